Context: an optimization exercise on an open-source flow, tuned for small area. The choices shown serve that exercise and are no tape-out recipe. Where RTL was checked, it was by simulation tests only, not by an equivalence proof against the original. Runs are listed by start time; runs that overlapped did not see each other's results, and the first one shown may already differ from the original design. The series may have gaps, and a smaller design here may also do less where the tests do not look. For runs 18 to 21, only the layout was checked, not whether the RTL still works. Power and IR drop assume default switching activity.

File: design/flow/run.sh
#!/bin/bash
# synth_recipe.tcl (not shown) runs the flow's synth.tcl, then flattens the netlist and writes it again
# the make line also repeats each setting of config.mk as NAME=value (left out here)
make -C /OpenROAD-flow-scripts/flow DESIGN_CONFIG=/design/flow/config.mk WORK_HOME=/design/flow/orfs CLKGATE_MAP_FILE= SYNTH_SCRIPT=/design/flow/synth_recipe.tcl finish
File: design/flow/config.mk
export PLATFORM = sky130hd
export DESIGN_NAME = branch_checkpoint_table
export DESIGN_NICKNAME = branch_checkpoint_table
export VERILOG_FILES = /design/flow/design.v
export SDC_FILE = /design/flow/constraint.sdc
export NUM_CORES = 4
export LEC_CHECK = 0
export CAP_MARGIN = 20
export CORE_MARGIN = 2
export CORE_UTILIZATION = 40
export SLEW_MARGIN = 20
File: design/flow/constraint.sdc
create_clock -name core_clock -period 5.0 [get_ports {clk}]
set_input_delay 1.0000 -clock core_clock [delete_from_list [all_inputs] [get_ports {clk}]]
set_output_delay 1.0000 -clock core_clock [all_outputs]
set_load 0.01 [all_outputs]
File: design/flow/design.v
module branch_checkpoint_table #(
    parameter int CP_DEPTH = 4,
    parameter int D_REG    = 64,
    parameter int S_REG    = 16,
    parameter int ROB_LEN  = 32,
    localparam int IDW     = $clog2(CP_DEPTH),
    localparam int CW      = IDW + 1,
    localparam int DW      = $clog2(D_REG),
    localparam int SW      = $clog2(S_REG),
    localparam int RW      = $clog2(ROB_LEN)
) (
    input  logic                  clk,
    input  logic                  rst,
    input  logic                  alloc_valid,
    input  logic [D_REG-1:0]      alloc_r_free_list,
    input  logic [S_REG-1:0]      alloc_s_free_list,
    input  logic [15:0][DW-1:0]   alloc_d_translation,
    input  logic [SW-1:0]         alloc_s_translation,
    input  logic [RW-1:0]         alloc_rob_tail,
    output logic [IDW-1:0]        alloc_id,
    output logic                  full,
    output logic                  empty,
    input  logic                  resolve_valid,
    input  logic [IDW-1:0]        resolve_id,
    input  logic                  resolve_mispredict,
    input  logic                  free_valid,
    input  logic [DW-1:0]         free_reg,
    output logic [D_REG-1:0]      frl_r_cp,
    output logic [S_REG-1:0]      frl_s_cp,
    output logic [15:0][DW-1:0]   tt_d_cp,
    output logic [SW-1:0]         tt_s_cp,
    output logic [RW-1:0]         rob_tail_cp
);
    logic [CP_DEPTH-1:0][D_REG-1:0]     r_free_r;
    logic [CP_DEPTH-1:0][S_REG-1:0]     s_free_r;
    logic [CP_DEPTH-1:0][15:0][DW-1:0]  tt_d_r;
    logic [CP_DEPTH-1:0][SW-1:0]        tt_s_r;
    logic [CP_DEPTH-1:0][RW-1:0]        rob_tail_r;
    logic [CP_DEPTH-1:0]  valid_r;
    logic [IDW-1:0]       head_r;
    logic [IDW-1:0]       tail_r;
    logic [CW-1:0]        count_r;
    logic                 full_r;
    logic                 empty_r;
    logic                 correct_s;
    logic                 mispredict_s;
    logic                 alloc_s;
    logic [IDW-1:0]       resolve_pos_s;
    logic [CP_DEPTH-1:0]  valid_mid_s;
    logic [IDW-1:0]       tail_mid_s;
    logic [CW-1:0]        count_mid_s;
    logic [CP_DEPTH-1:0]  valid_next_s;
    logic [IDW-1:0]       tail_next_s;
    logic [CW-1:0]        count_alloc_s;
    logic [IDW-1:0]       head_next_s;
    logic [CW-1:0]        count_next_s;
    logic [CP_DEPTH-1:0][D_REG-1:0] r_free_next_s;
    always_comb begin
        correct_s     = resolve_valid && !resolve_mispredict && valid_r[resolve_id];
        mispredict_s  = resolve_valid && resolve_mispredict && valid_r[resolve_id];
        alloc_s       = alloc_valid && !full_r && !(resolve_valid && resolve_mispredict);
        resolve_pos_s = resolve_id - head_r;
        valid_mid_s   = valid_r;
        tail_mid_s    = tail_r;
        count_mid_s   = count_r;
        if (correct_s) begin
            valid_mid_s[resolve_id] = 1'b0;
        end else if (mispredict_s) begin
            for (int i = 0; i < CP_DEPTH; i++) begin
                if ((IDW'(i) - head_r) >= resolve_pos_s) begin
                    valid_mid_s[i] = 1'b0;
                end else begin
                    valid_mid_s[i] = valid_r[i];
                end
            end
            tail_mid_s  = resolve_id;
            count_mid_s = {1'b0, resolve_pos_s};
        end else begin
            valid_mid_s = valid_r;
        end
        valid_next_s  = valid_mid_s;
        tail_next_s   = tail_mid_s;
        count_alloc_s = count_mid_s;
        if (alloc_s) begin
            valid_next_s[tail_r] = 1'b1;
            tail_next_s          = tail_r + IDW'(1);
            count_alloc_s        = count_mid_s + CW'(1);
        end else begin
            tail_next_s          = tail_mid_s;
        end
        if ((count_mid_s != CW'(0)) && !valid_mid_s[head_r]) begin
            head_next_s  = head_r + IDW'(1);
            count_next_s = count_alloc_s - CW'(1);
        end else begin
            head_next_s  = head_r;
            count_next_s = count_alloc_s;
        end
    end
    always_comb begin
        r_free_next_s = r_free_r;
        for (int i = 0; i < CP_DEPTH; i++) begin
            if (alloc_s && (tail_r == IDW'(i))) begin
                r_free_next_s[i] = alloc_r_free_list;
            end else begin
                r_free_next_s[i] = r_free_r[i];
            end
            if (free_valid && (valid_mid_s[i] || (alloc_s && (tail_r == IDW'(i))))) begin
                r_free_next_s[i][free_reg] = 1'b1;
            end else begin
                r_free_next_s[i] = r_free_next_s[i];
            end
        end
    end
    always_ff @(posedge clk or posedge rst) begin
        if (rst) begin
            valid_r <= '0;
            head_r  <= '0;
            tail_r  <= '0;
            count_r <= '0;
            full_r  <= 1'b0;
            empty_r <= 1'b1;
        end else begin
            valid_r <= valid_next_s;
            head_r  <= head_next_s;
            tail_r  <= tail_next_s;
            count_r <= count_next_s;
            full_r  <= (count_next_s == CW'(CP_DEPTH));
            empty_r <= (count_next_s == CW'(0));
        end
    end
    always_ff @(posedge clk or posedge rst) begin
        if (rst) begin
            r_free_r   <= '0;
            s_free_r   <= '0;
            tt_d_r     <= '0;
            tt_s_r     <= '0;
            rob_tail_r <= '0;
        end else begin
            r_free_r <= r_free_next_s;
            if (alloc_s) begin
                s_free_r[tail_r]   <= alloc_s_free_list;
                tt_d_r[tail_r]     <= alloc_d_translation;
                tt_s_r[tail_r]     <= alloc_s_translation;
                rob_tail_r[tail_r] <= alloc_rob_tail;
            end else begin
                s_free_r   <= s_free_r;
                tt_d_r     <= tt_d_r;
                tt_s_r     <= tt_s_r;
                rob_tail_r <= rob_tail_r;
            end
        end
    end
    assign alloc_id    = tail_r;
    assign full        = full_r;
    assign empty       = empty_r;
    assign frl_r_cp    = r_free_r[resolve_id];
    assign frl_s_cp    = s_free_r[resolve_id];
    assign tt_d_cp     = tt_d_r[resolve_id];
    assign tt_s_cp     = tt_s_r[resolve_id];
    assign rob_tail_cp = rob_tail_r[resolve_id];
endmodule
==> impl_metrics.py, run 1 <==
metrics = {
    "synthesis": {
        "synthArstFlopShare_pct": 100.0,
        "synthFlopType": "dfrtp_1",
        "synth_nets": 3583,
        "synth-edff-count": 0,
        "syn_avg_cell_area_sq_um": 10.99,
        "netlist_area_sq_um": 36950,
        "synth_area_leaders": "dfrtp_1 51%, mux4_2 11%, a22o_1 10%",
        "yosysTopAreaCell": "dfrtp_1",
        "synth_top_cell_area_share_pct": 50.92,
        "postSynthCellCount": 3362,
        "yosysUniqueCellTypes": 66,
        "synth-seq-cells": 753,
        "synth_seq_area_share_pct": 50.99,
        "yosys_warnings": 1,
    },
    "setup_path": {
        "r2r_cells": 9,
        "critPathCaptureType": "output pin",
        "path_max_fanout": 43,
        "start_kind": "primary input",
        "critPathRequiredTime_ns": 4.00,
        "crit_type": "in -> out",
        "r2r_slack_ns": 1.08,
        "r2r-start": "tail_r[0]$_DFFE_PP0P_",
        "crit_arrival_ns": 2.96,
        "reg2reg_to": "tt_d_r[219]$_DFFE_PP0P_",
    },
    "clock_tree": {
        "cts_max_level": 3,
        "post_cts_buffers": 0,
        "clkSinkCount": 753,
        "cts_tree": "done",
        "clk_pin_slew_ns": 0.06,
        "cts_buffers": 86,
        "clock_latency_ns": 0.66,
        "cts_root_buf": "clkbuf_16",
        "holdBufCountCts": 0,
        "cts_resized": 0,
        "cts_max_path_buffers": 3,
    },
    "die": {
        "start_util_pct": 40.32,
        "rows": 111,
        "num_io_pins": 388,
        "die_w_um": 308.0,
        "fp.dieH_um": 308.0,
        "core-area_sq_um": 91660,
        "die_area_sq_um": 94830,
    },
    "sta": {
        "slew_headroom_pct": 28.78,
        "max_slew.worst_pin.slew_ns": 1.060,
        "hold_violations": 0,
        "fin_crit_ns": 3.962,
        "period_share_pct": 79.24,
        "fin_skew_ns": 0.02356,
        "slew_viol_final": 0,
        "max_freq_mhz": 252.4,
        "rsz0062_at_grt": "false",
        "setup_viol": 0,
    },
    "power": {
        "clockPowerShare_pct": 22.0,
        "vdd_drop_max_v": 0.0006699,
        "seqPwrFrac_pct": 34.6,
        "swShare_pct": 38.33,
        "p_leak_nw": 19.04,
        "power_switching_mw": 11.23,
        "p_per_area_nw_per_um2": 649.4,
        "combPwrFrac_pct": 43.4,
        "p_int_mw": 18.07,
    },
    "routing": {
        "dr.pass1.iters": 7,
        "drtIter0Drc": 3224,
        "num_vias": 30410,
        "drt_wl_total_um": 133800,
        "drc": 0,
        "ant_nets": 0,
        "routedWlPerCell_um": 27.36,
        "viasPerCell": 6.218,
    },
    "worst_hold_path": {
        "min_to": "s_free_r[13]$_DFFE_PP0P_",
        "holdCritStartpoint": "s_free_r[13]$_DFFE_PP0P_",
        "holdCritPathClass": "reg -> reg",
        "hold_depth": 2,
    },
    "grt": {
        "grt_pass1_vias": 30670,
        "grt-ovfl-total": 0,
        "grt_start_max_net_pins": 138,
        "grt_pass1_wl_um": 200900,
        "grt_antenna_before_repair": 17,
        "grt_usage_pct": 27.87,
    },
    "placement": {
        "place_inst": 4731,
        "io_buffers": 387,
        "gp_congestion": 0.8430,
        "place_hpwl_um": 82200,
    },
    "layout": {
        "fillers": 8245,
        "finalNonFillerCells": 4891,
        "final_util_pct": 49.23,
        "nets": 3854,
        "syn2layout_area_growth_pct": 22.12,
        "drive_gt1_share_pct": 13.51,
    },
    "run": {
        "maxCapViolCount": 0,
    },
    "status": {
        "status": "no timing/DRC/antenna violations",
    },
}
[per-stage QoR]
stage / total power, mW / hold WS, ns / TNS, ns / setup slack [ns] / cell area (sq um)
2_1_floorplan: 17.73 / 0.4341 / -4757.91 / -6.323 / 36960
3_3_place_gp: 22.57 / 0.4459 / 0 / 0.9288 / 42240
3_5_place_dp: 22.77 / 0.4550 / 0 / 0.8596 / 42250
4_1_cts: 29.29 / 0.4679 / 0 / 1.027 / 45120
5_1_grt: 30.85 / 0.4951 / 0 / 0.9669 / 45120
6_report: 29.31 / 0.4683 / 0 / 1.038 / 45130
[kinds of logic after synthesis]
| logic type | synth area share (%) |
|---|---|
| muxes | 13.81 |
| buffers and inverters | 3.765 |
| xor gates and xnor gates | 0.1896 |
| adders and majority gates | 0.7855 |
| and+or+nand+nor | 10.28 |
| AOI/OAI and AO/OA | 20.18 |
| DFF | 50.99 |
[synthesized netlist by cell type (9+ instances only)]
cell / n
a21oi_1: 126
o21ai_1: 10
ha_1: 20
buf_1: 42
dfrtp_1: 752
a22o_1: 426
a211oi_1: 18
nand3_1: 35
nand2_1: 249
o221ai_1: 25
nand2b_1: 13
or2_2: 29
a22oi_1: 27
inv_1: 42
mux2i_1: 88
mux4_2: 186
nor2_1: 551
o22ai_1: 237
o31ai_1: 9
o21ai_0: 112
buf_2: 71
clkbuf_1: 187
[registers in the layout (all words and copies together), names as in the netlist]
name	cells
tt_d_r	384
r_free_r	256
s_free_r	64
rob_tail_r	20
tt_s_r	16
valid_r	4
count_r	3
head_r	2
tail_r	2
empty_r	1
full_r	1
[cell usage in the layout, fill, tap and decap left out, types with 5 or more instances in the layout]
| cell | count |
|---|---|
| a211oi_1 | 18 |
| a21oi_1 | 126 |
| a222oi_1 | 5 |
| a22o_1 | 426 |
| a22oi_1 | 27 |
| a311oi_1 | 6 |
| and3_2 | 5 |
| buf_12 | 22 |
| buf_4 | 76 |
| clkbuf_1 | 19 |
| clkbuf_16 | 89 |
| clkbuf_8 | 18 |
| clkdlybuf4s50_1 | 385 |
| clkinv_2 | 9 |
| clkinv_4 | 7 |
| clkinvlp_4 | 8 |
| dfrtp_1 | 751 |
| ha_1 | 19 |
| inv_1 | 40 |
| mux2i_1 | 88 |
| mux4_2 | 186 |
| nand2_1 | 241 |
| nand2_2 | 5 |
| nand2b_1 | 13 |
| nand3_1 | 35 |
| nand3b_1 | 5 |
| nor2_1 | 548 |
| nor2b_1 | 8 |
| nor3_1 | 5 |
| nor3_2 | 5 |
| o21ai_0 | 112 |
| o21ai_1 | 10 |
| o221ai_1 | 25 |
| o22ai_1 | 237 |
| o31ai_1 | 9 |
| or2_2 | 29 |
| xnor2_1 | 6 |
[routing by layer]
metal / part of all wire (%) / GRT usage, % / wire length, um
met1: 41 / 37.46 / 54870
met2: 47 / 44.51 / 62780
met3: 8.5 / 6.246 / 11360
met4: 3.5 / 9.733 / 4679
met5: 0.10 / 0 / 134
[area by class of cell]
type                    instances  area (sq um)  share of cell area, %
clock inverters                30         320.3                 0.7098
diodes                          4         10.01                0.02218
flip-flops and latches        753         18850                  41.76
inverters                      42         161.4                 0.3576
repair buffers                485          4895                  10.85
multi-input cells            2265         16860                  37.37
well taps                    1186          1484                  3.288
clock buffers                 126          2546                  5.642
[worst max-delay path by stage]
stage / start / end / slack, ns / cells past startpoint
floorplan: rst / count_r[0]$_DFF_PP0_ / -6.32 / 1
global placement: resolve_id[1] / r_free_r[150]$_DFF_PP0_ / 0.93 / 9
global route: tail_r[0]$_DFFE_PP0P_ / tt_d_r[221]$_DFFE_PP0P_ / 0.97 / 9
CTS: resolve_id[1] / frl_r_cp[43] / 1.03 / 4
finish: resolve_id[1] / frl_r_cp[43] / 1.04 / 4
detailed placement: resolve_id[0] / full_r$_DFF_PP0_ / 0.86 / 12
[power groups by stage]
stage                     sequential (mW)  combinational, mW  clock [mW]
final                                10.1               12.7        6.45
after global routing                 10.4               13.7        6.78
after CTS                            10.1               12.7        6.53
after detailed placement             10.1               12.6           0
after global placement               10.1               12.5           0
after floorplan                      9.74               7.99           0
[worst max-delay path: stages]
cell and delay [ns]:
buf_8 0.37, buf_4 0.39, mux4_2 0.61, clkdlybuf4s50_1 0.51
==> inputs of run 2 (changes only) <==
--- a/design/flow/design.v
+++ b/design/flow/design.v
@@ -32,9 +32,7 @@
     output logic [RW-1:0]         rob_tail_cp
 );
+    localparam int STW = S_REG + 16*DW + SW + RW;
     logic [CP_DEPTH-1:0][D_REG-1:0]     r_free_r;
-    logic [CP_DEPTH-1:0][S_REG-1:0]     s_free_r;
-    logic [CP_DEPTH-1:0][15:0][DW-1:0]  tt_d_r;
-    logic [CP_DEPTH-1:0][SW-1:0]        tt_s_r;
-    logic [CP_DEPTH-1:0][RW-1:0]        rob_tail_r;
+    logic [CP_DEPTH-1:0][STW-1:0]       stat_r;
     logic [CP_DEPTH-1:0]  valid_r;
     logic [IDW-1:0]       head_r;
@@ -55,5 +53,4 @@
     logic [IDW-1:0]       head_next_s;
     logic [CW-1:0]        count_next_s;
-    logic [CP_DEPTH-1:0][D_REG-1:0] r_free_next_s;
     always_comb begin
         correct_s     = resolve_valid && !resolve_mispredict && valid_r[resolve_id];
@@ -70,12 +67,8 @@
                 if ((IDW'(i) - head_r) >= resolve_pos_s) begin
                     valid_mid_s[i] = 1'b0;
-                end else begin
-                    valid_mid_s[i] = valid_r[i];
                 end
             end
             tail_mid_s  = resolve_id;
             count_mid_s = {1'b0, resolve_pos_s};
-        end else begin
-            valid_mid_s = valid_r;
         end
         valid_next_s  = valid_mid_s;
@@ -86,6 +79,4 @@
             tail_next_s          = tail_r + IDW'(1);
             count_alloc_s        = count_mid_s + CW'(1);
-        end else begin
-            tail_next_s          = tail_mid_s;
         end
         if ((count_mid_s != CW'(0)) && !valid_mid_s[head_r]) begin
@@ -95,19 +86,4 @@
             head_next_s  = head_r;
             count_next_s = count_alloc_s;
-        end
-    end
-    always_comb begin
-        r_free_next_s = r_free_r;
-        for (int i = 0; i < CP_DEPTH; i++) begin
-            if (alloc_s && (tail_r == IDW'(i))) begin
-                r_free_next_s[i] = alloc_r_free_list;
-            end else begin
-                r_free_next_s[i] = r_free_r[i];
-            end
-            if (free_valid && (valid_mid_s[i] || (alloc_s && (tail_r == IDW'(i))))) begin
-                r_free_next_s[i][free_reg] = 1'b1;
-            end else begin
-                r_free_next_s[i] = r_free_next_s[i];
-            end
         end
     end
@@ -129,24 +105,20 @@
         end
     end
-    always_ff @(posedge clk or posedge rst) begin
-        if (rst) begin
-            r_free_r   <= '0;
-            s_free_r   <= '0;
-            tt_d_r     <= '0;
-            tt_s_r     <= '0;
-            rob_tail_r <= '0;
-        end else begin
-            r_free_r <= r_free_next_s;
-            if (alloc_s) begin
-                s_free_r[tail_r]   <= alloc_s_free_list;
-                tt_d_r[tail_r]     <= alloc_d_translation;
-                tt_s_r[tail_r]     <= alloc_s_translation;
-                rob_tail_r[tail_r] <= alloc_rob_tail;
-            end else begin
-                s_free_r   <= s_free_r;
-                tt_d_r     <= tt_d_r;
-                tt_s_r     <= tt_s_r;
-                rob_tail_r <= rob_tail_r;
-            end
+    logic [CP_DEPTH-1:0] we_s;
+    logic [D_REG-1:0]    fdec_s;
+    always_comb begin
+        for (int i = 0; i < CP_DEPTH; i++)
+            we_s[i] = alloc_s && (tail_r == IDW'(i));
+        for (int r = 0; r < D_REG; r++)
+            fdec_s[r] = free_valid && (free_reg == DW'(r));
+    end
+    logic [STW-1:0] alloc_stat_s;
+    assign alloc_stat_s = {alloc_s_free_list, alloc_d_translation,
+                           alloc_s_translation, alloc_rob_tail};
+    always_ff @(posedge clk) begin
+        for (int i = 0; i < CP_DEPTH; i++) begin
+            r_free_r[i] <= (we_s[i] ? alloc_r_free_list : r_free_r[i]) | fdec_s;
+            if (we_s[i])
+                stat_r[i] <= alloc_stat_s;
         end
     end
@@ -154,8 +126,17 @@
     assign full        = full_r;
     assign empty       = empty_r;
-    assign frl_r_cp    = r_free_r[resolve_id];
-    assign frl_s_cp    = s_free_r[resolve_id];
-    assign tt_d_cp     = tt_d_r[resolve_id];
-    assign tt_s_cp     = tt_s_r[resolve_id];
-    assign rob_tail_cp = rob_tail_r[resolve_id];
+    logic [CP_DEPTH-1:0] rsel_s;
+    logic [D_REG-1:0]    rd_free_s;
+    logic [STW-1:0]      rd_stat_s;
+    always_comb begin
+        rd_free_s = '0;
+        rd_stat_s = '0;
+        for (int i = 0; i < CP_DEPTH; i++) begin
+            rsel_s[i] = (resolve_id == IDW'(i));
+            rd_free_s = rd_free_s | ({D_REG{rsel_s[i]}} & r_free_r[i]);
+            rd_stat_s = rd_stat_s | ({STW{rsel_s[i]}} & stat_r[i]);
+        end
+    end
+    assign frl_r_cp = rd_free_s;
+    assign {frl_s_cp, tt_d_cp, tt_s_cp, rob_tail_cp} = rd_stat_s;
 endmodule
==> impl_metrics.py, run 2 <==
metrics = {
    "synthesis": {
        "synthFlopType": "edfxtp_1",
        "netlist_area_sq_um": 29020,
        "synthTopCellsByCount": "600 x nand2_1, 484 x edfxtp_1, 261 x nand3_1",
        "synth-seq-cells": 753,
        "synth_nets": 2251,
        "synth_top_cell_area_share_pct": 50.08,
        "yosysTopAreaCell": "edfxtp_1",
        "postSynthCellCount": 2036,
        "yosys_warnings": 1,
        "synthArstFlopShare_pct": 1.726,
        "yosysUniqueCellTypes": 46,
        "yosysMostFrequentCell": "nand2_1",
        "syn_avg_cell_area_sq_um": 14.26,
        "synth_area_leaders": "edfxtp_1 50%, dfxtp_1 18%, mux4_2 14%",
        "synth_seq_area_share_pct": 68.86,
        "synth-edff-count": 484,
    },
    "setup_path": {
        "cp_slowest_stage_delay_ns": 0.57,
        "crit_type": "in -> out",
        "critPathRequiredTime_ns": 4.00,
        "reg2reg_to": "empty_r$_DFF_PP1_",
        "r2r-start": "head_r[0]$_DFFE_PP0N_",
        "crit_arrival_ns": 2.95,
        "r2r_slack_ns": 1.54,
        "critPathCaptureType": "output pin",
        "r2r_cells": 12,
        "start_kind": "primary input",
        "crit_start": "resolve_id[1]",
        "crit_chain": "buf_8, buf_12, mux4_2, clkdlybuf4s50_1",
        "slowest_stage": "clkdlybuf4s50_1",
        "path_max_fanout": 66,
    },
    "placement": {
        "place_ws_ns": 0.8610,
        "gp_congestion": 0.7759,
        "place_inst": 3299,
        "io_buffers": 387,
        "place_hpwl_um": 48220,
    },
    "layout": {
        "syn2layout_area_growth_pct": 26.49,
        "fillers": 5940,
        "final_common_cell": "nand2_1",
        "regArea_sq_um": 19990,
        "reg_top3": "stat_r (484), r_free_r (256), valid_r (4)",
        "regMostFlops": "stat_r",
        "largest_register_ffs": 484,
        "drive_gt1_share_pct": 14.03,
        "finalNonFillerCells": 3451,
        "most-common-layout-cells": "596 x nand2_1, 484 x edfxtp_1, 385 x clkdlybuf4s50_1",
        "nets": 2645,
        "multi_input_area_sq_um": 8612,
    },
    "power": {
        "p_leak_nw": 13.44,
        "p_per_area_nw_per_um2": 530.3,
        "vdd_drop_max_v": 0.0003011,
    },
    "routing": {
        "viasPerCell": 5.363,
        "routedWlPerCell_um": 22.70,
        "ant_nets": 0,
        "drc": 0,
        "drtIter0Drc": 1452,
        "drt_wl_total_um": 78350,
        "dr.pass1.iters": 8,
        "num_vias": 18510,
    },
    "die": {
        "die_w_um": 273.4,
        "die_area_sq_um": 74730,
        "fp.dieH_um": 273.4,
        "start_util_pct": 40.53,
        "rows": 98,
        "num_io_pins": 388,
        "core-area_sq_um": 71610,
    },
    "clock_tree": {
        "cts_max_path_buffers": 3,
        "holdBufCountCts": 0,
        "cts_buffers": 79,
        "cts_tree": "done",
        "clk_pin_slew_ns": 0.06,
        "post_cts_buffers": 0,
        "cts_resized": 0,
        "clkSinkCount": 753,
        "cts_max_level": 3,
        "clock_latency_ns": 0.62,
        "cts_root_buf": "clkbuf_16",
    },
    "status": {
        "status": "no timing/DRC/antenna violations",
    },
    "sta": {
        "slew_headroom_pct": 23.21,
        "setup_viol": 0,
        "rsz0062_at_grt": "false",
        "hold_violations": 0,
        "hold_ws_ns": 0.4632,
        "max_slew.worst_pin.slew_ns": 1.142,
        "tns_ns": 0,
        "slew_viol_final": 0,
        "period_share_pct": 78.91,
        "max_freq_mhz": 253.4,
        "fin_crit_ns": 3.946,
        "setup_ws_ns": 1.054,
        "fin_skew_ns": 0.01414,
    },
    "grt": {
        "grt-ovfl-total": 0,
        "grt_pass1_vias": 19050,
        "grt_start_max_net_pins": 78,
        "grt_pass1_wl_um": 117400,
        "grt_usage_pct": 20.94,
        "grt_antenna_before_repair": 10,
    },
    "worst_hold_path": {
        "holdCritPathClass": "reg -> reg",
        "hold_depth": 2,
        "holdCritStartpoint": "r_free_r[242]$_DFF_P_",
        "min_to": "r_free_r[242]$_DFF_P_",
    },
    "run": {
        "maxCapViolCount": 0,
    },
}
-- run 2: where the power goes --
| group | internal (mW) | leakage (nW) | switching (mW) |
|---|---|---|---|
| clock | 3.28 | 1.21 | 2.37 |
| combinational | 2.35 | 5.50 | 2.49 |
| sequential | 8.31 | 6.72 | 0.667 |
| total | 13.9 | 13.4 | 5.53 |
-- run 2: cell families after synthesis --
| logic type | count (synthesis) | share of synthesized area (%) |
|---|---|---|
| flops | 753 | 68.86 |
| compound gates | 29 | 0.7070 |
| simple gates | 912 | 13.20 |
| mux | 192 | 14.63 |
| fa+ha+maj | 16 | 0.6897 |
| buf+inv | 126 | 1.655 |
| xor+xnor | 8 | 0.2673 |
-- run 2: how the worst max path moves through the flow --
stage,cells after the start,end,slack [ns]
6_report,4,frl_r_cp[26],1.05
5_1_grt,4,tt_d_cp[38],0.93
4_1_cts,4,frl_r_cp[45],1.02
3_5_place_dp,15,empty_r$_DFF_PP1_,0.86
3_3_place_gp,15,empty_r$_DFF_PP1_,0.88
2_1_floorplan,13,empty_r$_DFF_PP1_,0.96
-- run 2: layer usage --
layer	track usage (%)	routed length, um	up-vias
li1	-	-	8308
met4	6.759	1776	10
met1	26.71	31410	9432
met5	0	67	-
met3	4.965	5580	117
met2	35.32	39520	642
-- run 2: cell type report --
type / instances / area share (%)
Tap cell: 950 / 3.238
Clock buffer: 114 / 5.988
Timing Repair Buffer: 420 / 11.70
Inverter: 19 / 0.2760
Clock inverter: 31 / 0.8622
Sequential cell: 753 / 54.44
Antenna cell: 7 / 0.04771
Multi-Input combinational cell: 1157 / 23.46
-- run 2: critical path: cells and delay by family --
kind,cells,cell delay [ns]
buf+inv,3,1.46
mux,1,0.40
-- run 2: per-stage QoR --
stage / util, % / instance area, sq um / power (mW)
6_report: 51.27 / 36710 / 19.47
5_1_grt: 51.25 / 36700 / 20.45
4_1_cts: 51.25 / 36700 / 19.67
3_5_place_dp: 47.73 / 34180 / 13.97
3_3_place_gp: 47.72 / 34170 / 13.77
2_1_floorplan: - / 29030 / 11.70
==> inputs of run 3 (changes only) <==
--- a/design/flow/config.mk
+++ b/design/flow/config.mk
@@ -9,3 +9,4 @@
 export CORE_MARGIN = 2
 export CORE_UTILIZATION = 40
+export CTS_BUF_LIST = sky130_fd_sc_hd__clkbuf_2 sky130_fd_sc_hd__clkbuf_4 sky130_fd_sc_hd__clkbuf_8
 export SLEW_MARGIN = 20
==> impl_metrics.py, run 3 <==
metrics = {
    "setup_path": {
        "cp_slowest_stage_delay_ns": 0.58,
        "slowest_stage": "clkdlybuf4s50_1",
        "cpLargestDelayFamily": "buffers and inverters",
        "crit_arrival_ns": 2.95,
        "critPathCaptureType": "output pin",
        "r2r-start": "head_r[0]$_DFFE_PP0N_",
        "critPathRequiredTime_ns": 4.00,
        "r2r_slack_ns": 1.56,
        "crit_chain": "buf_8, buf_12, mux4_2, clkdlybuf4s50_1",
        "r2r_cells": 12,
        "crit_cells": 4,
        "start_kind": "primary input",
        "path_buf_inv": 3,
        "crit_type": "in -> out",
        "path_max_fanout": 66,
        "reg2reg_to": "empty_r$_DFF_PP1_",
    },
    "sta": {
        "slew_headroom_pct": 26.46,
        "rsz0062_at_grt": "false",
        "hold_violations": 0,
        "period_share_pct": 78.94,
        "setup_viol": 0,
        "max_slew.worst_pin.slew_ns": 1.098,
        "tns_ns": 0,
        "setup_ws_ns": 1.053,
        "fin_skew_ns": 0.03319,
        "slew_viol_final": 0,
        "max_freq_mhz": 253.4,
        "hold_ws_ns": 0.4633,
        "fin_crit_ns": 3.947,
    },
    "routing": {
        "num_vias": 18680,
        "drt_wl_total_um": 78950,
        "ant_nets": 0,
        "routedWlPerCell_um": 22.33,
        "viasPerCell": 5.285,
        "drtIter0Drc": 1388,
        "drc": 0,
        "dr.pass1.iters": 6,
    },
    "synthesis": {
        "synthFlopType": "edfxtp_1",
        "netlist_area_sq_um": 29020,
        "synthTopCellsByCount": "600 x nand2_1, 484 x edfxtp_1, 261 x nand3_1",
        "syn_avg_cell_area_sq_um": 14.26,
        "yosysUniqueCellTypes": 46,
        "synth_compound_area_share_pct": 0.7070,
        "yosys_warnings": 1,
        "synth_seq_area_share_pct": 68.86,
        "yosysMostFrequentCell": "nand2_1",
        "synthSimpleGateAreaFrac_pct": 13.20,
        "synth_nets": 2251,
        "yosysTopAreaCell": "edfxtp_1",
        "synth_top_cell_area_share_pct": 50.08,
        "synth-seq-cells": 753,
        "synth_comb_area_leader": "multiplexers",
        "synthArstFlopShare_pct": 1.726,
        "postSynthCellCount": 2036,
        "synth_area_leaders": "edfxtp_1 50%, dfxtp_1 18%, mux4_2 14%",
        "synthMuxAreaShare_pct": 14.63,
        "synth_adder_area_share_pct": 0.6897,
        "synth-edff-count": 484,
        "synth_xor_area_share_pct": 0.2673,
    },
    "placement": {
        "place_ws_ns": 0.8610,
        "io_buffers": 387,
        "place_hpwl_um": 48220,
        "gp_congestion": 0.7759,
        "placed_area_sq_um": 34180,
        "place_inst": 3299,
    },
    "layout": {
        "most-common-layout-cells": "596 x nand2_1, 484 x edfxtp_1, 385 x clkdlybuf4s50_1",
        "finalNonFillerCells": 3535,
        "largest_register_ffs": 484,
        "reg_top3": "stat_r (484), r_free_r (256), valid_r (4)",
        "regMostFlops": "stat_r",
        "drive_gt1_share_pct": 17.92,
        "fin_area_sq_um": 36790,
        "final_common_cell": "nand2_1",
        "final_util_pct": 51.38,
        "nets": 2686,
        "syn2layout_area_growth_pct": 26.77,
    },
    "die": {
        "core-area_sq_um": 71610,
        "die_w_um": 273.4,
        "die_area_sq_um": 74730,
        "start_util_pct": 40.53,
        "fp.dieH_um": 273.4,
        "rows": 98,
        "num_io_pins": 388,
    },
    "clock_tree": {
        "post_cts_buffers": 0,
        "clk_pin_slew_ns": 0.06,
        "cts_resized": 0,
        "cts_max_level": 3,
        "cts_root_buf": "clkbuf_8",
        "cts_tree": "done",
        "cts_buffers": 120,
        "clock_latency_ns": 0.73,
        "holdBufCountCts": 0,
        "cts_max_path_buffers": 3,
        "clkSinkCount": 753,
    },
    "power": {
        "vdd_drop_max_v": 0.0003549,
        "p_leak_nw": 13.62,
        "p_per_area_nw_per_um2": 525.3,
        "finalPower_mw": 19.33,
    },
    "grt": {
        "grt_usage_pct": 21.10,
        "grt_pass1_vias": 19360,
        "grt_antenna_before_repair": 10,
        "grt_start_max_net_pins": 78,
        "grt-ovfl-total": 0,
        "grt_pass1_wl_um": 118500,
    },
    "status": {
        "status": "no timing/DRC/antenna violations",
    },
    "worst_hold_path": {
        "min_to": "r_free_r[242]$_DFF_P_",
        "holdCritStartpoint": "r_free_r[242]$_DFF_P_",
        "hold_depth": 2,
        "holdCritPathClass": "reg -> reg",
    },
    "run": {
        "maxCapViolCount": 0,
    },
}
run 3: cell counts after synthesis:
No cell type changed its count.
run 3: kinds of logic after synthesis:
family / after synthesis
adder cells (fa/ha/maj): 16
AO/OA/AOI/OAI: 29
AND/OR/NAND/NOR: 912
multiplexers: 192
buffers and inverters: 126
XOR/XNOR: 8
flip-flops: 753
run 3: final cells by class:
class	count	area, sq um
Antenna cell	7	17.52
Tap cell	950	1189
Clock inverter	37	321.6
Fill cell	6003	34810
Multi-Input combinational cell	1157	8612
Clock buffer	192	2273
Inverter	19	101.3
Timing Repair Buffer	420	4294
Sequential cell	753	19990
run 3: worst max path at each step:
stage / end / from
floorplan: empty_r$_DFF_PP1_ / resolve_id[0]
global placement: empty_r$_DFF_PP1_ / resolve_id[1]
detailed placement: empty_r$_DFF_PP1_ / resolve_id[1]
CTS: frl_r_cp[56] / resolve_id[1]
global route: tt_d_cp[38] / resolve_id[0]
finish: frl_r_cp[56] / resolve_id[1]
run 3: worst register-to-register path: cells and delay by family, from the launching register on:
family                   cells  cell delay, ns
AO/OA/AOI/OAI                4            0.96
adder cells (fa/ha/maj)      2            0.66
flip-flops                   1            0.57
XOR/XNOR                     2            0.44
multiplexers                 1            0.30
AND/OR/NAND/NOR              2            0.23
buffers and inverters        1            0.21
run 3: routing by layer:
| layer | vias to the layer above | global-route usage, % | wire [um] |
|---|---|---|---|
| met5 | - | 0 | 67 |
| met4 | 10 | 7.075 | 2281 |
| met3 | 169 | 5.289 | 5697 |
| met2 | 679 | 35.39 | 39330 |
| met1 | 9428 | 26.78 | 31570 |
| li1 | 8396 | - | - |
run 3: where the power goes:
group          total [mW]  switching (mW)  internal (mW)
Clock                5.51            2.44           3.07
Combinational        4.84            2.49           2.35
Sequential           8.97           0.666           8.31
Total                19.3            5.60           13.7
==> inputs of run 4 (changes only) <==
==> design/flow/flow/run.sh (new file) <==
#!/bin/bash
# Own layout flow: the standard ORFS flow, with the port buffers made of the
# smallest buffer cell and a clock tree of small buffers without dummy loads.
set -euo pipefail
bash standard.sh \
  "BUFFER_PORTS_ARGS=-buffer_cell sky130_fd_sc_hd__buf_1" \
  "CTS_ARGS=-sink_clustering_enable -repair_clock_nets -dont_use_dummy_load -buf_list {sky130_fd_sc_hd__clkbuf_2 sky130_fd_sc_hd__clkbuf_4 sky130_fd_sc_hd__clkbuf_8}" \
  finish > orfs_make.log 2>&1
==> design/flow/standard.sh (new file) <==
#!/bin/bash
# synth_recipe.tcl (not shown) runs the flow's synth.tcl, then flattens the netlist and writes it again
# the make line also repeats each setting of config.mk as NAME=value (left out here)
make -C /OpenROAD-flow-scripts/flow DESIGN_CONFIG=/design/flow/config.mk WORK_HOME=/design/flow/orfs CLKGATE_MAP_FILE= SYNTH_SCRIPT=/design/flow/synth_recipe.tcl "${@:-finish}"
--- a/design/flow/config.mk
+++ b/design/flow/config.mk
@@ -9,4 +9,3 @@
 export CORE_MARGIN = 2
 export CORE_UTILIZATION = 40
-export CTS_BUF_LIST = sky130_fd_sc_hd__clkbuf_2 sky130_fd_sc_hd__clkbuf_4 sky130_fd_sc_hd__clkbuf_8
 export SLEW_MARGIN = 20
removed: design/flow/run.sh
==> impl_metrics.py, run 4 <==
metrics = {
    "setup_path": {
        "endpoint": "tt_s_cp[0]",
        "crit_type": "in -> out",
        "r2r_cells": 12,
        "reg2reg_to": "empty_r$_DFF_PP1_",
        "path_max_fanout": 85,
        "critPathRequiredTime_ns": 4.00,
        "critPathCaptureType": "output pin",
        "r2r-start": "head_r[0]$_DFFE_PP0N_",
        "r2r_slack_ns": 1.62,
        "crit_arrival_ns": 2.81,
        "crit_start": "resolve_id[0]",
        "start_kind": "primary input",
    },
    "synthesis": {
        "yosysMostFrequentCell": "nand2_1",
        "synthArstFlopShare_pct": 1.726,
        "yosysUniqueCellTypes": 46,
        "yosysTopAreaCell": "edfxtp_1",
        "synth_area_leaders": "edfxtp_1 50%, dfxtp_1 18%, mux4_2 14%",
        "synth_top_cell_area_share_pct": 50.08,
        "postSynthCellCount": 2036,
        "syn_avg_cell_area_sq_um": 14.26,
        "synthTopCellsByCount": "600 x nand2_1, 484 x edfxtp_1, 261 x nand3_1",
        "yosys_warnings": 1,
        "synth-edff-count": 484,
        "synth_nets": 2251,
        "synthFlopType": "edfxtp_1",
        "synth_seq_area_share_pct": 68.86,
        "netlist_area_sq_um": 29020,
        "synth-seq-cells": 753,
    },
    "grt": {
        "grt_usage_pct": 21.10,
        "grt_pass1_wl_um": 117700,
        "grt-ovfl-total": 0,
        "grt_pass1_vias": 19600,
        "grt_start_max_net_pins": 105,
        "grt_antenna_before_repair": 18,
    },
    "routing": {
        "routedWlPerCell_um": 22.90,
        "viasPerCell": 5.461,
        "dr.pass1.iters": 6,
        "drtIter0Drc": 1707,
        "num_vias": 18800,
        "drt_wl_total_um": 78810,
        "ant_nets": 0,
        "drc": 0,
    },
    "layout": {
        "regArea_sq_um": 19990,
        "drive_gt1_share_pct": 14.98,
        "fillers": 6336,
        "most-common-layout-cells": "596 x nand2_1, 484 x edfxtp_1, 385 x buf_1",
        "syn2layout_area_growth_pct": 15.69,
        "reg_top3": "stat_r (484), r_free_r (256), valid_r (4)",
        "nets": 2700,
        "multi_input_area_sq_um": 8602,
        "final_common_cell": "nand2_1",
        "largest_register_ffs": 484,
        "regMostFlops": "stat_r",
    },
    "sta": {
        "max_freq_mhz": 262.5,
        "setup_ws_ns": 1.191,
        "rsz0062_at_grt": "false",
        "tns_ns": 0,
        "max_slew.worst_pin.slew_ns": 1.103,
        "hold_violations": 0,
        "setup_viol": 0,
        "slew_viol_final": 0,
        "fin_crit_ns": 3.809,
        "slew_headroom_pct": 26.20,
        "period_share_pct": 76.18,
        "fin_skew_ns": 0.04900,
    },
    "clock_tree": {
        "clock_latency_ns": 0.73,
        "post_cts_buffers": 0,
        "cts_tree": "done",
        "cts_max_level": 4,
        "cts_buffers": 132,
        "cts_root_buf": "clkbuf_8",
        "clk_pin_slew_ns": 0.05,
        "holdBufCountCts": 0,
        "cts_resized": 0,
        "clkSinkCount": 753,
        "cts_max_path_buffers": 3,
    },
    "die": {
        "fp.dieH_um": 273.4,
        "num_io_pins": 388,
        "die_w_um": 273.4,
        "core-area_sq_um": 71610,
        "die_area_sq_um": 74730,
        "start_util_pct": 40.53,
        "rows": 98,
    },
    "worst_hold_path": {
        "holdCritPathClass": "in -> async",
    },
    "placement": {
        "io_buffers": 387,
        "place_ws_ns": 1.027,
        "place_hpwl_um": 48680,
        "gp_congestion": 0.8822,
    },
    "power": {
        "p_leak_nw": 12.13,
        "vdd_drop_max_v": 0.0002594,
        "p_per_area_nw_per_um2": 526.4,
    },
    "run": {
        "maxCapViolCount": 0,
    },
    "status": {
        "status": "no timing/DRC/antenna violations",
    },
}
run 4: cell counts after synthesis:
Identical to the previous run, type by type.
run 4: report_power, final:
group,internal (mW),switching [mW]
registers,8.32,0.692
logic,1.70,2.48
clock network,2.32,2.17
run 4: kinds of logic after synthesis:
group                    Yosys count  share of synthesized area [%]
adder cells (fa/ha/maj)           16                         0.6897
AND/OR/NAND/NOR                  912                          13.20
buffers and inverters            126                          1.655
multiplexers                     192                          14.63
XOR/XNOR                           8                         0.2673
flip-flops                       753                          68.86
AO/OA/AOI/OAI                     29                         0.7070
run 4: metal layers:
layer  up-vias  global-route usage (%)  routed length [um]
met3       197                   6.430                6518
li1       8325                       -                   -
met4        22                   9.721                2910
met2       785                   34.20               38710
met5         -                       0                 124
met1      9468                   25.96               30550
run 4: worst min-delay path by stage:
stage / end / slack (ns) / cells after the start / startpoint
floorplan: r_free_r[190]$_DFF_P_ / 0.43 / 2 / r_free_r[190]$_DFF_P_
global placement: r_free_r[193]$_DFF_P_ / 0.44 / 2 / r_free_r[193]$_DFF_P_
detailed placement: r_free_r[179]$_DFF_P_ / 0.45 / 2 / r_free_r[179]$_DFF_P_
CTS: tail_r[0]$_DFFE_PP0P_ / 0.19 / 2 / rst
global route: tail_r[0]$_DFFE_PP0P_ / 0.25 / 2 / rst
finish: tail_r[0]$_DFFE_PP0P_ / 0.26 / 2 / rst
run 4: cell type report:
type	count	share of cell area (%)
antenna	9	0.06707
clock buffer	132	5.411
inverter	19	0.3018
multi-input combinational	1157	25.62
sequential	753	59.52
tap	950	3.540
timing repair buffer	422	5.541
run 4: metrics by stage:
| step | area (sq um) | hold slack (ns) | instances | total power [mW] | utilization, % |
|---|---|---|---|---|---|
| floorplan | 29030 | 0.4346 | 2036 | 11.70 | - |
| global placement | 31740 | 0.4437 | 3301 | 13.07 | 44.32 |
| detailed placement | 31740 | 0.4497 | 3301 | 13.34 | 44.32 |
| CTS | 33550 | 0.1932 | 3433 | 17.87 | 46.86 |
| global route | 33570 | 0.2545 | 3439 | 18.65 | 46.88 |
| finish | 33580 | 0.2588 | 3442 | 17.67 | 46.89 |
run 4: critical path: stages:
cell	delay [ns]
clkbuf_4	0.15
buf_12	0.49
buf_4	0.43
mux4_2	0.55
buf_1	0.15
==> inputs of run 5 (changes only) <==
==> design/flow/flow/run.sh (replaced) <==
#!/bin/bash
# Own layout flow: the standard ORFS flow, with the port buffers made of the
# smallest buffer cell and a clock tree of small buffers without dummy loads.
set -euo pipefail
bash standard.sh \
  "BUFFER_PORTS_ARGS=-buffer_cell sky130_fd_sc_hd__buf_1" \
  "CTS_ARGS=-sink_clustering_enable -repair_clock_nets -dont_use_dummy_load -buf_list {sky130_fd_sc_hd__clkbuf_16} -sink_clustering_size 35 -sink_clustering_max_diameter 60" \
  finish > orfs_make.log 2>&1
==> impl_metrics.py, run 5 <==
metrics = {
    "power": {
        "clockPowerShare_pct": 23.0,
        "p_per_area_nw_per_um2": 515.8,
        "p_leak_nw": 11.87,
        "p_int_mw": 11.96,
        "vdd_drop_max_v": 0.0003496,
        "combPwrFrac_pct": 24.5,
        "swShare_pct": 30.06,
        "power_switching_mw": 5.142,
        "seqPwrFrac_pct": 52.6,
        "finalPower_mw": 17.11,
    },
    "die": {
        "fp.dieH_um": 273.4,
        "die_area_sq_um": 74730,
        "rows": 98,
        "start_util_pct": 40.53,
        "core-area_sq_um": 71610,
        "num_io_pins": 388,
        "die_w_um": 273.4,
    },
    "clock_tree": {
        "holdBufCountCts": 0,
        "post_cts_buffers": 0,
        "clock_latency_ns": 0.63,
        "cts_resized": 0,
        "clkSinkCount": 753,
        "cts_max_path_buffers": 3,
        "cts_root_buf": "clkbuf_16",
        "cts_max_level": 2,
        "cts_tree": "done",
        "clk_pin_slew_ns": 0.07,
        "cts_buffers": 56,
    },
    "grt": {
        "grt_pass1_wl_um": 115700,
        "grt_pass1_vias": 18960,
        "grt_usage_pct": 20.50,
        "grt_antenna_before_repair": 20,
        "grt_start_max_net_pins": 105,
        "grt-ovfl-total": 0,
    },
    "placement": {
        "placed_area_sq_um": 31740,
        "place_hpwl_um": 48680,
        "io_buffers": 387,
        "gp_congestion": 0.8822,
    },
    "layout": {
        "syn2layout_area_growth_pct": 14.26,
        "reg_top3": "stat_r (484), r_free_r (256), valid_r (4)",
        "nets": 2624,
        "drive_gt1_share_pct": 12.30,
        "largest_register_ffs": 484,
        "fin_area_sq_um": 33160,
        "final_common_cell": "nand2_1",
        "regMostFlops": "stat_r",
        "most-common-layout-cells": "596 x nand2_1, 484 x edfxtp_1, 385 x buf_1",
    },
    "synthesis": {
        "yosysTopAreaCell": "edfxtp_1",
        "synthTopCellsByCount": "600 x nand2_1, 484 x edfxtp_1, 261 x nand3_1",
        "synth_seq_area_share_pct": 68.86,
        "yosys_warnings": 1,
        "synth_area_leaders": "edfxtp_1 50%, dfxtp_1 18%, mux4_2 14%",
        "yosysUniqueCellTypes": 46,
        "synthArstFlopShare_pct": 1.726,
        "yosysMostFrequentCell": "nand2_1",
        "syn_avg_cell_area_sq_um": 14.26,
        "synth-edff-count": 484,
        "netlist_area_sq_um": 29020,
        "synth_top_cell_area_share_pct": 50.08,
        "synth-seq-cells": 753,
        "postSynthCellCount": 2036,
        "synthFlopType": "edfxtp_1",
        "synth_nets": 2251,
    },
    "routing": {
        "ant_nets": 0,
        "routedWlPerCell_um": 23.06,
        "viasPerCell": 5.456,
        "drt_wl_total_um": 77620,
        "num_vias": 18360,
        "drtIter0Drc": 1761,
        "drc": 0,
        "dr.pass1.iters": 5,
    },
    "setup_path": {
        "crit_arrival_ns": 2.81,
        "cp_slowest_stage_delay_ns": 0.55,
        "critPathCaptureType": "output pin",
        "crit_type": "in -> out",
        "slowest_stage": "mux4_2",
        "critPathRequiredTime_ns": 4.00,
        "path_max_fanout": 85,
        "crit_chain": "clkbuf_4, buf_12, buf_4, mux4_2, buf_1",
        "start_kind": "primary input",
    },
    "sta": {
        "setup_viol": 0,
        "fin_skew_ns": 0.04895,
        "slew_viol_final": 0,
        "max_freq_mhz": 262.4,
        "period_share_pct": 76.21,
        "slew_headroom_pct": 28.32,
        "hold_ws_ns": 0.3870,
        "rsz0062_at_grt": "false",
        "fin_crit_ns": 3.810,
        "max_slew.worst_pin.slew_ns": 1.071,
        "hold_violations": 0,
        "tns_ns": 0,
    },
    "worst_hold_path": {
        "holdCritPathClass": "in -> async",
    },
    "status": {
        "status": "no timing/DRC/antenna violations",
    },
    "run": {
        "maxCapViolCount": 0,
    },
}
-- run 5: cell counts after synthesis --
Identical to the previous run, type by type.
-- run 5: path summary, 6_finish.rpt --
path                       cells past startpoint  slack (ns)                   from                    end
min in group core_clock                        2        0.46  r_free_r[179]$_DFF_P_  r_free_r[179]$_DFF_P_
hold reg to reg                                2        0.46  r_free_r[179]$_DFF_P_  r_free_r[179]$_DFF_P_
max in group asynchronous                      2        4.26                    rst      empty_r$_DFF_PP1_
hold / removal                                 2        0.39                    rst  tail_r[0]$_DFFE_PP0P_
setup / recovery                               5        1.19          resolve_id[0]             tt_s_cp[0]
setup reg to reg                              12        1.59  head_r[0]$_DFFE_PP0N_      empty_r$_DFF_PP1_
-- run 5: final cells by class --
| type | instances | area (sq um) |
|---|---|---|
| antenna | 9 | 22.52 |
| clock buffer | 56 | 1401 |
| fill | 6375 | 38450 |
| tap | 950 | 1189 |
| timing repair buffer | 422 | 1861 |
| inverter | 19 | 101.3 |
| sequential | 753 | 19990 |
| multi-input combinational | 1157 | 8602 |
-- run 5: stage by stage --
| stage | worst slack, ns | std cells | util [%] |
|---|---|---|---|
| floorplan | 0.9630 | 2036 | - |
| global placement | 1.042 | 3301 | 44.32 |
| detailed placement | 1.027 | 3301 | 44.32 |
| CTS | 1.060 | 3357 | 46.28 |
| global route | 0.9871 | 3365 | 46.31 |
| finish | 1.190 | 3366 | 46.31 |
-- run 5: cells by family (layout without fill, tap and decap cells) --
family	count (synthesis)	after routing	share of synthesized area [%]
compound gates	29	29	0.7070
fa+ha+maj	16	16	0.6897
mux	192	192	14.63
xor+xnor	8	8	0.2673
flops	753	753	68.86
other cells	0	9	0
buf+inv	126	497	1.655
simple gates	912	912	13.20
-- run 5: power groups by stage --
stage | registers (mW) | logic, mW | clock network [mW]
after global routing | 9.13 | 4.61 | 4.26
final | 9.00 | 4.18 | 3.93
after floorplan | 8.89 | 2.81 | 0
after global placement | 8.99 | 4.08 | 0
after detailed placement | 9.12 | 4.22 | 0
after CTS | 8.98 | 4.24 | 4.04
-- run 5: routing by layer --
layer / track usage [%] / vias up / part of all wire [%]
li1: - / 8187 / -
met1: 25.97 / 9306 / 39
met2: 33.94 / 689 / 49
met3: 5.404 / 162 / 8.0
met4: 7.535 / 20 / 3.3
met5: 0 / - / 0.15
-- run 5: critical path, delay by kind of cell --
family | cells | cell delay, ns
buffers and inverters | 4 | 1.22
muxes | 1 | 0.55
==> inputs of run 6 (changes only) <==
==> design/flow/flow/run.sh (replaced) <==
#!/bin/bash
# Own layout flow: the standard ORFS flow, with the port buffers made of the
# smallest buffer cell and a clock tree of small buffers without dummy loads.
set -euo pipefail
bash standard.sh \
  "BUFFER_PORTS_ARGS=-buffer_cell sky130_fd_sc_hd__buf_1" \
  "CTS_ARGS=-sink_clustering_enable -repair_clock_nets -dont_use_dummy_load -buf_list {sky130_fd_sc_hd__clkbuf_8} -sink_clustering_size 18 -sink_clustering_max_diameter 50" \
  finish > orfs_make.log 2>&1
==> impl_metrics.py, run 6 <==
metrics = {
    "status": {
        "status": "no timing/DRC/antenna violations",
    },
    "die": {
        "die_area_sq_um": 74730,
        "num_io_pins": 388,
        "rows": 98,
        "start_util_pct": 40.53,
        "die_w_um": 273.4,
        "core-area_sq_um": 71610,
        "fp.dieH_um": 273.4,
    },
    "setup_path": {
        "r2r_slack_ns": 1.60,
        "crit_type": "in -> out",
        "cpLargestDelayFamily": "buffers and inverters",
        "r2r_cells": 12,
        "critPathCaptureType": "output pin",
        "slowest_stage": "mux4_2",
        "reg2reg_to": "empty_r$_DFF_PP1_",
        "crit_arrival_ns": 2.80,
        "path_max_fanout": 85,
        "critPathRequiredTime_ns": 4.00,
        "start_kind": "primary input",
        "cp_slowest_stage_delay_ns": 0.55,
        "path_buf_inv": 4,
        "r2r-start": "head_r[0]$_DFFE_PP0N_",
        "crit_chain": "clkbuf_4, buf_12, buf_4, mux4_2, buf_1",
    },
    "routing": {
        "num_vias": 18500,
        "viasPerCell": 5.450,
        "drtIter0Drc": 1738,
        "ant_nets": 0,
        "wl_met1_um": 30110,
        "drc": 0,
        "routedWlPerCell_um": 22.97,
        "dr.pass1.iters": 6,
        "wl_met3_um": 6650,
        "top_layer": "met5",
        "drt_wl_total_um": 77970,
        "routed-wl-met2_um": 38460,
    },
    "clock_tree": {
        "clock_latency_ns": 0.67,
        "clk_pin_slew_ns": 0.08,
        "post_cts_buffers": 0,
        "cts_tree": "done",
        "holdBufCountCts": 0,
        "cts_resized": 0,
        "cts_buffers": 85,
        "clkSinkCount": 753,
        "cts_max_level": 3,
        "cts_root_buf": "clkbuf_8",
        "cts_max_path_buffers": 3,
    },
    "synthesis": {
        "synth-seq-cells": 753,
        "synthArstFlopShare_pct": 1.726,
        "synth_seq_area_share_pct": 68.86,
        "synth_nets": 2251,
        "yosysMostFrequentCell": "nand2_1",
        "synthTopCellsByCount": "600 x nand2_1, 484 x edfxtp_1, 261 x nand3_1",
        "syn_avg_cell_area_sq_um": 14.26,
        "netlist_area_sq_um": 29020,
        "synth-edff-count": 484,
        "synthFlopType": "edfxtp_1",
        "yosys_warnings": 1,
        "yosysTopAreaCell": "edfxtp_1",
        "synth_area_leaders": "edfxtp_1 50%, dfxtp_1 18%, mux4_2 14%",
        "postSynthCellCount": 2036,
        "synth_top_cell_area_share_pct": 50.08,
        "yosysUniqueCellTypes": 46,
    },
    "sta": {
        "period_share_pct": 76.05,
        "hold_ws_ns": 0.3108,
        "max_slew.worst_pin.slew_ns": 1.081,
        "fin_crit_ns": 3.803,
        "fin_skew_ns": 0.07252,
        "rsz0062_at_grt": "false",
        "slew_viol_final": 0,
        "setup_ws_ns": 1.197,
        "setup_viol": 0,
        "max_freq_mhz": 263.0,
        "tns_ns": 0,
        "hold_violations": 0,
        "slew_headroom_pct": 27.69,
    },
    "layout": {
        "final_common_cell": "nand2_1",
        "drive_gt1_share_pct": 13.34,
        "most-common-layout-cells": "596 x nand2_1, 484 x edfxtp_1, 385 x buf_1",
        "largest_register_ffs": 484,
        "nets": 2653,
        "regMostFlops": "stat_r",
        "reg_top3": "stat_r (484), r_free_r (256), valid_r (4)",
        "finalNonFillerCells": 3395,
        "fillers": 6397,
        "syn2layout_area_growth_pct": 13.46,
    },
    "placement": {
        "gp_congestion": 0.8822,
        "io_buffers": 387,
        "place_hpwl_um": 48680,
        "place_ws_ns": 1.027,
        "place_inst": 3301,
    },
    "grt": {
        "grt_start_max_net_pins": 105,
        "grt_pass1_vias": 19190,
        "grt_antenna_before_repair": 18,
        "grt_pass1_wl_um": 116300,
        "grt-ovfl-total": 0,
        "grt_usage_pct": 20.68,
    },
    "worst_hold_path": {
        "holdCritPathClass": "in -> async",
    },
    "power": {
        "vdd_drop_max_v": 0.0002956,
        "p_per_area_nw_per_um2": 505.1,
        "p_leak_nw": 11.79,
        "finalPower_mw": 16.63,
    },
    "run": {
        "maxCapViolCount": 0,
    },
}
[run 6: worst max path at each step]
stage | startpoint | endpoint | slack, ns | cells past startpoint
final | resolve_id[0] | tt_s_cp[0] | 1.20 | 5
after detailed placement | resolve_id[0] | empty_r$_DFF_PP1_ | 1.03 | 14
after floorplan | resolve_id[0] | empty_r$_DFF_PP1_ | 0.96 | 13
after global routing | resolve_id[0] | tt_d_cp[4] | 0.99 | 5
after CTS | resolve_id[0] | tt_s_cp[0] | 1.06 | 5
after global placement | resolve_id[0] | tt_d_cp[7] | 1.04 | 5
[run 6: routing by layer]
layer | track usage [%] | up-vias
met3 | 5.807 | 166
met2 | 33.71 | 752
li1 | - | 8233
met4 | 8.786 | 22
met5 | 0 | -
met1 | 25.94 | 9329
[run 6: area by class of cell]
cell class,instances,area [sq um],area share (%)
diodes,9,22.52,0.06839
clock buffers,85,1170,3.553
inverters,19,101.3,0.3078
multi-input cells,1157,8602,26.12
flip-flops and latches,753,19990,60.69
well taps,950,1189,3.610
repair buffers,422,1861,5.650
[run 6: report_power, final]
part | total, mW | internal, mW | switching [mW]
clock | 3.46 | 1.50 | 1.95
sequential | 8.99 | 8.30 | 0.692
combinational | 4.18 | 1.70 | 2.48
total | 16.6 | 11.5 | 5.12
[run 6: logic make-up (layout without fill, tap and decap cells)]
logic type,after synthesis,after routing,share of synthesized area [%]
mux,192,192,14.63
xor+xnor,8,8,0.2673
buf+inv,126,526,1.655
flops,753,753,68.86
other cells,0,9,0
fa+ha+maj,16,16,0.6897
compound gates,29,29,0.7070
simple gates,912,912,13.20
[run 6: through the flow]
stage | util [%] | instance area, sq um
2_1_floorplan | - | 29030
3_3_place_gp | 44.32 | 31740
3_5_place_dp | 44.32 | 31740
4_1_cts | 45.96 | 32910
5_1_grt | 45.98 | 32920
6_report | 45.99 | 32930
==> inputs of run 7 (changes only) <==
==> design/flow/flow/run.sh (replaced) <==
#!/bin/bash
set -euo pipefail
SRC="VERILOG_FILES=$PWD/flow/mapped.v"
CTS="CTS_ARGS=-sink_clustering_enable -repair_clock_nets -dont_use_dummy_load -buf_list {sky130_fd_sc_hd__clkbuf_8} -sink_clustering_size 18 -sink_clustering_max_diameter 50"
bash standard.sh "$SRC" synth > synth_make.log 2>&1
bash standard.sh "$SRC" \
  "BUFFER_PORTS_ARGS=-buffer_cell sky130_fd_sc_hd__buf_1" \
  "$CTS" \
  finish > orfs_make.log 2>&1
==> design/flow/flow/mapped.v (new file) <==
// branch_checkpoint_table
// Keeps one rename-state snapshot (free lists, translation maps, ROB tail) per
// in-flight branch. Entries are allocated in program order at the tail,
// released out of order on resolve, and retired from the head one per cycle.
// A mispredict discards the resolving entry and every younger one, and the
// stored snapshot of the resolving entry is presented combinationally so the
// hazard controller can restore in the same cycle.
//
// Area-oriented implementation: the snapshot payload has no reset (an entry's
// payload is only observable while it is live, and it is always written when
// it becomes live), and released registers are forwarded into every entry's
// data free list regardless of liveness (a dead entry's contents are never
// observed and are overwritten on its next allocation).

`ifndef NUM_D_REG
`define NUM_D_REG 64
`endif
`ifndef NUM_S_REG
`define NUM_S_REG 16
`endif
`ifndef ROB_LENGTH
`define ROB_LENGTH 32
`endif

module branch_checkpoint_table #(
    parameter int CP_DEPTH = 4,
    parameter int D_REG    = `NUM_D_REG,
    parameter int S_REG    = `NUM_S_REG,
    parameter int ROB_LEN  = `ROB_LENGTH,
    localparam int IDW     = $clog2(CP_DEPTH),
    localparam int CW      = IDW + 1,
    localparam int DW      = $clog2(D_REG),
    localparam int SW      = $clog2(S_REG),
    localparam int RW      = $clog2(ROB_LEN)
) (
    input  logic                  clk,
    input  logic                  rst,
    // checkpoint capture
    input  logic                  alloc_valid,
    input  logic [D_REG-1:0]      alloc_r_free_list,
    input  logic [S_REG-1:0]      alloc_s_free_list,
    input  logic [15:0][DW-1:0]   alloc_d_translation,
    input  logic [SW-1:0]         alloc_s_translation,
    input  logic [RW-1:0]         alloc_rob_tail,
    output logic [IDW-1:0]        alloc_id,
    output logic                  full,
    output logic                  empty,
    // branch resolution
    input  logic                  resolve_valid,
    input  logic [IDW-1:0]        resolve_id,
    input  logic                  resolve_mispredict,
    // registers released by commit
    input  logic                  free_valid,
    input  logic [DW-1:0]         free_reg,
    // recovery snapshot of entry resolve_id
    output logic [D_REG-1:0]      frl_r_cp,
    output logic [S_REG-1:0]      frl_s_cp,
    output logic [15:0][DW-1:0]   tt_d_cp,
    output logic [SW-1:0]         tt_s_cp,
    output logic [RW-1:0]         rob_tail_cp
);

    // Static part of a snapshot (written only on allocation)
    localparam int STW = S_REG + 16*DW + SW + RW;

    // Payload storage
    logic [CP_DEPTH-1:0][D_REG-1:0]     r_free_r;
    logic [CP_DEPTH-1:0][STW-1:0]       stat_r;

    // Bookkeeping
    logic [CP_DEPTH-1:0]  valid_r;
    logic [IDW-1:0]       head_r;
    logic [IDW-1:0]       tail_r;
    logic [CW-1:0]        count_r;
    logic                 full_r;
    logic                 empty_r;

    // Next-state signals
    logic                 correct_s;
    logic                 mispredict_s;
    logic                 alloc_s;
    logic [IDW-1:0]       resolve_pos_s;
    logic [CP_DEPTH-1:0]  valid_mid_s;
    logic [IDW-1:0]       tail_mid_s;
    logic [CW-1:0]        count_mid_s;
    logic [CP_DEPTH-1:0]  valid_next_s;
    logic [IDW-1:0]       tail_next_s;
    logic [CW-1:0]        count_alloc_s;
    logic [IDW-1:0]       head_next_s;
    logic [CW-1:0]        count_next_s;

    // Resolve, allocate and retire decisions for this cycle
    always_comb begin
        correct_s     = resolve_valid && !resolve_mispredict && valid_r[resolve_id];
        mispredict_s  = resolve_valid && resolve_mispredict && valid_r[resolve_id];
        // A mispredict request blocks allocation even if its id is stale
        alloc_s       = alloc_valid && !full_r && !(resolve_valid && resolve_mispredict);
        // Position of the resolving entry counted from the oldest live entry
        resolve_pos_s = resolve_id - head_r;

        valid_mid_s   = valid_r;
        tail_mid_s    = tail_r;
        count_mid_s   = count_r;
        if (correct_s) begin
            valid_mid_s[resolve_id] = 1'b0;
        end else if (mispredict_s) begin
            for (int i = 0; i < CP_DEPTH; i++) begin
                if ((IDW'(i) - head_r) >= resolve_pos_s) begin
                    valid_mid_s[i] = 1'b0;
                end
            end
            tail_mid_s  = resolve_id;
            count_mid_s = {1'b0, resolve_pos_s};
        end

        valid_next_s  = valid_mid_s;
        tail_next_s   = tail_mid_s;
        count_alloc_s = count_mid_s;
        if (alloc_s) begin
            valid_next_s[tail_r] = 1'b1;
            tail_next_s          = tail_r + IDW'(1);
            count_alloc_s        = count_mid_s + CW'(1);
        end

        if ((count_mid_s != CW'(0)) && !valid_mid_s[head_r]) begin
            head_next_s  = head_r + IDW'(1);
            count_next_s = count_alloc_s - CW'(1);
        end else begin
            head_next_s  = head_r;
            count_next_s = count_alloc_s;
        end
    end

    // Pointer, occupancy and status-flag registers
    always_ff @(posedge clk or posedge rst) begin
        if (rst) begin
            valid_r <= '0;
            head_r  <= '0;
            tail_r  <= '0;
            count_r <= '0;
            full_r  <= 1'b0;
            empty_r <= 1'b1;
        end else begin
            valid_r <= valid_next_s;
            head_r  <= head_next_s;
            tail_r  <= tail_next_s;
            count_r <= count_next_s;
            full_r  <= (count_next_s == CW'(CP_DEPTH));
            empty_r <= (count_next_s == CW'(0));
        end
    end

    // Write enables and released-register decode
    logic [CP_DEPTH-1:0] we_s;
    logic [D_REG-1:0]    fdec_s;
    always_comb begin
        for (int i = 0; i < CP_DEPTH; i++)
            we_s[i] = alloc_s && (tail_r == IDW'(i));
        for (int r = 0; r < D_REG; r++)
            fdec_s[r] = free_valid && (free_reg == DW'(r));
    end

    logic [STW-1:0] alloc_stat_s;
    assign alloc_stat_s = {alloc_s_free_list, alloc_d_translation,
                           alloc_s_translation, alloc_rob_tail};

    // Snapshot payload registers (no reset)
    // Data free list: next = (we ? alloc : q) | released, one a221o per bit
    logic [CP_DEPTH-1:0]            wen_s;
    logic [CP_DEPTH-1:0][D_REG-1:0] r_free_nx_s;
    assign wen_s = ~we_s;
    for (genvar gi = 0; gi < CP_DEPTH; gi++) begin : g_fn
        for (genvar gb = 0; gb < D_REG; gb++) begin : g_b
            sky130_fd_sc_hd__a221o_1 u_nx (
                .A1(wen_s[gi]), .A2(r_free_r[gi][gb]),
                .B1(we_s[gi]),  .B2(alloc_r_free_list[gb]),
                .C1(fdec_s[gb]), .X(r_free_nx_s[gi][gb]));
        end
    end

    always_ff @(posedge clk) begin
        for (int i = 0; i < CP_DEPTH; i++) begin
            r_free_r[i] <= r_free_nx_s[i];
            if (we_s[i])
                stat_r[i] <= alloc_stat_s;
        end
    end

    assign alloc_id    = tail_r;
    assign full        = full_r;
    assign empty       = empty_r;

    // Zero-latency recovery read of the resolving entry: one-hot select,
    // a222oi over entries 0..2, nand2 for entry 3, nand2 to combine
    logic [CP_DEPTH-1:0] rsel_s;
    always_comb
        for (int i = 0; i < CP_DEPTH; i++)
            rsel_s[i] = (resolve_id == IDW'(i));

    logic [D_REG-1:0] rd_free_s;
    logic [STW-1:0]   rd_stat_s;
    for (genvar gb = 0; gb < D_REG; gb++) begin : g_free
        logic n1, n2;
        sky130_fd_sc_hd__a222oi_1 u_a (
            .A1(rsel_s[0]), .A2(r_free_r[0][gb]),
            .B1(rsel_s[1]), .B2(r_free_r[1][gb]),
            .C1(rsel_s[2]), .C2(r_free_r[2][gb]), .Y(n1));
        sky130_fd_sc_hd__nand2_1 u_b (.A(rsel_s[3]), .B(r_free_r[3][gb]), .Y(n2));
        sky130_fd_sc_hd__nand2_1 u_c (.A(n1), .B(n2), .Y(rd_free_s[gb]));
    end
    for (genvar gb = 0; gb < STW; gb++) begin : g_stat
        logic n1, n2;
        sky130_fd_sc_hd__a222oi_1 u_a (
            .A1(rsel_s[0]), .A2(stat_r[0][gb]),
            .B1(rsel_s[1]), .B2(stat_r[1][gb]),
            .C1(rsel_s[2]), .C2(stat_r[2][gb]), .Y(n1));
        sky130_fd_sc_hd__nand2_1 u_b (.A(rsel_s[3]), .B(stat_r[3][gb]), .Y(n2));
        sky130_fd_sc_hd__nand2_1 u_c (.A(n1), .B(n2), .Y(rd_stat_s[gb]));
    end

    assign frl_r_cp = rd_free_s;
    assign {frl_s_cp, tt_d_cp, tt_s_cp, rob_tail_cp} = rd_stat_s;

endmodule
==> impl_metrics.py, run 7 <==
metrics = {
    "synthesis": {
        "yosys_warnings": 1,
        "netlist_area_sq_um": 27160,
        "synthFlopType": "edfxtp_1",
        "syn_avg_cell_area_sq_um": 15.15,
        "yosysMostFrequentCell": "edfxtp_1",
        "yosysUniqueCellTypes": 53,
        "synth-seq-cells": 753,
        "postSynthCellCount": 1792,
        "yosysTopAreaCell": "edfxtp_1",
        "synthTopCellsByCount": "484 x edfxtp_1, 393 x nand2_1, 256 x a221o_1, 256 x dfxtp_1, 185 x a222oi_1",
        "synth-edff-count": 484,
        "synthArstFlopShare_pct": 1.726,
        "synth_area_leaders": "edfxtp_1 54%, dfxtp_1 19%, a221o_1 9.4%",
        "synth_top_cell_area_share_pct": 53.52,
        "synth_nets": 2006,
        "synth_seq_area_share_pct": 73.59,
    },
    "clock_tree": {
        "clock_latency_ns": 0.69,
        "cts_root_buf": "clkbuf_8",
        "post_cts_buffers": 0,
        "holdBufCountCts": 0,
        "cts_max_level": 3,
        "cts_buffers": 70,
        "cts_resized": 0,
        "cts_max_path_buffers": 3,
        "clk_pin_slew_ns": 0.11,
        "clkSinkCount": 753,
        "cts_tree": "done",
    },
    "die": {
        "rows": 95,
        "core-area_sq_um": 67160,
        "num_io_pins": 388,
        "start_util_pct": 40.44,
        "die_w_um": 264.6,
        "fp.dieH_um": 264.6,
        "die_area_sq_um": 69990,
    },
    "sta": {
        "slew_viol_final": 0,
        "max_slew.worst_pin.slew_ns": 1.016,
        "period_share_pct": 80.81,
        "slew_headroom_pct": 32.27,
        "fin_skew_ns": 0.08998,
        "rsz0062_at_grt": "false",
        "hold_ws_ns": 0.3196,
        "fin_crit_ns": 4.041,
        "max_freq_mhz": 247.5,
        "hold_violations": 0,
        "setup_viol": 0,
    },
    "setup_path": {
        "critPathCaptureType": "output pin",
        "crit_type": "in -> out",
        "crit_chain": "buf_1, nor2b_4, buf_4, a222oi_1, nand2_1, buf_1",
        "path_max_fanout": 28,
        "critPathRequiredTime_ns": 4.00,
        "cp_slowest_stage_delay_ns": 0.60,
        "crit_path_frequent_cell": "buf_1",
        "start_kind": "primary input",
        "crit_arrival_ns": 3.04,
        "slowest_stage": "buf_1",
    },
    "run": {
        "maxCapViolCount": 0,
    },
    "grt": {
        "grt_usage_pct": 21.46,
        "grt_start_max_net_pins": 98,
        "grt_pass1_wl_um": 116000,
        "grt_pass1_vias": 18910,
        "grt_antenna_before_repair": 10,
        "grt-ovfl-total": 0,
    },
    "placement": {
        "gp_congestion": 0.8317,
        "placed_area_sq_um": 30360,
        "place_hpwl_um": 45940,
        "io_buffers": 387,
    },
    "routing": {
        "routedWlPerCell_um": 24.78,
        "drt_wl_total_um": 78460,
        "num_vias": 19020,
        "drtIter0Drc": 2457,
        "ant_nets": 0,
        "viasPerCell": 6.006,
        "dr.pass1.iters": 10,
        "drc": 0,
    },
    "layout": {
        "most-common-layout-cells": "484 x edfxtp_1, 389 x nand2_1, 387 x buf_1",
        "syn2layout_area_growth_pct": 15.43,
        "fin_area_sq_um": 31350,
        "final_common_cell": "edfxtp_1",
        "regMostFlops": "stat_r",
        "reg_top3": "stat_r (484), r_free_r (256), valid_r (4)",
        "nets": 2501,
        "largest_register_ffs": 484,
        "drive_gt1_share_pct": 6.433,
    },
    "power": {
        "p_leak_nw": 10.88,
        "p_per_area_nw_per_um2": 517.3,
        "vdd_drop_max_v": 0.0003012,
    },
    "status": {
        "status": "no timing/DRC/antenna violations",
    },
    "worst_hold_path": {
        "holdCritPathClass": "in -> async",
    },
}
## run 7: final timing paths
path / from / to / slack (ns) / cells past startpoint
max: resolve_id[1] / tt_d_cp[53] / 0.96 / 6
min: rst / valid_r[0]$_DFF_PP0_ / 0.32 / 2
max reg2reg: head_r[0]$_DFFE_PP0N_ / empty_r$_DFF_PP1_ / 1.87 / 10
min reg2reg: r_free_r[12]$_DFF_P_ / r_free_r[12]$_DFF_P_ / 0.49 / 1
max in group asynchronous: rst / full_r$_DFF_PP0_ / 4.25 / 2
min in group core_clock: r_free_r[12]$_DFF_P_ / r_free_r[12]$_DFF_P_ / 0.49 / 1
## run 7: metal layers
layer,up-vias,wire length (um),track usage [%]
li1,8472,-,-
met1,9529,31940,28.59
met2,896,38110,35.05
met3,113,6959,5.193
met4,10,1391,6.050
met5,-,64,0
## run 7: where the power goes
part | total (mW) | leakage, nW | internal (mW) | switching (mW)
Combinational | 4.01 | 3.66 | 1.79 | 2.22
Clock | 3.13 | 0.503 | 1.25 | 1.88
Sequential | 9.07 | 6.72 | 8.32 | 0.751
Total | 16.2 | 10.9 | 11.4 | 4.85
## run 7: cell families after synthesis
logic type               count (synthesis)  share of synthesized area, %
AND/OR/NAND/NOR                        504                         7.312
XOR/XNOR                                10                        0.3778
buffers and inverters                   30                        0.4930
adder cells (fa/ha/maj)                 15                        0.6911
multiplexers                            11                        0.4561
flip-flops                             753                         73.59
AO/OA/AOI/OAI                          469                         17.08
## run 7: cell type report
cell class                      instances  area, sq um
Antenna cell                            9        22.52
Clock buffer                           70        963.4
Fill cell                            5980        35810
Inverter                               18        82.58
Multi-Input combinational cell       1009         7101
Sequential cell                       753        19990
Tap cell                              873         1092
Timing Repair Buffer                  435         2101
## run 7: worst max-delay path, delay by kind of cell
kind | cells | cell delay (ns)
buffers and inverters | 3 | 1.22
AND/OR/NAND/NOR | 2 | 0.68
AO/OA/AOI/OAI | 1 | 0.12
## run 7: through the flow
step | TNS, ns | cells | power (mW) | utilization [%] | setup slack, ns
after detailed placement | 0 | 3088 | 13.19 | 45.21 | 0.9493
after global routing | 0 | 3161 | 16.99 | 46.65 | 0.8098
after CTS | 0 | 3158 | 16.30 | 46.64 | 0.9515
final | 0 | 3167 | 16.22 | 46.68 | 0.9594
after floorplan | -165.96 | 1792 | 11.75 | - | -0.4504
after global placement | 0 | 3088 | 13.02 | 45.21 | 0.9556
==> inputs of run 8 (changes only) <==
==> design/flow/flow/run.sh (replaced) <==
#!/bin/bash
set -euo pipefail
SRC="VERILOG_FILES=$PWD/flow/mapped.v"
CTS="CTS_ARGS=-sink_clustering_enable -repair_clock_nets -dont_use_dummy_load -buf_list {sky130_fd_sc_hd__clkbuf_4} -sink_clustering_size 10 -sink_clustering_max_diameter 40"
bash standard.sh "$SRC" synth > synth_make.log 2>&1
bash standard.sh "$SRC" \
  "BUFFER_PORTS_ARGS=-buffer_cell sky130_fd_sc_hd__buf_1" \
  "$CTS" \
  finish > orfs_make.log 2>&1
==> impl_metrics.py, run 8 <==
metrics = {
    "synthesis": {
        "synth-seq-cells": 753,
        "synth_top_cell_area_share_pct": 53.52,
        "yosys_warnings": 1,
        "synthFlopType": "edfxtp_1",
        "synthTopCellsByCount": "484 x edfxtp_1, 393 x nand2_1, 256 x a221o_1, 256 x dfxtp_1, 185 x a222oi_1",
        "synth-edff-count": 484,
        "yosysMostFrequentCell": "edfxtp_1",
        "syn_avg_cell_area_sq_um": 15.15,
        "postSynthCellCount": 1792,
        "netlist_area_sq_um": 27160,
        "yosysUniqueCellTypes": 53,
        "yosysTopAreaCell": "edfxtp_1",
        "synthArstFlopShare_pct": 1.726,
        "synth_nets": 2006,
        "synth_area_leaders": "edfxtp_1 54%, dfxtp_1 19%, a221o_1 9.4%",
        "synth_seq_area_share_pct": 73.59,
    },
    "routing": {
        "dr.pass1.iters": 10,
        "viasPerCell": 6.039,
        "num_vias": 19390,
        "drtIter0Drc": 2260,
        "drc": 0,
        "ant_nets": 0,
        "routedWlPerCell_um": 24.58,
        "drt_wl_total_um": 78940,
    },
    "die": {
        "start_util_pct": 40.44,
        "die_w_um": 264.6,
        "core-area_sq_um": 67160,
        "fp.dieH_um": 264.6,
        "rows": 95,
        "die_area_sq_um": 69990,
        "num_io_pins": 388,
    },
    "layout": {
        "regMostFlops": "stat_r",
        "final_common_cell": "edfxtp_1",
        "drive_gt1_share_pct": 8.083,
        "reg_top3": "stat_r (484), r_free_r (256), valid_r (4)",
        "fin_area_sq_um": 31220,
        "nets": 2542,
        "most-common-layout-cells": "484 x edfxtp_1, 389 x nand2_1, 387 x buf_1",
        "largest_register_ffs": 484,
        "syn2layout_area_growth_pct": 14.98,
    },
    "sta": {
        "hold_violations": 0,
        "setup_viol": 0,
        "fin_skew_ns": 0.1086,
        "period_share_pct": 80.64,
        "slew_viol_final": 0,
        "max_freq_mhz": 248.0,
        "max_slew.worst_pin.slew_ns": 1.018,
        "rsz0062_at_grt": "false",
        "slew_headroom_pct": 32.14,
        "fin_crit_ns": 4.032,
    },
    "grt": {
        "grt_antenna_before_repair": 15,
        "grt_usage_pct": 21.58,
        "grt-ovfl-total": 0,
        "grt_pass1_vias": 19260,
        "grt_pass1_wl_um": 116600,
        "grt_start_max_net_pins": 98,
    },
    "clock_tree": {
        "cts_max_path_buffers": 3,
        "clkSinkCount": 753,
        "cts_tree": "done",
        "clk_pin_slew_ns": 0.06,
        "cts_max_level": 3,
        "cts_root_buf": "clkbuf_4",
        "holdBufCountCts": 0,
        "cts_resized": 0,
        "post_cts_buffers": 0,
        "cts_buffers": 111,
        "clock_latency_ns": 0.91,
    },
    "power": {
        "p_leak_nw": 10.89,
        "vdd_drop_max_v": 0.0002674,
        "finalPower_mw": 16.00,
        "p_per_area_nw_per_um2": 512.4,
    },
    "setup_path": {
        "path_buf_inv": 3,
        "slowest_stage": "buf_1",
        "critPathRequiredTime_ns": 4.00,
        "r2r_cells": 10,
        "crit_cells": 6,
        "crit_path_frequent_cell": "buf_1",
        "crit_arrival_ns": 3.03,
        "cp_slowest_stage_delay_ns": 0.60,
        "start_kind": "primary input",
        "path_max_fanout": 28,
        "crit_chain": "buf_1, nor2b_4, buf_4, a222oi_1, nand2_1, buf_1",
        "cpLargestDelayFamily": "buffers and inverters",
        "critPathCaptureType": "output pin",
        "crit_type": "in -> out",
    },
    "placement": {
        "io_buffers": 387,
        "placed_area_sq_um": 30360,
        "place_hpwl_um": 45940,
        "gp_congestion": 0.8317,
    },
    "worst_hold_path": {
        "holdCritPathClass": "in -> async",
    },
    "status": {
        "status": "no timing/DRC/antenna violations",
    },
    "run": {
        "maxCapViolCount": 0,
    },
}
run 8: cell types whose count changed in the layout (fill, tap and decap cells not counted), sizes merged:
cell | previous run | this run
clkbuf | 70 | 111
diode | 9 | 12
run 8: logic make-up after synthesis:
family | after synthesis | share of synthesized area [%]
flip-flops | 753 | 73.59
adder cells (fa/ha/maj) | 15 | 0.6911
AND/OR/NAND/NOR | 504 | 7.312
multiplexers | 11 | 0.4561
AO/OA/AOI/OAI | 469 | 17.08
buffers and inverters | 30 | 0.4930
XOR/XNOR | 10 | 0.3778
run 8: worst paths after layout:
kind | from | endpoint | slack (ns)
worst max register to register | head_r[0]$_DFFE_PP0N_ | empty_r$_DFF_PP1_ | 1.83
max in group asynchronous | rst | empty_r$_DFF_PP1_ | 4.39
worst min register to register | r_free_r[192]$_DFF_P_ | r_free_r[192]$_DFF_P_ | 0.48
worst max-delay path | resolve_id[1] | tt_d_cp[53] | 0.97
worst min-delay path | rst | head_r[0]$_DFFE_PP0N_ | 0.18
min in group core_clock | alloc_d_translation[11] | stat_r[262]$_DFFE_PP_ | 0.35
run 8: layout make-up:
cell class | instances | area (sq um)
Antenna cell | 12 | 30.03
Clock buffer | 111 | 833.3
Fill cell | 6009 | 35930
Inverter | 18 | 82.58
Multi-Input combinational cell | 1009 | 7101
Sequential cell | 753 | 19990
Tap cell | 873 | 1092
Timing Repair Buffer | 435 | 2101
run 8: routing by layer:
layer	wire length [um]	track usage, %
met1	32130	28.31
met4	2018	7.217
met2	37810	34.89
met5	91	0
met3	6899	5.648
run 8: through the flow:
step / instances / setup TNS, ns / setup slack (ns) / hold WS, ns / utilization (%)
2_1_floorplan: 1792 / -165.96 / -0.4504 / 0.4604 / -
3_3_place_gp: 3088 / 0 / 0.9556 / 0.4707 / 45.21
3_5_place_dp: 3088 / 0 / 0.9493 / 0.4760 / 45.21
4_1_cts: 3199 / 0 / 0.9515 / 0.09296 / 46.45
5_1_grt: 3204 / 0 / 0.8089 / 0.1322 / 46.47
6_report: 3211 / 0 / 0.9678 / 0.1805 / 46.49
run 8: worst reg2reg max path, cell delays in order (launching register included):
cell      delay (ns)
dfrtp_1         0.61
ha_1            0.29
xor2_2          0.34
xnor2_1         0.16
ha_1            0.32
nor2_1          0.04
a311oi_1        0.24
o22ai_1         0.16
a221oi_2        0.29
and2_1          0.33
mux2i_1         0.24
run 8: report_power, final:
part | switching, mW | internal (mW)
Clock | 1.91 | 1.01
Combinational | 2.22 | 1.79
Sequential | 0.750 | 8.32
==> inputs of run 9 (changes only) <==
--- a/design/flow/config.mk
+++ b/design/flow/config.mk
@@ -6,6 +6,7 @@
 export NUM_CORES = 4
 export LEC_CHECK = 0
-export CAP_MARGIN = 20
+export CAP_MARGIN = 0
 export CORE_MARGIN = 2
-export CORE_UTILIZATION = 40
-export SLEW_MARGIN = 20
+export CORE_UTILIZATION = 65
+export GPL_TIMING_DRIVEN = 0
+export SLEW_MARGIN = 0
==> impl_metrics.py, run 9 <==
metrics = {
    "die": {
        "rows": 74,
        "die_w_um": 208.4,
        "start_util_pct": 66.21,
        "num_io_pins": 388,
        "fp.dieH_um": 208.4,
        "core-area_sq_um": 41020,
        "die_area_sq_um": 43430,
    },
    "layout": {
        "final_common_cell": "edfxtp_1",
        "drive_gt1_share_pct": 7.310,
        "finalNonFillerCells": 2860,
        "fillers": 2723,
        "most-common-layout-cells": "484 x edfxtp_1, 389 x nand2_1, 386 x buf_1",
        "final_util_pct": 75.54,
        "nets": 2528,
        "largest_register_ffs": 484,
        "fin_area_sq_um": 30980,
        "syn2layout_area_growth_pct": 14.09,
        "regMostFlops": "stat_r",
        "reg_top3": "stat_r (484), r_free_r (256), valid_r (4)",
    },
    "setup_path": {
        "reg2reg_to": "stat_r[136]$_DFFE_PP_",
        "r2r_cells": 8,
        "crit_chain": "buf_1, clkbuf_1, inv_1, nor2_4, buf_12, buf_12, buf_12, a222oi_1, nand2_1, buf_1",
        "critPathCaptureType": "output pin",
        "r2r_slack_ns": 1.50,
        "critPathRequiredTime_ns": 4.00,
        "crit_type": "in -> out",
        "start_kind": "primary input",
        "r2r-start": "full_r$_DFF_PP0_",
        "path_max_fanout": 31,
        "crit_arrival_ns": 3.48,
        "crit_start": "resolve_id[0]",
        "crit_path_frequent_cell": "buf_12",
        "slowest_stage": "nor2_4",
        "cp_slowest_stage_delay_ns": 0.55,
    },
    "status": {
        "status": "no timing/DRC/antenna violations",
    },
    "sta": {
        "max_freq_mhz": 223.4,
        "slew_headroom_pct": 34.87,
        "tns_ns": 0,
        "period_share_pct": 89.53,
        "fin_crit_ns": 4.477,
        "setup_ws_ns": 0.5234,
        "rsz0062_at_grt": "false",
        "fin_skew_ns": 0.08668,
        "hold_ws_ns": 0.1641,
        "hold_violations": 0,
        "slew_viol_final": 0,
        "max_slew.worst_pin.slew_ns": 0.9769,
        "setup_viol": 0,
    },
    "power": {
        "p_per_area_nw_per_um2": 510.3,
        "p_leak_nw": 10.91,
        "p_int_mw": 11.04,
        "swShare_pct": 30.20,
        "power_switching_mw": 4.775,
        "seqPwrFrac_pct": 57.2,
        "vdd_drop_max_v": 0.0005044,
        "finalPower_mw": 15.81,
        "clockPowerShare_pct": 16.8,
        "combPwrFrac_pct": 26.0,
    },
    "clock_tree": {
        "cts_resized": 0,
        "cts_buffers": 91,
        "holdBufCountCts": 0,
        "cts_tree": "done",
        "cts_root_buf": "clkbuf_4",
        "clkSinkCount": 753,
        "clk_pin_slew_ns": 0.09,
        "clock_latency_ns": 0.84,
        "cts_max_path_buffers": 3,
        "post_cts_buffers": 0,
        "cts_max_level": 3,
    },
    "synthesis": {
        "synthFlopType": "edfxtp_1",
        "yosysTopAreaCell": "edfxtp_1",
        "synthSimpleGateAreaFrac_pct": 7.312,
        "syn_avg_cell_area_sq_um": 15.15,
        "synth_xor_area_share_pct": 0.3778,
        "synth_adder_area_share_pct": 0.6911,
        "synth_comb_area_leader": "compound AO/OA/AOI/OAI gates",
        "yosys_warnings": 1,
        "synthTopCellsByCount": "484 x edfxtp_1, 393 x nand2_1, 256 x a221o_1, 256 x dfxtp_1, 185 x a222oi_1",
        "synth_area_leaders": "edfxtp_1 54%, dfxtp_1 19%, a221o_1 9.4%",
        "synth-edff-count": 484,
        "postSynthCellCount": 1792,
        "synth_nets": 2006,
        "synthMuxAreaShare_pct": 0.4561,
        "yosysUniqueCellTypes": 53,
        "netlist_area_sq_um": 27160,
        "synth-seq-cells": 753,
        "synth_compound_area_share_pct": 17.08,
        "yosysMostFrequentCell": "edfxtp_1",
        "synth_top_cell_area_share_pct": 53.52,
        "synthArstFlopShare_pct": 1.726,
        "synth_seq_area_share_pct": 73.59,
    },
    "routing": {
        "dr.pass1.iters": 12,
        "ant_nets": 0,
        "drtIter0Drc": 2901,
        "viasPerCell": 6.775,
        "drc": 0,
        "num_vias": 19380,
        "drt_wl_total_um": 72240,
        "routedWlPerCell_um": 25.26,
    },
    "placement": {
        "gp_congestion": 0.8433,
        "placed_area_sq_um": 30260,
        "io_buffers": 386,
        "place_ws_ns": 0.4054,
        "place_inst": 2753,
        "place_hpwl_um": 44590,
    },
    "worst_hold_path": {
        "holdCritPathClass": "in -> async",
    },
    "grt": {
        "grt_pass1_vias": 19390,
        "grt_start_max_net_pins": 72,
        "grt_usage_pct": 32.65,
        "grt-ovfl-total": 0,
        "grt_pass1_wl_um": 109700,
        "grt_antenna_before_repair": 22,
    },
    "run": {
        "maxCapViolCount": 0,
    },
}
-- run 9: cell count changes in the layout (fill, tap and decap cells not counted), sizes merged --
| cell | before | now |
|---|---|---|
| buf | 435 | 434 |
| clkbuf | 111 | 98 |
| diode | 12 | 16 |
-- run 9: cell type report --
class                   instances  area (sq um)  share of cell area, %
flip-flops and latches        753         19990                  64.50
plain buffers                  12         70.07                 0.2261
clock buffers                  91         683.2                  2.205
repair buffers                429          2347                  7.576
inverters                      18         82.58                 0.2665
well taps                     532         665.6                  2.148
multi-input cells            1009          7111                  22.95
diodes                         16         40.04                 0.1292
-- run 9: critical path, delay by kind of cell --
kind,cells,cell delay (ns)
AND/OR/NAND/NOR,2,0.63
AO/OA/AOI/OAI,1,0.12
buffers and inverters,7,1.68
-- run 9: cell families (layout without fill, tap and decap cells) --
kind of cell / count (synthesis) / after routing
flip-flops: 753 / 753
multiplexers: 11 / 11
adder cells (fa/ha/maj): 15 / 15
XOR/XNOR: 10 / 10
buffers and inverters: 30 / 550
other: 0 / 16
AND/OR/NAND/NOR: 504 / 504
AO/OA/AOI/OAI: 469 / 469
-- run 9: routing by layer --
metal / wire length, um / track usage [%] / vias to the layer above
met5: 157 / 0.8899 / -
met1: 27160 / 42.99 / 9533
met4: 2031 / 13.92 / 16
li1: - / - / 8583
met3: 7870 / 8.936 / 144
met2: 35020 / 51.51 / 1101
-- run 9: worst max-delay path by stage --
stage	end	depth (start not counted)
6_report	tt_d_cp[12]	10
5_1_grt	tt_d_cp[94]	10
3_3_place_gp	stat_r[123]$_DFFE_PP_	6
4_1_cts	tt_d_cp[12]	10
2_1_floorplan	r_free_r[0]$_DFF_P_	7
3_5_place_dp	r_free_r[32]$_DFF_P_	9
-- run 9: power by group through the flow --
stage / Sequential (mW) / Clock (mW) / Combinational (mW)
after floorplan: 9.01 / 0 / 2.74
after global placement: 9.17 / 0 / 3.84
after detailed placement: 9.14 / 0 / 4.08
after CTS: 9.01 / 2.71 / 4.08
after global routing: 9.18 / 2.96 / 4.43
final: 9.04 / 2.66 / 4.11
==> inputs of run 10 (changes only) <==
--- a/design/flow/config.mk
+++ b/design/flow/config.mk
@@ -6,7 +6,6 @@
 export NUM_CORES = 4
 export LEC_CHECK = 0
-export CAP_MARGIN = 0
+export CAP_MARGIN = 20
 export CORE_MARGIN = 2
 export CORE_UTILIZATION = 65
-export GPL_TIMING_DRIVEN = 0
-export SLEW_MARGIN = 0
+export SLEW_MARGIN = 20
==> impl_metrics.py, run 10 <==
metrics = {
    "layout": {
        "nets": 2512,
        "syn2layout_area_growth_pct": 12.70,
        "drive_gt1_share_pct": 6.882,
        "largest_register_ffs": 484,
        "most-common-layout-cells": "484 x edfxtp_1, 389 x nand2_1, 387 x buf_1",
        "reg_top3": "stat_r (484), r_free_r (256), valid_r (4)",
        "final_common_cell": "edfxtp_1",
        "regMostFlops": "stat_r",
        "finalNonFillerCells": 2842,
        "fin_area_sq_um": 30610,
        "final_util_pct": 74.62,
    },
    "setup_path": {
        "crit_arrival_ns": 3.07,
        "reg2reg_to": "full_r$_DFF_PP0_",
        "r2r-start": "head_r[0]$_DFFE_PP0N_",
        "crit_type": "in -> out",
        "critPathRequiredTime_ns": 4.00,
        "crit_start": "resolve_id[0]",
        "cp_slowest_stage_delay_ns": 0.48,
        "r2r_cells": 10,
        "path_max_fanout": 52,
        "crit_chain": "buf_1, inv_1, nor2_4, buf_12, a222oi_1, nand2_1, buf_1",
        "r2r_slack_ns": 1.91,
        "slowest_stage": "buf_1",
        "critPathCaptureType": "output pin",
        "start_kind": "primary input",
        "crit_path_frequent_cell": "buf_1",
    },
    "die": {
        "die_w_um": 208.4,
        "die_area_sq_um": 43430,
        "rows": 74,
        "num_io_pins": 388,
        "fp.dieH_um": 208.4,
        "start_util_pct": 66.21,
        "core-area_sq_um": 41020,
    },
    "power": {
        "vdd_drop_max_v": 0.0003539,
        "power_switching_mw": 4.722,
        "combPwrFrac_pct": 25.2,
        "p_per_area_nw_per_um2": 512.8,
        "clockPowerShare_pct": 17.0,
        "p_int_mw": 10.97,
        "p_leak_nw": 10.75,
        "swShare_pct": 30.08,
        "seqPwrFrac_pct": 57.8,
        "finalPower_mw": 15.70,
    },
    "routing": {
        "dr.pass1.iters": 10,
        "ant_nets": 0,
        "num_vias": 19230,
        "viasPerCell": 6.766,
        "drt_wl_total_um": 71580,
        "routedWlPerCell_um": 25.19,
        "drc": 0,
        "drtIter0Drc": 2963,
    },
    "sta": {
        "tns_ns": 0,
        "hold_ws_ns": 0.1551,
        "fin_skew_ns": 0.06151,
        "max_freq_mhz": 245.6,
        "max_slew.worst_pin.slew_ns": 1.090,
        "fin_crit_ns": 4.072,
        "hold_violations": 0,
        "period_share_pct": 81.45,
        "slew_viol_final": 0,
        "setup_ws_ns": 0.9276,
        "setup_viol": 0,
        "slew_headroom_pct": 27.14,
        "rsz0062_at_grt": "false",
    },
    "placement": {
        "place_inst": 2733,
        "io_buffers": 387,
        "place_ws_ns": 0.7722,
        "gp_congestion": 0.8409,
        "placed_area_sq_um": 29850,
        "place_hpwl_um": 42280,
    },
    "synthesis": {
        "synthTopCellsByCount": "484 x edfxtp_1, 393 x nand2_1, 256 x a221o_1, 256 x dfxtp_1, 185 x a222oi_1",
        "yosysTopAreaCell": "edfxtp_1",
        "syn_avg_cell_area_sq_um": 15.15,
        "postSynthCellCount": 1792,
        "synth-seq-cells": 753,
        "synth_seq_area_share_pct": 73.59,
        "synth-edff-count": 484,
        "synth_top_cell_area_share_pct": 53.52,
        "yosys_warnings": 1,
        "netlist_area_sq_um": 27160,
        "yosysMostFrequentCell": "edfxtp_1",
        "synthArstFlopShare_pct": 1.726,
        "synth_area_leaders": "edfxtp_1 54%, dfxtp_1 19%, a221o_1 9.4%",
        "synth_nets": 2006,
        "yosysUniqueCellTypes": 53,
        "synthFlopType": "edfxtp_1",
    },
    "clock_tree": {
        "cts_max_level": 3,
        "cts_tree": "done",
        "clkSinkCount": 753,
        "cts_root_buf": "clkbuf_4",
        "holdBufCountCts": 0,
        "cts_resized": 0,
        "clk_pin_slew_ns": 0.09,
        "cts_buffers": 94,
        "cts_max_path_buffers": 3,
        "post_cts_buffers": 0,
        "clock_latency_ns": 0.85,
    },
    "grt": {
        "top_usage_layer": "met2",
        "grt-ovfl-total": 0,
        "grt_usage_pct": 32.23,
        "grt_use_met1_pct": 44.17,
        "grt_start_max_net_pins": 98,
        "grt_util_met2_pct": 50.72,
        "grt_antenna_before_repair": 16,
        "use_met3_pct": 8.815,
        "grt_pass1_wl_um": 108100,
        "grt_pass1_vias": 18740,
    },
    "run": {
        "maxCapViolCount": 0,
    },
    "status": {
        "status": "no timing/DRC/antenna violations",
    },
    "worst_hold_path": {
        "holdCritPathClass": "in -> async",
    },
}
==> run 10: routing by layer <==
metal	share of wire [%]	up-vias
met4	2.0	10
met2	48	1149
met5	0.098	-
li1	-	8540
met3	11	110
met1	38	9421
==> run 10: power groups by stage <==
stage / Clock (mW) / Sequential [mW] / Combinational (mW)
final: 2.67 / 9.07 / 3.96
after global routing: 2.97 / 9.21 / 4.28
after CTS: 2.71 / 9.04 / 3.94
after detailed placement: 0 / 9.16 / 3.94
after global placement: 0 / 9.08 / 3.84
after floorplan: 0 / 9.01 / 2.74
==> run 10: worst max-delay path by stage <==
stage / endpoint / slack (ns) / depth (start not counted)
finish: frl_r_cp[15] / 0.93 / 7
detailed placement: full_r$_DFF_PP0_ / 0.77 / 12
CTS: frl_r_cp[7] / 0.98 / 7
global route: frl_r_cp[50] / 0.81 / 7
floorplan: r_free_r[0]$_DFF_P_ / -0.45 / 7
global placement: empty_r$_DFF_PP1_ / 0.92 / 12
==> run 10: cell type report <==
cell class | instances | area [sq um]
multi-input combinational | 1009 | 7101
tap | 532 | 665.6
fill | 2763 | 10410
inverter | 18 | 82.58
antenna | 14 | 35.03
clock buffer | 94 | 705.7
timing repair buffer | 422 | 2032
sequential | 753 | 19990
==> run 10: cells by family (layout without fill, tap and decap cells) <==
family	Yosys count	in the layout	share of synthesized area, %
compound gates	469	469	17.08
xor+xnor	10	10	0.3778
fa+ha+maj	15	15	0.6911
buf+inv	30	534	0.4930
flops	753	753	73.59
mux	11	11	0.4561
other cells	0	14	0
simple gates	504	504	7.312
==> run 10: critical path, delay by kind of cell <==
kind	cells	cell delay [ns]
buffers and inverters	4	1.29
and+or+nand+nor	2	0.58
AOI/OAI and AO/OA	1	0.14
==> inputs of run 11 (changes only) <==
--- a/design/flow/flow/mapped.v
+++ b/design/flow/flow/mapped.v
@@ -166,22 +166,51 @@
 
     // Snapshot payload registers (no reset)
+    localparam int NB = D_REG + STW;   // payload bits per entry
+    localparam int GW = 8;            // write-enable copies per entry
+    localparam int GN = 3;            // inverted write-enable copies per entry
+    localparam int GR = 8;            // read-select copies
+
+    logic                alloc_n_s;
+    logic [CP_DEPTH-1:0] tail_oh_s, tail_ohn_s;
+    always_comb begin
+        alloc_n_s = !alloc_s;
+        for (int i = 0; i < CP_DEPTH; i++) begin
+            tail_oh_s[i]  = (tail_r == IDW'(i));
+            tail_ohn_s[i] = !(tail_r == IDW'(i));
+        end
+    end
+
+    // Write enables we = alloc & (tail == i), replicated per group of bits
+    logic [GW-1:0][CP_DEPTH-1:0] weg_s;
+    logic [GN-1:0][CP_DEPTH-1:0] weng_s;
+    for (genvar gi = 0; gi < CP_DEPTH; gi++) begin : g_we
+        for (genvar gg = 0; gg < GW; gg++) begin : g_w
+            sky130_fd_sc_hd__nor2_1 u_we (.A(alloc_n_s), .B(tail_ohn_s[gi]), .Y(weg_s[gg][gi]));
+        end
+        for (genvar gg = 0; gg < GN; gg++) begin : g_n
+            sky130_fd_sc_hd__nand2_1 u_wen (.A(alloc_s), .B(tail_oh_s[gi]), .Y(weng_s[gg][gi]));
+        end
+    end
+
     // Data free list: next = (we ? alloc : q) | released, one a221o per bit
-    logic [CP_DEPTH-1:0]            wen_s;
     logic [CP_DEPTH-1:0][D_REG-1:0] r_free_nx_s;
-    assign wen_s = ~we_s;
     for (genvar gi = 0; gi < CP_DEPTH; gi++) begin : g_fn
         for (genvar gb = 0; gb < D_REG; gb++) begin : g_b
             sky130_fd_sc_hd__a221o_1 u_nx (
-                .A1(wen_s[gi]), .A2(r_free_r[gi][gb]),
-                .B1(we_s[gi]),  .B2(alloc_r_free_list[gb]),
+                .A1(weng_s[(gb * GN) / D_REG][gi]), .A2(r_free_r[gi][gb]),
+                .B1(weg_s[(gb * GW) / NB][gi]),     .B2(alloc_r_free_list[gb]),
                 .C1(fdec_s[gb]), .X(r_free_nx_s[gi][gb]));
         end
     end
 
-    always_ff @(posedge clk) begin
-        for (int i = 0; i < CP_DEPTH; i++) begin
-            r_free_r[i] <= r_free_nx_s[i];
-            if (we_s[i])
-                stat_r[i] <= alloc_stat_s;
+    always_ff @(posedge clk)
+        r_free_r <= r_free_nx_s;
+
+    // Static payload: bit b of the entry is payload bit D_REG + b
+    for (genvar gi = 0; gi < CP_DEPTH; gi++) begin : g_st
+        for (genvar gb = 0; gb < STW; gb++) begin : g_b
+            always_ff @(posedge clk)
+                if (weg_s[((D_REG + gb) * GW) / NB][gi])
+                    stat_r[gi][gb] <= alloc_stat_s[gb];
         end
     end
@@ -191,34 +220,32 @@
     assign empty       = empty_r;
 
-    // Zero-latency recovery read of the resolving entry: one-hot select,
-    // a222oi over entries 0..2, nand2 for entry 3, nand2 to combine
-    logic [CP_DEPTH-1:0] rsel_s;
-    always_comb
-        for (int i = 0; i < CP_DEPTH; i++)
-            rsel_s[i] = (resolve_id == IDW'(i));
-
-    logic [D_REG-1:0] rd_free_s;
-    logic [STW-1:0]   rd_stat_s;
-    for (genvar gb = 0; gb < D_REG; gb++) begin : g_free
+    // Zero-latency recovery read of the resolving entry. Active-low one-hot
+    // selects t, one copy per group of bits; out = AND_i (t_i | q_i), built as
+    // nor2(o22ai(entries 0, 1), o22ai(entries 2, 3)).
+    logic [CP_DEPTH-1:0][NB-1:0] q_all_s;
+    logic [NB-1:0]               rd_all_s;
+    logic [GR-1:0][CP_DEPTH-1:0] tsel_s;
+    for (genvar gi = 0; gi < CP_DEPTH; gi++) begin : g_q
+        assign q_all_s[gi] = {stat_r[gi], r_free_r[gi]};
+    end
+    for (genvar gg = 0; gg < GR; gg++) begin : g_sel
+        sky130_fd_sc_hd__or2_1    u_t0 (.A(resolve_id[0]), .B(resolve_id[1]), .X(tsel_s[gg][0]));
+        sky130_fd_sc_hd__nand2b_1 u_t1 (.A_N(resolve_id[1]), .B(resolve_id[0]), .Y(tsel_s[gg][1]));
+        sky130_fd_sc_hd__nand2b_1 u_t2 (.A_N(resolve_id[0]), .B(resolve_id[1]), .Y(tsel_s[gg][2]));
+        sky130_fd_sc_hd__nand2_1  u_t3 (.A(resolve_id[0]), .B(resolve_id[1]), .Y(tsel_s[gg][3]));
+    end
+    for (genvar gb = 0; gb < NB; gb++) begin : g_rd
         logic n1, n2;
-        sky130_fd_sc_hd__a222oi_1 u_a (
-            .A1(rsel_s[0]), .A2(r_free_r[0][gb]),
-            .B1(rsel_s[1]), .B2(r_free_r[1][gb]),
-            .C1(rsel_s[2]), .C2(r_free_r[2][gb]), .Y(n1));
-        sky130_fd_sc_hd__nand2_1 u_b (.A(rsel_s[3]), .B(r_free_r[3][gb]), .Y(n2));
-        sky130_fd_sc_hd__nand2_1 u_c (.A(n1), .B(n2), .Y(rd_free_s[gb]));
-    end
-    for (genvar gb = 0; gb < STW; gb++) begin : g_stat
-        logic n1, n2;
-        sky130_fd_sc_hd__a222oi_1 u_a (
-            .A1(rsel_s[0]), .A2(stat_r[0][gb]),
-            .B1(rsel_s[1]), .B2(stat_r[1][gb]),
-            .C1(rsel_s[2]), .C2(stat_r[2][gb]), .Y(n1));
-        sky130_fd_sc_hd__nand2_1 u_b (.A(rsel_s[3]), .B(stat_r[3][gb]), .Y(n2));
-        sky130_fd_sc_hd__nand2_1 u_c (.A(n1), .B(n2), .Y(rd_stat_s[gb]));
-    end
-
-    assign frl_r_cp = rd_free_s;
-    assign {frl_s_cp, tt_d_cp, tt_s_cp, rob_tail_cp} = rd_stat_s;
+        sky130_fd_sc_hd__o22ai_1 u_a (
+            .A1(tsel_s[(gb * GR) / NB][0]), .A2(q_all_s[0][gb]),
+            .B1(tsel_s[(gb * GR) / NB][1]), .B2(q_all_s[1][gb]), .Y(n1));
+        sky130_fd_sc_hd__o22ai_1 u_b (
+            .A1(tsel_s[(gb * GR) / NB][2]), .A2(q_all_s[2][gb]),
+            .B1(tsel_s[(gb * GR) / NB][3]), .B2(q_all_s[3][gb]), .Y(n2));
+        sky130_fd_sc_hd__nor2_1  u_c (.A(n1), .B(n2), .Y(rd_all_s[gb]));
+    end
+
+    assign frl_r_cp = rd_all_s[D_REG-1:0];
+    assign {frl_s_cp, tt_d_cp, tt_s_cp, rob_tail_cp} = rd_all_s[NB-1:D_REG];
 
 endmodule
==> impl_metrics.py, run 11 <==
metrics = {
    "power": {
        "clockPowerShare_pct": 16.9,
        "p_leak_nw": 10.27,
        "swShare_pct": 30.41,
        "p_int_mw": 10.92,
        "vdd_drop_max_v": 0.0002900,
        "p_per_area_nw_per_um2": 514.2,
        "seqPwrFrac_pct": 57.9,
        "power_switching_mw": 4.770,
        "combPwrFrac_pct": 25.2,
    },
    "synthesis": {
        "postSynthCellCount": 1852,
        "synth-seq-cells": 753,
        "synthMuxAreaShare_pct": 0.3591,
        "synth_xor_area_share_pct": 0.4236,
        "synth-edff-count": 484,
        "synthSimpleGateAreaFrac_pct": 5.797,
        "yosysTopAreaCell": "edfxtp_1",
        "synth_nets": 2062,
        "syn_avg_cell_area_sq_um": 14.67,
        "yosysUniqueCellTypes": 50,
        "synth_compound_area_share_pct": 18.84,
        "synthFlopType": "edfxtp_1",
        "yosys_warnings": 1,
        "synthArstFlopShare_pct": 1.726,
        "synth_seq_area_share_pct": 73.55,
        "yosysMostFrequentCell": "edfxtp_1",
        "synth_comb_area_leader": "compound AO/OA/AOI/OAI gates",
        "netlist_area_sq_um": 27170,
        "synth_top_cell_area_share_pct": 53.49,
        "synthTopCellsByCount": "484 x edfxtp_1, 371 x o22ai_1, 287 x nor2_1",
        "synth_area_leaders": "edfxtp_1 53%, dfxtp_1 19%, a221o_1 9.4%",
        "synth_adder_area_share_pct": 0.5065,
    },
    "layout": {
        "largest_register_ffs": 484,
        "regMostFlops": "stat_r",
        "most-common-layout-cells": "484 x edfxtp_1, 385 x buf_1, 371 x o22ai_1",
        "syn2layout_area_growth_pct": 12.27,
        "reg_top3": "stat_r (484), r_free_r (256), valid_r (4)",
        "drive_gt1_share_pct": 8.428,
        "nets": 2597,
        "final_common_cell": "edfxtp_1",
        "finalNonFillerCells": 2925,
    },
    "setup_path": {
        "crit_chain": "clkbuf_2, nand2_1, buf_4, o22ai_1, nor2_1, buf_1",
        "crit_arrival_ns": 3.14,
        "cpLargestDelayFamily": "buffers and inverters",
        "slowest_stage": "nand2_1",
        "path_max_fanout": 32,
        "path_buf_inv": 3,
        "critPathCaptureType": "output pin",
        "crit_type": "in -> out",
        "cp_slowest_stage_delay_ns": 0.69,
        "start_kind": "primary input",
        "critPathRequiredTime_ns": 4.00,
    },
    "grt": {
        "grt_usage_pct": 33.08,
        "grt-ovfl-total": 0,
        "grt_pass1_wl_um": 111100,
        "grt_pass1_vias": 19370,
        "grt_start_max_net_pins": 42,
        "grt_antenna_before_repair": 16,
    },
    "routing": {
        "routedWlPerCell_um": 24.90,
        "dr.pass1.iters": 5,
        "ant_nets": 0,
        "drt_wl_total_um": 72830,
        "viasPerCell": 6.749,
        "drc": 0,
        "drtIter0Drc": 2066,
        "num_vias": 19740,
    },
    "sta": {
        "max_freq_mhz": 241.6,
        "slew_viol_final": 0,
        "tns_ns": 0,
        "rsz0062_at_grt": "false",
        "period_share_pct": 82.78,
        "setup_viol": 0,
        "slew_headroom_pct": 28.51,
        "max_slew.worst_pin.slew_ns": 1.070,
        "hold_violations": 0,
        "fin_skew_ns": 0.06605,
        "fin_crit_ns": 4.139,
    },
    "die": {
        "core-area_sq_um": 41020,
        "num_io_pins": 388,
        "start_util_pct": 66.25,
        "rows": 74,
        "fp.dieH_um": 208.5,
        "die_w_um": 208.5,
        "die_area_sq_um": 43460,
    },
    "clock_tree": {
        "cts_resized": 0,
        "cts_root_buf": "clkbuf_4",
        "clkSinkCount": 753,
        "post_cts_buffers": 0,
        "holdBufCountCts": 0,
        "clk_pin_slew_ns": 0.08,
        "clock_latency_ns": 0.81,
        "cts_max_path_buffers": 3,
        "cts_max_level": 3,
        "cts_tree": "done",
        "cts_buffers": 92,
    },
    "placement": {
        "place_inst": 2825,
        "io_buffers": 387,
        "gp_congestion": 0.8666,
        "place_hpwl_um": 45240,
    },
    "status": {
        "status": "no timing/DRC/antenna violations",
    },
    "run": {
        "maxCapViolCount": 0,
    },
    "worst_hold_path": {
        "holdCritPathClass": "in -> async",
    },
}
[run 11: cell families after synthesis]
kind of cell,count (synthesis)
AOI/OAI and AO/OA,657
xor gates and xnor gates,11
adders and majority gates,11
buffers and inverters,32
DFF,753
muxes,8
and+or+nand+nor,380
[run 11: worst paths after layout]
path | endpoint | slack [ns] | startpoint | cells after the start
max | frl_r_cp[44] | 0.86 | resolve_id[1] | 6
min | valid_r[2]$_DFF_PP0_ | 0.19 | rst | 2
max reg2reg | empty_r$_DFF_PP1_ | 1.83 | head_r[0]$_DFFE_PP0N_ | 12
min reg2reg | r_free_r[220]$_DFF_P_ | 0.50 | r_free_r[220]$_DFF_P_ | 1
max in group asynchronous | empty_r$_DFF_PP1_ | 4.38 | rst | 2
min in group core_clock | stat_r[111]$_DFFE_PP_ | 0.42 | alloc_s_free_list[6] | 1
[run 11: through the flow]
step	utilization, %	setup WS (ns)	power, mW	hold slack (ns)	instance area (sq um)
2_1_floorplan	-	1.561	11.64	0.4616	27170
3_3_place_gp	72.64	0.7991	12.89	0.4715	29800
3_5_place_dp	72.64	0.6239	13.07	0.4768	29800
4_1_cts	74.33	0.8990	15.66	0.1532	30490
5_1_grt	74.35	0.7478	16.42	0.2149	30490
6_report	74.38	0.8609	15.69	0.1934	30510
[run 11: worst register-to-register path, cell delays in order (launching register included)]
cell and delay, ns:
dfrtp_1 0.59, ha_1 0.36, xnor2_4 0.19, xnor2_1 0.19, inv_1 0.07, ha_1 0.28, o211a_1 0.14, o21ai_0 0.08
a21boi_0 0.25, o21ai_0 0.12, and4bb_1 0.48, and3_4 0.23, a22o_1 0.14
[run 11: cell type report]
type	instances	area (sq um)
fillers	2682	10510
diodes	8	20.02
repair buffers	454	1958
well taps	532	665.6
flip-flops and latches	753	19990
inverters	19	71.32
clock buffers	92	690.7
multi-input cells	1067	7116
[run 11: layer usage]
| layer | part of all wire, % | vias to the layer above | GRT usage (%) |
|---|---|---|---|
| li1 | - | 8797 | - |
| met1 | 39 | 9674 | 45.03 |
| met2 | 47 | 1095 | 51.14 |
| met3 | 11 | 158 | 9.555 |
| met4 | 2.9 | 16 | 12.35 |
| met5 | 0.14 | - | 0 |
[run 11: power by group through the flow]
stage / clock (mW) / combinational, mW / sequential [mW]
6_report: 2.65 / 3.96 / 9.08
4_1_cts: 2.71 / 3.91 / 9.04
2_1_floorplan: 0 / 2.68 / 8.96
5_1_grt: 2.94 / 4.27 / 9.21
3_5_place_dp: 0 / 3.91 / 9.17
3_3_place_gp: 0 / 3.79 / 9.10
==> inputs of run 12 (changes only) <==
==> design/flow/flow/run.sh (replaced) <==
#!/bin/bash
set -euo pipefail
SRC="VERILOG_FILES=$PWD/flow/mapped.v"
CTS="CTS_ARGS=-sink_clustering_enable -repair_clock_nets -dont_use_dummy_load -buf_list {sky130_fd_sc_hd__clkbuf_4} -sink_clustering_size 10 -sink_clustering_max_diameter 40"
DU="DONT_USE_CELLS=sky130_fd_sc_hd__probe_p_8 sky130_fd_sc_hd__probec_p_8 sky130_fd_sc_hd__lpflow_bleeder_1 sky130_fd_sc_hd__lpflow_clkbufkapwr_1 sky130_fd_sc_hd__lpflow_clkbufkapwr_16 sky130_fd_sc_hd__lpflow_clkbufkapwr_2 sky130_fd_sc_hd__lpflow_clkbufkapwr_4 sky130_fd_sc_hd__lpflow_clkbufkapwr_8 sky130_fd_sc_hd__lpflow_clkinvkapwr_1 sky130_fd_sc_hd__lpflow_clkinvkapwr_16 sky130_fd_sc_hd__lpflow_clkinvkapwr_2 sky130_fd_sc_hd__lpflow_clkinvkapwr_4 sky130_fd_sc_hd__lpflow_clkinvkapwr_8 sky130_fd_sc_hd__lpflow_decapkapwr_12 sky130_fd_sc_hd__lpflow_decapkapwr_3 sky130_fd_sc_hd__lpflow_decapkapwr_4 sky130_fd_sc_hd__lpflow_decapkapwr_6 sky130_fd_sc_hd__lpflow_decapkapwr_8 sky130_fd_sc_hd__lpflow_inputiso0n_1 sky130_fd_sc_hd__lpflow_inputiso0p_1 sky130_fd_sc_hd__lpflow_inputiso1n_1 sky130_fd_sc_hd__lpflow_inputiso1p_1 sky130_fd_sc_hd__lpflow_inputisolatch_1 sky130_fd_sc_hd__lpflow_isobufsrc_1 sky130_fd_sc_hd__lpflow_isobufsrc_16 sky130_fd_sc_hd__lpflow_isobufsrc_2 sky130_fd_sc_hd__lpflow_isobufsrc_4 sky130_fd_sc_hd__lpflow_isobufsrc_8 sky130_fd_sc_hd__lpflow_isobufsrckapwr_16 sky130_fd_sc_hd__lpflow_lsbuf_lh_hl_isowell_tap_1 sky130_fd_sc_hd__lpflow_lsbuf_lh_hl_isowell_tap_2 sky130_fd_sc_hd__lpflow_lsbuf_lh_hl_isowell_tap_4 sky130_fd_sc_hd__lpflow_lsbuf_lh_isowell_4 sky130_fd_sc_hd__lpflow_lsbuf_lh_isowell_tap_1 sky130_fd_sc_hd__lpflow_lsbuf_lh_isowell_tap_2 sky130_fd_sc_hd__lpflow_lsbuf_lh_isowell_tap_4 sky130_fd_sc_hd__buf_8 sky130_fd_sc_hd__buf_12 sky130_fd_sc_hd__buf_16 sky130_fd_sc_hd__bufbuf_8 sky130_fd_sc_hd__bufbuf_16"
bash standard.sh "$SRC" synth > synth_make.log 2>&1
bash standard.sh "$SRC" "$DU" \
  "BUFFER_PORTS_ARGS=-buffer_cell sky130_fd_sc_hd__buf_1" \
  "$CTS" \
  finish > orfs_make.log 2>&1
==> impl_metrics.py, run 12 <==
metrics = {
    "clock_tree": {
        "cts_tree": "done",
        "cts_root_buf": "clkbuf_4",
        "clock_latency_ns": 0.80,
        "cts_max_level": 3,
        "clkSinkCount": 753,
        "holdBufCountCts": 0,
        "cts_max_path_buffers": 3,
        "post_cts_buffers": 0,
        "cts_buffers": 91,
        "cts_resized": 0,
        "clk_pin_slew_ns": 0.11,
    },
    "setup_path": {
        "r2r-start": "head_r[0]$_DFFE_PP0N_",
        "crit_type": "in -> out",
        "r2r_slack_ns": 1.82,
        "critPathRequiredTime_ns": 4.00,
        "reg2reg_to": "empty_r$_DFF_PP1_",
        "cpLargestDelayFamily": "buffers and inverters",
        "critPathCaptureType": "output pin",
        "r2r_cells": 12,
        "endpoint": "frl_r_cp[9]",
        "cp_slowest_stage_delay_ns": 0.56,
        "crit_cells": 7,
        "slowest_stage": "nand2b_1",
        "start_kind": "primary input",
        "crit_path_frequent_cell": "buf_2",
        "crit_start": "resolve_id[0]",
        "crit_chain": "clkbuf_2, buf_2, nand2b_1, buf_2, o22ai_1, nor2_1, buf_1",
        "crit_arrival_ns": 3.16,
        "path_max_fanout": 16,
        "path_buf_inv": 4,
    },
    "layout": {
        "nets": 2609,
        "syn2layout_area_growth_pct": 12.04,
        "final_common_cell": "edfxtp_1",
        "drive_gt1_share_pct": 8.886,
        "largest_register_ffs": 484,
        "regMostFlops": "stat_r",
        "reg_top3": "stat_r (484), r_free_r (256), valid_r (4)",
        "fillers": 2699,
        "most-common-layout-cells": "484 x edfxtp_1, 385 x buf_1, 371 x o22ai_1",
    },
    "placement": {
        "place_hpwl_um": 48730,
        "io_buffers": 387,
        "place_ws_ns": 0.8593,
        "gp_congestion": 0.8580,
    },
    "synthesis": {
        "synth_seq_area_share_pct": 73.55,
        "synth_nets": 2062,
        "synth_top_cell_area_share_pct": 53.49,
        "synth-edff-count": 484,
        "netlist_area_sq_um": 27170,
        "synth-seq-cells": 753,
        "yosysUniqueCellTypes": 50,
        "synthTopCellsByCount": "484 x edfxtp_1, 371 x o22ai_1, 287 x nor2_1",
        "syn_avg_cell_area_sq_um": 14.67,
        "synthArstFlopShare_pct": 1.726,
        "yosysTopAreaCell": "edfxtp_1",
        "yosys_warnings": 1,
        "synth_area_leaders": "edfxtp_1 53%, dfxtp_1 19%, a221o_1 9.4%",
        "yosysMostFrequentCell": "edfxtp_1",
        "synthFlopType": "edfxtp_1",
        "postSynthCellCount": 1852,
    },
    "die": {
        "start_util_pct": 66.25,
        "fp.dieH_um": 208.5,
        "die_w_um": 208.5,
        "rows": 74,
        "die_area_sq_um": 43460,
        "num_io_pins": 388,
        "core-area_sq_um": 41020,
    },
    "sta": {
        "fin_crit_ns": 4.156,
        "slew_headroom_pct": 31.68,
        "period_share_pct": 83.12,
        "hold_violations": 0,
        "rsz0062_at_grt": "false",
        "hold_ws_ns": 0.1852,
        "setup_ws_ns": 0.8440,
        "fin_skew_ns": 0.06609,
        "max_freq_mhz": 240.6,
        "slew_viol_final": 0,
        "tns_ns": 0,
        "max_slew.worst_pin.slew_ns": 1.022,
        "setup_viol": 0,
    },
    "routing": {
        "num_vias": 20070,
        "routed-wl-met2_um": 35640,
        "wl_met1_um": 28590,
        "routedWlPerCell_um": 25.65,
        "viasPerCell": 6.827,
        "wl_met3_um": 8213,
        "ant_nets": 0,
        "dr.pass1.iters": 7,
        "drtIter0Drc": 2352,
        "drt_wl_total_um": 75390,
        "drc": 0,
        "top_layer": "met5",
    },
    "grt": {
        "grt-ovfl-total": 0,
        "grt_pass1_wl_um": 112100,
        "grt_antenna_before_repair": 17,
        "grt_pass1_vias": 19600,
        "grt_start_max_net_pins": 30,
        "grt_usage_pct": 33.74,
    },
    "power": {
        "p_leak_nw": 10.27,
        "p_per_area_nw_per_um2": 518.4,
        "vdd_drop_max_v": 0.0003145,
    },
    "run": {
        "maxCapViolCount": 0,
    },
    "status": {
        "status": "no timing/DRC/antenna violations",
    },
    "worst_hold_path": {
        "holdCritPathClass": "in -> async",
    },
}
## run 12: cell types whose count changed in the layout (fill, tap and decap cells not counted), sizes merged
cell / delta
clkbuf: -1
buf: +13
diode: +2
## run 12: worst min path at each step
stage,end,cells after the start,from,slack (ns)
after floorplan,r_free_r[103]$_DFF_P_,1,r_free_r[103]$_DFF_P_,0.46
after global placement,r_free_r[178]$_DFF_P_,1,r_free_r[178]$_DFF_P_,0.47
after detailed placement,r_free_r[254]$_DFF_P_,1,r_free_r[254]$_DFF_P_,0.48
after CTS,count_r[2]$_DFF_PP0_,2,rst,0.14
after global routing,full_r$_DFF_PP0_,2,rst,0.23
final,full_r$_DFF_PP0_,2,rst,0.19
## run 12: metrics by stage
stage               utilization (%)  cell area [sq um]  std cells  power [mW]
global route                  74.19              30430       2934       16.44
global placement              72.50              29740       2838       12.93
floorplan                         -              27170       1852       11.64
detailed placement            72.50              29740       2838       13.15
CTS                           74.16              30420       2929       15.72
finish                        74.22              30440       2939       15.78
## run 12: logic make-up (layout without fill, tap and decap cells)
family                     Yosys count  count (layout)  synth area share (%)
DFF                                753             753                 73.55
AOI/OAI and AO/OA                  657             657                 18.84
and+or+nand+nor                    380             380                 5.797
buffers and inverters               32             577                0.5249
adders and majority gates           11              11                0.5065
xor gates and xnor gates            11              11                0.4236
muxes                                8               8                0.3592
other                                0              10                     0
## run 12: layout make-up
| class | count | area, sq um | area share (%) |
|---|---|---|---|
| Sequential cell | 753 | 19990 | 65.65 |
| Tap cell | 532 | 665.6 | 2.186 |
| Antenna cell | 10 | 25.02 | 0.08220 |
| Inverter | 19 | 71.32 | 0.2343 |
| Clock buffer | 91 | 683.2 | 2.244 |
| Timing Repair Buffer | 467 | 1898 | 6.235 |
| Multi-Input combinational cell | 1067 | 7116 | 23.37 |
## run 12: metal layers
layer  vias to the layer above  track usage [%]
met4                        14            15.11
met3                       187            9.917
met1                      9904            44.20
met2                      1132            52.73
li1                       8829                -
met5                         -                0
## run 12: power by group
part / switching, mW / internal (mW) / leakage [nW]
Clock: 1.82 / 0.836 / 0.419
Sequential: 0.830 / 8.32 / 6.72
Combinational: 2.23 / 1.74 / 3.13
Total: 4.88 / 10.9 / 10.3
==> inputs of run 13 (changes only) <==
--- a/design/flow/flow/mapped.v
+++ b/design/flow/flow/mapped.v
@@ -167,5 +167,5 @@
     // Snapshot payload registers (no reset)
     localparam int NB = D_REG + STW;   // payload bits per entry
-    localparam int GW = 8;            // write-enable copies per entry
+    localparam int GW = 16;            // write-enable copies per entry
     localparam int GN = 3;            // inverted write-enable copies per entry
     localparam int GR = 8;            // read-select copies
==> impl_metrics.py, run 13 <==
metrics = {
    "status": {
        "status": "no timing/DRC/antenna violations",
    },
    "synthesis": {
        "synth_comb_area_leader": "compound AO/OA/AOI/OAI gates",
        "yosys_warnings": 1,
        "yosysMostFrequentCell": "edfxtp_1",
        "netlist_area_sq_um": 27290,
        "synthSimpleGateAreaFrac_pct": 6.212,
        "postSynthCellCount": 1884,
        "synthArstFlopShare_pct": 1.726,
        "synth-edff-count": 484,
        "synthFlopType": "edfxtp_1",
        "synth_seq_area_share_pct": 73.22,
        "synthMuxAreaShare_pct": 0.3576,
        "synth_area_leaders": "edfxtp_1 53%, dfxtp_1 19%, a221o_1 9.4%",
        "synth_xor_area_share_pct": 0.4217,
        "synth_nets": 2094,
        "yosysTopAreaCell": "edfxtp_1",
        "yosysUniqueCellTypes": 50,
        "synth_adder_area_share_pct": 0.5043,
        "synth-seq-cells": 753,
        "synth_compound_area_share_pct": 18.76,
        "synthTopCellsByCount": "484 x edfxtp_1, 371 x o22ai_1, 319 x nor2_1",
        "synth_top_cell_area_share_pct": 53.25,
        "syn_avg_cell_area_sq_um": 14.49,
    },
    "clock_tree": {
        "clkSinkCount": 753,
        "cts_root_buf": "clkbuf_4",
        "cts_resized": 0,
        "cts_max_path_buffers": 3,
        "cts_tree": "done",
        "cts_buffers": 95,
        "post_cts_buffers": 0,
        "holdBufCountCts": 0,
        "cts_max_level": 3,
        "clock_latency_ns": 0.84,
        "clk_pin_slew_ns": 0.09,
    },
    "sta": {
        "rsz0062_at_grt": "false",
        "fin_crit_ns": 4.170,
        "fin_skew_ns": 0.07017,
        "hold_violations": 0,
        "tns_ns": 0,
        "slew_headroom_pct": 23.62,
        "max_slew.worst_pin.slew_ns": 1.144,
        "period_share_pct": 83.39,
        "slew_viol_final": 0,
        "setup_viol": 0,
        "setup_ws_ns": 0.8303,
        "max_freq_mhz": 239.8,
    },
    "die": {
        "start_util_pct": 65.51,
        "rows": 75,
        "num_io_pins": 388,
        "die_area_sq_um": 43650,
        "fp.dieH_um": 208.9,
        "die_w_um": 208.9,
        "core-area_sq_um": 41670,
    },
    "power": {
        "p_leak_nw": 10.37,
        "finalPower_mw": 15.73,
        "p_per_area_nw_per_um2": 515.3,
        "vdd_drop_max_v": 0.0003557,
    },
    "grt": {
        "grt_pass1_wl_um": 111400,
        "grt_usage_pct": 33.24,
        "grt_pass1_vias": 19780,
        "grt_start_max_net_pins": 74,
        "grt-ovfl-total": 0,
        "grt_antenna_before_repair": 13,
    },
    "setup_path": {
        "endpoint": "frl_r_cp[12]",
        "critPathRequiredTime_ns": 4.00,
        "critPathCaptureType": "output pin",
        "crit_arrival_ns": 3.17,
        "start_kind": "primary input",
        "r2r-start": "head_r[0]$_DFFE_PP0N_",
        "reg2reg_to": "empty_r$_DFF_PP1_",
        "crit_type": "in -> out",
        "path_max_fanout": 39,
        "r2r_slack_ns": 1.97,
        "r2r_cells": 12,
        "crit_start": "resolve_id[1]",
    },
    "routing": {
        "routedWlPerCell_um": 24.59,
        "viasPerCell": 6.697,
        "drt_wl_total_um": 73370,
        "dr.pass1.iters": 6,
        "drc": 0,
        "drtIter0Drc": 2069,
        "num_vias": 19980,
        "ant_nets": 0,
    },
    "placement": {
        "io_buffers": 387,
        "place_hpwl_um": 47390,
        "place_inst": 2878,
        "place_ws_ns": 0.6782,
        "gp_congestion": 0.8521,
    },
    "layout": {
        "nets": 2646,
        "finalNonFillerCells": 2984,
        "most-common-layout-cells": "484 x edfxtp_1, 385 x buf_1, 371 x o22ai_1",
        "reg_top3": "stat_r (484), r_free_r (256), valid_r (4)",
        "final_util_pct": 73.28,
        "drive_gt1_share_pct": 7.847,
        "syn2layout_area_growth_pct": 11.86,
        "regMostFlops": "stat_r",
        "final_common_cell": "edfxtp_1",
        "largest_register_ffs": 484,
    },
    "worst_hold_path": {
        "holdCritPathClass": "in -> async",
    },
    "run": {
        "maxCapViolCount": 0,
    },
}
## run 13: cell types whose count changed in the layout (fill, tap and decap cells not counted), sizes merged
cell    previous run  this run
buf              465       466
diode             10        11
nor2             287       319
clkbuf            93        97
## run 13: per-layer routing
metal  vias to the layer above  wire length (um)  GRT usage (%)
met4                        10              2468          14.38
met2                      1065             34660          51.18
met5                         -                66         0.6674
met3                       167              7392          9.047
met1                      9801             28780          45.02
li1                       8941                 -              -
## run 13: through the flow
step / hold WS, ns / area (sq um)
2_1_floorplan: 0.4616 / 27290
3_3_place_gp: 0.4717 / 29790
3_5_place_dp: 0.4768 / 29790
4_1_cts: 0.1318 / 30500
5_1_grt: 0.1699 / 30520
6_report: 0.1437 / 30530
## run 13: area by class of cell
class / instances / area (sq um)
multi-input cells: 1099 / 7168
inverters: 19 / 71.32
flip-flops and latches: 753 / 19990
well taps: 539 / 674.4
clock buffers: 95 / 713.2
fillers: 2904 / 11130
repair buffers: 468 / 1891
diodes: 11 / 27.53
## run 13: critical path, cell delays in order
cell and delay (ns):
clkbuf_2 0.50, nand2_1 0.71, buf_4 0.34, o22ai_1 0.12, nor2_1 0.26, buf_1 0.20
## run 13: how the worst min path moves through the flow
stage	slack, ns	cells after the start	to
final	0.14	2	valid_r[0]$_DFF_PP0_
after global placement	0.47	1	r_free_r[73]$_DFF_P_
after CTS	0.13	2	valid_r[0]$_DFF_PP0_
after floorplan	0.46	1	r_free_r[103]$_DFF_P_
after global routing	0.17	2	valid_r[0]$_DFF_PP0_
after detailed placement	0.48	1	r_free_r[117]$_DFF_P_
## run 13: kinds of logic (layout without fill, tap and decap cells)
family | after synthesis | after routing
compound gates | 657 | 657
xor+xnor | 11 | 11
fa+ha+maj | 11 | 11
buf+inv | 32 | 582
flops | 753 | 753
mux | 8 | 8
other cells | 0 | 11
simple gates | 412 | 412
## run 13: power breakdown
part / switching [mW] / total, mW / leakage, nW / internal, mW
clock: 1.81 / 2.68 / 0.437 / 0.872
combinational: 2.26 / 4.00 / 3.22 / 1.74
sequential: 0.742 / 9.06 / 6.72 / 8.32
total: 4.80 / 15.7 / 10.4 / 10.9
==> inputs of run 14 (changes only) <==
--- a/design/flow/flow/mapped.v
+++ b/design/flow/flow/mapped.v
@@ -167,5 +167,5 @@
     // Snapshot payload registers (no reset)
     localparam int NB = D_REG + STW;   // payload bits per entry
-    localparam int GW = 16;            // write-enable copies per entry
+    localparam int GW = 8;            // write-enable copies per entry
     localparam int GN = 3;            // inverted write-enable copies per entry
     localparam int GR = 8;            // read-select copies
--- a/design/flow/config.mk
+++ b/design/flow/config.mk
@@ -8,4 +8,5 @@
 export CAP_MARGIN = 20
 export CORE_MARGIN = 2
-export CORE_UTILIZATION = 65
+export CORE_UTILIZATION = 60
+export PLACE_DENSITY = 0.75
 export SLEW_MARGIN = 20
==> impl_metrics.py, run 14 <==
metrics = {
    "status": {
        "status": "no timing/DRC/antenna violations",
    },
    "worst_hold_path": {
        "holdCritPathClass": "in -> async",
    },
    "placement": {
        "io_buffers": 387,
        "gp_congestion": 0.8573,
        "place_ws_ns": 0.7591,
        "place_hpwl_um": 47080,
        "place_inst": 2896,
    },
    "grt": {
        "grt_pass1_vias": 19530,
        "grt_pass1_wl_um": 111500,
        "grt-ovfl-total": 0,
        "grt_usage_pct": 30.90,
        "grt_start_max_net_pins": 42,
        "grt_antenna_before_repair": 16,
    },
    "sta": {
        "setup_viol": 0,
        "fin_crit_ns": 4.167,
        "max_slew.worst_pin.slew_ns": 1.104,
        "rsz0062_at_grt": "false",
        "slew_headroom_pct": 26.25,
        "fin_skew_ns": 0.07673,
        "max_freq_mhz": 240.0,
        "period_share_pct": 83.34,
        "hold_ws_ns": 0.1527,
        "setup_ws_ns": 0.8332,
        "slew_viol_final": 0,
        "hold_violations": 0,
        "tns_ns": 0,
    },
    "setup_path": {
        "crit_type": "in -> out",
        "crit_chain": "clkbuf_2, buf_4, nand2b_1, buf_2, o22ai_1, nor2_1, buf_1",
        "cp_slowest_stage_delay_ns": 0.58,
        "critPathRequiredTime_ns": 4.00,
        "crit_arrival_ns": 3.17,
        "path_max_fanout": 25,
        "start_kind": "primary input",
        "critPathCaptureType": "output pin",
        "slowest_stage": "clkbuf_2",
    },
    "layout": {
        "fillers": 3163,
        "drive_gt1_share_pct": 8.962,
        "reg_top3": "stat_r (484), r_free_r (256), valid_r (4)",
        "nets": 2611,
        "syn2layout_area_growth_pct": 12.38,
        "final_common_cell": "edfxtp_1",
        "finalNonFillerCells": 3000,
        "largest_register_ffs": 484,
        "final_util_pct": 68.76,
        "most-common-layout-cells": "484 x edfxtp_1, 385 x buf_1, 371 x o22ai_1",
        "regMostFlops": "stat_r",
    },
    "synthesis": {
        "syn_avg_cell_area_sq_um": 14.67,
        "synth_adder_area_share_pct": 0.5065,
        "synth-edff-count": 484,
        "yosysUniqueCellTypes": 50,
        "synth-seq-cells": 753,
        "yosysMostFrequentCell": "edfxtp_1",
        "synth_xor_area_share_pct": 0.4236,
        "synth_comb_area_leader": "compound AO/OA/AOI/OAI gates",
        "synthFlopType": "edfxtp_1",
        "yosys_warnings": 1,
        "synth_seq_area_share_pct": 73.55,
        "synthTopCellsByCount": "484 x edfxtp_1, 371 x o22ai_1, 287 x nor2_1",
        "synth_top_cell_area_share_pct": 53.49,
        "synthSimpleGateAreaFrac_pct": 5.797,
        "netlist_area_sq_um": 27170,
        "synth_nets": 2062,
        "synthArstFlopShare_pct": 1.726,
        "synth_compound_area_share_pct": 18.84,
        "postSynthCellCount": 1852,
        "yosysTopAreaCell": "edfxtp_1",
        "synth_area_leaders": "edfxtp_1 53%, dfxtp_1 19%, a221o_1 9.4%",
        "synthMuxAreaShare_pct": 0.3591,
    },
    "clock_tree": {
        "cts_max_level": 3,
        "cts_root_buf": "clkbuf_4",
        "cts_tree": "done",
        "cts_resized": 0,
        "cts_buffers": 95,
        "clkSinkCount": 753,
        "clock_latency_ns": 0.84,
        "holdBufCountCts": 0,
        "clk_pin_slew_ns": 0.11,
        "cts_max_path_buffers": 3,
        "post_cts_buffers": 0,
    },
    "routing": {
        "routedWlPerCell_um": 24.66,
        "dr.pass1.iters": 6,
        "num_vias": 19910,
        "drc": 0,
        "drt_wl_total_um": 73970,
        "drtIter0Drc": 2240,
        "viasPerCell": 6.638,
        "ant_nets": 0,
    },
    "die": {
        "rows": 77,
        "num_io_pins": 388,
        "fp.dieH_um": 216.8,
        "core-area_sq_um": 44410,
        "die_w_um": 216.8,
        "die_area_sq_um": 47010,
        "start_util_pct": 61.18,
    },
    "run": {
        "maxCapViolCount": 0,
    },
    "power": {
        "vdd_drop_max_v": 0.0003399,
        "p_per_area_nw_per_um2": 514.3,
        "p_leak_nw": 10.29,
    },
}
[run 14: cell types whose count changed after synthesis, sizes merged]
cell  before  now
nor2     319  287
[run 14: cell families after synthesis]
kind of cell / count (synthesis)
compound gates: 657
xor+xnor: 11
mux: 8
flops: 753
simple gates: 380
buf+inv: 32
fa+ha+maj: 11
[run 14: worst paths after layout]
kind	start	endpoint	slack, ns	cells past startpoint
hold reg to reg	r_free_r[38]$_DFF_P_	r_free_r[38]$_DFF_P_	0.50	1
setup / recovery	resolve_id[0]	tt_d_cp[27]	0.83	7
min in group core_clock	alloc_d_translation[25]	stat_r[276]$_DFFE_PP_	0.39	1
hold / removal	rst	count_r[2]$_DFF_PP0_	0.15	2
setup reg to reg	head_r[0]$_DFFE_PP0N_	empty_r$_DFF_PP1_	1.99	12
max in group asynchronous	rst	valid_r[3]$_DFF_PP0_	4.41	2
[run 14: final cells by class]
class | instances | area (sq um) | area share, %
well taps | 592 | 740.7 | 2.426
repair buffers | 465 | 1888 | 6.183
multi-input cells | 1067 | 7116 | 23.30
flip-flops and latches | 753 | 19990 | 65.45
clock buffers | 95 | 713.2 | 2.335
diodes | 9 | 22.52 | 0.07375
inverters | 19 | 71.32 | 0.2335
[run 14: power by group]
group | switching (mW) | leakage (nW) | internal (mW) | total [mW]
clock network | 1.81 | 0.437 | 0.870 | 2.68
logic | 2.24 | 3.14 | 1.73 | 3.97
registers | 0.735 | 6.72 | 8.32 | 9.05
[run 14: per-layer routing]
layer,track usage [%],vias to the layer above,wire length (um)
met5,0,-,62
met4,12.60,10,2186
met1,41.85,9801,29240
met3,8.316,159,7639
met2,47.91,1098,34850
li1,-,8846,-
[run 14: critical path, delay by kind of cell]
kind                   cells  cell delay (ns)
buffers and inverters      4             1.48
and+or+nand+nor            2             0.50
AOI/OAI and AO/OA          1             0.16
[run 14: per-stage QoR]
step | cell area (sq um) | power, mW
after global routing | 30530 | 16.46
after detailed placement | 29800 | 13.07
after floorplan | 27170 | 11.64
final | 30540 | 15.71
after global placement | 29800 | 12.87
after CTS | 30510 | 15.70
==> inputs of run 15 (changes only) <==
--- a/design/flow/design.v
+++ b/design/flow/design.v
@@ -39,6 +39,4 @@
     logic [IDW-1:0]       tail_r;
     logic [CW-1:0]        count_r;
-    logic                 full_r;
-    logic                 empty_r;
     logic                 correct_s;
     logic                 mispredict_s;
@@ -56,5 +54,5 @@
         correct_s     = resolve_valid && !resolve_mispredict && valid_r[resolve_id];
         mispredict_s  = resolve_valid && resolve_mispredict && valid_r[resolve_id];
-        alloc_s       = alloc_valid && !full_r && !(resolve_valid && resolve_mispredict);
+        alloc_s       = alloc_valid && !count_r[IDW] && !(resolve_valid && resolve_mispredict);
         resolve_pos_s = resolve_id - head_r;
         valid_mid_s   = valid_r;
@@ -94,6 +92,4 @@
             tail_r  <= '0;
             count_r <= '0;
-            full_r  <= 1'b0;
-            empty_r <= 1'b1;
         end else begin
             valid_r <= valid_next_s;
@@ -101,6 +97,4 @@
             tail_r  <= tail_next_s;
             count_r <= count_next_s;
-            full_r  <= (count_next_s == CW'(CP_DEPTH));
-            empty_r <= (count_next_s == CW'(0));
         end
     end
@@ -124,6 +118,6 @@
     end
     assign alloc_id    = tail_r;
-    assign full        = full_r;
-    assign empty       = empty_r;
+    assign full        = count_r[IDW];
+    assign empty       = (count_r == CW'(0));
     logic [CP_DEPTH-1:0] rsel_s;
     logic [D_REG-1:0]    rd_free_s;
--- a/design/flow/flow/mapped.v
+++ b/design/flow/flow/mapped.v
@@ -73,6 +73,4 @@
     logic [IDW-1:0]       tail_r;
     logic [CW-1:0]        count_r;
-    logic                 full_r;
-    logic                 empty_r;
 
     // Next-state signals
@@ -95,5 +93,5 @@
         mispredict_s  = resolve_valid && resolve_mispredict && valid_r[resolve_id];
         // A mispredict request blocks allocation even if its id is stale
-        alloc_s       = alloc_valid && !full_r && !(resolve_valid && resolve_mispredict);
+        alloc_s       = alloc_valid && !count_r[IDW] && !(resolve_valid && resolve_mispredict);
         // Position of the resolving entry counted from the oldest live entry
         resolve_pos_s = resolve_id - head_r;
@@ -132,5 +130,5 @@
     end
 
-    // Pointer, occupancy and status-flag registers
+    // Pointer and occupancy registers
     always_ff @(posedge clk or posedge rst) begin
         if (rst) begin
@@ -139,6 +137,4 @@
             tail_r  <= '0;
             count_r <= '0;
-            full_r  <= 1'b0;
-            empty_r <= 1'b1;
         end else begin
             valid_r <= valid_next_s;
@@ -146,6 +142,4 @@
             tail_r  <= tail_next_s;
             count_r <= count_next_s;
-            full_r  <= (count_next_s == CW'(CP_DEPTH));
-            empty_r <= (count_next_s == CW'(0));
         end
     end
@@ -217,6 +211,7 @@
 
     assign alloc_id    = tail_r;
-    assign full        = full_r;
-    assign empty       = empty_r;
+    // count is at most CP_DEPTH (a power of two), so its top bit means full
+    assign full        = count_r[IDW];
+    assign empty       = (count_r == CW'(0));
 
     // Zero-latency recovery read of the resolving entry. Active-low one-hot
--- a/design/flow/config.mk
+++ b/design/flow/config.mk
@@ -8,5 +8,4 @@
 export CAP_MARGIN = 20
 export CORE_MARGIN = 2
-export CORE_UTILIZATION = 60
-export PLACE_DENSITY = 0.75
+export CORE_UTILIZATION = 65
 export SLEW_MARGIN = 20
==> impl_metrics.py, run 15 <==
metrics = {
    "layout": {
        "nets": 2579,
        "largest_register_ffs": 484,
        "final_util_pct": 73.92,
        "drive_gt1_share_pct": 8.492,
        "regMostFlops": "stat_r",
        "most-common-layout-cells": "484 x edfxtp_1, 385 x buf_1, 370 x o22ai_1",
        "final_common_cell": "edfxtp_1",
        "reg_top3": "stat_r (484), r_free_r (256), valid_r (4)",
        "syn2layout_area_growth_pct": 12.10,
    },
    "die": {
        "die_area_sq_um": 43070,
        "die_w_um": 207.5,
        "fp.dieH_um": 207.5,
        "num_io_pins": 388,
        "rows": 74,
        "core-area_sq_um": 40830,
        "start_util_pct": 65.94,
    },
    "synthesis": {
        "synth_seq_area_share_pct": 74.04,
        "synth-seq-cells": 751,
        "yosys_warnings": 1,
        "synthArstFlopShare_pct": 1.465,
        "yosysTopAreaCell": "edfxtp_1",
        "yosysUniqueCellTypes": 47,
        "synthFlopType": "edfxtp_1",
        "syn_avg_cell_area_sq_um": 14.71,
        "postSynthCellCount": 1830,
        "synth-edff-count": 484,
        "yosysMostFrequentCell": "edfxtp_1",
        "synth_area_leaders": "edfxtp_1 54%, dfxtp_1 19%, a221o_1 9.5%",
        "netlist_area_sq_um": 26920,
        "synth_top_cell_area_share_pct": 53.98,
        "synthTopCellsByCount": "484 x edfxtp_1, 370 x o22ai_1, 287 x nor2_1",
        "synth_nets": 2040,
    },
    "placement": {
        "place_ws_ns": 0.8394,
        "io_buffers": 387,
        "place_hpwl_um": 46730,
        "gp_congestion": 0.8452,
    },
    "power": {
        "vdd_drop_max_v": 0.0003673,
        "p_per_area_nw_per_um2": 505.0,
        "finalPower_mw": 15.24,
        "p_leak_nw": 10.12,
    },
    "clock_tree": {
        "cts_buffers": 92,
        "holdBufCountCts": 0,
        "cts_root_buf": "clkbuf_4",
        "clock_latency_ns": 0.85,
        "clkSinkCount": 751,
        "cts_tree": "done",
        "cts_max_path_buffers": 3,
        "cts_max_level": 3,
        "post_cts_buffers": 0,
        "cts_resized": 0,
        "clk_pin_slew_ns": 0.10,
    },
    "grt": {
        "grt_pass1_wl_um": 109800,
        "grt_pass1_vias": 19280,
        "top_usage_layer": "met2",
        "use_met3_pct": 7.746,
        "grt_usage_pct": 32.75,
        "grt_antenna_before_repair": 13,
        "grt_use_met1_pct": 44.58,
        "grt_start_max_net_pins": 41,
        "grt_util_met2_pct": 52.45,
        "grt-ovfl-total": 0,
    },
    "run": {
        "maxCapViolCount": 0,
    },
    "routing": {
        "dr.pass1.iters": 6,
        "drc": 0,
        "ant_nets": 0,
        "routedWlPerCell_um": 24.93,
        "viasPerCell": 6.748,
        "num_vias": 19660,
        "drt_wl_total_um": 72650,
        "drtIter0Drc": 2080,
    },
    "setup_path": {
        "path_max_fanout": 25,
        "critPathCaptureType": "output pin",
        "critPathRequiredTime_ns": 4.00,
        "start_kind": "primary input",
        "r2r_cells": 11,
        "crit_type": "in -> out",
        "crit_arrival_ns": 3.19,
    },
    "sta": {
        "tns_ns": 0,
        "fin_crit_ns": 4.191,
        "max_slew.worst_pin.slew_ns": 1.110,
        "hold_ws_ns": 0.1031,
        "slew_headroom_pct": 25.81,
        "fin_skew_ns": 0.03775,
        "rsz0062_at_grt": "false",
        "setup_viol": 0,
        "max_freq_mhz": 238.6,
        "slew_viol_final": 0,
        "setup_ws_ns": 0.8092,
        "hold_violations": 0,
        "period_share_pct": 83.82,
    },
    "status": {
        "status": "no timing/DRC/antenna violations",
    },
    "worst_hold_path": {
        "holdCritPathClass": "in -> async",
    },
}
[run 15: worst paths after layout]
path | startpoint | to | slack (ns)
hold / removal | rst | count_r[1]$_DFF_PP0_ | 0.10
setup reg to reg | head_r[0]$_DFFE_PP0P_ | count_r[0]$_DFF_PP0_ | 2.01
max in group asynchronous | rst | valid_r[0]$_DFF_PP0_ | 4.58
min in group core_clock | alloc_s_free_list[1] | stat_r[227]$_DFFE_PP_ | 0.40
setup / recovery | resolve_id[0] | tt_d_cp[68] | 0.81
hold reg to reg | r_free_r[254]$_DFF_P_ | r_free_r[254]$_DFF_P_ | 0.50
[run 15: area by class of cell]
cell class | count | area, sq um
Sequential cell | 751 | 19930
Fill cell | 2751 | 10650
Multi-Input combinational cell | 1058 | 6990
Timing Repair Buffer | 452 | 1810
Clock buffer | 92 | 690.7
Tap cell | 532 | 665.6
Inverter | 14 | 52.55
Antenna cell | 15 | 37.54
[run 15: stage by stage]
stage	cells	area (sq um)
CTS	2899	30140
global placement	2807	29450
floorplan	1830	26920
global route	2910	30170
detailed placement	2807	29450
finish	2914	30180
[run 15: kinds of logic (layout without fill, tap and decap cells)]
group | count (synthesis) | after routing | share of synthesized area [%]
xor gates and xnor gates | 8 | 8 | 0.2602
buffers and inverters | 21 | 558 | 0.2974
muxes | 3 | 3 | 0.1720
AOI/OAI and AO/OA | 652 | 652 | 18.75
DFF | 751 | 751 | 74.04
adders and majority gates | 11 | 11 | 0.5112
other | 0 | 15 | 0
and+or+nand+nor | 384 | 384 | 5.976
[run 15: critical path: stages]
cell      delay [ns]
clkbuf_2        0.53
buf_4           0.30
or2_1           0.75
o22ai_1         0.20
nor2_1          0.22
buf_1           0.17
[run 15: report_power, final]
group | switching, mW | internal (mW)
Sequential | 0.739 | 8.19
Clock | 1.81 | 0.845
Combinational | 2.02 | 1.64
[run 15: routing by layer]
metal  share of wire, %  routed length [um]
met2                 48               34890
met3                 10                7484
met1                 39               28200
met5              0.065                  47
met4                2.8                2025
==> inputs of run 16 (changes only) <==
--- a/design/flow/config.mk
+++ b/design/flow/config.mk
@@ -6,6 +6,6 @@
 export NUM_CORES = 4
 export LEC_CHECK = 0
-export CAP_MARGIN = 20
+export CAP_MARGIN = 0
 export CORE_MARGIN = 2
 export CORE_UTILIZATION = 65
-export SLEW_MARGIN = 20
+export SLEW_MARGIN = 0
==> impl_metrics.py, run 16 <==
metrics = {
    "status": {
        "status": "no timing/DRC/antenna violations",
    },
    "setup_path": {
        "crit_arrival_ns": 3.19,
        "start_kind": "primary input",
        "critPathCaptureType": "output pin",
        "critPathRequiredTime_ns": 4.00,
        "crit_type": "in -> out",
        "path_max_fanout": 25,
    },
    "routing": {
        "drc": 0,
        "viasPerCell": 6.748,
        "drt_wl_total_um": 72650,
        "drtIter0Drc": 2080,
        "dr.pass1.iters": 6,
        "routedWlPerCell_um": 24.93,
        "num_vias": 19660,
        "ant_nets": 0,
    },
    "clock_tree": {
        "clock_latency_ns": 0.85,
        "cts_max_level": 3,
        "cts_resized": 0,
        "cts_buffers": 92,
        "cts_root_buf": "clkbuf_4",
        "clk_pin_slew_ns": 0.10,
        "post_cts_buffers": 0,
        "clkSinkCount": 751,
        "cts_max_path_buffers": 3,
        "cts_tree": "done",
        "holdBufCountCts": 0,
    },
    "power": {
        "p_leak_nw": 10.12,
        "p_per_area_nw_per_um2": 505.0,
        "swShare_pct": 29.98,
        "vdd_drop_max_v": 0.0003673,
        "clockPowerShare_pct": 17.4,
        "power_switching_mw": 4.569,
        "p_int_mw": 10.67,
        "seqPwrFrac_pct": 58.6,
        "combPwrFrac_pct": 24.0,
    },
    "synthesis": {
        "synthArstFlopShare_pct": 1.465,
        "syn_avg_cell_area_sq_um": 14.71,
        "synth-edff-count": 484,
        "synth_comb_area_leader": "compound AO/OA/AOI/OAI gates",
        "synthFlopType": "edfxtp_1",
        "synth_seq_area_share_pct": 74.04,
        "synth_adder_area_share_pct": 0.5112,
        "synthTopCellsByCount": "484 x edfxtp_1, 370 x o22ai_1, 287 x nor2_1",
        "synthSimpleGateAreaFrac_pct": 5.976,
        "synthMuxAreaShare_pct": 0.1719,
        "synth_area_leaders": "edfxtp_1 54%, dfxtp_1 19%, a221o_1 9.5%",
        "synth_top_cell_area_share_pct": 53.98,
        "yosysMostFrequentCell": "edfxtp_1",
        "synth-seq-cells": 751,
        "yosysUniqueCellTypes": 47,
        "yosysTopAreaCell": "edfxtp_1",
        "synth_nets": 2040,
        "netlist_area_sq_um": 26920,
        "synth_compound_area_share_pct": 18.75,
        "yosys_warnings": 1,
        "postSynthCellCount": 1830,
        "synth_xor_area_share_pct": 0.2602,
    },
    "placement": {
        "io_buffers": 387,
        "place_inst": 2807,
        "gp_congestion": 0.8452,
        "place_ws_ns": 0.8394,
        "place_hpwl_um": 46730,
    },
    "layout": {
        "final_common_cell": "edfxtp_1",
        "multi_input_area_sq_um": 6990,
        "nets": 2579,
        "finalNonFillerCells": 2914,
        "fillers": 2751,
        "largest_register_ffs": 484,
        "regMostFlops": "stat_r",
        "syn2layout_area_growth_pct": 12.10,
        "drive_gt1_share_pct": 8.492,
        "most-common-layout-cells": "484 x edfxtp_1, 385 x buf_1, 370 x o22ai_1",
        "regArea_sq_um": 19930,
        "final_util_pct": 73.92,
        "reg_top3": "stat_r (484), r_free_r (256), valid_r (4)",
    },
    "grt": {
        "grt_usage_pct": 32.75,
        "grt-ovfl-total": 0,
        "grt_start_max_net_pins": 41,
        "grt_antenna_before_repair": 13,
        "grt_pass1_vias": 19280,
        "grt_pass1_wl_um": 109800,
    },
    "run": {
        "maxCapViolCount": 0,
    },
    "worst_hold_path": {
        "holdCritPathClass": "in -> async",
    },
    "sta": {
        "rsz0062_at_grt": "false",
        "tns_ns": 0,
        "max_freq_mhz": 238.6,
        "fin_crit_ns": 4.191,
        "hold_violations": 0,
        "slew_headroom_pct": 25.81,
        "setup_viol": 0,
        "setup_ws_ns": 0.8092,
        "period_share_pct": 83.82,
        "fin_skew_ns": 0.03775,
        "max_slew.worst_pin.slew_ns": 1.110,
        "slew_viol_final": 0,
    },
    "die": {
        "start_util_pct": 65.94,
        "core-area_sq_um": 40830,
        "fp.dieH_um": 207.5,
        "rows": 74,
        "die_w_um": 207.5,
        "die_area_sq_um": 43070,
        "num_io_pins": 388,
    },
}
run 16: worst paths after layout:
check	from	end	slack (ns)	cells after the start
setup / recovery	resolve_id[0]	tt_d_cp[68]	0.81	6
hold / removal	rst	count_r[1]$_DFF_PP0_	0.10	2
max in group asynchronous	rst	valid_r[0]$_DFF_PP0_	4.58	2
hold reg to reg	r_free_r[254]$_DFF_P_	r_free_r[254]$_DFF_P_	0.50	1
setup reg to reg	head_r[0]$_DFFE_PP0P_	count_r[0]$_DFF_PP0_	2.01	11
min in group core_clock	alloc_s_free_list[1]	stat_r[227]$_DFFE_PP_	0.40	1
run 16: final cells by class:
class / count / area share [%]
diodes: 15 / 0.1244
clock buffers: 92 / 2.288
multi-input cells: 1058 / 23.16
well taps: 532 / 2.205
flip-flops and latches: 751 / 66.05
inverters: 14 / 0.1741
repair buffers: 452 / 5.999
run 16: cell families (layout without fill, tap and decap cells):
kind of cell / count (synthesis) / in the layout
flops: 751 / 751
fa+ha+maj: 11 / 11
compound gates: 652 / 652
mux: 3 / 3
buf+inv: 21 / 558
simple gates: 384 / 384
other cells: 0 / 15
xor+xnor: 8 / 8
run 16: layer usage:
| layer | wire length [um] | GRT usage [%] | vias to the layer above |
|---|---|---|---|
| met3 | 7484 | 7.746 | 147 |
| met1 | 28200 | 44.58 | 9650 |
| met5 | 47 | 0 | - |
| met2 | 34890 | 52.45 | 1106 |
| met4 | 2025 | 11.31 | 8 |
| li1 | - | - | 8753 |
run 16: critical path: stages:
cell and delay [ns]:
clkbuf_2 0.53, buf_4 0.30, or2_1 0.75, o22ai_1 0.20
nor2_1 0.22, buf_1 0.17
run 16: power by group through the flow:
stage	registers (mW)	logic (mW)	clock network, mW
after floorplan	8.82	2.46	0
after global placement	8.95	3.49	0
after detailed placement	9.03	3.60	0
after CTS	8.90	3.61	2.69
after global routing	9.06	3.92	2.95
final	8.93	3.65	2.66
run 16: per-stage QoR:
stage / power, mW / area [sq um] / hold slack (ns)
after global routing: 15.93 / 30170 / 0.04373
after CTS: 15.20 / 30140 / 0.06384
final: 15.24 / 30180 / 0.1031
after detailed placement: 12.63 / 29450 / 0.4768
after floorplan: 11.29 / 26920 / 0.4616
after global placement: 12.45 / 29450 / 0.4717
==> inputs of run 17 (changes only) <==
--- a/design/flow/config.mk
+++ b/design/flow/config.mk
@@ -9,3 +9,4 @@
 export CORE_MARGIN = 2
 export CORE_UTILIZATION = 65
+export GPL_TIMING_DRIVEN = 0
 export SLEW_MARGIN = 0
==> impl_metrics.py, run 17 <==
metrics = {
    "grt": {
        "grt_pass1_vias": 18900,
        "grt_antenna_before_repair": 12,
        "grt_pass1_wl_um": 107000,
        "grt-ovfl-total": 0,
        "grt_start_max_net_pins": 39,
        "grt_usage_pct": 32.09,
    },
    "routing": {
        "routedWlPerCell_um": 24.67,
        "ant_nets": 0,
        "viasPerCell": 6.689,
        "num_vias": 19310,
        "drtIter0Drc": 1940,
        "wl_met3_um": 7460,
        "drc": 0,
        "top_layer": "met5",
        "dr.pass1.iters": 6,
        "drt_wl_total_um": 71200,
        "routed-wl-met2_um": 34160,
        "wl_met1_um": 27510,
    },
    "power": {
        "p_per_area_nw_per_um2": 504.9,
        "power_switching_mw": 4.526,
        "swShare_pct": 29.65,
        "p_int_mw": 10.74,
        "combPwrFrac_pct": 24.5,
        "p_leak_nw": 10.06,
        "vdd_drop_max_v": 0.0003332,
        "finalPower_mw": 15.27,
        "clockPowerShare_pct": 17.4,
        "seqPwrFrac_pct": 58.1,
    },
    "synthesis": {
        "synthTopCellsByCount": "484 x edfxtp_1, 370 x o22ai_1, 287 x nor2_1",
        "synth_seq_area_share_pct": 74.04,
        "synthArstFlopShare_pct": 1.465,
        "synthFlopType": "edfxtp_1",
        "synth_top_cell_area_share_pct": 53.98,
        "synth_nets": 2040,
        "yosys_warnings": 1,
        "postSynthCellCount": 1830,
        "netlist_area_sq_um": 26920,
        "synth_area_leaders": "edfxtp_1 54%, dfxtp_1 19%, a221o_1 9.5%",
        "syn_avg_cell_area_sq_um": 14.71,
        "yosysUniqueCellTypes": 47,
        "yosysTopAreaCell": "edfxtp_1",
        "yosysMostFrequentCell": "edfxtp_1",
        "synth-edff-count": 484,
        "synth-seq-cells": 751,
    },
    "clock_tree": {
        "holdBufCountCts": 0,
        "cts_buffers": 94,
        "post_cts_buffers": 0,
        "cts_tree": "done",
        "clock_latency_ns": 0.86,
        "clkSinkCount": 751,
        "cts_root_buf": "clkbuf_4",
        "cts_max_level": 3,
        "cts_max_path_buffers": 3,
        "clk_pin_slew_ns": 0.10,
        "cts_resized": 0,
    },
    "sta": {
        "max_freq_mhz": 228.8,
        "hold_ws_ns": 0.1244,
        "setup_viol": 0,
        "fin_crit_ns": 4.370,
        "rsz0062_at_grt": "false",
        "fin_skew_ns": 0.08566,
        "setup_ws_ns": 0.6296,
        "hold_violations": 0,
        "max_slew.worst_pin.slew_ns": 1.294,
        "slew_headroom_pct": 13.74,
        "period_share_pct": 87.41,
        "slew_viol_final": 0,
        "tns_ns": 0,
    },
    "die": {
        "die_w_um": 207.5,
        "start_util_pct": 65.94,
        "die_area_sq_um": 43070,
        "fp.dieH_um": 207.5,
        "core-area_sq_um": 40830,
        "num_io_pins": 388,
        "rows": 74,
    },
    "layout": {
        "drive_gt1_share_pct": 7.377,
        "finalNonFillerCells": 2886,
        "fin_area_sq_um": 30240,
        "regMostFlops": "stat_r",
        "nets": 2557,
        "final_util_pct": 74.05,
        "final_common_cell": "edfxtp_1",
        "most-common-layout-cells": "484 x edfxtp_1, 385 x buf_1, 370 x o22ai_1",
        "syn2layout_area_growth_pct": 12.30,
        "largest_register_ffs": 484,
        "fillers": 2729,
        "reg_top3": "stat_r (484), r_free_r (256), valid_r (4)",
    },
    "placement": {
        "placed_area_sq_um": 29510,
        "place_ws_ns": 0.7187,
        "io_buffers": 387,
        "place_hpwl_um": 45690,
        "gp_congestion": 0.8244,
        "place_inst": 2783,
    },
    "setup_path": {
        "crit_arrival_ns": 3.37,
        "r2r_slack_ns": 1.93,
        "start_kind": "primary input",
        "critPathCaptureType": "output pin",
        "path_max_fanout": 38,
        "crit_type": "in -> out",
        "critPathRequiredTime_ns": 4.00,
    },
    "run": {
        "maxCapViolCount": 0,
    },
    "worst_hold_path": {
        "holdCritPathClass": "in -> async",
    },
    "status": {
        "status": "no timing/DRC/antenna violations",
    },
}
==> run 17: cell families after synthesis <==
group	Yosys count	synth area share [%]
multiplexers	3	0.1720
buffers and inverters	21	0.2974
AND/OR/NAND/NOR	384	5.976
flip-flops	751	74.04
XOR/XNOR	8	0.2602
AO/OA/AOI/OAI	652	18.75
adder cells (fa/ha/maj)	11	0.5112
==> run 17: critical path, stage by stage <==
cell      delay [ns]
buf_2           0.60
nand2b_1        1.00
o22ai_1         0.21
nor2_1          0.34
buf_1           0.20
==> run 17: worst paths after layout <==
path,start,endpoint,depth (start not counted)
worst max-delay path,resolve_id[1],frl_r_cp[28],5
min in group core_clock,alloc_d_translation[19],stat_r[149]$_DFFE_PP_,1
worst max register to register,count_r[2]$_DFF_PP0_,r_free_r[201]$_DFF_P_,5
worst min register to register,r_free_r[168]$_DFF_P_,r_free_r[168]$_DFF_P_,1
max in group asynchronous,rst,valid_r[3]$_DFF_PP0_,2
worst min-delay path,rst,count_r[0]$_DFF_PP0_,2
==> run 17: routing by layer <==
metal,GRT usage [%],vias to the layer above
li1,-,8706
met1,43.14,9450
met2,51.33,1004
met3,8.139,135
met4,11.53,10
met5,0,-
==> run 17: power groups by stage <==
stage	Clock (mW)	Sequential [mW]	Combinational [mW]
global placement	0	8.93	3.43
CTS	2.73	8.85	3.70
floorplan	0	8.82	2.46
detailed placement	0	8.99	3.68
finish	2.65	8.87	3.74
global route	2.96	9.01	4.02
==> run 17: area by class of cell <==
class	instances	area [sq um]	share of cell area (%)
antenna	9	22.52	0.07448
buffer	7	27.53	0.09104
clock buffer	94	705.7	2.334
inverter	14	52.55	0.1738
multi-input combinational	1058	6990	23.12
sequential	751	19930	65.93
tap	532	665.6	2.201
timing repair buffer	421	1838	6.079
==> inputs of run 18 (changes only) <==
--- a/design/flow/design.v
+++ b/design/flow/design.v
@@ -38,51 +38,39 @@
     logic [IDW-1:0]       head_r;
     logic [IDW-1:0]       tail_r;
-    logic [CW-1:0]        count_r;
+    logic                 full_r;
+    logic                 mp_req_s;
     logic                 correct_s;
     logic                 mispredict_s;
     logic                 alloc_s;
     logic [IDW-1:0]       resolve_pos_s;
+    logic [IDW-1:0]       occ_s;
     logic [CP_DEPTH-1:0]  valid_mid_s;
-    logic [IDW-1:0]       tail_mid_s;
-    logic [CW-1:0]        count_mid_s;
+    logic                 nonzero_mid_s;
+    logic                 retire_s;
     logic [CP_DEPTH-1:0]  valid_next_s;
     logic [IDW-1:0]       tail_next_s;
-    logic [CW-1:0]        count_alloc_s;
     logic [IDW-1:0]       head_next_s;
-    logic [CW-1:0]        count_next_s;
+    logic                 full_next_s;
     always_comb begin
+        mp_req_s      = resolve_valid && resolve_mispredict;
         correct_s     = resolve_valid && !resolve_mispredict && valid_r[resolve_id];
-        mispredict_s  = resolve_valid && resolve_mispredict && valid_r[resolve_id];
-        alloc_s       = alloc_valid && !count_r[IDW] && !(resolve_valid && resolve_mispredict);
+        mispredict_s  = mp_req_s && valid_r[resolve_id];
+        alloc_s       = alloc_valid && !full_r && !mp_req_s;
         resolve_pos_s = resolve_id - head_r;
-        valid_mid_s   = valid_r;
-        tail_mid_s    = tail_r;
-        count_mid_s   = count_r;
-        if (correct_s) begin
-            valid_mid_s[resolve_id] = 1'b0;
-        end else if (mispredict_s) begin
-            for (int i = 0; i < CP_DEPTH; i++) begin
-                if ((IDW'(i) - head_r) >= resolve_pos_s) begin
-                    valid_mid_s[i] = 1'b0;
-                end
-            end
-            tail_mid_s  = resolve_id;
-            count_mid_s = {1'b0, resolve_pos_s};
+        occ_s         = tail_r - head_r;
+        for (int i = 0; i < CP_DEPTH; i++) begin
+            valid_mid_s[i] = valid_r[i]
+                && !(correct_s && (resolve_id == IDW'(i)))
+                && !(mispredict_s && ((IDW'(i) - head_r) >= resolve_pos_s));
         end
+        nonzero_mid_s = mispredict_s ? (resolve_pos_s != '0) : (full_r || (occ_s != '0));
+        retire_s      = nonzero_mid_s && !valid_mid_s[head_r];
         valid_next_s  = valid_mid_s;
-        tail_next_s   = tail_mid_s;
-        count_alloc_s = count_mid_s;
-        if (alloc_s) begin
+        if (alloc_s)
             valid_next_s[tail_r] = 1'b1;
-            tail_next_s          = tail_r + IDW'(1);
-            count_alloc_s        = count_mid_s + CW'(1);
-        end
-        if ((count_mid_s != CW'(0)) && !valid_mid_s[head_r]) begin
-            head_next_s  = head_r + IDW'(1);
-            count_next_s = count_alloc_s - CW'(1);
-        end else begin
-            head_next_s  = head_r;
-            count_next_s = count_alloc_s;
-        end
+        tail_next_s   = alloc_s ? tail_r + IDW'(1) : (mispredict_s ? resolve_id : tail_r);
+        head_next_s   = head_r + IDW'(retire_s);
+        full_next_s   = !retire_s && ((full_r && !mispredict_s) ||
+                                      (alloc_s && (occ_s == IDW'(CP_DEPTH - 1))));
     end
     always_ff @(posedge clk or posedge rst) begin
@@ -91,10 +79,10 @@
             head_r  <= '0;
             tail_r  <= '0;
-            count_r <= '0;
+            full_r  <= 1'b0;
         end else begin
             valid_r <= valid_next_s;
             head_r  <= head_next_s;
             tail_r  <= tail_next_s;
-            count_r <= count_next_s;
+            full_r  <= full_next_s;
         end
     end
@@ -118,6 +106,6 @@
     end
     assign alloc_id    = tail_r;
-    assign full        = count_r[IDW];
-    assign empty       = (count_r == CW'(0));
+    assign full        = full_r;
+    assign empty       = !full_r && (tail_r == head_r);
     logic [CP_DEPTH-1:0] rsel_s;
     logic [D_REG-1:0]    rd_free_s;
--- a/design/flow/flow/mapped.v
+++ b/design/flow/flow/mapped.v
@@ -68,67 +68,61 @@
     logic [CP_DEPTH-1:0][STW-1:0]       stat_r;
 
-    // Bookkeeping
+    // Bookkeeping. The occupancy count always equals (tail - head) mod CP_DEPTH,
+    // except that a full ring (count CP_DEPTH) has tail == head; full_r tells
+    // the two apart, so the count itself needs no register.
     logic [CP_DEPTH-1:0]  valid_r;
     logic [IDW-1:0]       head_r;
     logic [IDW-1:0]       tail_r;
-    logic [CW-1:0]        count_r;
+    logic                 full_r;
 
     // Next-state signals
+    logic                 mp_req_s;
     logic                 correct_s;
     logic                 mispredict_s;
     logic                 alloc_s;
     logic [IDW-1:0]       resolve_pos_s;
+    logic [IDW-1:0]       occ_s;
     logic [CP_DEPTH-1:0]  valid_mid_s;
-    logic [IDW-1:0]       tail_mid_s;
-    logic [CW-1:0]        count_mid_s;
+    logic                 nonzero_mid_s;
+    logic                 retire_s;
     logic [CP_DEPTH-1:0]  valid_next_s;
     logic [IDW-1:0]       tail_next_s;
-    logic [CW-1:0]        count_alloc_s;
     logic [IDW-1:0]       head_next_s;
-    logic [CW-1:0]        count_next_s;
+    logic                 full_next_s;
 
     // Resolve, allocate and retire decisions for this cycle
     always_comb begin
+        mp_req_s      = resolve_valid && resolve_mispredict;
         correct_s     = resolve_valid && !resolve_mispredict && valid_r[resolve_id];
-        mispredict_s  = resolve_valid && resolve_mispredict && valid_r[resolve_id];
+        mispredict_s  = mp_req_s && valid_r[resolve_id];
         // A mispredict request blocks allocation even if its id is stale
-        alloc_s       = alloc_valid && !count_r[IDW] && !(resolve_valid && resolve_mispredict);
-        // Position of the resolving entry counted from the oldest live entry
+        alloc_s       = alloc_valid && !full_r && !mp_req_s;
+        // Position of the resolving entry counted from the oldest entry
         resolve_pos_s = resolve_id - head_r;
-
-        valid_mid_s   = valid_r;
-        tail_mid_s    = tail_r;
-        count_mid_s   = count_r;
-        if (correct_s) begin
-            valid_mid_s[resolve_id] = 1'b0;
-        end else if (mispredict_s) begin
-            for (int i = 0; i < CP_DEPTH; i++) begin
-                if ((IDW'(i) - head_r) >= resolve_pos_s) begin
-                    valid_mid_s[i] = 1'b0;
-                end
-            end
-            tail_mid_s  = resolve_id;
-            count_mid_s = {1'b0, resolve_pos_s};
-        end
+        // Occupancy count mod CP_DEPTH
+        occ_s         = tail_r - head_r;
+
+        for (int i = 0; i < CP_DEPTH; i++) begin
+            valid_mid_s[i] = valid_r[i]
+                && !(correct_s && (resolve_id == IDW'(i)))
+                && !(mispredict_s && ((IDW'(i) - head_r) >= resolve_pos_s));
+        end
+        // Post-resolve count is nonzero
+        nonzero_mid_s = mispredict_s ? (resolve_pos_s != '0) : (full_r || (occ_s != '0));
+        retire_s      = nonzero_mid_s && !valid_mid_s[head_r];
 
         valid_next_s  = valid_mid_s;
-        tail_next_s   = tail_mid_s;
-        count_alloc_s = count_mid_s;
-        if (alloc_s) begin
+        if (alloc_s)
             valid_next_s[tail_r] = 1'b1;
-            tail_next_s          = tail_r + IDW'(1);
-            count_alloc_s        = count_mid_s + CW'(1);
-        end
-
-        if ((count_mid_s != CW'(0)) && !valid_mid_s[head_r]) begin
-            head_next_s  = head_r + IDW'(1);
-            count_next_s = count_alloc_s - CW'(1);
-        end else begin
-            head_next_s  = head_r;
-            count_next_s = count_alloc_s;
-        end
-    end
-
-    // Pointer and occupancy registers
+        // alloc and a mispredict are never in the same cycle
+        tail_next_s   = alloc_s ? tail_r + IDW'(1) : (mispredict_s ? resolve_id : tail_r);
+        head_next_s   = head_r + IDW'(retire_s);
+        // Full next cycle: was full (and no mispredict), or had CP_DEPTH-1 and
+        // allocates; a retire takes one away again
+        full_next_s   = !retire_s && ((full_r && !mispredict_s) ||
+                                      (alloc_s && (occ_s == IDW'(CP_DEPTH - 1))));
+    end
+
+    // Pointer, live and full registers
     always_ff @(posedge clk or posedge rst) begin
         if (rst) begin
@@ -136,10 +130,10 @@
             head_r  <= '0;
             tail_r  <= '0;
-            count_r <= '0;
+            full_r  <= 1'b0;
         end else begin
             valid_r <= valid_next_s;
             head_r  <= head_next_s;
             tail_r  <= tail_next_s;
-            count_r <= count_next_s;
+            full_r  <= full_next_s;
         end
     end
@@ -162,26 +156,22 @@
     localparam int NB = D_REG + STW;   // payload bits per entry
     localparam int GW = 8;            // write-enable copies per entry
-    localparam int GN = 3;            // inverted write-enable copies per entry
-    localparam int GR = 8;            // read-select copies
-
-    logic                alloc_n_s;
-    logic [CP_DEPTH-1:0] tail_oh_s, tail_ohn_s;
-    always_comb begin
-        alloc_n_s = !alloc_s;
-        for (int i = 0; i < CP_DEPTH; i++) begin
-            tail_oh_s[i]  = (tail_r == IDW'(i));
-            tail_ohn_s[i] = !(tail_r == IDW'(i));
-        end
-    end
-
-    // Write enables we = alloc & (tail == i), replicated per group of bits
+    localparam int GN = 2;            // inverted write-enable copies per entry
+    localparam int GR = 8;            // read-select copies per entry
+
+    logic [CP_DEPTH-1:0] tail_oh_s;
+    always_comb
+        for (int i = 0; i < CP_DEPTH; i++)
+            tail_oh_s[i] = (tail_r == IDW'(i));
+
+    // Write enables: wen = !(alloc & tail == i) from GN nand2 gates, and
+    // we = !wen from GW inverters, each serving a group of payload bits
+    logic [GN-1:0][CP_DEPTH-1:0] weng_s;
     logic [GW-1:0][CP_DEPTH-1:0] weg_s;
-    logic [GN-1:0][CP_DEPTH-1:0] weng_s;
     for (genvar gi = 0; gi < CP_DEPTH; gi++) begin : g_we
+        for (genvar gg = 0; gg < GN; gg++) begin : g_n
+            sky130_fd_sc_hd__nand2_4 u_wen (.A(alloc_s), .B(tail_oh_s[gi]), .Y(weng_s[gg][gi]));
+        end
         for (genvar gg = 0; gg < GW; gg++) begin : g_w
-            sky130_fd_sc_hd__nor2_1 u_we (.A(alloc_n_s), .B(tail_ohn_s[gi]), .Y(weg_s[gg][gi]));
-        end
-        for (genvar gg = 0; gg < GN; gg++) begin : g_n
-            sky130_fd_sc_hd__nand2_1 u_wen (.A(alloc_s), .B(tail_oh_s[gi]), .Y(weng_s[gg][gi]));
+            sky130_fd_sc_hd__inv_2 u_we (.A(weng_s[(gg * GN) / GW][gi]), .Y(weg_s[gg][gi]));
         end
     end
@@ -211,22 +201,23 @@
 
     assign alloc_id    = tail_r;
-    // count is at most CP_DEPTH (a power of two), so its top bit means full
-    assign full        = count_r[IDW];
-    assign empty       = (count_r == CW'(0));
+    assign full        = full_r;
+    assign empty       = !full_r && (tail_r == head_r);
 
     // Zero-latency recovery read of the resolving entry. Active-low one-hot
-    // selects t, one copy per group of bits; out = AND_i (t_i | q_i), built as
+    // selects t_i = !(resolve_id == i), from GR inverters per entry each
+    // serving a group of bits; out = AND_i (t_i | q_i), built as
     // nor2(o22ai(entries 0, 1), o22ai(entries 2, 3)).
+    logic [CP_DEPTH-1:0]         rsel_s;
     logic [CP_DEPTH-1:0][NB-1:0] q_all_s;
     logic [NB-1:0]               rd_all_s;
     logic [GR-1:0][CP_DEPTH-1:0] tsel_s;
+    always_comb
+        for (int i = 0; i < CP_DEPTH; i++)
+            rsel_s[i] = (resolve_id == IDW'(i));
     for (genvar gi = 0; gi < CP_DEPTH; gi++) begin : g_q
         assign q_all_s[gi] = {stat_r[gi], r_free_r[gi]};
-    end
-    for (genvar gg = 0; gg < GR; gg++) begin : g_sel
-        sky130_fd_sc_hd__or2_1    u_t0 (.A(resolve_id[0]), .B(resolve_id[1]), .X(tsel_s[gg][0]));
-        sky130_fd_sc_hd__nand2b_1 u_t1 (.A_N(resolve_id[1]), .B(resolve_id[0]), .Y(tsel_s[gg][1]));
-        sky130_fd_sc_hd__nand2b_1 u_t2 (.A_N(resolve_id[0]), .B(resolve_id[1]), .Y(tsel_s[gg][2]));
-        sky130_fd_sc_hd__nand2_1  u_t3 (.A(resolve_id[0]), .B(resolve_id[1]), .Y(tsel_s[gg][3]));
+        for (genvar gg = 0; gg < GR; gg++) begin : g_t
+            sky130_fd_sc_hd__inv_2 u_t (.A(rsel_s[gi]), .Y(tsel_s[gg][gi]));
+        end
     end
     for (genvar gb = 0; gb < NB; gb++) begin : g_rd
--- a/design/flow/config.mk
+++ b/design/flow/config.mk
@@ -6,7 +6,6 @@
 export NUM_CORES = 4
 export LEC_CHECK = 0
-export CAP_MARGIN = 0
+export CAP_MARGIN = 20
 export CORE_MARGIN = 2
 export CORE_UTILIZATION = 65
-export GPL_TIMING_DRIVEN = 0
-export SLEW_MARGIN = 0
+export SLEW_MARGIN = 20
==> impl_metrics.py, run 18 <==
metrics = {
    "status": {
        "status": "no timing/DRC/antenna violations",
    },
    "synthesis": {
        "yosysTopAreaCell": "edfxtp_1",
        "synthMuxAreaShare_pct": 0.1677,
        "synth_compound_area_share_pct": 18.80,
        "synth_adder_area_share_pct": 0.4658,
        "synth_nets": 2028,
        "syn_avg_cell_area_sq_um": 14.77,
        "synth_seq_area_share_pct": 74.02,
        "synthSimpleGateAreaFrac_pct": 4.956,
        "yosysMostFrequentCell": "edfxtp_1",
        "synthTopCellsByCount": "484 x edfxtp_1, 372 x o22ai_1, 256 x a221o_1, 256 x dfxtp_1, 256 x nor2_1",
        "synthArstFlopShare_pct": 1.202,
        "netlist_area_sq_um": 26860,
        "synth-edff-count": 484,
        "yosysUniqueCellTypes": 47,
        "synth-seq-cells": 749,
        "synth_area_leaders": "edfxtp_1 54%, dfxtp_1 19%, a221o_1 9.5%",
        "postSynthCellCount": 1819,
        "synth_top_cell_area_share_pct": 54.10,
        "yosys_warnings": 1,
        "synth_xor_area_share_pct": 0.3586,
        "synth_comb_area_leader": "compound AO/OA/AOI/OAI gates",
        "synthFlopType": "edfxtp_1",
    },
    "sta": {
        "tns_ns": 0,
        "max_slew.worst_pin.slew_ns": 1.024,
        "max_freq_mhz": 248.0,
        "slew_headroom_pct": 31.55,
        "hold_violations": 0,
        "setup_viol": 0,
        "fin_skew_ns": 0.05935,
        "period_share_pct": 80.63,
        "slew_viol_final": 0,
        "fin_crit_ns": 4.032,
        "rsz0062_at_grt": "false",
    },
    "routing": {
        "viasPerCell": 6.718,
        "ant_nets": 0,
        "drtIter0Drc": 2268,
        "dr.pass1.iters": 6,
        "num_vias": 19030,
        "drt_wl_total_um": 70610,
        "routedWlPerCell_um": 24.92,
        "drc": 0,
    },
    "setup_path": {
        "critPathRequiredTime_ns": 4.00,
        "r2r_cells": 9,
        "crit_path_frequent_cell": "buf_1",
        "r2r-start": "head_r[0]$_DFF_PP0_",
        "crit_chain": "buf_1, and2b_1, inv_2, o22ai_1, nor2_1, buf_1",
        "cpLargestDelayFamily": "buffers and inverters",
        "slowest_stage": "inv_2",
        "reg2reg_to": "head_r[1]$_DFF_PP0_",
        "cp_slowest_stage_delay_ns": 0.51,
        "crit_type": "in -> out",
        "path_max_fanout": 23,
        "crit_arrival_ns": 3.03,
        "path_buf_inv": 3,
        "critPathCaptureType": "output pin",
        "r2r_slack_ns": 2.09,
        "start_kind": "primary input",
    },
    "clock_tree": {
        "clkSinkCount": 749,
        "cts_tree": "done",
        "holdBufCountCts": 0,
        "cts_max_path_buffers": 3,
        "cts_max_level": 3,
        "cts_root_buf": "clkbuf_4",
        "clock_latency_ns": 0.80,
        "clk_pin_slew_ns": 0.10,
        "cts_buffers": 90,
        "post_cts_buffers": 0,
        "cts_resized": 0,
    },
    "layout": {
        "syn2layout_area_growth_pct": 10.38,
        "finalNonFillerCells": 2833,
        "fin_area_sq_um": 29650,
        "multi_input_area_sq_um": 6648,
        "largest_register_ffs": 484,
        "final_util_pct": 72.62,
        "regMostFlops": "stat_r",
        "nets": 2502,
        "reg_top3": "stat_r (484), r_free_r (256), valid_r (4)",
        "most-common-layout-cells": "484 x edfxtp_1, 387 x buf_1, 372 x o22ai_1",
        "drive_gt1_share_pct": 7.639,
        "fillers": 2838,
        "final_common_cell": "edfxtp_1",
        "regArea_sq_um": 19880,
    },
    "power": {
        "p_per_area_nw_per_um2": 524.4,
        "p_leak_nw": 10.09,
        "vdd_drop_max_v": 0.0002971,
    },
    "die": {
        "rows": 74,
        "die_area_sq_um": 42970,
        "die_w_um": 207.3,
        "start_util_pct": 65.79,
        "core-area_sq_um": 40830,
        "num_io_pins": 388,
        "fp.dieH_um": 207.3,
    },
    "run": {
        "maxCapViolCount": 0,
    },
    "placement": {
        "place_hpwl_um": 43580,
        "placed_area_sq_um": 28950,
        "place_inst": 2733,
        "io_buffers": 387,
        "gp_congestion": 0.8728,
    },
    "grt": {
        "grt_start_max_net_pins": 37,
        "grt_antenna_before_repair": 16,
        "grt_pass1_wl_um": 106200,
        "grt-ovfl-total": 0,
        "grt_pass1_vias": 18650,
        "grt_usage_pct": 31.89,
    },
    "worst_hold_path": {
        "holdCritPathClass": "in -> async",
    },
}
-- run 18: cell count changes in the layout (fill, tap and decap cells not counted), moves of 6 or more --
cell	delta
nand2_1	-20
inv_2	+63
nand2b_1	-15
nand2_4	+8
clkbuf_1	-6
nor2_2	-32
buf_6	-34
or2_1	-8
-- run 18: final cells by class --
cell class	instances	share of cell area [%]
Antenna cell	10	0.08440
Clock buffer	90	2.279
Inverter	72	0.9115
Multi-Input combinational cell	987	22.42
Sequential cell	749	67.06
Tap cell	532	2.245
Timing Repair Buffer	393	5.000
-- run 18: worst max-delay path by stage --
stage               slack, ns                     to                from  cells after the start
floorplan                1.69  stat_r[100]$_DFFE_PP_  resolve_mispredict                      6
global placement         1.06           frl_r_cp[10]       resolve_id[0]                      6
detailed placement       1.02           frl_r_cp[10]       resolve_id[0]                      6
CTS                      1.03           frl_r_cp[10]       resolve_id[0]                      6
global route             0.90           frl_r_cp[14]       resolve_id[0]                      6
finish                   0.97           frl_r_cp[31]       resolve_id[0]                      6
-- run 18: per-layer routing --
layer  up-vias  wire [um]  track usage (%)
li1       8515          -                -
met1      9296      27750            44.70
met2      1078      33580            49.31
met3       130       7408            7.776
met4        14       1763            11.45
met5         -        103                0
-- run 18: kinds of logic after synthesis --
logic type,count (synthesis)
AO/OA/AOI/OAI,651
XOR/XNOR,7
adder cells (fa/ha/maj),10
buffers and inverters,83
flip-flops,749
multiplexers,4
AND/OR/NAND/NOR,315
-- run 18: metrics by stage --
stage               hold WS, ns  worst slack (ns)  power [mW]
floorplan                0.4616             1.689       11.64
global placement         0.4718             1.057       12.83
detailed placement       0.4768             1.020       12.99
CTS                     0.06062             1.027       15.54
global route             0.1045            0.9040       16.28
finish                   0.1395            0.9683       15.55
-- run 18: where the power goes --
part	switching [mW]	internal, mW	leakage (nW)
clock	1.79	0.828	0.414
combinational	2.18	1.68	3.00
sequential	0.755	8.32	6.68
total	4.72	10.8	10.1
==> inputs of run 19 (changes only) <==
--- a/design/flow/flow/mapped.v
+++ b/design/flow/flow/mapped.v
@@ -155,7 +155,7 @@
     // Snapshot payload registers (no reset)
     localparam int NB = D_REG + STW;   // payload bits per entry
-    localparam int GW = 8;            // write-enable copies per entry
+    localparam int GW = 6;            // write-enable copies per entry
     localparam int GN = 2;            // inverted write-enable copies per entry
-    localparam int GR = 8;            // read-select copies per entry
+    localparam int GR = 6;            // read-select copies per entry
 
     logic [CP_DEPTH-1:0] tail_oh_s;
@@ -173,5 +173,5 @@
         end
         for (genvar gg = 0; gg < GW; gg++) begin : g_w
-            sky130_fd_sc_hd__inv_2 u_we (.A(weng_s[(gg * GN) / GW][gi]), .Y(weg_s[gg][gi]));
+            sky130_fd_sc_hd__inv_4 u_we (.A(weng_s[(gg * GN) / GW][gi]), .Y(weg_s[gg][gi]));
         end
     end
@@ -218,5 +218,5 @@
         assign q_all_s[gi] = {stat_r[gi], r_free_r[gi]};
         for (genvar gg = 0; gg < GR; gg++) begin : g_t
-            sky130_fd_sc_hd__inv_2 u_t (.A(rsel_s[gi]), .Y(tsel_s[gg][gi]));
+            sky130_fd_sc_hd__inv_4 u_t (.A(rsel_s[gi]), .Y(tsel_s[gg][gi]));
         end
     end
==> impl_metrics.py, run 19 <==
metrics = {
    "status": {
        "status": "no timing/DRC/antenna violations",
    },
    "die": {
        "rows": 74,
        "die_area_sq_um": 43060,
        "fp.dieH_um": 207.5,
        "core-area_sq_um": 40830,
        "start_util_pct": 65.94,
        "num_io_pins": 388,
        "die_w_um": 207.5,
    },
    "routing": {
        "viasPerCell": 6.684,
        "drt_wl_total_um": 69750,
        "drc": 0,
        "routedWlPerCell_um": 24.72,
        "drtIter0Drc": 1944,
        "ant_nets": 0,
        "dr.pass1.iters": 7,
        "num_vias": 18860,
    },
    "synthesis": {
        "yosysMostFrequentCell": "edfxtp_1",
        "synthArstFlopShare_pct": 1.202,
        "synth_seq_area_share_pct": 73.85,
        "yosysUniqueCellTypes": 47,
        "netlist_area_sq_um": 26920,
        "synthFlopType": "edfxtp_1",
        "synth_area_leaders": "edfxtp_1 54%, dfxtp_1 19%, a221o_1 9.5%",
        "yosysTopAreaCell": "edfxtp_1",
        "synth_top_cell_area_share_pct": 53.98,
        "synth_adder_area_share_pct": 0.4647,
        "synthMuxAreaShare_pct": 0.1673,
        "syn_avg_cell_area_sq_um": 14.93,
        "synthTopCellsByCount": "484 x edfxtp_1, 372 x o22ai_1, 256 x a221o_1, 256 x dfxtp_1, 256 x nor2_1",
        "synth_xor_area_share_pct": 0.3578,
        "synthSimpleGateAreaFrac_pct": 4.945,
        "yosys_warnings": 1,
        "synth-seq-cells": 749,
        "synth_nets": 2012,
        "synth_comb_area_leader": "compound AO/OA/AOI/OAI gates",
        "postSynthCellCount": 1803,
        "synth-edff-count": 484,
        "synth_compound_area_share_pct": 18.76,
    },
    "sta": {
        "max_freq_mhz": 246.3,
        "slew_headroom_pct": 34.34,
        "setup_viol": 0,
        "fin_crit_ns": 4.059,
        "period_share_pct": 81.19,
        "fin_skew_ns": 0.06488,
        "slew_viol_final": 0,
        "rsz0062_at_grt": "false",
        "hold_violations": 0,
        "hold_ws_ns": 0.09801,
        "max_slew.worst_pin.slew_ns": 0.9820,
        "tns_ns": 0,
    },
    "clock_tree": {
        "clkSinkCount": 749,
        "cts_resized": 0,
        "clock_latency_ns": 0.84,
        "cts_buffers": 88,
        "holdBufCountCts": 0,
        "cts_max_path_buffers": 3,
        "post_cts_buffers": 0,
        "cts_max_level": 3,
        "cts_tree": "done",
        "clk_pin_slew_ns": 0.09,
        "cts_root_buf": "clkbuf_4",
    },
    "layout": {
        "syn2layout_area_growth_pct": 10.38,
        "reg_top3": "stat_r (484), r_free_r (256), valid_r (4)",
        "regArea_sq_um": 19880,
        "final_common_cell": "edfxtp_1",
        "multi_input_area_sq_um": 6648,
        "most-common-layout-cells": "484 x edfxtp_1, 387 x buf_1, 372 x o22ai_1",
        "fillers": 2802,
        "nets": 2487,
        "drive_gt1_share_pct": 7.030,
        "finalNonFillerCells": 2821,
        "regMostFlops": "stat_r",
        "largest_register_ffs": 484,
    },
    "setup_path": {
        "critPathCaptureType": "output pin",
        "r2r_slack_ns": 2.15,
        "start_kind": "primary input",
        "slowest_stage": "inv_1",
        "crit_arrival_ns": 3.06,
        "cpLargestDelayFamily": "buffers and inverters",
        "crit_chain": "buf_1, nand2_1, inv_1, inv_4, o22ai_1, nor2_1, buf_1",
        "r2r_cells": 9,
        "critPathRequiredTime_ns": 4.00,
        "crit_cells": 7,
        "path_max_fanout": 31,
        "crit_path_frequent_cell": "buf_1",
        "path_buf_inv": 4,
        "crit_type": "in -> out",
        "cp_slowest_stage_delay_ns": 0.56,
    },
    "power": {
        "vdd_drop_max_v": 0.0003329,
        "p_per_area_nw_per_um2": 522.0,
        "finalPower_mw": 15.51,
        "p_leak_nw": 10.01,
    },
    "grt": {
        "grt_pass1_vias": 18440,
        "grt_usage_pct": 31.81,
        "grt_antenna_before_repair": 21,
        "grt_start_max_net_pins": 36,
        "grt_pass1_wl_um": 106500,
        "grt-ovfl-total": 0,
    },
    "run": {
        "maxCapViolCount": 0,
    },
    "placement": {
        "place_inst": 2720,
        "gp_congestion": 0.8391,
        "io_buffers": 387,
        "place_hpwl_um": 42260,
    },
    "worst_hold_path": {
        "holdCritPathClass": "in -> async",
    },
}
## run 19: path summary, 6_finish.rpt
check / startpoint / to
max in group asynchronous: rst / tail_r[1]$_DFFE_PP0P_
worst min register to register: r_free_r[197]$_DFF_P_ / r_free_r[197]$_DFF_P_
worst max register to register: head_r[0]$_DFF_PP0_ / head_r[1]$_DFF_PP0_
worst max-delay path: resolve_id[0] / frl_r_cp[62]
min in group core_clock: alloc_d_translation[65] / stat_r[74]$_DFFE_PP_
worst min-delay path: rst / head_r[1]$_DFF_PP0_
## run 19: cell families (layout without fill, tap and decap cells)
logic type / Yosys count / in the layout
xor gates and xnor gates: 7 / 7
other: 0 / 13
and+or+nand+nor: 315 / 315
DFF: 749 / 749
adders and majority gates: 10 / 10
muxes: 4 / 4
AOI/OAI and AO/OA: 651 / 651
buffers and inverters: 67 / 540
## run 19: power breakdown
part	internal, mW	switching, mW	leakage, nW
Sequential	8.32	0.759	6.68
Combinational	1.69	2.15	2.93
Clock	0.809	1.79	0.405
## run 19: per-stage QoR
| stage | setup slack (ns) | util [%] | cell area, sq um |
|---|---|---|---|
| 2_1_floorplan | 1.555 | - | 26920 |
| 3_3_place_gp | 0.9874 | 71.09 | 29030 |
| 3_5_place_dp | 0.9827 | 71.09 | 29030 |
| 4_1_cts | 0.9719 | 72.70 | 29690 |
| 5_1_grt | 0.8768 | 72.76 | 29710 |
| 6_report | 0.9406 | 72.78 | 29720 |
## run 19: area by class of cell
cell class / count / area share (%)
Antenna cell: 13 / 0.1095
Clock buffer: 88 / 2.223
Inverter: 56 / 1.111
Timing Repair Buffer: 396 / 5.040
Sequential cell: 749 / 66.91
Multi-Input combinational cell: 987 / 22.37
Tap cell: 532 / 2.240
## run 19: worst reg2reg max path, stage by stage, from the launching register on
cell	delay (ns)
dfrtp_1	0.67
ha_1	0.29
xnor3_1	0.25
ha_1	0.30
o21ba_2	0.15
o31ai_1	0.38
nand4_1	0.19
and4_1	0.21
ha_1	0.19
xor2_1	0.14
## run 19: per-layer routing
layer / global-route usage [%] / routed length [um]
met5: 0 / 138
met4: 12.00 / 2419
met3: 8.215 / 6953
met2: 48.77 / 32300
met1: 44.38 / 27940
==> inputs of run 20 (changes only) <==
--- a/design/flow/flow/mapped.v
+++ b/design/flow/flow/mapped.v
@@ -170,8 +170,8 @@
     for (genvar gi = 0; gi < CP_DEPTH; gi++) begin : g_we
         for (genvar gg = 0; gg < GN; gg++) begin : g_n
-            sky130_fd_sc_hd__nand2_4 u_wen (.A(alloc_s), .B(tail_oh_s[gi]), .Y(weng_s[gg][gi]));
+            sky130_fd_sc_hd__nand2_2 u_wen (.A(alloc_s), .B(tail_oh_s[gi]), .Y(weng_s[gg][gi]));
         end
         for (genvar gg = 0; gg < GW; gg++) begin : g_w
-            sky130_fd_sc_hd__inv_4 u_we (.A(weng_s[(gg * GN) / GW][gi]), .Y(weg_s[gg][gi]));
+            sky130_fd_sc_hd__inv_2 u_we (.A(weng_s[(gg * GN) / GW][gi]), .Y(weg_s[gg][gi]));
         end
     end
@@ -218,5 +218,5 @@
         assign q_all_s[gi] = {stat_r[gi], r_free_r[gi]};
         for (genvar gg = 0; gg < GR; gg++) begin : g_t
-            sky130_fd_sc_hd__inv_4 u_t (.A(rsel_s[gi]), .Y(tsel_s[gg][gi]));
+            sky130_fd_sc_hd__inv_2 u_t (.A(rsel_s[gi]), .Y(tsel_s[gg][gi]));
         end
     end
==> impl_metrics.py, run 20 <==
metrics = {
    "status": {
        "status": "no timing/DRC/antenna violations",
    },
    "sta": {
        "fin_crit_ns": 4.458,
        "slew_headroom_pct": 17.81,
        "setup_viol": 0,
        "max_slew.worst_pin.slew_ns": 1.228,
        "max_freq_mhz": 224.3,
        "tns_ns": 0,
        "fin_skew_ns": 0.06928,
        "slew_viol_final": 0,
        "hold_violations": 0,
        "period_share_pct": 89.17,
        "rsz0062_at_grt": "false",
    },
    "layout": {
        "reg_top3": "stat_r (484), r_free_r (256), valid_r (4)",
        "fin_area_sq_um": 29600,
        "regMostFlops": "stat_r",
        "finalNonFillerCells": 2828,
        "drive_gt1_share_pct": 7.234,
        "syn2layout_area_growth_pct": 10.60,
        "nets": 2492,
        "largest_register_ffs": 484,
        "final_common_cell": "edfxtp_1",
        "most-common-layout-cells": "484 x edfxtp_1, 387 x buf_1, 372 x o22ai_1",
    },
    "routing": {
        "dr.pass1.iters": 5,
        "drc": 0,
        "routedWlPerCell_um": 24.93,
        "drt_wl_total_um": 70490,
        "drtIter0Drc": 1957,
        "viasPerCell": 6.686,
        "ant_nets": 0,
        "num_vias": 18910,
    },
    "die": {
        "fp.dieH_um": 206.9,
        "die_area_sq_um": 42810,
        "num_io_pins": 388,
        "start_util_pct": 65.69,
        "rows": 74,
        "die_w_um": 206.9,
        "core-area_sq_um": 40740,
    },
    "grt": {
        "grt-ovfl-total": 0,
        "grt_start_max_net_pins": 35,
        "grt_pass1_vias": 17930,
        "grt_pass1_wl_um": 102500,
        "grt_usage_pct": 31.70,
        "grt_antenna_before_repair": 16,
    },
    "clock_tree": {
        "cts_resized": 0,
        "clk_pin_slew_ns": 0.09,
        "cts_max_path_buffers": 3,
        "clkSinkCount": 749,
        "post_cts_buffers": 0,
        "clock_latency_ns": 0.84,
        "cts_root_buf": "clkbuf_4",
        "cts_max_level": 3,
        "holdBufCountCts": 0,
        "cts_tree": "done",
        "cts_buffers": 93,
    },
    "setup_path": {
        "critPathCaptureType": "output pin",
        "critPathRequiredTime_ns": 4.00,
        "crit_type": "in -> out",
        "path_max_fanout": 31,
        "r2r_slack_ns": 2.12,
        "start_kind": "primary input",
        "crit_arrival_ns": 3.46,
    },
    "synthesis": {
        "syn_avg_cell_area_sq_um": 14.84,
        "synth_seq_area_share_pct": 74.30,
        "yosys_warnings": 1,
        "netlist_area_sq_um": 26760,
        "postSynthCellCount": 1803,
        "yosysTopAreaCell": "edfxtp_1",
        "synth_area_leaders": "edfxtp_1 54%, dfxtp_1 19%, a221o_1 9.6%",
        "synth-edff-count": 484,
        "synth_top_cell_area_share_pct": 54.31,
        "synth-seq-cells": 749,
        "synthArstFlopShare_pct": 1.202,
        "synth_nets": 2012,
        "yosysUniqueCellTypes": 47,
        "yosysMostFrequentCell": "edfxtp_1",
        "synthTopCellsByCount": "484 x edfxtp_1, 372 x o22ai_1, 256 x a221o_1, 256 x dfxtp_1, 256 x nor2_1",
        "synthFlopType": "edfxtp_1",
    },
    "power": {
        "finalPower_mw": 15.60,
        "vdd_drop_max_v": 0.0003106,
        "p_per_area_nw_per_um2": 527.1,
        "p_leak_nw": 9.962,
    },
    "worst_hold_path": {
        "holdCritPathClass": "in -> async",
    },
    "run": {
        "maxCapViolCount": 0,
    },
    "placement": {
        "io_buffers": 387,
        "place_hpwl_um": 41780,
        "place_inst": 2720,
        "placed_area_sq_um": 28870,
        "gp_congestion": 0.8188,
    },
}
run 20: cell count changes after synthesis:
cell     delta
inv_2      +48
inv_4      -48
nand2_4     -8
nand2_2     +8
run 20: path summary, 6_finish.rpt:
kind,end,cells past startpoint,start
max,frl_r_cp[58],6,resolve_id[1]
min,valid_r[3]$_DFF_PP0_,2,rst
max reg2reg,head_r[1]$_DFF_PP0_,9,head_r[0]$_DFF_PP0_
min reg2reg,r_free_r[75]$_DFF_P_,1,r_free_r[75]$_DFF_P_
max in group asynchronous,valid_r[1]$_DFF_PP0_,2,rst
min in group core_clock,stat_r[316]$_DFFE_PP_,1,alloc_d_translation[65]
run 20: cells by family (layout without fill, tap and decap cells):
kind of cell / Yosys count / count (layout) / synth area share (%)
and+or+nand+nor: 315 / 315 / 4.825
other: 0 / 15 / 0
DFF: 749 / 749 / 74.30
AOI/OAI and AO/OA: 651 / 651 / 18.87
muxes: 4 / 4 / 0.1683
adders and majority gates: 10 / 10 / 0.4675
buffers and inverters: 67 / 545 / 1.014
xor gates and xnor gates: 7 / 7 / 0.3600
run 20: through the flow:
step / hold slack (ns) / util, % / setup WS (ns)
2_1_floorplan: 0.4616 / - / 1.739
3_3_place_gp: 0.4718 / 70.85 / 0.7872
3_5_place_dp: 0.4769 / 70.85 / 0.6542
4_1_cts: 0.08543 / 72.57 / 0.6379
5_1_grt: 0.1329 / 72.61 / 0.4837
6_report: 0.1472 / 72.66 / 0.5416
run 20: worst max-delay path: stages:
cell and delay [ns]:
buf_1 0.23, nor2_1 1.00, inv_2 0.61, o22ai_1 0.32
nor2_1 0.13, buf_1 0.15
run 20: routing by layer:
layer	up-vias	part of all wire (%)	wire [um]	global-route usage (%)
met5	-	0.11	78	0
met4	12	3.3	2310	13.22
met3	150	11	7655	8.807
met2	1048	46	32710	47.74
met1	9204	39	27730	43.94
li1	8493	-	-	-
run 20: layout make-up:
cell class                      instances  area [sq um]
Inverter                               56         210.2
Multi-Input combinational cell        987          6608
Clock buffer                           93         698.2
Fill cell                            2854         11140
Tap cell                              532         665.6
Timing Repair Buffer                  396          1498
Sequential cell                       749         19880
Antenna cell                           15         37.54
run 20: where the power goes:
part | total, mW | switching (mW) | internal [mW] | leakage, nW
Combinational | 3.81 | 2.14 | 1.67 | 2.86
Sequential | 9.10 | 0.776 | 8.33 | 6.68
Clock | 2.69 | 1.83 | 0.854 | 0.428
Total | 15.6 | 4.75 | 10.9 | 9.96
==> inputs of run 21 (changes only) <==
--- a/design/flow/flow/mapped.v
+++ b/design/flow/flow/mapped.v
@@ -155,7 +155,7 @@
     // Snapshot payload registers (no reset)
     localparam int NB = D_REG + STW;   // payload bits per entry
-    localparam int GW = 6;            // write-enable copies per entry
+    localparam int GW = 5;            // write-enable copies per entry
     localparam int GN = 2;            // inverted write-enable copies per entry
-    localparam int GR = 6;            // read-select copies per entry
+    localparam int GR = 5;            // read-select copies per entry
 
     logic [CP_DEPTH-1:0] tail_oh_s;
==> impl_metrics.py, run 21 <==
metrics = {
    "grt": {
        "grt-ovfl-total": 0,
        "grt_pass1_wl_um": 102700,
        "grt_start_max_net_pins": 38,
        "grt_pass1_vias": 18230,
        "grt_usage_pct": 31.86,
        "grt_antenna_before_repair": 15,
    },
    "sta": {
        "rsz0062_at_grt": "false",
        "fin_crit_ns": 4.214,
        "period_share_pct": 84.27,
        "setup_viol": 0,
        "max_freq_mhz": 237.3,
        "hold_ws_ns": 0.05418,
        "hold_violations": 0,
        "fin_skew_ns": 0.05433,
        "max_slew.worst_pin.slew_ns": 1.035,
        "slew_headroom_pct": 30.81,
        "tns_ns": 0,
        "slew_viol_final": 0,
    },
    "clock_tree": {
        "clkSinkCount": 749,
        "cts_resized": 0,
        "cts_max_path_buffers": 3,
        "cts_max_level": 3,
        "holdBufCountCts": 0,
        "cts_buffers": 95,
        "clock_latency_ns": 0.90,
        "post_cts_buffers": 0,
        "cts_tree": "done",
        "clk_pin_slew_ns": 0.09,
        "cts_root_buf": "clkbuf_4",
    },
    "setup_path": {
        "crit_type": "in -> out",
        "slowest_stage": "nor2_1",
        "crit_arrival_ns": 3.21,
        "critPathCaptureType": "output pin",
        "critPathRequiredTime_ns": 4.00,
        "r2r_cells": 9,
        "cpLargestDelayFamily": "buffers and inverters",
        "path_max_fanout": 37,
        "r2r-start": "head_r[0]$_DFF_PP0_",
        "start_kind": "primary input",
        "crit_cells": 7,
        "endpoint": "frl_r_cp[45]",
        "crit_chain": "buf_1, inv_1, nor2_1, inv_2, o22ai_1, nor2_1, buf_1",
        "cp_slowest_stage_delay_ns": 0.54,
        "path_buf_inv": 4,
        "reg2reg_to": "head_r[1]$_DFF_PP0_",
        "crit_start": "resolve_id[0]",
        "r2r_slack_ns": 2.11,
    },
    "power": {
        "p_leak_nw": 10.04,
        "vdd_drop_max_v": 0.0002838,
        "p_per_area_nw_per_um2": 525.4,
    },
    "routing": {
        "ant_nets": 0,
        "drtIter0Drc": 2091,
        "num_vias": 19040,
        "dr.pass1.iters": 5,
        "drt_wl_total_um": 70440,
        "viasPerCell": 6.700,
        "drc": 0,
        "routedWlPerCell_um": 24.78,
    },
    "die": {
        "core-area_sq_um": 40740,
        "die_w_um": 206.8,
        "start_util_pct": 65.62,
        "fp.dieH_um": 206.8,
        "num_io_pins": 388,
        "rows": 74,
        "die_area_sq_um": 42770,
    },
    "layout": {
        "final_common_cell": "edfxtp_1",
        "fillers": 2814,
        "most-common-layout-cells": "484 x edfxtp_1, 387 x buf_1, 372 x o22ai_1",
        "nets": 2507,
        "final_util_pct": 72.95,
        "largest_register_ffs": 484,
        "regMostFlops": "stat_r",
        "reg_top3": "stat_r (484), r_free_r (256), valid_r (4)",
        "regArea_sq_um": 19880,
        "syn2layout_area_growth_pct": 11.17,
        "drive_gt1_share_pct": 7.840,
        "multi_input_area_sq_um": 6608,
    },
    "synthesis": {
        "synth-edff-count": 484,
        "netlist_area_sq_um": 26730,
        "yosys_warnings": 1,
        "synth_seq_area_share_pct": 74.38,
        "synthFlopType": "edfxtp_1",
        "synthTopCellsByCount": "484 x edfxtp_1, 372 x o22ai_1, 256 x a221o_1, 256 x dfxtp_1, 256 x nor2_1",
        "yosysTopAreaCell": "edfxtp_1",
        "yosysUniqueCellTypes": 47,
        "synth_area_leaders": "edfxtp_1 54%, dfxtp_1 19%, a221o_1 9.6%",
        "yosysMostFrequentCell": "edfxtp_1",
        "syn_avg_cell_area_sq_um": 14.89,
        "synth-seq-cells": 749,
        "synth_top_cell_area_share_pct": 54.37,
        "synth_nets": 2004,
        "synthArstFlopShare_pct": 1.202,
        "postSynthCellCount": 1795,
    },
    "placement": {
        "io_buffers": 387,
        "gp_congestion": 0.8607,
        "place_hpwl_um": 42580,
    },
    "worst_hold_path": {
        "holdCritPathClass": "in -> async",
    },
    "status": {
        "status": "no timing/DRC/antenna violations",
    },
    "run": {
        "maxCapViolCount": 0,
    },
}
==> run 21: changes by cell type in the layout (fill, tap and decap cells not counted) <==
cell	previous run	this run
diode_2	15	14
clkbuf_4	93	95
inv_2	48	40
buf_4	0	12
buf_2	9	18
==> run 21: cell families (layout without fill, tap and decap cells) <==
group | after synthesis | in the layout | synth area share, %
compound gates | 651 | 651 | 18.89
other cells | 0 | 14 | 0
fa+ha+maj | 10 | 10 | 0.4680
simple gates | 315 | 315 | 4.830
flops | 749 | 749 | 74.38
xor+xnor | 7 | 7 | 0.3604
mux | 4 | 4 | 0.1685
buf+inv | 59 | 560 | 0.9033
==> run 21: metal layers <==
layer,GRT usage (%),share of wire [%],vias up
met3,10.17,11,154
met4,13.86,3.5,10
li1,-,-,8542
met5,0,0.080,-
met2,49.30,48,960
met1,41.86,38,9376
==> run 21: where the power goes <==
group | switching [mW] | leakage (nW) | total, mW | internal, mW
Sequential | 0.750 | 6.68 | 9.07 | 8.32
Combinational | 2.17 | 2.92 | 3.88 | 1.71
Clock | 1.80 | 0.437 | 2.67 | 0.871
==> run 21: layout make-up <==
cell class                 count  area share, %
sequential                   749          66.91
multi-input combinational    987          22.23
timing repair buffer         417          5.494
clock buffer                  95          2.400
tap                          532          2.240
inverter                      48         0.6063
antenna                       14         0.1179
==> run 21: stage by stage <==
step                cells  power (mW)  area (sq um)  setup WS (ns)
floorplan            1795       11.61         26730          1.670
global placement     2733       12.84         28970         0.9572
detailed placement   2733       13.02         28970         0.8498
CTS                  2828       15.61         29680         0.8842
global route         2838       16.32         29710         0.7530
finish               2842       15.61         29720         0.7863
==> run 21: worst min-delay path by stage <==
| stage | start | end | slack (ns) | cells past startpoint |
|---|---|---|---|---|
| floorplan | r_free_r[103]$_DFF_P_ | r_free_r[103]$_DFF_P_ | 0.46 | 1 |
| global placement | r_free_r[135]$_DFF_P_ | r_free_r[135]$_DFF_P_ | 0.47 | 1 |
| detailed placement | r_free_r[88]$_DFF_P_ | r_free_r[88]$_DFF_P_ | 0.48 | 1 |
| CTS | rst | tail_r[0]$_DFFE_PP0P_ | 0.02 | 2 |
| global route | rst | tail_r[0]$_DFFE_PP0P_ | 0.007 | 2 |
| finish | rst | valid_r[3]$_DFF_PP0_ | 0.05 | 2 |
==> inputs of run 22 (changes only) <==
--- a/design/flow/design.v
+++ b/design/flow/design.v
@@ -35,9 +35,10 @@
     logic [CP_DEPTH-1:0][D_REG-1:0]     r_free_r;
     logic [CP_DEPTH-1:0][STW-1:0]       stat_r;
-    logic [CP_DEPTH-1:0]  valid_r;
+    logic [CP_DEPTH-1:0]  live_r;
     logic [IDW-1:0]       head_r;
     logic [IDW-1:0]       tail_r;
     logic                 full_r;
     logic                 mp_req_s;
+    logic                 hit_s;
     logic                 correct_s;
     logic                 mispredict_s;
@@ -45,8 +46,9 @@
     logic [IDW-1:0]       resolve_pos_s;
     logic [IDW-1:0]       occ_s;
-    logic [CP_DEPTH-1:0]  valid_mid_s;
+    logic [CP_DEPTH-1:0]  live_mid_s;
+    logic [CP_DEPTH-1:0]  live_alloc_s;
     logic                 nonzero_mid_s;
     logic                 retire_s;
-    logic [CP_DEPTH-1:0]  valid_next_s;
+    logic [CP_DEPTH-1:0]  live_next_s;
     logic [IDW-1:0]       tail_next_s;
     logic [IDW-1:0]       head_next_s;
@@ -54,19 +56,19 @@
     always_comb begin
         mp_req_s      = resolve_valid && resolve_mispredict;
-        correct_s     = resolve_valid && !resolve_mispredict && valid_r[resolve_id];
-        mispredict_s  = mp_req_s && valid_r[resolve_id];
+        resolve_pos_s = resolve_id - head_r;
+        hit_s         = live_r[resolve_pos_s];
+        correct_s     = resolve_valid && !resolve_mispredict && hit_s;
+        mispredict_s  = mp_req_s && hit_s;
         alloc_s       = alloc_valid && !full_r && !mp_req_s;
-        resolve_pos_s = resolve_id - head_r;
         occ_s         = tail_r - head_r;
-        for (int i = 0; i < CP_DEPTH; i++) begin
-            valid_mid_s[i] = valid_r[i]
-                && !(correct_s && (resolve_id == IDW'(i)))
-                && !(mispredict_s && ((IDW'(i) - head_r) >= resolve_pos_s));
+        for (int k = 0; k < CP_DEPTH; k++) begin
+            live_mid_s[k] = live_r[k]
+                && !(correct_s && (resolve_pos_s == IDW'(k)))
+                && !(mispredict_s && (IDW'(k) >= resolve_pos_s));
+            live_alloc_s[k] = live_mid_s[k] || (alloc_s && (occ_s == IDW'(k)));
         end
         nonzero_mid_s = mispredict_s ? (resolve_pos_s != '0) : (full_r || (occ_s != '0));
-        retire_s      = nonzero_mid_s && !valid_mid_s[head_r];
-        valid_next_s  = valid_mid_s;
-        if (alloc_s)
-            valid_next_s[tail_r] = 1'b1;
+        retire_s      = nonzero_mid_s && !live_mid_s[0];
+        live_next_s   = retire_s ? (live_alloc_s >> 1) : live_alloc_s;
         tail_next_s   = alloc_s ? tail_r + IDW'(1) : (mispredict_s ? resolve_id : tail_r);
         head_next_s   = head_r + IDW'(retire_s);
@@ -76,10 +78,10 @@
     always_ff @(posedge clk or posedge rst) begin
         if (rst) begin
-            valid_r <= '0;
+            live_r  <= '0;
             head_r  <= '0;
             tail_r  <= '0;
             full_r  <= 1'b0;
         end else begin
-            valid_r <= valid_next_s;
+            live_r  <= live_next_s;
             head_r  <= head_next_s;
             tail_r  <= tail_next_s;
--- a/design/flow/flow/mapped.v
+++ b/design/flow/flow/mapped.v
@@ -68,8 +68,9 @@
     logic [CP_DEPTH-1:0][STW-1:0]       stat_r;
 
-    // Bookkeeping. The occupancy count always equals (tail - head) mod CP_DEPTH,
-    // except that a full ring (count CP_DEPTH) has tail == head; full_r tells
-    // the two apart, so the count itself needs no register.
-    logic [CP_DEPTH-1:0]  valid_r;
+    // Bookkeeping. Live bits are kept in age order: live_r[k] is the live bit
+    // of entry (head + k) mod CP_DEPTH. The occupancy count always equals
+    // (tail - head) mod CP_DEPTH, except that a full ring has tail == head;
+    // full_r tells the two apart, so the count itself needs no register.
+    logic [CP_DEPTH-1:0]  live_r;
     logic [IDW-1:0]       head_r;
     logic [IDW-1:0]       tail_r;
@@ -78,4 +79,5 @@
     // Next-state signals
     logic                 mp_req_s;
+    logic                 hit_s;
     logic                 correct_s;
     logic                 mispredict_s;
@@ -83,8 +85,9 @@
     logic [IDW-1:0]       resolve_pos_s;
     logic [IDW-1:0]       occ_s;
-    logic [CP_DEPTH-1:0]  valid_mid_s;
+    logic [CP_DEPTH-1:0]  live_mid_s;
+    logic [CP_DEPTH-1:0]  live_alloc_s;
     logic                 nonzero_mid_s;
     logic                 retire_s;
-    logic [CP_DEPTH-1:0]  valid_next_s;
+    logic [CP_DEPTH-1:0]  live_next_s;
     logic [IDW-1:0]       tail_next_s;
     logic [IDW-1:0]       head_next_s;
@@ -94,25 +97,27 @@
     always_comb begin
         mp_req_s      = resolve_valid && resolve_mispredict;
-        correct_s     = resolve_valid && !resolve_mispredict && valid_r[resolve_id];
-        mispredict_s  = mp_req_s && valid_r[resolve_id];
+        // Position of the resolving entry counted from the oldest entry
+        resolve_pos_s = resolve_id - head_r;
+        hit_s         = live_r[resolve_pos_s];
+        correct_s     = resolve_valid && !resolve_mispredict && hit_s;
+        mispredict_s  = mp_req_s && hit_s;
         // A mispredict request blocks allocation even if its id is stale
         alloc_s       = alloc_valid && !full_r && !mp_req_s;
-        // Position of the resolving entry counted from the oldest entry
-        resolve_pos_s = resolve_id - head_r;
         // Occupancy count mod CP_DEPTH
         occ_s         = tail_r - head_r;
 
-        for (int i = 0; i < CP_DEPTH; i++) begin
-            valid_mid_s[i] = valid_r[i]
-                && !(correct_s && (resolve_id == IDW'(i)))
-                && !(mispredict_s && ((IDW'(i) - head_r) >= resolve_pos_s));
+        for (int k = 0; k < CP_DEPTH; k++) begin
+            live_mid_s[k] = live_r[k]
+                && !(correct_s && (resolve_pos_s == IDW'(k)))
+                && !(mispredict_s && (IDW'(k) >= resolve_pos_s));
+            // the entry at the tail (age occ) becomes live on alloc
+            live_alloc_s[k] = live_mid_s[k] || (alloc_s && (occ_s == IDW'(k)));
         end
         // Post-resolve count is nonzero
         nonzero_mid_s = mispredict_s ? (resolve_pos_s != '0) : (full_r || (occ_s != '0));
-        retire_s      = nonzero_mid_s && !valid_mid_s[head_r];
-
-        valid_next_s  = valid_mid_s;
-        if (alloc_s)
-            valid_next_s[tail_r] = 1'b1;
+        retire_s      = nonzero_mid_s && !live_mid_s[0];
+
+        // Retiring the head moves every entry one place younger in age order
+        live_next_s   = retire_s ? (live_alloc_s >> 1) : live_alloc_s;
         // alloc and a mispredict are never in the same cycle
         tail_next_s   = alloc_s ? tail_r + IDW'(1) : (mispredict_s ? resolve_id : tail_r);
@@ -127,10 +132,10 @@
     always_ff @(posedge clk or posedge rst) begin
         if (rst) begin
-            valid_r <= '0;
+            live_r  <= '0;
             head_r  <= '0;
             tail_r  <= '0;
             full_r  <= 1'b0;
         end else begin
-            valid_r <= valid_next_s;
+            live_r  <= live_next_s;
             head_r  <= head_next_s;
             tail_r  <= tail_next_s;
@@ -155,7 +160,7 @@
     // Snapshot payload registers (no reset)
     localparam int NB = D_REG + STW;   // payload bits per entry
-    localparam int GW = 5;            // write-enable copies per entry
+    localparam int GW = 7;            // write-enable copies per entry
     localparam int GN = 2;            // inverted write-enable copies per entry
-    localparam int GR = 5;            // read-select copies per entry
+    localparam int GR = 7;            // read-select copies per entry
 
     logic [CP_DEPTH-1:0] tail_oh_s;
==> impl_metrics.py, run 22 <==
metrics = {
    "sta": {
        "setup_ws_ns": 1.172,
        "slew_viol_final": 0,
        "tns_ns": 0,
        "slew_headroom_pct": 30.03,
        "rsz0062_at_grt": "false",
        "setup_viol": 0,
        "max_slew.worst_pin.slew_ns": 1.046,
        "fin_crit_ns": 3.828,
        "period_share_pct": 76.56,
        "fin_skew_ns": 0.06986,
        "max_freq_mhz": 261.2,
        "hold_violations": 0,
        "hold_ws_ns": 0.1503,
    },
    "routing": {
        "routedWlPerCell_um": 24.96,
        "drtIter0Drc": 1828,
        "viasPerCell": 6.666,
        "ant_nets": 0,
        "drc": 0,
        "drt_wl_total_um": 70390,
        "num_vias": 18800,
        "dr.pass1.iters": 7,
    },
    "synthesis": {
        "synthTopCellsByCount": "484 x edfxtp_1, 370 x o22ai_1, 257 x nor2_1",
        "synth_nets": 1993,
        "synth-edff-count": 484,
        "yosysMostFrequentCell": "edfxtp_1",
        "synthFlopType": "edfxtp_1",
        "netlist_area_sq_um": 26650,
        "yosys_warnings": 1,
        "synth-seq-cells": 749,
        "synthArstFlopShare_pct": 1.202,
        "synth_area_leaders": "edfxtp_1 55%, dfxtp_1 19%, a221o_1 9.6%",
        "postSynthCellCount": 1787,
        "yosysUniqueCellTypes": 43,
        "synth_top_cell_area_share_pct": 54.54,
        "syn_avg_cell_area_sq_um": 14.91,
        "yosysTopAreaCell": "edfxtp_1",
        "synth_seq_area_share_pct": 74.62,
    },
    "clock_tree": {
        "cts_tree": "done",
        "holdBufCountCts": 0,
        "cts_resized": 0,
        "cts_buffers": 92,
        "cts_max_level": 3,
        "clk_pin_slew_ns": 0.11,
        "clock_latency_ns": 0.82,
        "clkSinkCount": 749,
        "cts_root_buf": "clkbuf_4",
        "cts_max_path_buffers": 3,
        "post_cts_buffers": 0,
    },
    "setup_path": {
        "r2r-start": "full_r$_DFF_PP0_",
        "reg2reg_to": "stat_r[432]$_DFFE_PP_",
        "critPathRequiredTime_ns": 4.00,
        "slowest_stage": "and2_1",
        "path_buf_inv": 3,
        "start_kind": "primary input",
        "cp_slowest_stage_delay_ns": 0.55,
        "path_max_fanout": 26,
        "crit_chain": "buf_1, and2_1, inv_2, o22ai_1, nor2_1, buf_1",
        "crit_start": "resolve_id[1]",
        "r2r_slack_ns": 2.40,
        "r2r_cells": 3,
        "crit_arrival_ns": 2.83,
        "cpLargestDelayFamily": "buffers and inverters",
        "crit_path_frequent_cell": "buf_1",
        "critPathCaptureType": "output pin",
        "crit_type": "in -> out",
    },
    "layout": {
        "nets": 2477,
        "multi_input_area_sq_um": 6497,
        "fin_area_sq_um": 29520,
        "fillers": 2818,
        "final_common_cell": "edfxtp_1",
        "syn2layout_area_growth_pct": 10.77,
        "regArea_sq_um": 19880,
        "most-common-layout-cells": "484 x edfxtp_1, 387 x buf_1, 370 x o22ai_1",
        "reg_top3": "stat_r (484), r_free_r (256), live_r (4)",
        "largest_register_ffs": 484,
        "regMostFlops": "stat_r",
        "drive_gt1_share_pct": 7.713,
    },
    "grt": {
        "grt_antenna_before_repair": 23,
        "grt_usage_pct": 32.01,
        "grt-ovfl-total": 0,
        "grt_start_max_net_pins": 31,
        "grt_pass1_wl_um": 102700,
        "grt_pass1_vias": 18030,
    },
    "status": {
        "status": "no timing/DRC/antenna violations",
    },
    "power": {
        "finalPower_mw": 15.25,
        "vdd_drop_max_v": 0.0003128,
        "p_per_area_nw_per_um2": 516.6,
        "p_leak_nw": 9.948,
    },
    "placement": {
        "placed_area_sq_um": 28780,
        "place_hpwl_um": 43100,
        "place_ws_ns": 1.227,
        "io_buffers": 387,
        "gp_congestion": 0.8601,
    },
    "die": {
        "core-area_sq_um": 40650,
        "fp.dieH_um": 206.5,
        "num_io_pins": 388,
        "die_area_sq_um": 42630,
        "start_util_pct": 65.56,
        "rows": 74,
        "die_w_um": 206.5,
    },
    "worst_hold_path": {
        "holdCritPathClass": "in -> async",
    },
    "run": {
        "maxCapViolCount": 0,
    },
}
run 22: layer usage:
metal | up-vias | global-route usage [%] | wire length, um
li1 | 8452 | - | -
met1 | 9192 | 43.24 | 27220
met2 | 983 | 49.56 | 33160
met3 | 155 | 9.003 | 7839
met4 | 16 | 12.65 | 2074
met5 | - | 0 | 94
run 22: final cells by class:
type                       count  share of cell area (%)
antenna                       19                  0.1611
timing repair buffer         398                   5.108
sequential                   749                   67.36
tap                          532                   2.255
inverter                      60                  0.7630
clock buffer                  92                   2.340
multi-input combinational    970                   22.01
run 22: worst max path at each step:
stage	depth (start not counted)	endpoint
2_1_floorplan	5	frl_r_cp[0]
3_5_place_dp	6	frl_r_cp[29]
3_3_place_gp	6	frl_r_cp[29]
5_1_grt	6	frl_r_cp[29]
4_1_cts	6	frl_r_cp[29]
6_report	6	frl_r_cp[29]
run 22: through the flow:
step,cells,utilization [%]
detailed placement,2709,70.81
floorplan,1787,-
global placement,2709,70.81
finish,2820,72.62
global route,2811,72.57
CTS,2801,72.51
run 22: power by group:
part / internal [mW] / total (mW) / switching [mW]
sequential: 8.27 / 8.99 / 0.721
clock: 0.845 / 2.65 / 1.80
combinational: 1.62 / 3.62 / 2.00
total: 10.7 / 15.2 / 4.52
run 22: kinds of logic (layout without fill, tap and decap cells):
logic type / count (synthesis) / count (layout) / synth area share, %
mux: 5 / 5 / 0.1972
buf+inv: 68 / 550 / 1.000
xor+xnor: 5 / 5 / 0.3287
other cells: 0 / 19 / 0
fa+ha+maj: 7 / 7 / 0.3287
flops: 749 / 749 / 74.62
compound gates: 640 / 640 / 18.73
simple gates: 313 / 313 / 4.794
==> inputs of run 23 (changes only) <==
--- a/design/flow/flow/mapped.v
+++ b/design/flow/flow/mapped.v
@@ -160,7 +160,7 @@
     // Snapshot payload registers (no reset)
     localparam int NB = D_REG + STW;   // payload bits per entry
-    localparam int GW = 7;            // write-enable copies per entry
+    localparam int GW = 6;            // write-enable copies per entry
     localparam int GN = 2;            // inverted write-enable copies per entry
-    localparam int GR = 7;            // read-select copies per entry
+    localparam int GR = 6;            // read-select copies per entry
 
     logic [CP_DEPTH-1:0] tail_oh_s;
==> impl_metrics.py, run 23 <==
metrics = {
    "status": {
        "status": "no timing/DRC/antenna violations",
    },
    "routing": {
        "routedWlPerCell_um": 24.73,
        "routed-wl-met2_um": 32640,
        "viasPerCell": 6.700,
        "drtIter0Drc": 1926,
        "top_layer": "met5",
        "wl_met3_um": 7273,
        "num_vias": 18770,
        "ant_nets": 0,
        "drt_wl_total_um": 69290,
        "wl_met1_um": 27030,
        "drc": 0,
        "dr.pass1.iters": 7,
    },
    "clock_tree": {
        "cts_max_level": 3,
        "holdBufCountCts": 0,
        "cts_tree": "done",
        "clkSinkCount": 749,
        "post_cts_buffers": 0,
        "clk_pin_slew_ns": 0.08,
        "cts_resized": 0,
        "clock_latency_ns": 0.81,
        "cts_max_path_buffers": 3,
        "cts_root_buf": "clkbuf_4",
        "cts_buffers": 90,
    },
    "grt": {
        "grt-ovfl-total": 0,
        "grt_usage_pct": 31.68,
        "grt_pass1_wl_um": 102400,
        "grt_start_max_net_pins": 35,
        "grt_antenna_before_repair": 19,
        "grt_pass1_vias": 17810,
    },
    "sta": {
        "hold_violations": 0,
        "slew_headroom_pct": 30.37,
        "tns_ns": 0,
        "setup_viol": 0,
        "slew_viol_final": 0,
        "setup_ws_ns": 0.5978,
        "fin_skew_ns": 0.04703,
        "fin_crit_ns": 4.402,
        "rsz0062_at_grt": "false",
        "max_slew.worst_pin.slew_ns": 1.041,
        "max_freq_mhz": 227.2,
        "period_share_pct": 88.04,
    },
    "power": {
        "p_leak_nw": 9.885,
        "p_per_area_nw_per_um2": 517.1,
        "finalPower_mw": 15.23,
        "vdd_drop_max_v": 0.0003178,
    },
    "synthesis": {
        "yosysUniqueCellTypes": 43,
        "synthArstFlopShare_pct": 1.202,
        "syn_avg_cell_area_sq_um": 14.96,
        "synth-edff-count": 484,
        "yosys_warnings": 1,
        "synthTopCellsByCount": "484 x edfxtp_1, 370 x o22ai_1, 257 x nor2_1",
        "yosysTopAreaCell": "edfxtp_1",
        "synth_area_leaders": "edfxtp_1 55%, dfxtp_1 19%, a221o_1 9.6%",
        "synth-seq-cells": 749,
        "yosysMostFrequentCell": "edfxtp_1",
        "synth_nets": 1985,
        "synth_top_cell_area_share_pct": 54.60,
        "synth_seq_area_share_pct": 74.70,
        "netlist_area_sq_um": 26620,
        "postSynthCellCount": 1779,
        "synthFlopType": "edfxtp_1",
    },
    "worst_hold_path": {
        "holdCritPathClass": "in -> async",
    },
    "setup_path": {
        "start_kind": "primary input",
        "critPathCaptureType": "output pin",
        "cp_slowest_stage_delay_ns": 0.78,
        "crit_arrival_ns": 3.40,
        "path_max_fanout": 31,
        "crit_type": "in -> out",
        "crit_chain": "buf_1, inv_1, nor2_1, inv_2, o22ai_1, nor2_1, buf_1",
        "slowest_stage": "nor2_1",
        "critPathRequiredTime_ns": 4.00,
    },
    "die": {
        "die_w_um": 206.4,
        "fp.dieH_um": 206.4,
        "start_util_pct": 65.49,
        "core-area_sq_um": 40650,
        "die_area_sq_um": 42590,
        "rows": 74,
        "num_io_pins": 388,
    },
    "placement": {
        "place_hpwl_um": 41740,
        "io_buffers": 387,
        "place_ws_ns": 0.6570,
        "gp_congestion": 0.8291,
    },
    "run": {
        "maxCapViolCount": 0,
    },
    "layout": {
        "largest_register_ffs": 484,
        "final_util_pct": 72.44,
        "nets": 2464,
        "reg_top3": "stat_r (484), r_free_r (256), live_r (4)",
        "final_common_cell": "edfxtp_1",
        "regMostFlops": "stat_r",
        "drive_gt1_share_pct": 7.181,
        "syn2layout_area_growth_pct": 10.62,
        "most-common-layout-cells": "484 x edfxtp_1, 387 x buf_1, 370 x o22ai_1",
    },
}
run 23: report_power, final:
part           leakage, nW  internal, mW  switching (mW)  total (mW)
combinational         2.80          1.62            1.99        3.61
sequential            6.67          8.27           0.751        9.02
clock                0.414         0.828            1.77        2.60
total                 9.89          10.7            4.51        15.2
run 23: final cells by class:
class                   instances  area [sq um]
fillers                      2812         11200
well taps                     532         665.6
multi-input cells             970          6497
repair buffers                395          1493
inverters                      52         195.2
clock buffers                  90         675.6
flip-flops and latches        749         19880
diodes                         14         35.03
run 23: logic make-up (layout without fill, tap and decap cells):
group | count (synthesis) | in the layout | synth area share (%)
DFF | 749 | 749 | 74.70
AOI/OAI and AO/OA | 640 | 640 | 18.76
and+or+nand+nor | 313 | 313 | 4.799
buffers and inverters | 60 | 537 | 0.8884
adders and majority gates | 7 | 7 | 0.3290
xor gates and xnor gates | 5 | 5 | 0.3290
muxes | 5 | 5 | 0.1974
other | 0 | 14 | 0
run 23: through the flow:
step / hold WS (ns) / area [sq um] / std cells
6_report: 0.1435 / 29450 / 2802
3_5_place_dp: 0.4778 / 28740 / 2698
2_1_floorplan: 0.4616 / 26620 / 1779
4_1_cts: 0.07640 / 29410 / 2788
3_3_place_gp: 0.4718 / 28740 / 2698
5_1_grt: 0.1384 / 29430 / 2796
run 23: path summary, 6_finish.rpt:
path                                         end  cells after the start  slack [ns]                    from
max                                 frl_r_cp[15]                      7        0.60           resolve_id[0]
min                          live_r[0]$_DFF_PP0_                      2        0.14                     rst
max reg2reg                 r_free_r[28]$_DFF_P_                      6        2.22   tail_r[1]$_DFFE_PP0P_
min reg2reg                r_free_r[252]$_DFF_P_                      1        0.50   r_free_r[252]$_DFF_P_
max in group asynchronous    live_r[3]$_DFF_PP0_                      2        4.56                     rst
min in group core_clock    stat_r[258]$_DFFE_PP_                      1        0.44  alloc_d_translation[7]
run 23: worst max-delay path: cells and delay by family:
family | cells | cell delay [ns]
compound gates | 1 | 0.50
buf+inv | 4 | 0.99
simple gates | 2 | 0.89
run 23: layer usage:
| layer | track usage [%] | vias to the layer above |
|---|---|---|
| met3 | 8.026 | 161 |
| li1 | - | 8424 |
| met5 | 0 | - |
| met4 | 12.91 | 16 |
| met2 | 48.65 | 1025 |
| met1 | 43.65 | 9147 |
==> inputs of run 24 (changes only) <==
--- a/design/flow/config.mk
+++ b/design/flow/config.mk
@@ -8,4 +8,4 @@
 export CAP_MARGIN = 20
 export CORE_MARGIN = 2
-export CORE_UTILIZATION = 65
+export CORE_UTILIZATION = 50
 export SLEW_MARGIN = 20
==> impl_metrics.py, run 24 <==
metrics = {
    "synthesis": {
        "yosysTopAreaCell": "edfxtp_1",
        "synthFlopType": "edfxtp_1",
        "yosys_warnings": 1,
        "synth_comb_area_leader": "compound AO/OA/AOI/OAI gates",
        "synthArstFlopShare_pct": 1.202,
        "synth-edff-count": 484,
        "syn_avg_cell_area_sq_um": 14.96,
        "synth_top_cell_area_share_pct": 54.60,
        "synth_nets": 1985,
        "synth_seq_area_share_pct": 74.70,
        "synthMuxAreaShare_pct": 0.1974,
        "synth-seq-cells": 749,
        "synth_compound_area_share_pct": 18.76,
        "synthTopCellsByCount": "484 x edfxtp_1, 370 x o22ai_1, 257 x nor2_1",
        "yosysUniqueCellTypes": 43,
        "netlist_area_sq_um": 26620,
        "postSynthCellCount": 1779,
        "synth_area_leaders": "edfxtp_1 55%, dfxtp_1 19%, a221o_1 9.6%",
        "synth_xor_area_share_pct": 0.3290,
        "synthSimpleGateAreaFrac_pct": 4.799,
        "synth_adder_area_share_pct": 0.3290,
        "yosysMostFrequentCell": "edfxtp_1",
    },
    "setup_path": {
        "start_kind": "primary input",
        "crit_type": "in -> out",
        "slowest_stage": "nor2_1",
        "r2r_cells": 6,
        "r2r_slack_ns": 2.09,
        "cp_slowest_stage_delay_ns": 0.74,
        "critPathRequiredTime_ns": 4.00,
        "path_max_fanout": 31,
        "crit_chain": "buf_1, inv_1, nor2_1, inv_2, o22ai_1, nor2_1, buf_1",
        "reg2reg_to": "r_free_r[5]$_DFF_P_",
        "crit_arrival_ns": 3.33,
        "cpLargestDelayFamily": "buffers and inverters",
        "critPathCaptureType": "output pin",
        "path_buf_inv": 4,
        "r2r-start": "tail_r[0]$_DFFE_PP0P_",
    },
    "sta": {
        "max_freq_mhz": 230.9,
        "max_slew.worst_pin.slew_ns": 1.087,
        "fin_crit_ns": 4.330,
        "period_share_pct": 86.61,
        "setup_viol": 0,
        "slew_viol_final": 0,
        "fin_skew_ns": 0.07043,
        "hold_violations": 0,
        "rsz0062_at_grt": "false",
        "hold_ws_ns": 0.3612,
        "tns_ns": 0,
        "slew_headroom_pct": 27.35,
    },
    "die": {
        "rows": 84,
        "num_io_pins": 388,
        "die_w_um": 234.7,
        "start_util_pct": 50.65,
        "core-area_sq_um": 52550,
        "fp.dieH_um": 234.7,
        "die_area_sq_um": 55100,
    },
    "layout": {
        "multi_input_area_sq_um": 6497,
        "most-common-layout-cells": "484 x edfxtp_1, 387 x buf_1, 370 x o22ai_1",
        "fillers": 4384,
        "largest_register_ffs": 484,
        "syn2layout_area_growth_pct": 11.73,
        "regArea_sq_um": 19880,
        "regMostFlops": "stat_r",
        "finalNonFillerCells": 2970,
        "reg_top3": "stat_r (484), r_free_r (256), live_r (4)",
        "nets": 2478,
        "drive_gt1_share_pct": 7.709,
        "final_common_cell": "edfxtp_1",
    },
    "clock_tree": {
        "clk_pin_slew_ns": 0.10,
        "clkSinkCount": 749,
        "cts_tree": "done",
        "cts_root_buf": "clkbuf_4",
        "holdBufCountCts": 1,
        "cts_buffers": 102,
        "cts_max_path_buffers": 3,
        "post_cts_buffers": 0,
        "clock_latency_ns": 0.88,
        "cts_max_level": 3,
        "cts_resized": 0,
    },
    "power": {
        "p_leak_nw": 9.949,
        "finalPower_mw": 15.42,
        "p_per_area_nw_per_um2": 518.5,
        "vdd_drop_max_v": 0.0002477,
    },
    "placement": {
        "place_inst": 2855,
        "place_hpwl_um": 44930,
        "io_buffers": 387,
        "gp_congestion": 0.8458,
    },
    "grt": {
        "grt_pass1_vias": 18180,
        "grt_usage_pct": 26.26,
        "grt_start_max_net_pins": 34,
        "grt-ovfl-total": 0,
        "grt_antenna_before_repair": 16,
        "grt_pass1_wl_um": 111500,
    },
    "run": {
        "maxCapViolCount": 0,
    },
    "status": {
        "status": "no timing/DRC/antenna violations",
    },
    "routing": {
        "num_vias": 18700,
        "drtIter0Drc": 1735,
        "viasPerCell": 6.297,
        "dr.pass1.iters": 5,
        "drt_wl_total_um": 74850,
        "ant_nets": 0,
        "drc": 0,
        "routedWlPerCell_um": 25.20,
    },
    "worst_hold_path": {
        "holdCritPathClass": "in -> reg",
        "hold_depth": 1,
        "holdCritStartpoint": "alloc_d_translation[31]",
        "min_to": "stat_r[161]$_DFFE_PP_",
    },
}
[run 24: cell counts after synthesis]
Identical to the previous run, type by type.
[run 24: report_power, final]
part | total [mW] | switching, mW | internal (mW)
Combinational | 3.64 | 2.03 | 1.61
Sequential | 9.00 | 0.731 | 8.27
Clock | 2.78 | 1.85 | 0.931
[run 24: worst max path at each step]
stage | startpoint | endpoint | slack, ns | cells past startpoint
after global placement | resolve_id[0] | frl_r_cp[59] | 0.69 | 7
after global routing | resolve_id[0] | frl_r_cp[59] | 0.50 | 7
after detailed placement | resolve_id[0] | frl_r_cp[59] | 0.70 | 7
final | resolve_id[0] | frl_r_cp[61] | 0.67 | 7
after CTS | resolve_id[0] | frl_r_cp[59] | 0.67 | 7
after floorplan | resolve_valid | stat_r[150]$_DFFE_PP_ | 1.82 | 6
[run 24: cell type report]
cell class,instances,area share [%]
Antenna cell,12,0.1010
Sequential cell,749,66.86
Clock buffer,102,2.575
Multi-Input combinational cell,970,21.85
Timing Repair Buffer,397,5.069
Tap cell,688,2.894
Inverter,52,0.6563
[run 24: layer usage]
| layer | vias up | routed length (um) | track usage (%) |
|---|---|---|---|
| li1 | 8441 | - | - |
| met1 | 9349 | 32050 | 37.22 |
| met2 | 787 | 34980 | 40.09 |
| met3 | 114 | 5885 | 5.827 |
| met4 | 12 | 1857 | 9.379 |
| met5 | - | 75 | 0 |
[run 24: kinds of logic (layout without fill, tap and decap cells)]
| family | after synthesis | after routing |
|---|---|---|
| adders and majority gates | 7 | 7 |
| AOI/OAI and AO/OA | 640 | 640 |
| buffers and inverters | 60 | 551 |
| other | 0 | 12 |
| and+or+nand+nor | 313 | 313 |
| muxes | 5 | 5 |
| xor gates and xnor gates | 5 | 5 |
| DFF | 749 | 749 |
[run 24: per-stage QoR]
| step | worst slack [ns] | util, % | instance area [sq um] |
|---|---|---|---|
| 2_1_floorplan | 1.816 | - | 26620 |
| 3_3_place_gp | 0.6866 | 55.06 | 28940 |
| 3_5_place_dp | 0.7032 | 55.06 | 28940 |
| 4_1_cts | 0.6669 | 56.54 | 29710 |
| 5_1_grt | 0.5029 | 56.58 | 29730 |
| 6_report | 0.6697 | 56.60 | 29740 |
==> inputs of run 25 (changes only) <==
==> design/flow/flow/run.sh (replaced) <==
#!/bin/bash
set -euo pipefail
SRC="VERILOG_FILES=$PWD/flow/mapped.v"
CTS="CTS_ARGS=-sink_clustering_enable -repair_clock_nets -dont_use_dummy_load -buf_list {sky130_fd_sc_hd__clkbuf_4} -sink_clustering_size 10 -sink_clustering_max_diameter 60"
DU="DONT_USE_CELLS=sky130_fd_sc_hd__probe_p_8 sky130_fd_sc_hd__probec_p_8 sky130_fd_sc_hd__lpflow_bleeder_1 sky130_fd_sc_hd__lpflow_clkbufkapwr_1 sky130_fd_sc_hd__lpflow_clkbufkapwr_16 sky130_fd_sc_hd__lpflow_clkbufkapwr_2 sky130_fd_sc_hd__lpflow_clkbufkapwr_4 sky130_fd_sc_hd__lpflow_clkbufkapwr_8 sky130_fd_sc_hd__lpflow_clkinvkapwr_1 sky130_fd_sc_hd__lpflow_clkinvkapwr_16 sky130_fd_sc_hd__lpflow_clkinvkapwr_2 sky130_fd_sc_hd__lpflow_clkinvkapwr_4 sky130_fd_sc_hd__lpflow_clkinvkapwr_8 sky130_fd_sc_hd__lpflow_decapkapwr_12 sky130_fd_sc_hd__lpflow_decapkapwr_3 sky130_fd_sc_hd__lpflow_decapkapwr_4 sky130_fd_sc_hd__lpflow_decapkapwr_6 sky130_fd_sc_hd__lpflow_decapkapwr_8 sky130_fd_sc_hd__lpflow_inputiso0n_1 sky130_fd_sc_hd__lpflow_inputiso0p_1 sky130_fd_sc_hd__lpflow_inputiso1n_1 sky130_fd_sc_hd__lpflow_inputiso1p_1 sky130_fd_sc_hd__lpflow_inputisolatch_1 sky130_fd_sc_hd__lpflow_isobufsrc_1 sky130_fd_sc_hd__lpflow_isobufsrc_16 sky130_fd_sc_hd__lpflow_isobufsrc_2 sky130_fd_sc_hd__lpflow_isobufsrc_4 sky130_fd_sc_hd__lpflow_isobufsrc_8 sky130_fd_sc_hd__lpflow_isobufsrckapwr_16 sky130_fd_sc_hd__lpflow_lsbuf_lh_hl_isowell_tap_1 sky130_fd_sc_hd__lpflow_lsbuf_lh_hl_isowell_tap_2 sky130_fd_sc_hd__lpflow_lsbuf_lh_hl_isowell_tap_4 sky130_fd_sc_hd__lpflow_lsbuf_lh_isowell_4 sky130_fd_sc_hd__lpflow_lsbuf_lh_isowell_tap_1 sky130_fd_sc_hd__lpflow_lsbuf_lh_isowell_tap_2 sky130_fd_sc_hd__lpflow_lsbuf_lh_isowell_tap_4 sky130_fd_sc_hd__buf_8 sky130_fd_sc_hd__buf_12 sky130_fd_sc_hd__buf_16 sky130_fd_sc_hd__bufbuf_8 sky130_fd_sc_hd__bufbuf_16"
bash standard.sh "$SRC" synth > synth_make.log 2>&1
bash standard.sh "$SRC" "$DU" \
  "BUFFER_PORTS_ARGS=-buffer_cell sky130_fd_sc_hd__buf_1" \
  "$CTS" \
  finish > orfs_make.log 2>&1
--- a/design/flow/config.mk
+++ b/design/flow/config.mk
@@ -8,4 +8,4 @@
 export CAP_MARGIN = 20
 export CORE_MARGIN = 2
-export CORE_UTILIZATION = 50
+export CORE_UTILIZATION = 65
 export SLEW_MARGIN = 20
==> impl_metrics.py, run 25 <==
metrics = {
    "die": {
        "start_util_pct": 65.49,
        "fp.dieH_um": 206.4,
        "die_area_sq_um": 42590,
        "num_io_pins": 388,
        "die_w_um": 206.4,
        "core-area_sq_um": 40650,
        "rows": 74,
    },
    "layout": {
        "nets": 2458,
        "regMostFlops": "stat_r",
        "reg_top3": "stat_r (484), r_free_r (256), live_r (4)",
        "final_common_cell": "edfxtp_1",
        "fin_area_sq_um": 29400,
        "most-common-layout-cells": "484 x edfxtp_1, 387 x buf_1, 370 x o22ai_1",
        "drive_gt1_share_pct": 6.933,
        "final_util_pct": 72.33,
        "largest_register_ffs": 484,
        "syn2layout_area_growth_pct": 10.45,
    },
    "synthesis": {
        "yosys_warnings": 1,
        "synth_area_leaders": "edfxtp_1 55%, dfxtp_1 19%, a221o_1 9.6%",
        "synth-seq-cells": 749,
        "synth_nets": 1985,
        "synth_adder_area_share_pct": 0.3290,
        "synthFlopType": "edfxtp_1",
        "postSynthCellCount": 1779,
        "yosysTopAreaCell": "edfxtp_1",
        "syn_avg_cell_area_sq_um": 14.96,
        "synthTopCellsByCount": "484 x edfxtp_1, 370 x o22ai_1, 257 x nor2_1",
        "synthSimpleGateAreaFrac_pct": 4.799,
        "synth_compound_area_share_pct": 18.76,
        "synth_top_cell_area_share_pct": 54.60,
        "synth_xor_area_share_pct": 0.3290,
        "synth_comb_area_leader": "compound AO/OA/AOI/OAI gates",
        "synth-edff-count": 484,
        "yosysMostFrequentCell": "edfxtp_1",
        "yosysUniqueCellTypes": 43,
        "netlist_area_sq_um": 26620,
        "synthMuxAreaShare_pct": 0.1974,
        "synthArstFlopShare_pct": 1.202,
        "synth_seq_area_share_pct": 74.70,
    },
    "grt": {
        "grt_pass1_wl_um": 102500,
        "use_met3_pct": 8.042,
        "grt_pass1_vias": 17870,
        "grt_use_met1_pct": 43.75,
        "top_usage_layer": "met2",
        "grt_usage_pct": 31.73,
        "grt-ovfl-total": 0,
        "grt_util_met2_pct": 48.41,
        "grt_start_max_net_pins": 35,
        "grt_antenna_before_repair": 22,
    },
    "clock_tree": {
        "cts_resized": 0,
        "cts_buffers": 84,
        "clkSinkCount": 749,
        "cts_max_path_buffers": 3,
        "holdBufCountCts": 0,
        "cts_tree": "done",
        "cts_max_level": 3,
        "clock_latency_ns": 0.81,
        "post_cts_buffers": 0,
        "clk_pin_slew_ns": 0.11,
        "cts_root_buf": "clkbuf_4",
    },
    "routing": {
        "routedWlPerCell_um": 24.81,
        "dr.pass1.iters": 5,
        "drt_wl_total_um": 69380,
        "drc": 0,
        "drtIter0Drc": 1778,
        "ant_nets": 0,
        "viasPerCell": 6.719,
        "num_vias": 18790,
    },
    "power": {
        "power_switching_mw": 4.513,
        "p_per_area_nw_per_um2": 516.1,
        "vdd_drop_max_v": 0.0003652,
        "p_leak_nw": 9.858,
        "combPwrFrac_pct": 23.8,
        "p_int_mw": 10.66,
        "swShare_pct": 29.74,
        "seqPwrFrac_pct": 59.4,
        "clockPowerShare_pct": 16.8,
    },
    "setup_path": {
        "path_max_fanout": 31,
        "crit_type": "in -> out",
        "r2r_slack_ns": 2.26,
        "start_kind": "primary input",
        "crit_start": "resolve_id[0]",
        "critPathCaptureType": "output pin",
        "r2r-start": "tail_r[0]$_DFFE_PP0P_",
        "crit_arrival_ns": 3.35,
        "critPathRequiredTime_ns": 4.00,
    },
    "placement": {
        "place_ws_ns": 0.6570,
        "gp_congestion": 0.8291,
        "place_hpwl_um": 41740,
        "placed_area_sq_um": 28740,
        "io_buffers": 387,
    },
    "sta": {
        "fin_crit_ns": 4.354,
        "hold_ws_ns": 0.1082,
        "setup_ws_ns": 0.6464,
        "slew_headroom_pct": 28.82,
        "tns_ns": 0,
        "hold_violations": 0,
        "period_share_pct": 87.07,
        "fin_skew_ns": 0.05255,
        "slew_viol_final": 0,
        "max_freq_mhz": 229.7,
        "rsz0062_at_grt": "false",
        "max_slew.worst_pin.slew_ns": 1.064,
        "setup_viol": 0,
    },
    "run": {
        "maxCapViolCount": 0,
    },
    "worst_hold_path": {
        "holdCritPathClass": "in -> async",
    },
    "status": {
        "status": "no timing/DRC/antenna violations",
    },
}
==> run 25: final timing paths <==
path,endpoint,cells past startpoint
max in group asynchronous,live_r[0]$_DFF_PP0_,2
max,frl_r_cp[31],7
min reg2reg,r_free_r[167]$_DFF_P_,1
max reg2reg,r_free_r[166]$_DFF_P_,6
min,live_r[2]$_DFF_PP0_,2
min in group core_clock,stat_r[84]$_DFFE_PP_,1
==> run 25: kinds of logic after synthesis <==
| group | after synthesis |
|---|---|
| xor+xnor | 5 |
| flops | 749 |
| buf+inv | 60 |
| fa+ha+maj | 7 |
| mux | 5 |
| compound gates | 640 |
| simple gates | 313 |
==> run 25: per-stage QoR <==
stage	instances	total power, mW
floorplan	1779	11.41
global placement	2698	12.52
detailed placement	2698	12.69
CTS	2782	15.18
global route	2791	15.88
finish	2796	15.17
==> run 25: layer usage <==
layer	up-vias	wire length, um	share of wire (%)
met5	-	128	0.18
met4	20	2432	3.5
met2	1023	32350	47
met1	9205	27020	39
li1	8390	-	-
met3	149	7445	11
==> run 25: power by group through the flow <==
stage | clock (mW) | combinational (mW) | sequential [mW]
6_report | 2.55 | 3.61 | 9.01
3_3_place_gp | 0 | 3.47 | 9.05
5_1_grt | 2.85 | 3.88 | 9.15
3_5_place_dp | 0 | 3.57 | 9.12
4_1_cts | 2.61 | 3.57 | 8.99
2_1_floorplan | 0 | 2.51 | 8.90
==> run 25: final cells by class <==
class	instances	area [sq um]
sequential	749	19880
multi-input combinational	970	6497
antenna	14	35.03
clock buffer	84	630.6
timing repair buffer	395	1493
fill	2824	11250
tap	532	665.6
inverter	52	195.2
==> run 25: critical path: stages <==
cell and delay, ns:
buf_1 0.18, inv_1 0.08, nor2_1 0.78, inv_2 0.60, o22ai_1 0.46, nor2_1 0.10, buf_1 0.14

re-timing with driven ports:
The results above use ideal ports. As a check the final layouts listed here were re-extracted and re-timed, cells and wires unchanged. Step 1: set_driving_cell puts a clkbuf_16 on clk and a buf_2 on each other input, an assumption about the parent block. Step 2 moves the port delays by t, midway between the first and last clock arrival at a register: inputs arrive t later, outputs are due t later. That takes back most of the time a late clock gives input paths. a / b / c = ideal ports / drivers / drivers and shift; a / b = the first two.
run | t (ns) | setup slack, ns | hold slack, ns | worst register clock-pin slew, ns
run 1 | 0.710 | 1.038 / 0.990 / 0.813 | 0.468 / 0.468 / 0.468 | 0.07 / 0.07
run 2 | 0.676 | 1.054 / 1.002 / 0.839 | 0.463 / 0.463 / 0.463 | 0.06 / 0.06
run 3 | 0.788 | 1.053 / 1.001 / 0.856 | 0.463 / 0.463 / 0.463 | 0.07 / 0.07
run 4 | 0.783 | 1.191 / 1.167 / 0.989 | 0.259 / 0.218 / 0.460 | 0.06 / 0.06
run 5 | 0.663 | 1.190 / 1.165 / 0.953 | 0.387 / 0.344 / 0.461 | 0.10 / 0.10
run 6 | 0.709 | 1.197 / 1.173 / 0.983 | 0.311 / 0.276 / 0.463 | 0.10 / 0.10
run 7 | 0.700 | 0.959 / 0.885 / 0.885 | 0.320 / 0.297 / 0.489 | 0.11 / 0.11
run 8 | 0.893 | 0.968 / 0.897 / 0.862 | 0.180 / 0.161 / 0.484 | 0.11 / 0.11
run 9 | 0.848 | 0.523 / 0.499 / 0.361 | 0.164 / 0.132 / 0.497 | 0.11 / 0.11
run 10 | 0.860 | 0.928 / 0.901 / 0.773 | 0.155 / 0.119 / 0.495 | 0.11 / 0.11
run 11 | 0.847 | 0.861 / 0.837 / 0.505 | 0.193 / 0.184 / 0.497 | 0.11 / 0.11
run 12 | 0.837 | 0.844 / 0.813 / 0.796 | 0.185 / 0.187 / 0.494 | 0.11 / 0.11
run 13 | 0.863 | 0.830 / 0.808 / 0.645 | 0.144 / 0.169 / 0.493 | 0.11 / 0.11
run 14 | 0.867 | 0.833 / 0.812 / 0.729 | 0.153 / 0.153 / 0.497 | 0.11 / 0.11
run 15 | 0.883 | 0.809 / 0.757 / 0.757 | 0.103 / 0.126 / 0.496 | 0.11 / 0.11
run 16 | 0.883 | 0.809 / 0.757 / 0.757 | 0.103 / 0.126 / 0.496 | 0.11 / 0.11
run 17 | 0.853 | 0.630 / 0.559 / 0.559 | 0.124 / 0.143 / 0.496 | 0.11 / 0.11
run 18 | 0.830 | 0.968 / 0.941 / 0.941 | 0.140 / 0.105 / 0.497 | 0.11 / 0.11
run 19 | 0.852 | 0.941 / 0.864 / 0.864 | 0.098 / 0.089 / 0.499 | 0.11 / 0.11
run 20 | 0.857 | 0.542 / 0.481 / 0.481 | 0.147 / 0.133 / 0.493 | 0.12 / 0.12
run 21 | 0.913 | 0.786 / 0.712 / 0.712 | 0.054 / 0.050 / 0.496 | 0.11 / 0.11
run 22 | 0.836 | 1.172 / 1.119 / 1.119 | 0.150 / 0.114 / 0.493 | 0.12 / 0.12
run 23 | 0.829 | 0.598 / 0.512 / 0.512 | 0.143 / 0.152 / 0.498 | 0.11 / 0.11
run 24 | 0.891 | 0.670 / 0.594 / 0.594 | 0.361 / 0.357 / 0.490 | 0.12 / 0.12
run 25 | 0.841 | 0.646 / 0.559 / 0.559 | 0.108 / 0.122 / 0.499 | 0.12 / 0.12
After both steps every run listed still meets setup and hold. The setup slack of run 11, which loses most, moves by -0.024 ns with the drivers and by -0.356 ns with both steps.
